From an optimization exercise on the open Yosys and OpenROAD flow, aimed at small area, a short achievable clock period and few clock cycles per item; shortcuts taken in it are not production practice. The RTL was checked by simulation tests, not by an equivalence proof against the original design. The runs stand in the order in which they began. Some may have run side by side, so a run need not build on the results above it, and the first need not be the original design. The series may have gaps, and a smaller design here may also do less where the tests do not look. Power is estimated from default activity; no workload was simulated.

===== design/flow/design.v =====
package nps_pkg;
  localparam int MAX_PROCS = 16;
  localparam int IDX_W     = $clog2(MAX_PROCS);
  localparam int CNT_W     = $clog2(MAX_PROCS + 1);
  localparam int ARR_W  = 16;
  localparam int PRI_W  = 8;
  localparam int BUR_W  = 16;
  localparam int TIME_W = 21;
  localparam int JOB_W  = 5;
  typedef struct packed {
    logic             load_job;
    logic             scan_start;
    logic             rd_en;
    logic [IDX_W-1:0] rd_addr;
    logic             decide;
    logic             first;
    logic             calc_tat;
    logic             emit;
    logic             last;
    logic             finish;
  } ctl_cmd_t;
  typedef struct packed {
    logic [CNT_W-1:0] job_count;
    logic             out_busy;
  } dp_sts_t;
endpackage
import nps_pkg::*;
module nonpreemptive_priority_scheduler_top (
  input  logic                        clk,
  input  logic                        rst_n,
  input  logic                        in_valid,
  output logic                        in_stall,
  input  logic [nps_pkg::ARR_W-1:0]   in_arrival_time,
  input  logic [nps_pkg::PRI_W-1:0]   in_priority_req,
  input  logic [nps_pkg::BUR_W-1:0]   in_burst_time,
  input  logic                        in_last_job,
  output logic                        out_valid,
  input  logic                        out_stall,
  output logic [nps_pkg::JOB_W-1:0]   out_job_number,
  output logic [nps_pkg::TIME_W-1:0]  out_completion_time,
  output logic [nps_pkg::TIME_W-1:0]  out_turnaround_time,
  output logic [nps_pkg::TIME_W-1:0]  out_waiting_time,
  output logic                        out_last_result
);
  localparam int NP = MAX_PROCS;
  localparam int QD = 3;                 
  localparam int QW = $clog2(QD + 1);
  localparam int QP = $clog2(QD);
  localparam int HW = TIME_W - ARR_W;    
  function automatic logic [1:0] cmp_tree(input logic [31:0] a, input logic [31:0] b,
                                          input int w);
    logic [31:0] g, e;
    for (int i = 0; i < 32; i++) begin
      g[i] = (i < w) ? (a[i] & ~b[i]) : 1'b0;
      e[i] = (i < w) ? ~(a[i] ^ b[i]) : 1'b1;
    end
    for (int s = 1; s < 32; s = s * 2) begin
      for (int i = 0; i + s < 32; i = i + 2 * s) begin
        g[i] = g[i+s] | (e[i+s] & g[i]);
        e[i] = e[i+s] & e[i];
      end
    end
    cmp_tree = {g[0], e[0]};
  endfunction
  logic [ARR_W-1:0] e_arr [NP];
  logic [PRI_W-1:0] e_pri [NP];
  logic [BUR_W-1:0] e_bur [NP];
  logic [IDX_W-1:0] e_num [NP];
  logic [NP-1:0]    done_r;
  logic [CNT_W-1:0] occ_r;               
  logic [CNT_W-1:0] lo_r;                
  logic [CNT_W-1:0] nrem_r;              
  logic [CNT_W-1:0] nopen_r;             
  logic [ARR_W-1:0] omin_r;              
  logic [CNT_W-1:0] q_n   [QD];
  logic [ARR_W-1:0] q_min [QD];
  logic [QW-1:0]    q_cnt_r;
  logic [QP-1:0]    q_rd_r, q_wr_r;
  logic [TIME_W-1:0] t_r;                
  logic              srch_r;             
  logic              a_v_r;
  logic [TIME_W-1:0] a_ct_r;
  logic [ARR_W-1:0]  a_arr_r;
  logic [BUR_W-1:0]  a_bur_r;
  logic [IDX_W-1:0]  a_num_r;
  logic              a_last_r;
  logic              ov_r;
  logic [JOB_W-1:0]  onum_r;
  logic [TIME_W-1:0] oct_r, otat_r, owt_r;
  logic              olast_r;
  logic          take, keep, close;
  logic          q_full;
  logic [NP-1:0] up;                     
  assign q_full   = (q_cnt_r == QW'(QD));
  assign in_stall = (occ_pop == CNT_W'(NP) && nopen_r != CNT_W'(NP)) || q_full;
  assign take     = in_valid && !in_stall;
  assign keep     = take && (nopen_r != CNT_W'(NP));
  assign close    = take && in_last_job;
  always_comb begin
    for (int i = 0; i < NP; i++) begin
      logic [1:0] c;
      c = cmp_tree(32'({in_priority_req, ~in_arrival_time}), 32'({e_pri[i], ~e_arr[i]}),
                   PRI_W + ARR_W);
      up[i] = (CNT_W'(i) >= nopen_r) || !c[1];
    end
  end
  logic [NP-1:0]     act, rdy, above, onehot, aabove, afirst, msel;
  logic              any;
  logic              a_free, b_take, pick;
  logic [ARR_W:0]    p_sum;
  logic [BUR_W-1:0]  p_bur;
  logic [ARR_W-1:0]  p_arr;
  logic [IDX_W-1:0]  p_num;
  logic [HW-1:0]     t_hi1;
  logic [TIME_W-1:0] ct;
  logic              act_done, activate;
  logic [CNT_W-1:0]  occ_pop;
  always_comb begin
    for (int i = 0; i < NP; i++) begin
      logic [1:0] c;
      c = cmp_tree(32'(e_arr[i]), 32'(t_r[ARR_W-1:0]), ARR_W);
      act[i]  = (CNT_W'(i) >= lo_r) && (CNT_W'(i) < occ_r) && !done_r[i];
      rdy[i]  = act[i] && ((t_r[TIME_W-1:ARR_W] != '0) || !(c[1] || (srch_r && c[0])));
    end
    above[NP-1] = 1'b0;
    for (int i = NP - 2; i >= 0; i--) above[i] = above[i+1] | rdy[i+1];
    onehot = rdy & ~above;
    any    = |rdy;
    aabove[NP-1] = 1'b0;
    for (int i = NP - 2; i >= 0; i--) aabove[i] = aabove[i+1] | act[i+1];
    afirst = act & ~aabove;
    msel   = onehot | (afirst & {NP{!any}});
    p_bur = '0;
    p_arr = '0;
    p_num = '0;
    for (int i = 0; i < NP; i++) begin
      p_bur |= {BUR_W{onehot[i]}}     & e_bur[i];
      p_arr |= {ARR_W{msel[i]}}       & e_arr[i];
      p_num |= {IDX_W{onehot[i]}}     & e_num[i];
    end
  end
  assign t_hi1    = t_r[TIME_W-1:ARR_W] + HW'(1);
  assign p_sum    = {1'b0, t_r[ARR_W-1:0]} + {1'b0, p_bur};
  assign ct       = {p_sum[ARR_W] ? t_hi1 : t_r[TIME_W-1:ARR_W], p_sum[ARR_W-1:0]};
  assign b_take   = !ov_r || !out_stall;
  assign a_free   = !a_v_r || b_take;
  assign pick     = any && !srch_r && a_free;
  assign act_done = (nrem_r == '0) || (pick && nrem_r == CNT_W'(1));
  assign activate = act_done && (q_cnt_r != '0);
  always_comb begin
    occ_pop = '0;
    for (int i = 0; i < NP; i++) begin
      if (CNT_W'(i) < occ_r && !done_r[i]) occ_pop = CNT_W'(i + 1);
    end
  end
  always_ff @(posedge clk) begin
    for (int i = 0; i < NP; i++) begin
      if (keep && up[i]) begin
        if (i > 0 && up[(i+NP-1)%NP]) begin
          e_arr[i] <= e_arr[(i+NP-1)%NP];
          e_pri[i] <= e_pri[(i+NP-1)%NP];
          e_bur[i] <= e_bur[(i+NP-1)%NP];
          e_num[i] <= e_num[(i+NP-1)%NP];
        end else begin
          e_arr[i] <= in_arrival_time;
          e_pri[i] <= in_priority_req;
          e_bur[i] <= in_burst_time;
          e_num[i] <= nopen_r[IDX_W-1:0];
        end
      end
    end
  end
  always_ff @(posedge clk) begin
    for (int i = 0; i < NP; i++) begin
      logic dn_i, dn_p;
      dn_i = done_r[i] | (pick & onehot[i]);
      dn_p = (i > 0) ? (done_r[(i+NP-1)%NP] | (pick & onehot[(i+NP-1)%NP])) : 1'b0;
      if (keep && up[i]) begin
        done_r[i] <= (i > 0 && up[(i+NP-1)%NP]) ? dn_p : 1'b0;
      end else begin
        done_r[i] <= dn_i;
      end
    end
  end
  logic [CNT_W-1:0] nopen_nx;
  logic [ARR_W-1:0] omin_nx;
  always_comb begin
    logic [1:0] c;
    c = cmp_tree(32'(omin_r), 32'(in_arrival_time), ARR_W);
    nopen_nx = nopen_r + (keep ? CNT_W'(1) : CNT_W'(0));
    omin_nx  = omin_r;
    if (keep && (nopen_r == '0 || c[1])) omin_nx = in_arrival_time;
  end
  always_ff @(posedge clk) begin
    if (close) begin
      q_n[q_wr_r]   <= nopen_nx;
      q_min[q_wr_r] <= omin_nx;
    end
    omin_r <= omin_nx;
  end
  always_ff @(posedge clk) begin
    if (!rst_n) begin
      occ_r   <= '0;
      lo_r    <= '0;
      nrem_r  <= '0;
      nopen_r <= '0;
      q_cnt_r <= '0;
      q_rd_r  <= '0;
      q_wr_r  <= '0;
      srch_r  <= 1'b0;
      a_v_r   <= 1'b0;
      ov_r    <= 1'b0;
    end else begin
      occ_r <= occ_pop + (keep ? CNT_W'(1) : CNT_W'(0));
      lo_r  <= lo_r + (keep ? CNT_W'(1) : CNT_W'(0)) - (activate ? q_n[q_rd_r] : CNT_W'(0));
      nopen_r <= close ? '0 : nopen_nx;
      if (close) q_wr_r <= (q_wr_r == QP'(QD - 1)) ? '0 : q_wr_r + QP'(1);
      if (activate) q_rd_r <= (q_rd_r == QP'(QD - 1)) ? '0 : q_rd_r + QP'(1);
      q_cnt_r <= q_cnt_r + (close ? QW'(1) : QW'(0)) - (activate ? QW'(1) : QW'(0));
      if (activate) begin
        nrem_r <= q_n[q_rd_r];
        srch_r <= 1'b0;
      end else if (pick) begin
        nrem_r <= nrem_r - CNT_W'(1);
      end else if (nrem_r != '0 && (srch_r || !any)) begin
        srch_r <= !srch_r || any;
      end
      if (b_take) ov_r <= a_v_r;
      if (pick) a_v_r <= 1'b1;
      else if (b_take) a_v_r <= 1'b0;
    end
  end
  always_ff @(posedge clk) begin
    if (activate) begin
      t_r <= TIME_W'(q_min[q_rd_r]);
    end else if (pick) begin
      t_r <= ct;
    end else if (nrem_r != '0 && (srch_r ? any : !any)) begin
      t_r <= TIME_W'(p_arr);
    end
  end
  always_ff @(posedge clk) begin
    if (a_free) begin
      a_ct_r   <= ct;
      a_arr_r  <= p_arr;
      a_bur_r  <= p_bur;
      a_num_r  <= p_num;
      a_last_r <= (nrem_r == CNT_W'(1));
    end
    if (b_take) begin
      onum_r  <= JOB_W'(a_num_r) + JOB_W'(1);
      oct_r   <= a_ct_r;
      otat_r  <= a_ct_r - TIME_W'(a_arr_r);
      owt_r   <= a_ct_r - TIME_W'(a_arr_r) - TIME_W'(a_bur_r);
      olast_r <= a_last_r;
    end
  end
  assign out_valid           = ov_r;
  assign out_job_number      = onum_r;
  assign out_completion_time = oct_r;
  assign out_turnaround_time = otat_r;
  assign out_waiting_time    = owt_r;
  assign out_last_result     = olast_r;
endmodule

===== design/flow/run.sh =====
#!/bin/bash
# synth_recipe.tcl (not shown) runs the flow's synth.tcl, then flattens the netlist and writes it again
# the make line also repeats each setting of config.mk as NAME=value (left out here)
make -C /OpenROAD-flow-scripts/flow DESIGN_CONFIG=/design/flow/config.mk WORK_HOME=/design/flow/orfs CLKGATE_MAP_FILE= SYNTH_SCRIPT=/design/flow/synth_recipe.tcl finish

===== design/flow/config.mk =====
export PLATFORM = sky130hd
export DESIGN_NAME = nonpreemptive_priority_scheduler_top
export DESIGN_NICKNAME = nonpreemptive_priority_scheduler_top
export VERILOG_FILES = /design/flow/design.v
export SDC_FILE = /design/flow/constraint.sdc
export NUM_CORES = 4
export LEC_CHECK = 0
export CAP_MARGIN = 20
export CORE_MARGIN = 2
export CORE_UTILIZATION = 40
export SLEW_MARGIN = 20

===== design/flow/constraint.sdc =====
create_clock -name core_clock -period 6.0 [get_ports {clk}]
set_input_delay 1.2000 -clock core_clock [delete_from_list [all_inputs] [get_ports {clk}]]
set_output_delay 1.2000 -clock core_clock [all_outputs]
set_load 0.01 [all_outputs]

==> flow_summary_export.csv, run 1 <==
group,metric,value,unit
detailed_routing,final_antenna_net_count,0,
place,post-place-ws,-0.734,ns
finish,final_cell_mix,"910 x edfxtp_1, 809 x buf_4, 688 x ha_1",
detailed_routing,via_per_inst,6.09,
finish,synthToLayoutAreaGrowth,26.7,%
sta,rsz0062_at_grt,"true",
clock_network,cts-root-buf,"clkbuf_16",
run_status,so.violations,"negative setup slack",
sta,setup_ws,-0.112,ns
finish,finalNetCount,6916,
grt,grt_max_degree,61,
detailed_routing,drt-total-wl,246,mm
synth,synth.avg_cell_area,11.6,sq um
synth,netlist_area,60900,sq um
grt,grt_pass1_wl,348,mm
clock_network,clk_pin_slew,0.06,ns
detailed_routing,vias,50491,
critical_path,critPathCaptureType,"flop",
min_path,worstHoldStart,"a_last_r",
synth,synth_ff_type,"edfxtp_1",
synth,synth_cells,5258,
finish,multiInputGateArea,31800,sq um
sta,maxSlewViolCount,0,
finish,final_common_cell,"edfxtp_1",
synth,yosysWarnings,5,
synth,synthArstFlopShare,0,%
min_path,hold_class,"reg2reg",
finish,fin_cells,8285,
critical_path,criticalPathCategory,"reg2reg",
critical_path,startpoint_type,"flop",
detailed_routing,drtPass1Iterations,10,
min_path,min_path_cells,0,
sta,skew,0.0584,ns
pwr,peakVddDrop,0.000479,V
critical_path,cp_top_family,"simple AND/OR/NAND/NOR gates",
critical_path,ff2ff_path_depth,27,
critical_path,r2r_setup_slack,-0.11,ns
sta,finalSetupViolCount,12,
sta,relSlewSlack,23.6,%
place,gp_congestion,1.07,
sta,min_period,6.11,ns
floorplanning,die_w,394,um
synth,synth_area_leaders,"edfxtp_1 45%, ha_1 15%, mux2_2 9.4%",
critical_path,crit_required,6.47,ns
place,port-buffer-count,115,
synth,synth.top_cell.area_share,44.8,%
pwr,power-per-cell-area,532,nW/um^2
detailed_routing,wl_per_cell,29.7,um
finish,design_area,77200,sq um
critical_path,reg2reg_to,"a_ct_r[20]",
synth,synth_largest_area_cell,"edfxtp_1",
sta,post-route-period-util,102,%
finish,seq_area,28700,sq um
min_path,hold_end,"olast_r",
critical_path,r2r-start,"t_r[11]",
grt,grt_usage,30.7,%
detailed_routing,drc,0,
sta,tns,-0.840,ns
clock_network,cts.sinks,978,
finish,drive_above_1_share,30.1,%
critical_path,worst_path_largest_cell_delay,0.53,ns
synth,syn-num-nets,6015,
synth,synth_seq_cells,978,
critical_path,path_max_fanout,6,
grt,grt_pass1_vias,48495,
pwr,p_leak,0.0317,uW
floorplanning,ios,116,
sta,hold_viol,0,
place,dp.cells,8016,
clock_network,htreeDepth,3,
grt,antenna_found_initial,16,
clock_network,tritoncts,"built",
critical_path,cp.arrival,6.58,ns
run_status,outcome,"complete, but fails checks",
floorplanning,die_area,156000,sq um
run,drv_cap,0,
floorplanning,die_h,394,um
floorplanning,initial_core_util,40.2,%
critical_path,slowest_stage,"or4_4",
finish,n_fill_cell,13427,
clock_network,cts_max_path_buffers,3,
clock_network,cts_buffers,109,
critical_path,crit_top_cell,"buf_6",
place,hpwl,189,mm
clock_network,clkLatencyLatePin,0.77,ns
sta,fmax,164,MHz
floorplanning,num_rows,143,
synth,ys_seq_area_share,47.1,%
place,place_area,71500,sq um
detailed_routing,drt_iter0_drc,6069,
synth,ys_types,101,
synth,synth_edf_count,910,
grt,gr-total-overflow,0,
sta,worst_pin_slew,1.14,ns
critical_path,crit_buf_inv,6,
floorplanning,coreArea,152000,sq um
-- where the power goes --
part           internal, uW  leakage [uW]  switching, uW  total, uW
sequential             9620       0.00959            724      10300
combinational         10100        0.0203          13400      23400
clock                  4250       0.00186           3040       7290
-- through the flow --
step	total power (uW)	util [%]	hold WS (ns)
global placement	31700	47.2	0.409
global route	42700	50.9	0.444
CTS	39900	50.3	0.424
floorplan	20400	-	0.400
finish	41100	50.9	0.422
detailed placement	31900	47.2	0.414
-- flip-flops by register name (all words and copies together), names as in the netlist, 15 cells and up, named ones only --
name and count:
e_num 64, e_bur 256, omin_r 16, e_pri 128, otat_r 21, done_r 16, oct_r 21, a_arr_r 16
e_arr 256, q_min 48, owt_r 21, q_n 15, a_ct_r 21, t_r 21, a_bur_r 16
-- how the worst max path moves through the flow --
| stage | start | to | slack [ns] | cells past startpoint |
|---|---|---|---|---|
| floorplan | t_r[15] | a_ct_r[20] | -0.05 | 28 |
| global placement | t_r[9] | t_r[15] | -0.67 | 28 |
| detailed placement | t_r[0] | t_r[15] | -0.73 | 29 |
| CTS | t_r[15] | a_ct_r[20] | -0.002 | 29 |
| global route | t_r[15] | t_r[20] | -0.27 | 31 |
| finish | t_r[11] | a_ct_r[20] | -0.11 | 27 |
-- kinds of logic (layout without fill, tap and decap cells) --
| logic type | Yosys count | count (layout) | share of synthesized area, % |
|---|---|---|---|
| flops | 978 | 978 | 47.1 |
| other cells | 0 | 5 | 0 |
| simple gates | 1065 | 1065 | 8.69 |
| xor+xnor | 68 | 68 | 0.977 |
| buf+inv | 508 | 1500 | 3.25 |
| compound gates | 1390 | 1390 | 15.5 |
| mux | 537 | 537 | 9.87 |
| fa+ha+maj | 712 | 712 | 14.7 |
-- layout make-up --
| class | count | area share, % |
|---|---|---|
| Clock buffer | 143 | 3.87 |
| Sequential cell | 978 | 37.2 |
| Inverter | 252 | 1.24 |
| Multi-Input combinational cell | 3772 | 41.2 |
| Clock inverter | 59 | 1.08 |
| Tap cell | 2030 | 3.29 |
| Antenna cell | 5 | 0.0162 |
| Timing Repair Buffer | 1046 | 12.1 |
-- layer usage --
| layer | share of wire [%] | track usage [%] | up-vias |
|---|---|---|---|
| li1 | - | - | 22258 |
| met1 | 42 | 42.4 | 25142 |
| met4 | 6.1 | 16.2 | 8 |
| met2 | 43 | 46.2 | 2551 |
| met5 | 0.023 | 0 | - |
| met3 | 8.9 | 5.12 | 532 |
-- Yosys cell counts (32+ instances only) --
| cell | count |
|---|---|
| nor2_1 | 176 |
| and3_1 | 43 |
| a21o_1 | 135 |
| a22o_1 | 44 |
| nand2_1 | 385 |
| xnor2_1 | 49 |
| clkbuf_1 | 191 |
| a221oi_1 | 64 |
| a222oi_1 | 32 |
| inv_1 | 250 |
| a211oi_1 | 55 |
| nand3_1 | 115 |
| nor2b_1 | 46 |
| a21oi_1 | 263 |
| ha_1 | 708 |
| edfxtp_1 | 910 |
| nor3_1 | 58 |
| o21ai_0 | 353 |
| dfxtp_1 | 68 |
| nand4_1 | 68 |
| mux2_2 | 510 |
| a22oi_1 | 119 |
-- timing repair --
item | in CTS | in global routing
setup buffers | 37 | 29
endpoints found under the setup margin | 25 | 24
hold buffers | 0 | 0
pin swaps | 70 | 80
cloned | 1 | 0
gates resized for setup | 128 | 149
Testbench counts, summed over its fixed seeds: cycles 22,204, jobs 19,788.
==> inputs of run 2 (changes only) <==
--- a/design/flow/design.v
+++ b/design/flow/design.v
@@ -107,2 +107,3 @@
   logic [NP-1:0]     act, rdy, above, onehot, aabove, afirst, msel;
+  logic [ARR_W:0]    esum [NP];           
   logic              any;
@@ -123,2 +124,3 @@
       rdy[i]  = act[i] && ((t_r[TIME_W-1:ARR_W] != '0) || !(c[1] || (srch_r && c[0])));
+      esum[i] = {1'b0, t_r[ARR_W-1:0]} + {1'b0, e_bur[i]};
     end
@@ -132,2 +134,3 @@
     msel   = onehot | (afirst & {NP{!any}});
+    p_sum = '0;
     p_bur = '0;
@@ -136,2 +139,3 @@
     for (int i = 0; i < NP; i++) begin
+      p_sum |= {(ARR_W+1){onehot[i]}} & esum[i];
       p_bur |= {BUR_W{onehot[i]}}     & e_bur[i];
@@ -142,3 +146,2 @@
   assign t_hi1    = t_r[TIME_W-1:ARR_W] + HW'(1);
-  assign p_sum    = {1'b0, t_r[ARR_W-1:0]} + {1'b0, p_bur};
   assign ct       = {p_sum[ARR_W] ? t_hi1 : t_r[TIME_W-1:ARR_W], p_sum[ARR_W-1:0]};
--- a/design/flow/config.mk
+++ b/design/flow/config.mk
@@ -10,2 +10,3 @@
 export CORE_UTILIZATION = 40
+export SETUP_SLACK_MARGIN = 1.5
 export SLEW_MARGIN = 20
==> flow_summary_export.csv, run 2 <==
group,metric,value,unit
detailed_routing,drtPass1Iterations,10,
synth,synth_ff_type,"edfxtp_1",
synth,synth_most_common_cell,"ha_1",
sta,maxSlewViolCount,0,
critical_path,crit_required,6.65,ns
synth,synth_edf_count,910,
synth,synth_cells,6868,
pwr,pwr-share-seq,21.5,%
grt,grt_max_degree,70,
critical_path,worst_path_largest_cell_delay,0.46,ns
grt,gr-total-overflow,0,
min_path,hold_class,"reg2reg",
pwr,peakVddDrop,0.000430,V
synth,synth_seq_cells,978,
finish,top_regs,"e_arr x256, e_bur x256, e_pri x128",
clock_network,cts_buffers,118,
critical_path,slowest_stage,"edfxtp_1",
detailed_routing,wl_per_cell,30.6,um
synth,ys_seq_area_share,39.7,%
finish,final_cell_mix,"915 x ha_1, 910 x edfxtp_1, 604 x nand2_1",
detailed_routing,drt_iter0_drc,7893,
sta,tns,0,ns
synth,synth.top_cell.area_share,37.9,%
clock_network,tritoncts,"built",
critical_path,path_max_fanout,6,
clock_network,clk_pin_slew,0.06,ns
place,port-buffer-count,115,
synth,ys_types,108,
floorplanning,die_h,429,um
critical_path,endpoint,"lo_r[4]",
place,post-place-ws,0.0563,ns
critical_path,ff2ff_path_depth,30,
pwr,clkPwrFrac,14.7,%
clock_network,cts.sinks,978,
synth,synth_area_leaders,"edfxtp_1 38%, ha_1 16%, mux2_2 7.7%",
floorplanning,coreArea,179000,sq um
sta,fmax,189,MHz
critical_path,criticalPathCategory,"reg2reg",
grt,antenna_found_initial,14,
clock_network,cts-root-buf,"clkbuf_16",
pwr,power-per-cell-area,578,nW/um^2
finish,final_common_cell,"ha_1",
critical_path,crit_buf_inv,9,
sta,skew,0.103,ns
synth,synth_mux_area_share,8.07,%
synth,yosysWarnings,6,
synth,synth_largest_area_cell,"edfxtp_1",
pwr,p_comb_share,63.8,%
critical_path,r2r-start,"t_r[7]",
critical_path,reg2reg_to,"lo_r[4]",
detailed_routing,drt-total-wl,302,mm
clock_network,htreeDepth,3,
sta,rsz0062_at_grt,"true",
place,dp.cells,9433,
critical_path,r2r_setup_slack,0.71,ns
clock_network,cts_max_path_buffers,3,
sta,worst_pin_slew,1.13,ns
floorplanning,ios,116,
synth,yosys.area_share.xor_xnor,3.20,%
sta,post-route-period-util,88.2,%
sta,min_period,5.29,ns
pwr,p_sw_share,46.7,%
critical_path,cp.arrival,5.94,ns
place,gp_congestion,1.06,
critical_path,path_depth,30,
pwr,intPower,27100,uW
critical_path,cp_top_family,"simple AND/OR/NAND/NOR gates",
synth,netlist_area,72200,sq um
grt,grt_usage,31.5,%
detailed_routing,via_per_inst,6.36,
critical_path,crit_start,"t_r[7]",
synth,synth-simple-area-share,11.0,%
place,hpwl,229,mm
synth,synth_comb_area_leader,"compound AO/OA/AOI/OAI gates",
sta,relSlewSlack,24.9,%
synth,netlist_top_cells_count,"948 x ha_1, 910 x edfxtp_1, 615 x nand2_1",
finish,drive_above_1_share,23.1,%
grt,grt_pass1_wl,426,mm
run,drv_cap,0,
synth,synth_compound_area_share,17.9,%
min_path,worstHoldStart,"a_last_r",
critical_path,startpoint_type,"flop",
grt,grt_pass1_vias,60175,
detailed_routing,final_antenna_net_count,0,
synth,synthArstFlopShare,0,%
critical_path,critPathCaptureType,"flop",
sta,hold_viol,0,
floorplanning,num_rows,155,
run_status,outcome,"finished clean",
clock_network,clkLatencyLatePin,0.83,ns
floorplanning,die_area,184000,sq um
finish,fin_cells,9878,
finish,finalNetCount,8431,
sta,finalSetupViolCount,0,
floorplanning,initial_core_util,40.4,%
finish,synthToLayoutAreaGrowth,21.8,%
detailed_routing,drc,0,
synth,synth.avg_cell_area,10.5,sq um
synth,yosys.area_share.adder,17.0,%
synth,syn-num-nets,7880,
pwr,p_leak,0.0352,uW
detailed_routing,vias,62808,
sta,setup_ws,0.708,ns
pwr,power.switching,23700,uW
floorplanning,die_w,429,um
run 2: cell types whose count changed in the layout (fill, tap and decap cells not counted), moves of 35 or more:
cell      delta
nand2_1    +225
a21o_1      +37
a21oi_1    +147
nor2_1      +92
nand4_1     +35
buf_4      -375
ha_1       +227
nor3_1      +70
o21ai_0     +58
nand3_1     +59
xnor2_1    +113
xor2_1      +80
a22oi_1     -47
o211ai_1    +37
run 2: worst min path at each step:
stage,to,slack (ns),depth (start not counted)
floorplan,olast_r,0.40,0
global placement,olast_r,0.42,0
detailed placement,olast_r,0.42,0
CTS,olast_r,0.43,0
global route,olast_r,0.44,0
finish,olast_r,0.43,0
run 2: stage by stage:
step	instance area (sq um)	util (%)	power [uW]	hold WS, ns
2_1_floorplan	72800	-	26300	0.400
3_3_place_gp	79400	44.4	37800	0.417
3_5_place_dp	79400	44.4	38100	0.417
4_1_cts	86400	48.3	48700	0.432
5_1_grt	87900	49.2	53000	0.438
6_report	87900	49.2	50900	0.426
run 2: logic make-up after synthesis:
kind of cell,after synthesis
multiplexers,520
XOR/XNOR,264
buffers and inverters,568
flip-flops,978
AO/OA/AOI/OAI,1923
AND/OR/NAND/NOR,1648
adder cells (fa/ha/maj),967
run 2: worst register-to-register path, delay by kind of cell (launching register included):
family	cells	cell delay [ns]
AO/OA/AOI/OAI	6	0.96
XOR/XNOR	2	0.29
adder cells (fa/ha/maj)	4	1.07
buffers and inverters	9	0.85
flip-flops	1	0.46
AND/OR/NAND/NOR	9	1.52
run 2: repair_timing:
item                                    4_1_cts  5_1_grt
hold buffers                                  0        0
setup buffers                               145       63
gates resized for setup                     385      189
cloned                                        4        8
pin swaps                                   132      154
endpoints found under the setup margin      732     1217
run 2: metal layers:
metal  vias up  share of wire, %  GRT usage (%)
met4         6               7.4           20.2
li1      27722                 -              -
met2      3375                45           50.1
met1     30734                39           39.2
met5         -             0.014              0
met3       971               8.7           6.05
run 2: power groups by stage:
stage | combinational (uW) | clock, uW | sequential [uW]
6_report | 32400 | 7460 | 11000
5_1_grt | 34100 | 7780 | 11000
4_1_cts | 30300 | 7530 | 10900
3_5_place_dp | 27100 | 0 | 11000
3_3_place_gp | 26700 | 0 | 11000
2_1_floorplan | 15600 | 0 | 10700
run 2: layout make-up:
type                       count  area (sq um)
clock buffer                 145          3200
timing repair buffer         721          7350
tap                         2355          2950
fill                       16205         90900
clock inverter                75           778
sequential                   978         28700
antenna                        4          10.0
inverter                     276          1080
multi-input combinational   5324         43900
Testbench counts for the RTL of run 2, summed over its fixed seeds: cycles 22,204, jobs 19,788.
==> inputs of run 3 (changes only) <==
--- a/design/flow/design.v
+++ b/design/flow/design.v
@@ -107,3 +107,2 @@
   logic [NP-1:0]     act, rdy, above, onehot, aabove, afirst, msel;
-  logic [ARR_W:0]    esum [NP];           
   logic              any;
@@ -124,3 +123,2 @@
       rdy[i]  = act[i] && ((t_r[TIME_W-1:ARR_W] != '0) || !(c[1] || (srch_r && c[0])));
-      esum[i] = {1'b0, t_r[ARR_W-1:0]} + {1'b0, e_bur[i]};
     end
@@ -134,3 +132,2 @@
     msel   = onehot | (afirst & {NP{!any}});
-    p_sum = '0;
     p_bur = '0;
@@ -139,3 +136,2 @@
     for (int i = 0; i < NP; i++) begin
-      p_sum |= {(ARR_W+1){onehot[i]}} & esum[i];
       p_bur |= {BUR_W{onehot[i]}}     & e_bur[i];
@@ -146,2 +142,3 @@
   assign t_hi1    = t_r[TIME_W-1:ARR_W] + HW'(1);
+  assign p_sum    = {1'b0, t_r[ARR_W-1:0]} + {1'b0, p_bur};
   assign ct       = {p_sum[ARR_W] ? t_hi1 : t_r[TIME_W-1:ARR_W], p_sum[ARR_W-1:0]};
--- a/design/flow/config.mk
+++ b/design/flow/config.mk
@@ -10,3 +10,3 @@
 export CORE_UTILIZATION = 40
-export SETUP_SLACK_MARGIN = 1.5
+export SETUP_SLACK_MARGIN = 1.0
 export SLEW_MARGIN = 20
==> flow_summary_export.csv, run 3 <==
group,metric,value,unit
run_status,outcome,"complete, but fails checks",
run_status,so.violations,"antenna violations, negative setup slack",
synth,synth_most_common_cell,"edfxtp_1",
place,hpwl,191,mm
synth,syn-num-nets,6015,
critical_path,path_max_fanout,7,
detailed_routing,drt_iter0_drc,6038,
critical_path,startpoint_type,"flop",
grt,antenna_found_initial,12,
synth,synth_seq_cells,978,
pwr,peakVddDrop,0.000531,V
synth,netlist_area,60900,sq um
place,port-buffer-count,115,
detailed_routing,vias,50261,
sta,setup_ws,-0.284,ns
detailed_routing,via_per_inst,6.06,
floorplanning,die_h,394,um
synth,ys_types,101,
synth,netlist_top_cells_count,"910 x edfxtp_1, 708 x ha_1, 510 x mux2_2",
grt,grt_usage,31.1,%
synth,synth.top_cell.area_share,44.8,%
finish,multiInputGateArea,32300,sq um
sta,relSlewSlack,28.1,%
min_path,hold_class,"reg2reg",
grt,grt_max_degree,70,
clock_network,clkLatencyLatePin,0.76,ns
synth,synth_largest_area_cell,"edfxtp_1",
run,drv_cap,0,
clock_network,tritoncts,"built",
critical_path,r2r_setup_slack,-0.28,ns
detailed_routing,final_antenna_net_count,1,
critical_path,worst_path_largest_cell_delay,0.44,ns
detailed_routing,wl_per_cell,30.0,um
sta,tns,-3.53,ns
sta,maxSlewViolCount,0,
critical_path,slowest_stage,"a2111oi_4",
pwr,power-per-cell-area,542,nW/um^2
synth,synth_area_leaders,"edfxtp_1 45%, ha_1 15%, mux2_2 9.4%",
sta,rsz0062_at_grt,"true",
critical_path,criticalPathCategory,"reg2reg",
synth,synthArstFlopShare,0,%
floorplanning,die_w,394,um
grt,grt_pass1_vias,48167,
sta,finalSetupViolCount,18,
finish,final_common_cell,"edfxtp_1",
synth,ys_seq_area_share,47.1,%
detailed_routing,drc,0,
finish,final_cell_mix,"910 x edfxtp_1, 814 x buf_4, 676 x ha_1",
clock_network,cts_max_path_buffers,3,
sta,whs,0.445,ns
grt,grt_pass1_wl,351,mm
finish,drive_above_1_share,31.3,%
floorplanning,initial_core_util,40.2,%
sta,worst_pin_slew,1.08,ns
detailed_routing,drt-total-wl,249,mm
floorplanning,num_rows,143,
floorplanning,die_area,156000,sq um
floorplanning,coreArea,152000,sq um
sta,post-route-period-util,105,%
clock_network,cts.sinks,978,
sta,hold_viol,0,
synth,yosysWarnings,5,
detailed_routing,drtPass1Iterations,7,
sta,fmax,159,MHz
critical_path,cp.arrival,6.78,ns
finish,synthToLayoutAreaGrowth,27.2,%
finish,finalNetCount,6924,
synth,synth_ff_type,"edfxtp_1",
finish,n_fill_cell,13263,
clock_network,cts_buffers,110,
sta,min_period,6.28,ns
clock_network,cts-root-buf,"clkbuf_16",
synth,synth.avg_cell_area,11.6,sq um
synth,synth_cells,5258,
clock_network,htreeDepth,3,
synth,synth_edf_count,910,
finish,seq_area,28700,sq um
place,gp_congestion,1.03,
clock_network,holdBufCountCts,0,
critical_path,critPathCaptureType,"flop",
sta,skew,0.0285,ns
clock_network,clk_pin_slew,0.06,ns
floorplanning,ios,116,
pwr,p_leak,0.0317,uW
grt,gr-total-overflow,0,
critical_path,crit_required,6.50,ns
finish,top_regs,"e_arr x256, e_bur x256, e_pri x128",
## run 3: area by class of cell
cell class | count | area share, %
inverter | 252 | 1.28
clock buffer | 148 | 3.90
timing repair buffer | 1053 | 11.9
multi-input combinational | 3772 | 41.7
clock inverter | 56 | 0.859
antenna | 11 | 0.0355
sequential | 978 | 37.0
tap | 2030 | 3.28
## run 3: cells by family after synthesis
group                    after synthesis  share of synthesized area, %
AO/OA/AOI/OAI                       1390                          15.5
multiplexers                         537                          9.87
AND/OR/NAND/NOR                     1065                          8.69
adder cells (fa/ha/maj)              712                          14.7
flip-flops                           978                          47.1
buffers and inverters                508                          3.25
XOR/XNOR                              68                         0.977
## run 3: report_power, final
group,switching [uW],internal (uW)
clock network,3050,4020
registers,766,9630
logic,13600,10900
total,17400,24500
## run 3: what timing repair did
item                                    in CTS  in global routing
cloned                                       0                  0
resized for setup                          192                202
pin swaps                                   67                 90
setup buffers                               47                 45
endpoints found under the setup margin     164                247
## run 3: worst max-delay path, delay by kind of cell (launching register included)
kind / cells / cell delay (ns)
buffers and inverters: 10 / 1.40
AOI/OAI and AO/OA: 12 / 2.75
adders and majority gates: 2 / 0.47
DFF: 1 / 0.39
and+or+nand+nor: 6 / 0.92
xor gates and xnor gates: 1 / 0.09
## run 3: worst paths after layout
check,from,endpoint,cells past startpoint
worst max-delay path,t_r[9],t_r[11],31
worst min-delay path,a_last_r,olast_r,0
worst max register to register,t_r[9],t_r[11],31
worst min register to register,a_last_r,olast_r,0
## run 3: layer usage
| layer | up-vias | share of wire [%] | GRT usage (%) |
|---|---|---|---|
| li1 | 22294 | - | - |
| met1 | 25019 | 43 | 44.6 |
| met2 | 2502 | 43 | 46.0 |
| met3 | 438 | 9.0 | 5.18 |
| met4 | 8 | 4.9 | 13.9 |
| met5 | - | 0.018 | 0 |
## run 3: through the flow
stage / cells / utilization (%) / total power (uW) / instance area, sq um / setup slack, ns
3_3_place_gp: 7993 / 47.0 / 31200 / 71200 / -1.13
5_1_grt: 8290 / 51.1 / 43800 / 77500 / -0.501
4_1_cts: 8244 / 50.2 / 40000 / 76100 / -0.309
2_1_floorplan: 5258 / - / 20500 / 61400 / 0.300
6_report: 8300 / 51.1 / 42000 / 77500 / -0.284
3_5_place_dp: 7993 / 47.0 / 31300 / 71200 / -1.07
Testbench counts for the RTL of run 3, summed over its fixed seeds: cycles 22,204, jobs 19,788.
==> inputs of run 4 (changes only) <==
--- a/design/flow/design.v
+++ b/design/flow/design.v
@@ -83,3 +83,3 @@
   logic [ARR_W-1:0]  a_arr_r;
-  logic [BUR_W-1:0]  a_bur_r;
+  logic [TIME_W-1:0] a_st_r;
   logic [IDX_W-1:0]  a_num_r;
@@ -106,3 +106,6 @@
   end
-  logic [NP-1:0]     act, rdy, above, onehot, aabove, afirst, msel;
+  localparam int VW = (ARR_W + 1) + ARR_W + IDX_W;    
+  logic [NP-1:0]     act, rdy, above, onehot, aabove, afirst;
+  logic [VW-1:0]     tv  [2*NP];          
+  logic [2*NP-1:0]   tr;                  
   logic              any;
@@ -110,4 +113,3 @@
   logic [ARR_W:0]    p_sum;
-  logic [BUR_W-1:0]  p_bur;
-  logic [ARR_W-1:0]  p_arr;
+  logic [ARR_W-1:0]  p_arr, f_arr;
   logic [IDX_W-1:0]  p_num;
@@ -115,3 +117,3 @@
   logic [TIME_W-1:0] ct;
-  logic              act_done, activate;
+  logic              act_done, activate, enter;
   logic [CNT_W-1:0]  occ_pop;
@@ -121,5 +123,15 @@
       c = cmp_tree(32'(e_arr[i]), 32'(t_r[ARR_W-1:0]), ARR_W);
-      act[i]  = (CNT_W'(i) >= lo_r) && (CNT_W'(i) < occ_r) && !done_r[i];
-      rdy[i]  = act[i] && ((t_r[TIME_W-1:ARR_W] != '0) || !(c[1] || (srch_r && c[0])));
-    end
+      act[i] = (CNT_W'(i) >= lo_r) && (CNT_W'(i) < occ_r) && !done_r[i];
+      rdy[i] = act[i] && ((t_r[TIME_W-1:ARR_W] != '0) || !(c[1] || (srch_r && c[0])));
+      tv[NP+i] = {{1'b0, t_r[ARR_W-1:0]} + {1'b0, e_bur[i]}, e_arr[i], e_num[i]};
+      tr[NP+i] = rdy[i];
+    end
+    for (int k = NP - 1; k >= 1; k--) begin
+      tr[k] = tr[2*k] | tr[2*k+1];
+      tv[k] = tr[2*k+1] ? tv[2*k+1] : tv[2*k];
+    end
+    tr[0] = 1'b0;
+    tv[0] = '0;
+    any   = tr[1];
+    {p_sum, p_arr, p_num} = tv[1];
     above[NP-1] = 1'b0;
@@ -127,3 +139,2 @@
     onehot = rdy & ~above;
-    any    = |rdy;
     aabove[NP-1] = 1'b0;
@@ -131,14 +142,6 @@
     afirst = act & ~aabove;
-    msel   = onehot | (afirst & {NP{!any}});
-    p_bur = '0;
-    p_arr = '0;
-    p_num = '0;
-    for (int i = 0; i < NP; i++) begin
-      p_bur |= {BUR_W{onehot[i]}}     & e_bur[i];
-      p_arr |= {ARR_W{msel[i]}}       & e_arr[i];
-      p_num |= {IDX_W{onehot[i]}}     & e_num[i];
-    end
+    f_arr = '0;
+    for (int i = 0; i < NP; i++) f_arr |= {ARR_W{afirst[i]}} & e_arr[i];
   end
   assign t_hi1    = t_r[TIME_W-1:ARR_W] + HW'(1);
-  assign p_sum    = {1'b0, t_r[ARR_W-1:0]} + {1'b0, p_bur};
   assign ct       = {p_sum[ARR_W] ? t_hi1 : t_r[TIME_W-1:ARR_W], p_sum[ARR_W-1:0]};
@@ -147,2 +150,3 @@
   assign pick     = any && !srch_r && a_free;
+  assign enter    = !any && !srch_r && (nrem_r != '0);
   assign act_done = (nrem_r == '0) || (pick && nrem_r == CNT_W'(1));
@@ -224,4 +228,6 @@
         nrem_r <= nrem_r - CNT_W'(1);
-      end else if (nrem_r != '0 && (srch_r || !any)) begin
-        srch_r <= !srch_r || any;
+      end else if (enter) begin
+        srch_r <= 1'b1;
+      end else if (srch_r && !any) begin
+        srch_r <= 1'b0;
       end
@@ -237,4 +243,6 @@
       t_r <= ct;
-    end else if (nrem_r != '0 && (srch_r ? any : !any)) begin
+    end else if (srch_r && any) begin
       t_r <= TIME_W'(p_arr);
+    end else if (enter) begin
+      t_r <= TIME_W'(f_arr);
     end
@@ -245,3 +253,3 @@
       a_arr_r  <= p_arr;
-      a_bur_r  <= p_bur;
+      a_st_r   <= t_r;
       a_num_r  <= p_num;
@@ -253,3 +261,3 @@
       otat_r  <= a_ct_r - TIME_W'(a_arr_r);
-      owt_r   <= a_ct_r - TIME_W'(a_arr_r) - TIME_W'(a_bur_r);
+      owt_r   <= a_st_r - TIME_W'(a_arr_r);
       olast_r <= a_last_r;
--- a/design/flow/config.mk
+++ b/design/flow/config.mk
@@ -10,3 +10,3 @@
 export CORE_UTILIZATION = 40
-export SETUP_SLACK_MARGIN = 1.0
+export SETUP_SLACK_MARGIN = 1.5
 export SLEW_MARGIN = 20
==> flow_summary_export.csv, run 4 <==
group,metric,value,unit
synth,yosysWarnings,6,
pwr,p_leak,0.0323,uW
floorplanning,num_rows,145,
place,port-buffer-count,115,
critical_path,startpoint_type,"flop",
finish,top_regs,"e_arr x256, e_bur x256, e_pri x128",
critical_path,criticalPathCategory,"reg2reg",
synth,netlist_top_cells_count,"915 x edfxtp_1, 706 x ha_1, 523 x mux2_2",
sta,worst_pin_slew,1.21,ns
sta,relSlewSlack,18.8,%
grt,grt_pass1_vias,49566,
clock_network,cts_max_path_buffers,3,
grt,grt_usage,30.5,%
critical_path,slowest_stage,"edfxtp_1",
clock_network,cts-root-buf,"clkbuf_16",
detailed_routing,wl_per_cell,29.7,um
synth,synth_most_common_cell,"edfxtp_1",
detailed_routing,vias,52011,
synth,synth_ff_type,"edfxtp_1",
grt,antenna_found_initial,14,
sta,finalSetupViolCount,0,
clock_network,clk_pin_slew,0.06,ns
finish,finalCoreUtilization,51.3,%
floorplanning,die_w,400,um
critical_path,cp.arrival,6.22,ns
synth,netlist_area,62800,sq um
finish,finalNetCount,7126,
critical_path,crit_required,6.47,ns
synth,syn-num-nets,6336,
critical_path,cp_top_family,"compound AO/OA/AOI/OAI gates",
synth,ys_types,103,
min_path,hold_class,"reg2reg",
critical_path,path_max_fanout,8,
finish,drive_above_1_share,29.9,%
clock_network,tritoncts,"built",
sta,post-route-period-util,95.8,%
floorplanning,ios,116,
sta,hold_viol,0,
sta,rsz0062_at_grt,"true",
sta,min_period,5.75,ns
synth,synth.top_cell.area_share,43.7,%
synth,synth_area_leaders,"edfxtp_1 44%, ha_1 14%, mux2_2 9.4%",
critical_path,critPathCaptureType,"flop",
floorplanning,die_h,400,um
synth,ys_seq_area_share,45.9,%
synth,synth_seq_cells,983,
finish,final_cell_mix,"915 x edfxtp_1, 656 x ha_1, 652 x buf_4",
clock_network,cts.sinks,983,
finish,synthToLayoutAreaGrowth,27.4,%
floorplanning,coreArea,156000,sq um
run,drv_cap,0,
sta,tns,0,ns
synth,synth.avg_cell_area,11.3,sq um
floorplanning,initial_core_util,40.3,%
clock_network,cts_buffers,112,
sta,fmax,174,MHz
clock_network,holdBufCountCts,0,
sta,skew,0.0315,ns
synth,synth_largest_area_cell,"edfxtp_1",
detailed_routing,drt-total-wl,253,mm
synth,synthArstFlopShare,0,%
sta,whs,0.449,ns
grt,grt_max_degree,70,
sta,maxSlewViolCount,0,
critical_path,crit_top_cell,"buf_4",
place,gp_congestion,1.04,
synth,synth_cells,5581,
detailed_routing,final_antenna_net_count,0,
detailed_routing,drc,0,
clock_network,clkLatencyLatePin,0.77,ns
synth,synth_edf_count,915,
pwr,power-per-cell-area,422,nW/um^2
critical_path,crit_buf_inv,10,
run_status,outcome,"finished clean",
grt,gr-total-overflow,0,
detailed_routing,via_per_inst,6.10,
detailed_routing,drt_iter0_drc,6727,
grt,grt_pass1_wl,359,mm
clock_network,htreeDepth,3,
pwr,peakVddDrop,0.000333,V
detailed_routing,drtPass1Iterations,9,
floorplanning,die_area,160000,sq um
finish,final_common_cell,"edfxtp_1",
finish,n_fill_cell,13759,
critical_path,worst_path_largest_cell_delay,0.41,ns
place,hpwl,194,mm
## run 4: cell types whose count changed after synthesis, sizes merged, moves of 25 or more
cell / change
buf: +27
mux2i: +65
nor2: +79
a211oi: +39
nor3: +28
o22ai: +30
nand2: +65
a22oi: -32
o21ai: +47
a22o: -25
## run 4: layer usage
| layer | wire length, um | vias up | track usage, % |
|---|---|---|---|
| met3 | 24300 | 522 | 5.50 |
| met2 | 106000 | 2719 | 44.3 |
| met1 | 109000 | 25558 | 43.2 |
| met5 | 74 | - | 0 |
| li1 | - | 23200 | - |
| met4 | 14200 | 12 | 15.3 |
## run 4: cell type report
cell class,count,area (sq um),share of cell area [%]
Antenna cell,4,10.0,0.0125
Clock buffer,134,2970,3.71
Clock inverter,77,783,0.979
Multi-Input combinational cell,4071,34400,43.0
Sequential cell,983,28800,36.0
Inverter,240,942,1.18
Tap cell,2058,2570,3.22
Timing Repair Buffer,963,9520,11.9
## run 4: repair_timing
action	4_1_cts	5_1_grt
gates resized for setup	315	175
pin swaps	108	105
endpoints found under the setup margin	1085	964
cloned	6	7
setup buffers	93	74
## run 4: power breakdown
part	leakage (uW)	switching (uW)	internal, uW
sequential	0.00963	907	9370
combinational	0.0209	9030	7360
clock	0.00184	3100	4020
total	0.0323	13000	20800
## run 4: final timing paths
kind	slack [ns]	cells past startpoint	end	startpoint
max	0.25	32	t_r[13]	t_r[9]
min	0.45	0	oct_r[0]	a_ct_r[0]
max reg2reg	0.25	32	t_r[13]	t_r[9]
min reg2reg	0.45	0	oct_r[0]	a_ct_r[0]
## run 4: worst register-to-register path: cells and delay by family (launching register included)
family	cells	cell delay (ns)
flip-flops	1	0.41
buffers and inverters	10	1.57
XOR/XNOR	1	0.09
AO/OA/AOI/OAI	11	1.92
adder cells (fa/ha/maj)	2	0.44
AND/OR/NAND/NOR	8	1.03
## run 4: logic make-up after synthesis
kind of cell	after synthesis	synth area share (%)
AOI/OAI and AO/OA	1470	15.6
adders and majority gates	710	14.2
xor gates and xnor gates	64	0.893
buffers and inverters	527	3.32
DFF	983	45.9
and+or+nand+nor	1211	9.19
muxes	616	10.9
## run 4: metrics by stage
stage                     setup slack [ns]  instance area (sq um)  power [uW]  cells
after floorplan                      0.636                  63200       17000   5581
after global placement              -0.623                  72200       23600   8135
after detailed placement            -0.605                  72200       23800   8135
after CTS                            0.307                  78400       32500   8445
after global routing                0.0694                  80000       35300   8527
final                                0.249                  80000       33800   8530
Testbench counts for the RTL of run 4, summed over its fixed seeds: cycles 22,204, jobs 19,788.
==> inputs of run 5 (changes only) <==
--- a/design/flow/config.mk
+++ b/design/flow/config.mk
@@ -10,3 +10,3 @@
 export CORE_UTILIZATION = 40
-export SETUP_SLACK_MARGIN = 1.5
+export SETUP_SLACK_MARGIN = 0.7
 export SLEW_MARGIN = 20
==> flow_summary_export.csv, run 5 <==
group,metric,value,unit
place,gp_congestion,1.00,
place,hpwl,190,mm
synth,synth_mux_area_share,10.9,%
floorplanning,num_rows,145,
synth,ys_types,103,
synth,synth_compound_area_share,15.6,%
synth,synthArstFlopShare,0,%
synth,synth.top_cell.area_share,43.7,%
finish,final_common_cell,"edfxtp_1",
sta,rsz0062_at_grt,"true",
grt,grt_pass1_vias,49609,
detailed_routing,final_antenna_net_count,0,
sta,finalSetupViolCount,0,
detailed_routing,vias,50838,
critical_path,crit_top_cell,"buf_4",
critical_path,worst_path_largest_cell_delay,0.47,ns
synth,yosysWarnings,6,
detailed_routing,drtPass1Iterations,7,
synth,yosys.area_share.adder,14.2,%
floorplanning,die_area,160000,sq um
synth,synth_ff_type,"edfxtp_1",
place,dp.cells,8105,
sta,maxSlewViolCount,0,
sta,min_period,5.71,ns
clock_network,cts.sinks,983,
detailed_routing,drt-total-wl,242,mm
detailed_routing,drc,0,
sta,relSlewSlack,19.1,%
synth,synth_most_common_cell,"edfxtp_1",
clock_network,cts_buffers,111,
sta,fmax,175,MHz
grt,grt_pass1_wl,348,mm
critical_path,cp.arrival,6.36,ns
clock_network,tritoncts,"built",
run,drv_cap,0,
clock_network,clk_pin_slew,0.06,ns
place,port-buffer-count,115,
grt,met2_usage,45.5,%
synth,synth.avg_cell_area,11.3,sq um
grt,met1_usage,40.1,%
synth,synth_area_leaders,"edfxtp_1 44%, ha_1 14%, mux2_2 9.4%",
synth,synth_seq_cells,983,
grt,use_met3,4.22,%
synth,netlist_area,62800,sq um
finish,top_regs,"e_arr x256, e_bur x256, e_pri x128",
synth,synth_comb_area_leader,"compound AO/OA/AOI/OAI gates",
floorplanning,coreArea,156000,sq um
synth,yosys.area_share.xor_xnor,0.893,%
critical_path,startpoint_type,"flop",
floorplanning,die_w,400,um
pwr,power-per-cell-area,421,nW/um^2
min_path,hold_class,"reg2reg",
grt,grt_usage,29.5,%
grt,grt-busiest-layer,"met2",
clock_network,cts-root-buf,"clkbuf_16",
synth,synth_cells,5581,
floorplanning,ios,116,
floorplanning,die_h,400,um
synth,ys_seq_area_share,45.9,%
pwr,p_leak,0.0312,uW
critical_path,crit_chain,"clkinvlp_4, buf_4, ha_1, a211oi_1, o21ai_1, a211oi_2, a21oi_2, buf_4, nand2b_4, buf_4, buf_4, nor2_1, a311oi_1, a21oi_1, o22ai_1, or3_1, ha_1, nand2_1, o211a_1, o21ai_4, nand4_1, xnor2_1, a22oi_1, nor2_1",
finish,drive_above_1_share,27.1,%
critical_path,cp_top_family,"compound AO/OA/AOI/OAI gates",
critical_path,critPathCaptureType,"flop",
detailed_routing,drt_iter0_drc,5130,
critical_path,slowest_stage,"or3_1",
critical_path,crit_buf_inv,5,
clock_network,htreeDepth,3,
synth,synth-simple-area-share,9.19,%
critical_path,path_max_fanout,24,
detailed_routing,wl_per_cell,28.8,um
finish,finalNetCount,7001,
floorplanning,initial_core_util,40.3,%
finish,final_cell_mix,"915 x edfxtp_1, 677 x ha_1, 596 x buf_4",
sta,skew,0.0370,ns
grt,grt_max_degree,70,
critical_path,criticalPathCategory,"reg2reg",
detailed_routing,via_per_inst,6.05,
synth,synth_edf_count,915,
finish,fin_cells,8406,
clock_network,clkLatencyLatePin,0.77,ns
synth,synth_largest_area_cell,"edfxtp_1",
sta,post-route-period-util,95.1,%
grt,gr-total-overflow,0,
sta,tns,0,ns
clock_network,holdBufCountCts,0,
critical_path,crit_required,6.65,ns
sta,hold_viol,0,
pwr,peakVddDrop,0.000293,V
finish,synthToLayoutAreaGrowth,23.6,%
sta,worst_pin_slew,1.20,ns
clock_network,cts_max_path_buffers,3,
grt,antenna_found_initial,22,
run_status,outcome,"finished clean",
synth,netlist_top_cells_count,"915 x edfxtp_1, 706 x ha_1, 523 x mux2_2",
synth,syn-num-nets,6336,
## run 5: changes by cell type in the layout (fill, tap and decap cells not counted), sizes merged
cell / delta
clkinvlp: +3
dlygate4sd2: -2
clkinv: -12
bufinv: +2
buf: -115
dlymetal6s2s: -3
clkbuf: +2
clkdlybuf4s50: +4
bufbuf: -3
## run 5: worst paths after layout
path                  from  slack (ns)      end  cells after the start
hold / removal    a_last_r        0.42  olast_r                      0
setup reg to reg    t_r[9]        0.29  t_r[19]                     24
hold reg to reg   a_last_r        0.42  olast_r                      0
setup / recovery    t_r[9]        0.29  t_r[19]                     24
## run 5: power breakdown
group / total [uW] / internal, uW / switching [uW]
registers: 10200 / 9370 / 874
clock network: 7220 / 4140 / 3080
logic: 15200 / 6520 / 8710
## run 5: cell type report
type,count,area [sq um]
inverters,240,926
multi-input cells,4071,33700
repair buffers,839,7790
flip-flops and latches,983,28800
diodes,4,10.0
clock inverters,70,795
fillers,13838,78400
clock buffers,141,3020
well taps,2058,2570
## run 5: cells by family (layout without fill, tap and decap cells)
group / Yosys count / in the layout
other: 0 / 4
buffers and inverters: 527 / 1290
muxes: 616 / 616
DFF: 983 / 983
and+or+nand+nor: 1211 / 1211
adders and majority gates: 710 / 710
xor gates and xnor gates: 64 / 64
AOI/OAI and AO/OA: 1470 / 1470
## run 5: what timing repair did
item / 4_1_cts / 5_1_grt
gates resized for setup: 165 / 148
setup endpoints to repair: 40 / 36
cloned: 0 / 2
pin swaps: 87 / 117
hold endpoints to repair: 0 / 0
setup buffers: 37 / 47
## run 5: metrics by stage
step                instance area [sq um]  hold WS [ns]  util, %  total power (uW)  setup WS, ns
floorplan                           63000         0.400        -             17000         0.688
global placement                    71500         0.412     45.8             23500        -0.473
detailed placement                  71500         0.409     45.9             23600        -0.465
CTS                                 76500         0.424     49.0             31700         0.360
global route                        77600         0.429     49.8             34100         0.142
finish                              77600         0.421     49.8             32700         0.294
## run 5: worst reg2reg max path: stages, from the launching register on
cell	delay (ns)
edfxtp_1	0.39
clkinvlp_4	0.20
buf_4	0.19
ha_1	0.32
a211oi_1	0.30
o21ai_1	0.17
a211oi_2	0.26
a21oi_2	0.10
buf_4	0.15
nand2b_4	0.13
buf_4	0.19
buf_4	0.27
nor2_1	0.15
a311oi_1	0.06
a21oi_1	0.45
o22ai_1	0.18
or3_1	0.47
ha_1	0.47
nand2_1	0.08
o211a_1	0.28
o21ai_4	0.24
nand4_1	0.14
xnor2_1	0.16
a22oi_1	0.17
nor2_1	0.06
## run 5: routing by layer
metal	vias to the layer above	share of wire [%]
li1	22936	-
met1	25192	42
met2	2220	44
met3	480	7.8
met4	10	5.9
met5	-	0.032
==> inputs of run 6 (changes only) <==
--- a/design/flow/design.v
+++ b/design/flow/design.v
@@ -64,2 +64,18 @@
   endfunction
+  function automatic logic [ARR_W:0] add_pf(input logic [ARR_W-1:0] a, input logic [ARR_W-1:0] b);
+    logic [ARR_W-1:0] g, p, gg, pp;
+    g  = a & b;
+    p  = a ^ b;
+    gg = g;
+    pp = p;
+    for (int s = 1; s < ARR_W; s = s * 2) begin
+      for (int i = 0; i < ARR_W; i++) begin
+        if ((i / s) % 2 == 1) begin
+          gg[i] = gg[i] | (pp[i] & gg[(i / s) * s - 1]);
+          pp[i] = pp[i] & pp[(i / s) * s - 1];
+        end
+      end
+    end
+    add_pf = {gg[ARR_W-1], p ^ {gg[ARR_W-2:0], 1'b0}};
+  endfunction
   logic [ARR_W-1:0] e_arr [NP];
@@ -125,3 +141,3 @@
       rdy[i] = act[i] && ((t_r[TIME_W-1:ARR_W] != '0) || !(c[1] || (srch_r && c[0])));
-      tv[NP+i] = {{1'b0, t_r[ARR_W-1:0]} + {1'b0, e_bur[i]}, e_arr[i], e_num[i]};
+      tv[NP+i] = {add_pf(t_r[ARR_W-1:0], e_bur[i]), e_arr[i], e_num[i]};
       tr[NP+i] = rdy[i];
@@ -190,2 +206,8 @@
   logic [ARR_W-1:0] omin_nx;
+  logic [CNT_W-1:0] lo_keep, lo_act;
+  logic [QW-1:0]    q_cnt_keep, q_cnt_act;
+  assign lo_keep    = lo_r + (keep ? CNT_W'(1) : CNT_W'(0));
+  assign lo_act     = lo_keep - q_n[q_rd_r];
+  assign q_cnt_keep = q_cnt_r + (close ? QW'(1) : QW'(0));
+  assign q_cnt_act  = q_cnt_keep - QW'(1);
   always_comb begin
@@ -218,3 +240,3 @@
       occ_r <= occ_pop + (keep ? CNT_W'(1) : CNT_W'(0));
-      lo_r  <= lo_r + (keep ? CNT_W'(1) : CNT_W'(0)) - (activate ? q_n[q_rd_r] : CNT_W'(0));
+      lo_r  <= activate ? lo_act : lo_keep;
       nopen_r <= close ? '0 : nopen_nx;
@@ -222,3 +244,3 @@
       if (activate) q_rd_r <= (q_rd_r == QP'(QD - 1)) ? '0 : q_rd_r + QP'(1);
-      q_cnt_r <= q_cnt_r + (close ? QW'(1) : QW'(0)) - (activate ? QW'(1) : QW'(0));
+      q_cnt_r <= activate ? q_cnt_act : q_cnt_keep;
       if (activate) begin
--- a/design/flow/config.mk
+++ b/design/flow/config.mk
@@ -10,3 +10,3 @@
 export CORE_UTILIZATION = 40
-export SETUP_SLACK_MARGIN = 0.7
+export SETUP_SLACK_MARGIN = 1.5
 export SLEW_MARGIN = 20
==> flow_summary_export.csv, run 6 <==
group,metric,value,unit
place,place_area,78600,sq um
critical_path,crit_start,"t_r[6]",
grt,grt_pass1_vias,57462,
floorplanning,ios,116,
clock_network,cts_buffers,116,
floorplanning,initial_core_util,40.4,%
synth,ys_types,107,
detailed_routing,drtPass1Iterations,8,
place,gp_congestion,1.01,
sta,rsz0062_at_grt,"true",
clock_network,tritoncts,"built",
critical_path,startpoint_type,"flop",
pwr,p_comb_share,54.6,%
detailed_routing,via_per_inst,6.20,
critical_path,reg2reg_to,"t_r[1]",
sta,tns,0,ns
clock_network,htreeDepth,3,
critical_path,path_max_fanout,7,
sta,finalSetupViolCount,0,
synth,synth_largest_area_cell,"edfxtp_1",
pwr,power.switching,17400,uW
clock_network,cts_max_path_buffers,3,
grt,gr-total-overflow,0,
pwr,pwr-share-seq,27.0,%
pwr,p_sw_share,43.8,%
floorplanning,coreArea,179000,sq um
clock_network,clk_pin_slew,0.06,ns
finish,design_area,85500,sq um
synth,synthArstFlopShare,0,%
grt,antenna_found_initial,15,
critical_path,r2r-start,"t_r[6]",
finish,seq_area,28900,sq um
detailed_routing,final_antenna_net_count,0,
finish,final_common_cell,"edfxtp_1",
min_path,min_path_cells,0,
sta,hold_viol,0,
sta,relSlewSlack,26.5,%
synth,yosysWarnings,6,
critical_path,criticalPathCategory,"reg2reg",
grt,grt_max_degree,70,
clock_network,cts.sinks,983,
sta,skew,0.0341,ns
pwr,power-per-cell-area,464,nW/um^2
synth,synth.avg_cell_area,10.6,sq um
min_path,hold_class,"reg2reg",
place,dp.cells,9301,
min_path,worstHoldStart,"a_last_r",
pwr,p_leak,0.0349,uW
sta,min_period,4.69,ns
detailed_routing,drc,0,
place,port-buffer-count,115,
floorplanning,die_h,429,um
sta,worst_pin_slew,1.10,ns
pwr,clkPwrFrac,18.5,%
finish,final_cell_mix,"915 x edfxtp_1, 908 x ha_1, 526 x nand2_1",
detailed_routing,wl_per_cell,28.2,um
synth,synth.top_cell.area_share,38.1,%
synth,netlist_top_cells_count,"927 x ha_1, 915 x edfxtp_1, 538 x nand2_1",
detailed_routing,drt-total-wl,273,mm
grt,grt_usage,28.6,%
critical_path,crit_required,6.52,ns
grt,grt_pass1_wl,390,mm
clock_network,clkLatencyLatePin,0.79,ns
pwr,peakVddDrop,0.000295,V
clock_network,cts-root-buf,"clkbuf_16",
detailed_routing,drt_iter0_drc,6728,
finish,finalNetCount,8250,
run,drv_cap,0,
synth,synth_edf_count,915,
synth,synth_area_leaders,"edfxtp_1 38%, ha_1 16%, mux2_2 7.7%",
sta,post-route-period-util,78.2,%
synth,synth_ff_type,"edfxtp_1",
finish,synthToLayoutAreaGrowth,18.5,%
finish,fin_cells,9674,
finish,top_regs,"e_arr x256, e_bur x256, e_pri x128",
floorplanning,die_area,184000,sq um
sta,maxSlewViolCount,0,
pwr,intPower,22300,uW
min_path,hold_end,"olast_r",
finish,n_fill_cell,16319,
finish,drive_above_1_share,21.0,%
detailed_routing,vias,60012,
critical_path,cp.arrival,5.22,ns
run_status,outcome,"finished clean",
synth,syn-num-nets,7821,
critical_path,critPathCaptureType,"flop",
place,hpwl,211,mm
synth,synth_cells,6782,
critical_path,r2r_setup_slack,1.31,ns
synth,synth_seq_cells,983,
finish,multiInputGateArea,42900,sq um
floorplanning,num_rows,155,
sta,fmax,213,MHz
critical_path,ff2ff_path_depth,18,
floorplanning,die_w,429,um
synth,synth_most_common_cell,"ha_1",
synth,ys_seq_area_share,40.0,%
synth,netlist_area,72200,sq um
-- run 6: cell count changes after synthesis, moves of 46 or more --
cell / before / now
a21o_1: 126 / 195
a21oi_1: 266 / 343
fa_1: 4 / 67
ha_1: 706 / 927
inv_1: 238 / 308
mux2i_1: 92 / 45
nand2_1: 450 / 538
nand3_1: 99 / 146
nor2_1: 256 / 306
o21a_1: 47 / 93
o21ai_0: 398 / 495
xnor2_1: 43 / 111
-- run 6: layout make-up --
| cell class | instances | share of cell area, % |
|---|---|---|
| Antenna cell | 7 | 0.0205 |
| Clock buffer | 152 | 3.68 |
| Clock inverter | 67 | 0.837 |
| Inverter | 309 | 1.43 |
| Multi-Input combinational cell | 5185 | 50.1 |
| Sequential cell | 983 | 33.7 |
| Tap cell | 2355 | 3.44 |
| Timing Repair Buffer | 616 | 6.74 |
-- run 6: what timing repair did --
action | 4_1_cts | 5_1_grt
pin swaps | 39 | 61
endpoints found under the setup margin | 870 | 372
hold buffers | 0 | 0
gates cloned | 7 | 6
gates resized for setup | 198 | 151
hold endpoints to repair | 0 | 0
setup buffers | 86 | 48
-- run 6: how the worst max path moves through the flow --
stage                     to  cells after the start
3_5_place_dp    e_bur[12][9]                     14
6_report              t_r[1]                     18
2_1_floorplan      done_r[2]                     14
3_3_place_gp   e_bur[12][10]                     14
4_1_cts               t_r[9]                     15
5_1_grt              t_r[13]                     17
-- run 6: power by group through the flow --
stage / clock, uW / sequential [uW] / combinational [uW]
finish: 7330 / 10700 / 21700
CTS: 7410 / 10700 / 20300
detailed placement: 0 / 10800 / 19400
global route: 7670 / 10800 / 23200
floorplan: 0 / 10600 / 11600
global placement: 0 / 10800 / 18900
-- run 6: cell families (layout without fill, tap and decap cells) --
logic type / count (synthesis) / in the layout / share of synthesized area [%]
AOI/OAI and AO/OA: 1941 / 1944 / 18.1
and+or+nand+nor: 1529 / 1533 / 10.2
adders and majority gates: 994 / 994 / 17.9
DFF: 983 / 983 / 40.0
buffers and inverters: 621 / 1144 / 3.40
muxes: 537 / 537 / 8.30
xor gates and xnor gates: 177 / 177 / 2.15
other: 0 / 7 / 0
-- run 6: per-layer routing --
| layer | track usage (%) | share of wire (%) |
|---|---|---|
| met1 | 39.5 | 42 |
| met3 | 6.24 | 9.9 |
| met4 | 11.6 | 4.9 |
| met5 | 0 | 0.022 |
| met2 | 43.2 | 43 |
-- run 6: stage by stage --
stage          utilization, %  worst slack [ns]  power [uW]  hold WS (ns)
6_report                 47.8              1.31       39700         0.417
5_1_grt                  47.8              1.41       41700         0.428
4_1_cts                  47.1              1.28       38400         0.419
3_5_place_dp             44.0             0.211       30100         0.405
3_3_place_gp             43.9             0.170       29600         0.407
2_1_floorplan               -              1.10       22200         0.400
-- run 6: worst max-delay path: stages, from the launching register on --
cell and delay [ns]:
edfxtp_1 0.47, clkinvlp_4 0.15, buf_12 0.16, buf_4 0.18, ha_1 0.30, o21ai_0 0.11
nor2_1 0.32, o21ai_0 0.18, o21ai_2 0.26, nand2_2 0.14, nor2_2 0.17, buf_6 0.14
nand4b_1 0.14, buf_6 0.20, o21ai_4 0.28, buf_12 0.19, o211ai_1 0.44, o211a_1 0.31
a221o_1 0.26
Testbench counts for the RTL of run 6, summed over its fixed seeds: cycles 22,204, jobs 19,788.
==> inputs of run 7 (changes only) <==
--- a/design/flow/config.mk
+++ b/design/flow/config.mk
@@ -9,3 +9,3 @@
 export CORE_MARGIN = 2
-export CORE_UTILIZATION = 40
+export CORE_UTILIZATION = 60
 export SETUP_SLACK_MARGIN = 1.5
==> flow_summary_export.csv, run 7 <==
group,metric,value,unit
clock_network,tritoncts,"built",
clock_network,htreeDepth,3,
finish,drive_above_1_share,19.5,%
critical_path,critPathCaptureType,"flop",
sta,maxSlewViolCount,0,
clock_network,cts_buffers,110,
pwr,p_leak,0.0344,uW
floorplanning,num_rows,127,
synth,synth_compound_area_share,18.1,%
synth,synth.top_cell.area_share,38.1,%
finish,fin_cells,8835,
floorplanning,die_h,351,um
critical_path,startpoint_type,"flop",
sta,hold_viol,0,
synth,synth_most_common_cell,"ha_1",
synth,synth-simple-area-share,10.2,%
pwr,power.switching,17000,uW
sta,tns,0,ns
finish,design_area,83500,sq um
sta,fmax,212,MHz
clock_network,holdBufCountCts,0,
clock_network,clk_pin_slew,0.07,ns
synth,yosysWarnings,6,
detailed_routing,drt-total-wl,261,mm
detailed_routing,drt_iter0_drc,7368,
synth,yosys.area_share.xor_xnor,2.15,%
detailed_routing,final_antenna_net_count,0,
synth,netlist_area,72200,sq um
place,place_area,77200,sq um
critical_path,cp.arrival,5.22,ns
floorplanning,ios,116,
sta,whs,0.432,ns
grt,grt_pass1_wl,376,mm
detailed_routing,via_per_inst,6.83,
synth,syn-num-nets,7821,
floorplanning,coreArea,120000,sq um
pwr,clkPwrFrac,18.6,%
min_path,hold_class,"reg2reg",
synth,synth_edf_count,915,
sta,rsz0062_at_grt,"true",
sta,finalSetupViolCount,0,
synth,synth_largest_area_cell,"edfxtp_1",
synth,synth_cells,6782,
synth,netlist_top_cells_count,"927 x ha_1, 915 x edfxtp_1, 538 x nand2_1",
place,dp.cells,8503,
detailed_routing,wl_per_cell,29.5,um
pwr,p_comb_share,54.2,%
run_status,outcome,"finished clean",
synth,synthArstFlopShare,0,%
critical_path,worst_path_largest_cell_delay,0.59,ns
sta,worst_pin_slew,1.14,ns
pwr,intPower,22000,uW
sta,post-route-period-util,78.6,%
sta,relSlewSlack,23.1,%
pwr,power-per-cell-area,467,nW/um^2
critical_path,criticalPathCategory,"reg2reg",
critical_path,cp_top_family,"compound AO/OA/AOI/OAI gates",
floorplanning,initial_core_util,60.3,%
grt,grt_pass1_vias,57876,
pwr,peakVddDrop,0.000436,V
floorplanning,die_w,351,um
critical_path,crit_chain,"buf_4, a31oi_1, nand3_1, nor3b_2, buf_4, a222oi_1, o221ai_1, a221oi_1, nand3_1, a221oi_1, nand3_1, o2111ai_1, o211ai_1",
place,port-buffer-count,115,
critical_path,crit_buf_inv,2,
finish,top_regs,"e_arr x256, e_bur x256, e_pri x128",
critical_path,path_max_fanout,16,
synth,yosys.area_share.adder,17.9,%
sta,skew,0.0487,ns
detailed_routing,vias,60342,
grt,antenna_found_initial,10,
floorplanning,die_area,123000,sq um
synth,ys_seq_area_share,40.0,%
pwr,pwr-share-seq,27.3,%
place,hpwl,200,mm
synth,synth_comb_area_leader,"compound AO/OA/AOI/OAI gates",
critical_path,crit_required,6.51,ns
clock_network,cts-root-buf,"clkbuf_16",
grt,gr-total-overflow,0,
synth,ys_types,107,
pwr,p_sw_share,43.7,%
critical_path,crit_top_cell,"nand3_1",
grt,grt_usage,41.4,%
clock_network,clkLatencyLatePin,0.77,ns
finish,final_common_cell,"edfxtp_1",
synth,synth_ff_type,"edfxtp_1",
clock_network,cts_max_path_buffers,3,
run,drv_cap,0,
detailed_routing,drtPass1Iterations,7,
synth,synth_seq_cells,983,
synth,synth_mux_area_share,8.30,%
finish,synthToLayoutAreaGrowth,15.7,%
finish,finalNetCount,8158,
synth,synth.avg_cell_area,10.6,sq um
pwr,power,39000,uW
place,gp_congestion,1.06,
clock_network,cts.sinks,983,
synth,synth_area_leaders,"edfxtp_1 38%, ha_1 16%, mux2_2 7.7%",
detailed_routing,drc,0,
critical_path,slowest_stage,"a222oi_1",
sta,min_period,4.72,ns
finish,final_cell_mix,"915 x edfxtp_1, 912 x ha_1, 524 x nand2_1",
grt,grt_max_degree,70,
## run 7: cell counts after synthesis
Identical to the previous run, type by type.
## run 7: power groups by stage
| stage | logic, uW | clock network, uW | registers (uW) |
|---|---|---|---|
| floorplan | 11600 | 0 | 10600 |
| global placement | 18300 | 0 | 10700 |
| detailed placement | 18800 | 0 | 10700 |
| CTS | 19600 | 7260 | 10600 |
| global route | 22500 | 7510 | 10700 |
| finish | 21100 | 7240 | 10600 |
## run 7: path summary, 6_finish.rpt
path / startpoint / to / slack, ns / cells past startpoint
worst max-delay path: lo_r[4] / t_r[3] / 1.28 / 13
worst min register to register: a_last_r / olast_r / 0.43 / 0
worst min-delay path: a_last_r / olast_r / 0.43 / 0
worst max register to register: lo_r[4] / t_r[3] / 1.28 / 13
## run 7: cell families (layout without fill, tap and decap cells)
logic type	after synthesis	after routing
compound gates	1941	1941
xor+xnor	177	177
flops	983	983
other cells	0	6
mux	537	537
buf+inv	621	1049
simple gates	1529	1536
fa+ha+maj	994	994
## run 7: final cells by class
| type | count | area (sq um) |
|---|---|---|
| Fill cell | 8851 | 36100 |
| Clock buffer | 141 | 2980 |
| Multi-Input combinational cell | 5185 | 42500 |
| Inverter | 309 | 1220 |
| Sequential cell | 983 | 28800 |
| Tap cell | 1612 | 2020 |
| Antenna cell | 6 | 15.0 |
| Clock inverter | 69 | 863 |
| Timing Repair Buffer | 530 | 5060 |
## run 7: metal layers
layer | global-route usage, % | vias to the layer above | wire, um
li1 | - | 26816 | -
met1 | 54.8 | 29126 | 102000
met2 | 62.6 | 3629 | 112000
met3 | 11.6 | 763 | 31900
met4 | 19.8 | 8 | 15100
met5 | 0.628 | - | 146
## run 7: per-stage QoR
step	setup WS, ns	utilization [%]
global route	1.39	69.8
floorplan	1.10	-
detailed placement	0.608	64.5
global placement	0.633	64.5
finish	1.28	69.8
CTS	1.44	68.8
## run 7: timing repair
| item | in CTS | in global routing |
|---|---|---|
| cloned | 8 | 6 |
| pin swaps | 25 | 33 |
| setup endpoints to repair | 180 | 488 |
| resized for setup | 136 | 143 |
| setup buffers | 59 | 43 |
==> inputs of run 8 (changes only) <==
--- a/design/flow/design.v
+++ b/design/flow/design.v
@@ -133,3 +133,3 @@
   logic [TIME_W-1:0] ct;
-  logic              act_done, activate, enter;
+  logic              activate;
   logic [CNT_W-1:0]  occ_pop;
@@ -161,2 +161,5 @@
   end
+  logic              nz, last1, qne, lastpick;
+  logic [TIME_W-1:0] t_any, t_none;
+  logic [CNT_W-1:0]  nrem_any, nrem_none;
   assign t_hi1    = t_r[TIME_W-1:ARR_W] + HW'(1);
@@ -165,6 +168,16 @@
   assign a_free   = !a_v_r || b_take;
+  assign nz       = (nrem_r != '0);
+  assign last1    = (nrem_r == CNT_W'(1));
+  assign qne      = (q_cnt_r != '0);
+  assign lastpick = !srch_r && a_free && last1 && qne;    
   assign pick     = any && !srch_r && a_free;
-  assign enter    = !any && !srch_r && (nrem_r != '0);
-  assign act_done = (nrem_r == '0) || (pick && nrem_r == CNT_W'(1));
-  assign activate = act_done && (q_cnt_r != '0);
+  assign activate = any ? lastpick : (!nz && qne);
+  assign t_any  = srch_r ? TIME_W'(p_arr) :
+                  !a_free ? t_r :
+                  (last1 && qne) ? TIME_W'(q_min[q_rd_r]) : ct;
+  assign t_none = !nz ? (qne ? TIME_W'(q_min[q_rd_r]) : t_r) :
+                  srch_r ? t_r : TIME_W'(f_arr);
+  assign nrem_any  = (srch_r || !a_free) ? nrem_r :
+                     last1 ? (qne ? q_n[q_rd_r] : '0) : nrem_r - CNT_W'(1);
+  assign nrem_none = (!nz && qne) ? q_n[q_rd_r] : nrem_r;
   always_comb begin
@@ -245,27 +258,10 @@
       q_cnt_r <= activate ? q_cnt_act : q_cnt_keep;
-      if (activate) begin
-        nrem_r <= q_n[q_rd_r];
-        srch_r <= 1'b0;
-      end else if (pick) begin
-        nrem_r <= nrem_r - CNT_W'(1);
-      end else if (enter) begin
-        srch_r <= 1'b1;
-      end else if (srch_r && !any) begin
-        srch_r <= 1'b0;
-      end
+      nrem_r <= any ? nrem_any : nrem_none;
+      srch_r <= any ? srch_r : (nz && !srch_r);
       if (b_take) ov_r <= a_v_r;
-      if (pick) a_v_r <= 1'b1;
-      else if (b_take) a_v_r <= 1'b0;
-    end
-  end
-  always_ff @(posedge clk) begin
-    if (activate) begin
-      t_r <= TIME_W'(q_min[q_rd_r]);
-    end else if (pick) begin
-      t_r <= ct;
-    end else if (srch_r && any) begin
-      t_r <= TIME_W'(p_arr);
-    end else if (enter) begin
-      t_r <= TIME_W'(f_arr);
-    end
+      a_v_r <= pick || (a_v_r && !b_take);
+    end
+  end
+  always_ff @(posedge clk) begin
+    t_r <= any ? t_any : t_none;
   end
==> flow_summary_export.csv, run 8 <==
group,metric,value,unit
run_status,outcome,"finished clean",
grt,antenna_found_initial,13,
detailed_routing,drtPass1Iterations,9,
synth,synth_most_common_cell,"ha_1",
finish,final_cell_mix,"920 x edfxtp_1, 910 x ha_1, 509 x mux2_2",
sta,relSlewSlack,11.9,%
grt,grt-busiest-layer,"met2",
synth,ys_seq_area_share,40.4,%
finish,top_regs,"e_arr x256, e_bur x256, e_pri x128",
finish,seq_area,28900,sq um
detailed_routing,vias,62739,
sta,fmax,202,MHz
floorplanning,die_h,349,um
synth,netlist_top_cells_count,"927 x ha_1, 920 x edfxtp_1, 514 x mux2_2",
clock_network,holdBufCountCts,0,
floorplanning,die_area,122000,sq um
synth,synth_comb_area_leader,"adder cells",
floorplanning,coreArea,118000,sq um
clock_network,clk_pin_slew,0.06,ns
clock_network,cts.sinks,983,
synth,syn-num-nets,7642,
synth,yosys.area_share.adder,18.1,%
finish,n_fill_cell,8273,
pwr,p_leak,0.0350,uW
synth,synth.avg_cell_area,10.8,sq um
place,hpwl,220,mm
grt,grt_pass1_wl,417,mm
synth,synth.top_cell.area_share,38.7,%
clock_network,cts-root-buf,"clkbuf_16",
synth,synth_compound_area_share,16.9,%
critical_path,startpoint_type,"flop",
floorplanning,initial_core_util,60.5,%
sta,min_period,4.95,ns
sta,tns,0,ns
pwr,power.switching,19400,uW
critical_path,path_max_fanout,12,
detailed_routing,drt_iter0_drc,9018,
detailed_routing,drt-total-wl,301,mm
synth,ys_types,92,
pwr,clkPwrFrac,16.3,%
grt,grt_pass1_vias,59431,
sta,rsz0062_at_grt,"true",
finish,drive_above_1_share,21.8,%
clock_network,cts_max_path_buffers,3,
clock_network,cts_buffers,109,
place,port-buffer-count,115,
pwr,intPower,24200,uW
synth,synth_largest_area_cell,"edfxtp_1",
detailed_routing,wl_per_cell,34.5,um
clock_network,clkLatencyLatePin,0.79,ns
pwr,p_comb_share,58.9,%
floorplanning,die_w,349,um
grt,grt_usage,47.8,%
synth,synth_edf_count,920,
finish,synthToLayoutAreaGrowth,18.8,%
place,gp_congestion,1.09,
run,drv_cap,0,
sta,post-route-period-util,82.5,%
detailed_routing,drc,0,
floorplanning,ios,116,
synth,synth_cells,6603,
finish,final_common_cell,"edfxtp_1",
pwr,pwr-share-seq,24.8,%
grt,met2_usage,68.2,%
sta,finalSetupViolCount,0,
finish,multiInputGateArea,42200,sq um
grt,met1_usage,61.4,%
pwr,p_sw_share,44.5,%
synth,synth_mux_area_share,9.33,%
synth,synth_seq_cells,983,
sta,hold_viol,0,
synth,synth_ff_type,"edfxtp_1",
critical_path,crit_required,6.63,ns
pwr,peakVddDrop,0.000538,V
synth,synth_area_leaders,"edfxtp_1 39%, ha_1 16%, mux2_2 8.1%",
pwr,power-per-cell-area,514,nW/um^2
grt,grt_max_degree,70,
floorplanning,num_rows,126,
critical_path,criticalPathCategory,"reg2reg",
min_path,hold_class,"reg2reg",
detailed_routing,via_per_inst,7.20,
grt,use_met3,17.3,%
finish,finalNetCount,8110,
pwr,power,43600,uW
grt,gr-total-overflow,0,
detailed_routing,final_antenna_net_count,0,
critical_path,cp.arrival,5.57,ns
sta,worst_pin_slew,1.32,ns
synth,netlist_area,71400,sq um
synth,yosys.area_share.xor_xnor,2.49,%
sta,maxSlewViolCount,0,
critical_path,critPathCaptureType,"flop",
clock_network,tritoncts,"built",
sta,skew,0.0635,ns
synth,synthArstFlopShare,0,%
clock_network,htreeDepth,3,
synth,synth-simple-area-share,9.32,%
synth,yosysWarnings,6,
run 8: changes by cell type after synthesis, sizes merged, moves of 22 or more:
cell	delta
o21ai	-70
a211oi	-39
mux2	+22
o211ai	+24
nor2	-43
a22oi	+35
buf	-23
a211o	-22
mux2i	+43
a311oi	-26
a221oi	+32
nand2	-84
inv	+27
run 8: path summary, 6_finish.rpt:
check,slack (ns),to,start,depth (start not counted)
hold / removal,0.42,olast_r,a_last_r,0
hold reg to reg,0.42,olast_r,a_last_r,0
setup / recovery,1.05,t_r[0],t_r[7],15
setup reg to reg,1.05,t_r[0],t_r[7],15
run 8: kinds of logic (layout without fill, tap and decap cells):
family / Yosys count / after routing
other: 0 / 11
AO/OA/AOI/OAI: 1816 / 1817
flip-flops: 983 / 983
multiplexers: 602 / 602
XOR/XNOR: 203 / 203
adder cells (fa/ha/maj): 994 / 994
buffers and inverters: 635 / 1193
AND/OR/NAND/NOR: 1370 / 1371
run 8: final cells by class:
type	count	area share [%]
Clock inverter	72	1.06
Timing Repair Buffer	654	7.93
Multi-Input combinational cell	4987	49.8
Clock buffer	131	3.34
Tap cell	1536	2.27
Inverter	336	1.57
Sequential cell	983	34.0
Antenna cell	11	0.0324
run 8: per-stage QoR:
step	hold slack (ns)	setup WS [ns]	util, %	instance area, sq um	instances
floorplan	0.400	0.559	-	72000	6603
global placement	0.404	0.169	65.4	77200	8309
detailed placement	0.405	0.182	65.4	77200	8309
CTS	0.424	1.41	70.2	83000	8601
global route	0.439	1.02	71.8	84800	8700
finish	0.423	1.05	71.9	84800	8710
run 8: power groups by stage:
stage,clock (uW),combinational (uW),sequential (uW)
after global placement,0,20100,10800
after global routing,7350,26800,10900
final,7130,25700,10800
after CTS,7110,22600,10700
after floorplan,0,12200,10600
after detailed placement,0,20700,10800
run 8: repair_timing:
item                        CTS  global route
setup endpoints to repair  1027           806
pin swaps                    46            76
cloned                        8            10
setup buffers                81            88
gates resized for setup     220           207
run 8: critical path, cell delays in order (launching register included):
cell       delay, ns
edfxtp_1        0.39
inv_1           0.07
buf_4           0.32
buf_4           0.26
ha_1            0.40
nor3_1          0.16
a21boi_0        0.16
a31oi_2         0.44
a21o_1          0.25
o2111ai_4       0.43
buf_4           0.37
o211ai_1        0.66
o21ai_2         0.19
a211oi_2        0.27
buf_4           0.20
a221o_1         0.19
run 8: layer usage:
layer  vias to the layer above  routed length (um)
li1                      26357                   -
met2                      4815              123000
met1                     30320              110000
met5                         -                  85
met3                      1235               44900
met4                        12               23600
Testbench counts for the RTL of run 8, summed over its fixed seeds: cycles 22,204, jobs 19,788.
==> inputs of run 9 (changes only) <==
--- a/design/flow/config.mk
+++ b/design/flow/config.mk
@@ -10,3 +10,3 @@
 export CORE_UTILIZATION = 60
-export SETUP_SLACK_MARGIN = 1.5
+export SETUP_SLACK_MARGIN = 2.5
 export SLEW_MARGIN = 20
==> flow_summary_export.csv, run 9 <==
group,metric,value,unit
place,port-buffer-count,115,
synth,synth_largest_area_cell,"edfxtp_1",
synth,synth_area_leaders,"edfxtp_1 39%, ha_1 16%, mux2_2 8.1%",
synth,ys_types,92,
synth,yosys.area_share.xor_xnor,2.49,%
synth,synth_most_common_cell,"ha_1",
synth,synth_mux_area_share,9.33,%
floorplanning,ios,116,
run_status,outcome,"did not finish",
sta,worst_endpoint,"done_r[12]$_DFF_P_/D",
clock_network,cts-root-buf,"clkbuf_16",
synth,synth_cells,6603,
synth,synth_ff_type,"edfxtp_1",
synth,netlist_area,71400,sq um
clock_network,cts.sinks,983,
synth,synth_comb_area_leader,"adder cells",
synth,synth_compound_area_share,16.9,%
synth,syn-num-nets,7642,
clock_network,htreeDepth,3,
clock_network,cts_buffers,109,
synth,synth_seq_cells,983,
synth,ys_seq_area_share,40.4,%
synth,yosys.area_share.adder,18.1,%
synth,synth.avg_cell_area,10.8,sq um
floorplanning,initial_core_util,60.5,%
place,hpwl,221,mm
synth,synthArstFlopShare,0,%
grt,grt_usage,76.3,%
grt,grt_max_degree,70,
floorplanning,num_rows,126,
grt,gr-total-overflow,100,
clock_network,cts_max_path_buffers,3,
grt,antenna_found_initial,66,
floorplanning,die_h,349,um
synth,yosysWarnings,6,
synth,synth.top_cell.area_share,38.7,%
sta,endpoint_type,"register data pin",
run_status,error,"[ERROR GRT-0232] Routing congestion too high. Check the congestion heatmap in the GUI.",
synth,netlist_top_cells_count,"927 x ha_1, 920 x edfxtp_1, 514 x mux2_2",
synth,synth_edf_count,920,
floorplanning,die_w,349,um
synth,synth-simple-area-share,9.32,%
run_status,haltStage,"5_1_grt",
place,gp_congestion,1.09,
run 9: cell counts after synthesis:
Identical to the previous run, type by type.
run 9: what timing repair did:
item / in CTS
setup buffers: 415
hold buffers: 0
setup endpoints to repair: 1549
resized for setup: 1385
pin swaps: 243
gates cloned: 142
run 9: power by group through the flow:
stage,Sequential [uW],Clock (uW),Combinational [uW]
floorplan,10600,0,12200
global placement,10800,0,20200
detailed placement,10800,0,20800
CTS,10700,7120,25700
run 9: worst min-delay path by stage:
stage	startpoint	end	slack, ns	depth (start not counted)
after detailed placement	a_last_r	olast_r	0.41	0
after CTS	a_last_r	olast_r	0.42	0
after global placement	a_last_r	olast_r	0.41	0
after floorplan	a_last_r	olast_r	0.40	0
run 9: routing by layer:
| metal | global-route usage [%] | GRT overflow |
|---|---|---|
| met5 | 48.4 | 3 |
| met4 | 70.7 | 37 |
| met3 | 64.0 | 4 |
| met2 | 89.9 | 47 |
| met1 | 77.3 | 9 |
run 9: kinds of logic after synthesis:
| group | Yosys count |
|---|---|
| AO/OA/AOI/OAI | 1816 |
| AND/OR/NAND/NOR | 1370 |
| adder cells (fa/ha/maj) | 994 |
| flip-flops | 983 |
| buffers and inverters | 635 |
| multiplexers | 602 |
| XOR/XNOR | 203 |
run 9: through the flow:
| step | std cells | utilization, % | worst slack [ns] | power [uW] | instance area [sq um] |
|---|---|---|---|---|---|
| detailed placement | 8311 | 65.5 | 0.286 | 31600 | 77400 |
| CTS | 9071 | 79.5 | 1.62 | 43500 | 93900 |
| floorplan | 6603 | - | 0.559 | 22800 | 72200 |
| global placement | 8311 | 65.5 | 0.281 | 30900 | 77400 |
==> inputs of run 10 (changes only) <==
--- a/design/flow/design.v
+++ b/design/flow/design.v
@@ -106,10 +106,31 @@
   logic              olast_r;
-  logic          take, keep, close;
-  logic          q_full;
+  logic             iv_r;
+  logic [ARR_W-1:0] i_arr;
+  logic [PRI_W-1:0] i_pri;
+  logic [BUR_W-1:0] i_bur;
+  logic             i_last;
+  logic          igo, keep, close;
+  logic          q_full, room;
   logic [NP-1:0] up;                     
   assign q_full   = (q_cnt_r == QW'(QD));
-  assign in_stall = (occ_pop == CNT_W'(NP) && nopen_r != CNT_W'(NP)) || q_full;
-  assign take     = in_valid && !in_stall;
-  assign keep     = take && (nopen_r != CNT_W'(NP));
-  assign close    = take && in_last_job;
+  assign room     = (nopen_r == CNT_W'(NP)) || (occ_pop != CNT_W'(NP));
+  assign igo      = iv_r && room && !(i_last && q_full);
+  assign keep     = igo && (nopen_r != CNT_W'(NP));
+  assign close    = igo && i_last;
+  assign in_stall = iv_r && !igo;
+  always_ff @(posedge clk) begin
+    if (!rst_n) begin
+      iv_r <= 1'b0;
+    end else if (!in_stall) begin
+      iv_r <= in_valid;
+    end
+  end
+  always_ff @(posedge clk) begin
+    if (!in_stall) begin
+      i_arr  <= in_arrival_time;
+      i_pri  <= in_priority_req;
+      i_bur  <= in_burst_time;
+      i_last <= in_last_job;
+    end
+  end
   always_comb begin
@@ -117,3 +138,3 @@
       logic [1:0] c;
-      c = cmp_tree(32'({in_priority_req, ~in_arrival_time}), 32'({e_pri[i], ~e_arr[i]}),
+      c = cmp_tree(32'({i_pri, ~i_arr}), 32'({e_pri[i], ~e_arr[i]}),
                    PRI_W + ARR_W);
@@ -197,5 +218,5 @@
         end else begin
-          e_arr[i] <= in_arrival_time;
-          e_pri[i] <= in_priority_req;
-          e_bur[i] <= in_burst_time;
+          e_arr[i] <= i_arr;
+          e_pri[i] <= i_pri;
+          e_bur[i] <= i_bur;
           e_num[i] <= nopen_r[IDX_W-1:0];
@@ -227,6 +248,6 @@
     logic [1:0] c;
-    c = cmp_tree(32'(omin_r), 32'(in_arrival_time), ARR_W);
+    c = cmp_tree(32'(omin_r), 32'(i_arr), ARR_W);
     nopen_nx = nopen_r + (keep ? CNT_W'(1) : CNT_W'(0));
     omin_nx  = omin_r;
-    if (keep && (nopen_r == '0 || c[1])) omin_nx = in_arrival_time;
+    if (keep && (nopen_r == '0 || c[1])) omin_nx = i_arr;
   end
--- a/design/flow/config.mk
+++ b/design/flow/config.mk
@@ -9,4 +9,4 @@
 export CORE_MARGIN = 2
-export CORE_UTILIZATION = 60
-export SETUP_SLACK_MARGIN = 2.5
+export CORE_UTILIZATION = 40
+export SETUP_SLACK_MARGIN = 1.5
 export SLEW_MARGIN = 20
==> flow_summary_export.csv, run 10 <==
group,metric,value,unit
run_status,outcome,"finished clean",
critical_path,criticalPathCategory,"reg2reg",
pwr,peakVddDrop,0.000217,V
critical_path,critPathCaptureType,"flop",
sta,skew,0.0431,ns
synth,synth_cells,6813,
grt,grt_pass1_vias,58524,
critical_path,cp.arrival,5.18,ns
finish,synthToLayoutAreaGrowth,18.8,%
place,dp.cells,9404,
detailed_routing,wl_per_cell,32.6,um
clock_network,cts-root-buf,"clkbuf_16",
synth,synth_edf_count,961,
place,hpwl,243,mm
finish,top_regs,"e_arr x256, e_bur x256, e_pri x128",
sta,relSlewSlack,19.4,%
detailed_routing,drt-total-wl,320,mm
synth,netlist_area,72800,sq um
floorplanning,ios,116,
critical_path,startpoint_type,"flop",
grt,grt_usage,33.7,%
pwr,p_leak,0.0353,uW
detailed_routing,drt_iter0_drc,7911,
synth,synth_seq_cells,1025,
critical_path,r2r_setup_slack,1.38,ns
clock_network,tritoncts,"built",
sta,maxSlewViolCount,0,
grt,gr-total-overflow,0,
synth,yosysWarnings,6,
synth,synth_largest_area_cell,"edfxtp_1",
grt,grt_max_degree,64,
synth,synth_area_leaders,"edfxtp_1 40%, ha_1 16%, mux2_2 7.0%",
synth,synthArstFlopShare,0,%
sta,finalSetupViolCount,0,
synth,synth_most_common_cell,"edfxtp_1",
finish,finalNetCount,8363,
detailed_routing,final_antenna_net_count,0,
synth,netlist_top_cells_count,"961 x edfxtp_1, 927 x ha_1, 600 x nand2_1",
sta,worst_pin_slew,1.20,ns
grt,antenna_found_initial,24,
critical_path,crit_required,6.56,ns
synth,syn-num-nets,7852,
sta,rsz0062_at_grt,"true",
clock_network,clk_pin_slew,0.07,ns
floorplanning,initial_core_util,40.3,%
synth,ys_seq_area_share,41.4,%
synth,ys_types,89,
place,gp_congestion,1.07,
floorplanning,die_h,431,um
finish,fin_cells,9802,
clock_network,cts_max_path_buffers,3,
sta,hold_viol,0,
finish,finalCoreUtilization,47.9,%
floorplanning,die_area,185000,sq um
pwr,power-per-cell-area,443,nW/um^2
sta,post-route-period-util,77.1,%
clock_network,htreeDepth,4,
detailed_routing,drtPass1Iterations,6,
sta,fmax,216,MHz
sta,min_period,4.62,ns
detailed_routing,via_per_inst,6.31,
clock_network,clkLatencyLatePin,0.85,ns
grt,grt_pass1_wl,446,mm
floorplanning,die_w,431,um
finish,final_common_cell,"edfxtp_1",
place,port-buffer-count,115,
min_path,hold_class,"reg2reg",
finish,drive_above_1_share,20.4,%
synth,synth_ff_type,"edfxtp_1",
clock_network,cts_buffers,130,
sta,tns,0,ns
finish,final_cell_mix,"961 x edfxtp_1, 922 x ha_1, 593 x nand2_1",
detailed_routing,vias,61892,
detailed_routing,drc,0,
critical_path,path_max_fanout,6,
floorplanning,num_rows,156,
synth,synth.top_cell.area_share,39.6,%
run,drv_cap,0,
clock_network,cts.sinks,1025,
floorplanning,coreArea,181000,sq um
synth,synth.avg_cell_area,10.7,sq um
run 10: cell count changes after synthesis, moves of 22 or more:
| cell | change |
|---|---|
| a211oi_1 | +36 |
| a21o_1 | -28 |
| edfxtp_1 | +41 |
| mux2_2 | -61 |
| nand2_1 | +146 |
| nand3_1 | -29 |
| nor2_1 | +70 |
| o21ai_0 | +85 |
| o22ai_1 | -22 |
run 10: area by class of cell:
cell class	count	area, sq um
inverter	332	1340
sequential	1025	30100
antenna	7	17.5
fill	16574	94200
tap	2370	2970
multi-input combinational	5161	41900
timing repair buffer	672	6050
clock inverter	65	643
clock buffer	168	3480
timing repair inverter	2	13.8
run 10: worst paths after layout:
kind / from / end / cells after the start
max: t_r[7] / t_r[12] / 14
min: a_last_r / olast_r / 0
max reg2reg: t_r[7] / t_r[12] / 14
min reg2reg: a_last_r / olast_r / 0
run 10: where the power goes:
| part | total (uW) | leakage, uW | switching (uW) | internal (uW) |
|---|---|---|---|---|
| logic | 20200 | 0.0235 | 12300 | 7880 |
| clock network | 7830 | 0.00199 | 3430 | 4400 |
| registers | 10300 | 0.00983 | 982 | 9320 |
run 10: cells by family (layout without fill, tap and decap cells):
kind of cell | count (synthesis) | count (layout) | synth area share [%]
simple gates | 1541 | 1543 | 9.94
other cells | 0 | 7 | 0
xor+xnor | 190 | 190 | 2.29
buf+inv | 631 | 1239 | 3.33
mux | 530 | 530 | 8.07
fa+ha+maj | 994 | 994 | 17.8
compound gates | 1902 | 1904 | 17.2
flops | 1025 | 1025 | 41.4
run 10: through the flow:
step	worst slack [ns]	power (uW)	instance area [sq um]	hold WS (ns)
global placement	0.486	28200	79500	0.404
detailed placement	0.591	28400	79500	0.421
CTS	1.42	37100	85100	0.436
finish	1.38	38300	86500	0.430
floorplan	0.650	20500	73000	0.400
global route	1.39	40000	86500	0.450
run 10: what timing repair did:
action                                  in CTS  in global routing
endpoints found under the setup margin    1125                471
hold buffers                                 0                  0
setup buffers                               76                 69
gates cloned                                 7                  5
pin swaps                                   27                 57
gates resized for setup                    190                168
run 10: worst max-delay path, cell delays in order, from the launching register on:
cell and delay, ns:
edfxtp_1 0.39, clkinvlp_4 0.29, buf_4 0.27, ha_1 0.30, and3_1 0.16, nand2_1 0.05, o21ai_0 0.34, a31oi_1 0.21
o41ai_4 0.80, and4b_4 0.56, nand2b_4 0.20, o21ai_2 0.05, buf_6 0.17, o2bb2ai_2 0.11, a221o_2 0.39
run 10: routing by layer:
layer  routed length, um  GRT usage (%)
met1              135000           46.7
met2              132000           49.0
met3               34900           8.69
met4               17800           15.6
met5                  74              0
Testbench counts for the RTL of run 10, summed over its fixed seeds: cycles 22,023, jobs 19,788.
==> inputs of run 11 (changes only) <==
--- a/design/flow/design.v
+++ b/design/flow/design.v
@@ -115,3 +115,3 @@
   assign q_full   = (q_cnt_r == QW'(QD));
-  assign room     = (nopen_r == CNT_W'(NP)) || (occ_pop != CNT_W'(NP));
+  assign room     = (nopen_r == CNT_W'(NP)) || hole;
   assign igo      = iv_r && room && !(i_last && q_full);
@@ -156,2 +156,4 @@
   logic [CNT_W-1:0]  occ_pop;
+  logic [NP-1:0]     below;               
+  logic              hole, absorb;
   always_comb begin
@@ -209,5 +211,20 @@
   end
+  always_comb begin
+    logic seen;
+    seen = 1'b0;
+    for (int i = 0; i < NP; i++) begin
+      below[i] = !seen;
+      seen = seen | done_r[i] | (CNT_W'(i) >= occ_pop);
+    end
+    hole = seen;
+  end
+  always_comb begin
+    absorb = 1'b0;
+    for (int i = 0; i < NP; i++) begin
+      if (below[i] && done_r[i] && CNT_W'(i) < occ_pop) absorb = 1'b1;
+    end
+  end
   always_ff @(posedge clk) begin
     for (int i = 0; i < NP; i++) begin
-      if (keep && up[i]) begin
+      if (keep && up[i] && below[i]) begin
         if (i > 0 && up[(i+NP-1)%NP]) begin
@@ -231,3 +248,3 @@
       dn_p = (i > 0) ? (done_r[(i+NP-1)%NP] | (pick & onehot[(i+NP-1)%NP])) : 1'b0;
-      if (keep && up[i]) begin
+      if (keep && up[i] && below[i]) begin
         done_r[i] <= (i > 0 && up[(i+NP-1)%NP]) ? dn_p : 1'b0;
@@ -273,3 +290,3 @@
     end else begin
-      occ_r <= occ_pop + (keep ? CNT_W'(1) : CNT_W'(0));
+      occ_r <= occ_pop + ((keep && !absorb) ? CNT_W'(1) : CNT_W'(0));
       lo_r  <= activate ? lo_act : lo_keep;
==> flow_summary_export.csv, run 11 <==
group,metric,value,unit
critical_path,crit_required,6.58,ns
finish,n_fill_cell,16695,
finish,synthToLayoutAreaGrowth,17.5,%
floorplanning,coreArea,183000,sq um
sta,relSlewSlack,15.8,%
floorplanning,num_rows,157,
sta,hold_viol,0,
synth,synth_seq_cells,1025,
detailed_routing,vias,61662,
grt,antenna_found_initial,18,
synth,synthArstFlopShare,0,%
clock_network,cts-root-buf,"clkbuf_16",
clock_network,cts_max_path_buffers,3,
pwr,power,33400,uW
floorplanning,die_h,433,um
finish,design_area,86500,sq um
sta,post-route-period-util,78.1,%
critical_path,worst_path_largest_cell_delay,0.45,ns
critical_path,slowest_stage,"or3_4",
detailed_routing,final_antenna_net_count,0,
pwr,power.switching,13900,uW
critical_path,crit_top_cell,"buf_4",
clock_network,cts_buffers,121,
critical_path,critPathCaptureType,"flop",
synth,synth.top_cell.area_share,39.2,%
pwr,p_comb_share,48.1,%
grt,grt_max_degree,70,
finish,top_regs,"e_arr x256, e_bur x256, e_pri x128",
sta,worst_pin_slew,1.26,ns
critical_path,r2r_setup_slack,1.31,ns
critical_path,reg2reg_to,"t_r[17]",
critical_path,startpoint_type,"flop",
clock_network,tritoncts,"built",
detailed_routing,wl_per_cell,31.7,um
clock_network,clk_pin_slew,0.06,ns
synth,syn-num-nets,7872,
sta,min_period,4.69,ns
synth,netlist_top_cells_count,"961 x edfxtp_1, 927 x ha_1, 579 x nand2_1",
synth,ys_types,102,
synth,synth_largest_area_cell,"edfxtp_1",
pwr,p_leak,0.0346,uW
synth,synth_ff_type,"edfxtp_1",
floorplanning,initial_core_util,40.2,%
floorplanning,ios,116,
clock_network,cts.sinks,1025,
detailed_routing,drt_iter0_drc,7816,
sta,tns,0,ns
critical_path,crit_chain,"clkinvlp_4, buf_4, ha_1, a2111oi_2, buf_4, o21ai_0, buf_4, nand3b_1, nand2_2, buf_12, nand2_2, o22ai_1, or3_4, a311oi_4, buf_6, mux2_4, and2_1",
synth,synth_area_leaders,"edfxtp_1 39%, ha_1 16%, mux2_2 7.5%",
synth,yosysWarnings,6,
finish,final_common_cell,"edfxtp_1",
sta,rsz0062_at_grt,"true",
floorplanning,die_w,433,um
place,place_area,80100,sq um
min_path,hold_class,"reg2reg",
finish,final_cell_mix,"961 x edfxtp_1, 921 x ha_1, 570 x nand2_1",
synth,synth_cells,6833,
clock_network,clkLatencyLatePin,0.84,ns
critical_path,path_max_fanout,31,
pwr,intPower,19400,uW
floorplanning,die_area,187000,sq um
run,drv_cap,0,
synth,synth.avg_cell_area,10.8,sq um
clock_network,htreeDepth,3,
critical_path,r2r-start,"t_r[7]",
grt,grt_pass1_wl,435,mm
detailed_routing,drtPass1Iterations,10,
grt,gr-total-overflow,0,
place,post-place-ws,0.359,ns
detailed_routing,via_per_inst,6.28,
critical_path,cp_top_family,"buffers and inverters",
detailed_routing,drt-total-wl,311,mm
place,hpwl,233,mm
sta,setup_ws,1.31,ns
finish,drive_above_1_share,19.5,%
min_path,min_path_cells,0,
pwr,power-per-cell-area,386,nW/um^2
sta,fmax,213,MHz
run_status,outcome,"finished clean",
grt,grt_pass1_vias,58288,
pwr,peakVddDrop,0.000297,V
critical_path,cp.arrival,5.27,ns
pwr,pwr-share-seq,28.4,%
critical_path,ff2ff_path_depth,17,
sta,skew,0.0533,ns
synth,synth_most_common_cell,"edfxtp_1",
min_path,worstHoldStart,"a_last_r",
place,gp_congestion,1.17,
finish,seq_area,30200,sq um
min_path,hold_end,"olast_r",
pwr,p_sw_share,41.7,%
finish,finalNetCount,8273,
synth,synth_edf_count,961,
grt,grt_usage,32.3,%
critical_path,criticalPathCategory,"reg2reg",
pwr,clkPwrFrac,23.5,%
critical_path,crit_buf_inv,6,
sta,maxSlewViolCount,0,
finish,multiInputGateArea,42500,sq um
finish,finalCoreUtilization,47.3,%
detailed_routing,drc,0,
synth,ys_seq_area_share,40.9,%
synth,netlist_area,73600,sq um
sta,finalSetupViolCount,0,
place,port-buffer-count,115,
run 11: how the worst max path moves through the flow:
stage,start,end,slack (ns),cells after the start
floorplan,t_r[2],t_r[17],1.13,13
global route,t_r[16],t_r[10],1.32,12
finish,t_r[7],t_r[17],1.31,17
global placement,i_arr[5],e_bur[14][4],0.12,10
detailed placement,i_arr[5],e_bur[8][12],0.36,10
CTS,t_r[7],t_r[10],1.42,15
run 11: logic make-up after synthesis:
kind of cell,Yosys count,synth area share [%]
AO/OA/AOI/OAI,1927,17.3
XOR/XNOR,197,2.34
adder cells (fa/ha/maj),994,17.6
buffers and inverters,620,3.27
flip-flops,1025,40.9
multiplexers,603,9.03
AND/OR/NAND/NOR,1467,9.57
run 11: routing by layer:
| metal | vias up | wire, um | share of wire (%) | GRT usage [%] |
|---|---|---|---|---|
| met4 | 16 | 19500 | 6.3 | 17.1 |
| li1 | 27037 | - | - | - |
| met2 | 3499 | 128000 | 41 | 46.6 |
| met1 | 30372 | 128000 | 41 | 43.7 |
| met3 | 738 | 36000 | 12 | 9.46 |
| met5 | - | 108 | 0.035 | 0 |
run 11: power groups by stage:
stage / sequential, uW / combinational (uW) / clock (uW)
floorplan: 9620 / 8690 / 0
detailed placement: 9600 / 14700 / 0
global placement: 9590 / 14600 / 0
CTS: 9450 / 15300 / 7910
global route: 9520 / 17000 / 8200
finish: 9470 / 16000 / 7850
run 11: metrics by stage:
| stage | instances | hold slack [ns] |
|---|---|---|
| floorplan | 6833 | 0.400 |
| global placement | 9444 | 0.412 |
| detailed placement | 9447 | 0.436 |
| CTS | 9767 | 0.451 |
| global route | 9809 | 0.449 |
| finish | 9814 | 0.447 |
run 11: area by class of cell:
cell class | count | share of cell area [%]
multi-input combinational | 5190 | 49.1
sequential | 1025 | 34.9
timing repair buffer | 572 | 6.18
clock buffer | 138 | 3.64
tap | 2464 | 3.57
inverter | 323 | 1.49
clock inverter | 93 | 1.11
antenna | 8 | 0.0232
timing repair inverter | 1 | 0.00868
run 11: timing repair:
| item | in CTS | in global routing |
|---|---|---|
| resized for setup | 126 | 119 |
| hold buffers | 0 | 0 |
| setup buffers | 87 | 36 |
| endpoints found under the setup margin | 1392 | 843 |
| gates cloned | 2 | 2 |
| pin swaps | 22 | 18 |
Testbench counts for the RTL of run 11, summed over its fixed seeds: cycles 21,259, jobs 19,788.
==> inputs of run 12 (changes only) <==
--- a/design/flow/config.mk
+++ b/design/flow/config.mk
@@ -7,2 +7,3 @@
 export LEC_CHECK = 0
+export ABC_AREA = 1
 export CAP_MARGIN = 20
==> flow_summary_export.csv, run 12 <==
group,metric,value,unit
run_status,outcome,"finished clean",
place,hpwl,198,mm
synth,netlist_top_cells_count,"2,070 x nand2_1, 961 x edfxtp_1, 929 x o21ai_0",
detailed_routing,drc,0,
pwr,p_sw_share,42.6,%
synth,synthArstFlopShare,0,%
place,gp_congestion,0.984,
sta,fmax,211,MHz
critical_path,cp.arrival,5.27,ns
floorplanning,die_area,185000,sq um
sta,relSlewSlack,20.6,%
min_path,min_path_cells,0,
detailed_routing,wl_per_cell,23.9,um
synth,synth_largest_area_cell,"edfxtp_1",
synth,ys_types,63,
sta,hold_viol,0,
synth,synth.top_cell.area_share,39.7,%
sta,maxSlewViolCount,0,
critical_path,critPathCaptureType,"flop",
synth,synth_most_common_cell,"nand2_1",
min_path,hold_class,"reg2reg",
synth,synth_ff_type,"edfxtp_1",
sta,tns,0,ns
grt,grt_max_degree,90,
pwr,p_leak,0.0366,uW
critical_path,ff2ff_path_depth,16,
clock_network,cts_buffers,116,
critical_path,startpoint_type,"flop",
critical_path,path_max_fanout,16,
finish,final_common_cell,"nand2_1",
pwr,power.switching,14600,uW
pwr,power,34200,uW
pwr,p_comb_share,48.6,%
synth,ys_seq_area_share,41.4,%
finish,drive_above_1_share,9.33,%
clock_network,cts_max_path_buffers,3,
pwr,clkPwrFrac,22.8,%
grt,grt_usage,27.5,%
pwr,pwr-share-seq,28.5,%
clock_network,htreeDepth,3,
detailed_routing,drt_iter0_drc,6690,
clock_network,cts.sinks,1025,
clock_network,tritoncts,"built",
floorplanning,die_h,430,um
floorplanning,coreArea,181000,sq um
place,port-buffer-count,115,
critical_path,criticalPathCategory,"reg2reg",
synth,synth_cells,8380,
sta,worst_pin_slew,1.18,ns
synth,netlist_area,72700,sq um
detailed_routing,final_antenna_net_count,0,
sta,min_period,4.73,ns
detailed_routing,via_per_inst,5.78,
grt,gr-total-overflow,0,
synth,yosysWarnings,6,
pwr,power-per-cell-area,408,nW/um^2
clock_network,clkLatencyLatePin,0.79,ns
finish,top_regs,"e_arr x256, e_bur x256, e_pri x128",
grt,antenna_found_initial,8,
run,drv_cap,0,
synth,synth_area_leaders,"edfxtp_1 40%, ha_1 16%, nand2_1 11%",
detailed_routing,vias,64085,
synth,synth_edf_count,961,
grt,grt_pass1_wl,386,mm
synth,synth.avg_cell_area,8.68,sq um
detailed_routing,drtPass1Iterations,8,
finish,final_cell_mix,"2,010 x nand2_1, 961 x edfxtp_1, 924 x ha_1",
sta,skew,0.0380,ns
sta,finalSetupViolCount,0,
detailed_routing,drt-total-wl,265,mm
synth,syn-num-nets,9419,
critical_path,crit_required,6.54,ns
finish,finalNetCount,9641,
clock_network,cts-root-buf,"clkbuf_16",
synth,synth_seq_cells,1025,
floorplanning,num_rows,156,
floorplanning,die_w,430,um
floorplanning,initial_core_util,40.2,%
sta,post-route-period-util,78.9,%
clock_network,holdBufCountCts,0,
finish,synthToLayoutAreaGrowth,15.2,%
pwr,peakVddDrop,0.000307,V
clock_network,clk_pin_slew,0.06,ns
grt,grt_pass1_vias,61202,
sta,rsz0062_at_grt,"true",
pwr,intPower,19600,uW
floorplanning,ios,116,
-- run 12: changes by cell type in the layout (fill, tap and decap cells not counted), sizes merged, moves of 72 or more --
| cell | delta |
|---|---|
| a21o | -134 |
| a21oi | +124 |
| buf | -155 |
| inv | +372 |
| mux2 | -488 |
| mux2i | -115 |
| nand2 | +1506 |
| nand3 | +335 |
| nor2 | +188 |
| o21a | -72 |
| o21ai | +474 |
-- run 12: critical path: stages (launching register included) --
cell and delay, ns:
dfxtp_4 0.39, a31oi_2 0.18, nor2_1 0.48, nand3_1 0.55, nand3_1 0.40, nor2_1 0.10
buf_4 0.23, a221oi_1 0.46, nand3_1 0.17, nor2_1 0.22, nand3_1 0.11, nor2_1 0.22
nand3_1 0.15, nor2_1 0.27, o2111ai_1 0.31, o211ai_1 0.17, nand2_1 0.08
-- run 12: power by group through the flow --
stage / registers, uW / logic (uW) / clock network, uW
after global routing: 9830 / 18300 / 8130
after global placement: 9870 / 15200 / 0
final: 9760 / 16600 / 7800
after floorplan: 9930 / 9850 / 0
after detailed placement: 9860 / 15600 / 0
after CTS: 9740 / 15900 / 7890
-- run 12: path summary, 6_finish.rpt --
check / from / end / slack (ns)
setup / recovery: occ_r[1] / t_r[12] / 1.27
hold / removal: a_last_r / olast_r / 0.43
setup reg to reg: occ_r[1] / t_r[12] / 1.27
hold reg to reg: a_last_r / olast_r / 0.43
-- run 12: cells by family (layout without fill, tap and decap cells) --
| family | after synthesis | in the layout | synth area share [%] |
|---|---|---|---|
| simple gates | 3256 | 3256 | 18.8 |
| compound gates | 1892 | 1893 | 14.3 |
| buf+inv | 1026 | 1351 | 5.42 |
| flops | 1025 | 1025 | 41.4 |
| fa+ha+maj | 994 | 994 | 17.8 |
| xor+xnor | 187 | 187 | 2.25 |
| other cells | 0 | 3 | 0 |
-- run 12: area by class of cell --
cell class / instances / area (sq um)
repair buffers: 422 / 4160
fillers: 17296 / 97000
diodes: 3 / 7.51
flip-flops and latches: 1025 / 30200
clock buffers: 147 / 3110
clock inverters: 75 / 943
repair inverters: 1 / 5.00
well taps: 2370 / 2970
inverters: 706 / 2790
multi-input cells: 6330 / 39600
-- run 12: through the flow --
stage	setup slack, ns	instances	util [%]	area, sq um	hold slack, ns
floorplan	1.38	8380	-	72800	0.400
global placement	0.755	10734	42.8	77400	0.417
detailed placement	0.810	10734	42.8	77400	0.418
CTS	1.24	11002	45.6	82400	0.427
global route	1.15	11076	46.3	83800	0.431
finish	1.27	11079	46.3	83800	0.430
-- run 12: layer usage --
layer  share of wire (%)  vias up  GRT usage (%)
met4                 6.0        6           14.1
li1                    -    29820              -
met5               0.060        -              0
met2                  45     2771           44.9
met1                  40    30814           35.0
met3                 8.4      674           4.68
-- run 12: timing repair --
item / in CTS / in global routing
cloned: 1 / 10
setup buffers: 45 / 63
hold endpoints to repair: 0 / 0
pin swaps: 16 / 28
setup endpoints to repair: 884 / 857
gates resized for setup: 148 / 164
==> inputs of run 13 (changes only) <==
--- a/design/flow/design.v
+++ b/design/flow/design.v
@@ -102,6 +102,2 @@
   logic              a_last_r;
-  logic              ov_r;
-  logic [JOB_W-1:0]  onum_r;
-  logic [TIME_W-1:0] oct_r, otat_r, owt_r;
-  logic              olast_r;
   logic             iv_r;
@@ -148,3 +144,3 @@
   logic              any;
-  logic              a_free, b_take, pick;
+  logic              a_free, pick;
   logic [ARR_W:0]    p_sum;
@@ -189,4 +185,3 @@
   assign ct       = {p_sum[ARR_W] ? t_hi1 : t_r[TIME_W-1:ARR_W], p_sum[ARR_W-1:0]};
-  assign b_take   = !ov_r || !out_stall;
-  assign a_free   = !a_v_r || b_take;
+  assign a_free   = !a_v_r || !out_stall;
   assign nz       = (nrem_r != '0);
@@ -288,3 +283,2 @@
       a_v_r   <= 1'b0;
-      ov_r    <= 1'b0;
     end else begin
@@ -298,4 +292,3 @@
       srch_r <= any ? srch_r : (nz && !srch_r);
-      if (b_take) ov_r <= a_v_r;
-      a_v_r <= pick || (a_v_r && !b_take);
+      a_v_r <= pick || (a_v_r && out_stall);
     end
@@ -313,16 +306,9 @@
     end
-    if (b_take) begin
-      onum_r  <= JOB_W'(a_num_r) + JOB_W'(1);
-      oct_r   <= a_ct_r;
-      otat_r  <= a_ct_r - TIME_W'(a_arr_r);
-      owt_r   <= a_st_r - TIME_W'(a_arr_r);
-      olast_r <= a_last_r;
-    end
   end
-  assign out_valid           = ov_r;
-  assign out_job_number      = onum_r;
-  assign out_completion_time = oct_r;
-  assign out_turnaround_time = otat_r;
-  assign out_waiting_time    = owt_r;
-  assign out_last_result     = olast_r;
+  assign out_valid           = a_v_r;
+  assign out_job_number      = JOB_W'(a_num_r) + JOB_W'(1);
+  assign out_completion_time = a_ct_r;
+  assign out_turnaround_time = a_ct_r - TIME_W'(a_arr_r);
+  assign out_waiting_time    = a_st_r - TIME_W'(a_arr_r);
+  assign out_last_result     = a_last_r;
 endmodule
--- a/design/flow/config.mk
+++ b/design/flow/config.mk
@@ -7,3 +7,2 @@
 export LEC_CHECK = 0
-export ABC_AREA = 1
 export CAP_MARGIN = 20
==> flow_summary_export.csv, run 13 <==
group,metric,value,unit
run_status,outcome,"finished clean",
clock_network,cts-root-buf,"clkbuf_16",
finish,final_common_cell,"ha_1",
synth,synth_seq_cells,955,
floorplanning,initial_core_util,40.3,%
place,port-buffer-count,115,
sta,fmax,206,MHz
grt,antenna_found_initial,13,
synth,syn-num-nets,7894,
synth,synth_most_common_cell,"ha_1",
floorplanning,coreArea,178000,sq um
synth,netlist_top_cells_count,"927 x ha_1, 892 x edfxtp_1, 580 x nand2_1",
pwr,power-per-cell-area,408,nW/um^2
floorplanning,die_w,428,um
detailed_routing,final_antenna_net_count,0,
sta,maxSlewViolCount,0,
clock_network,tritoncts,"built",
synth,ys_seq_area_share,39.0,%
sta,relSlewSlack,19.7,%
synth,synth_ff_type,"edfxtp_1",
synth,synth.avg_cell_area,10.5,sq um
clock_network,clkLatencyLatePin,0.82,ns
finish,top_regs,"e_arr x256, e_bur x256, e_pri x128",
sta,rsz0062_at_grt,"true",
synth,ys_types,100,
sta,skew,0.0548,ns
sta,worst_pin_slew,1.20,ns
synth,synth_area_leaders,"edfxtp_1 37%, ha_1 16%, mux2_2 7.8%",
synth,synth_cells,6855,
detailed_routing,vias,62842,
detailed_routing,drtPass1Iterations,9,
clock_network,cts.sinks,955,
pwr,peakVddDrop,0.000298,V
pwr,p_leak,0.0344,uW
critical_path,startpoint_type,"flop",
clock_network,cts_max_path_buffers,3,
finish,drive_above_1_share,21.9,%
floorplanning,die_h,428,um
synth,yosysWarnings,6,
finish,finalCoreUtilization,48.2,%
sta,tns,0,ns
place,hpwl,236,mm
finish,synthToLayoutAreaGrowth,19.7,%
run,drv_cap,0,
detailed_routing,drt_iter0_drc,8341,
grt,grt_pass1_wl,438,mm
synth,netlist_area,71900,sq um
sta,finalSetupViolCount,0,
grt,gr-total-overflow,0,
synth,synth_edf_count,892,
clock_network,htreeDepth,3,
grt,grt_max_degree,64,
critical_path,critPathCaptureType,"output port",
finish,final_cell_mix,"911 x ha_1, 892 x edfxtp_1, 570 x nand2_1",
detailed_routing,drt-total-wl,315,mm
finish,finalNetCount,8375,
sta,min_period,4.85,ns
place,gp_congestion,1.08,
clock_network,cts_buffers,116,
clock_network,holdBufCountCts,0,
synth,synth.top_cell.area_share,37.3,%
detailed_routing,drc,0,
critical_path,cp.arrival,3.65,ns
floorplanning,die_area,183000,sq um
critical_path,crit_required,4.80,ns
detailed_routing,wl_per_cell,32.1,um
grt,grt_usage,32.9,%
floorplanning,ios,116,
detailed_routing,via_per_inst,6.41,
critical_path,r2r_setup_slack,1.41,ns
grt,grt_pass1_vias,58380,
sta,hold_viol,0,
floorplanning,num_rows,155,
sta,post-route-period-util,80.9,%
critical_path,criticalPathCategory,"reg2out",
synth,synthArstFlopShare,0,%
clock_network,clk_pin_slew,0.06,ns
critical_path,path_max_fanout,2,
min_path,hold_class,"reg2reg",
synth,synth_largest_area_cell,"edfxtp_1",
[run 13: changes by cell type after synthesis, moves of 221 or more]
| cell | before | now |
|---|---|---|
| o21ai_0 | 929 | 512 |
| a21oi_1 | 588 | 367 |
| nand2_1 | 2070 | 580 |
| mux2_2 | 0 | 498 |
| inv_1 | 676 | 327 |
| nand3_1 | 435 | 136 |
[run 13: path summary, 6_finish.rpt]
path / depth (start not counted) / to / from
min: 2 / flop / q_rd_r[0]
max: 15 / out_turnaround_time[18] / a_arr_r[0]
max reg2reg: 18 / t_r[15] / t_r[11]
min reg2reg: 2 / flop / q_rd_r[0]
[run 13: final cells by class]
class / instances / area (sq um)
flip-flops and latches: 955 / 28100
clock inverters: 74 / 937
fillers: 16281 / 92400
clock buffers: 146 / 3160
diodes: 9 / 22.5
inverters: 327 / 1330
well taps: 2355 / 2950
multi-input cells: 5262 / 43300
repair buffers: 674 / 6290
[run 13: routing by layer]
layer  wire (um)  track usage, %
met5          46               0
met4       19600            17.8
met3       38200            9.16
met2      125000            45.6
met1      132000            46.2
[run 13: critical path: stages (launching register included)]
cell and delay [ns]:
edfxtp_1 0.46, ha_4 0.20, fa_2 0.36, nor2b_2 0.13, o21ai_2 0.07, a21boi_2 0.17
o21ai_1 0.09, nand2b_1 0.14, a21oi_2 0.09, o2111ai_2 0.25, nand3_1 0.13, a41oi_2 0.22
buf_4 0.18, nor2_4 0.03, xor2_1 0.14, buf_2 0.16
[run 13: what timing repair did]
item | in CTS | in global routing
endpoints found under the hold margin | 0 | 0
pin swaps | 57 | 73
resized for setup | 269 | 219
setup buffers | 124 | 66
cloned | 3 | 6
endpoints found under the setup margin | 1234 | 827
[run 13: kinds of logic (layout without fill, tap and decap cells)]
kind of cell	Yosys count	in the layout	synth area share, %
mux	589	589	9.07
compound gates	1902	1903	17.6
buf+inv	642	1221	3.45
simple gates	1581	1584	10.5
fa+ha+maj	994	994	18.0
flops	955	955	39.0
other cells	0	9	0
xor+xnor	192	192	2.34
[run 13: metrics by stage]
stage	power, uW	hold slack, ns	std cells	area, sq um	worst slack, ns
2_1_floorplan	18100	0.406	6855	72300	1.05
3_3_place_gp	24900	0.478	9373	78400	0.420
3_5_place_dp	25100	0.477	9374	78500	0.575
4_1_cts	33800	0.490	9721	84500	1.21
5_1_grt	36600	0.525	9793	86000	0.962
6_report	35100	0.488	9802	86100	1.15
[run 13: power breakdown]
| part | leakage, uW | switching, uW | internal (uW) |
|---|---|---|---|
| Sequential | 0.00876 | 660 | 7960 |
| Combinational | 0.0237 | 11100 | 7580 |
| Clock | 0.00197 | 3240 | 4550 |
| Total | 0.0344 | 15000 | 20100 |
Testbench counts for the RTL of run 13, summed over its fixed seeds: cycles 21,251, jobs 19,788.
==> inputs of run 14 (changes only) <==
--- a/design/flow/config.mk
+++ b/design/flow/config.mk
@@ -7,2 +7,3 @@
 export LEC_CHECK = 0
+export ABC_AREA = 1
 export CAP_MARGIN = 20
@@ -10,2 +11,3 @@
 export CORE_UTILIZATION = 40
+export PLACE_DENSITY = 0.75
 export SETUP_SLACK_MARGIN = 1.5
==> flow_summary_export.csv, run 14 <==
group,metric,value,unit
place,hpwl,197,mm
synth,syn-num-nets,9196,
grt,grt_pass1_vias,60566,
critical_path,critPathCaptureType,"output port",
critical_path,startpoint_type,"flop",
clock_network,cts_max_path_buffers,3,
sta,post-route-period-util,81.7,%
floorplanning,die_area,179000,sq um
synth,netlist_top_cells_count,"1,867 x nand2_1, 1,003 x o21ai_0, 927 x ha_1",
detailed_routing,vias,64202,
sta,setup_ws,1.10,ns
clock_network,tritoncts,"built",
floorplanning,initial_core_util,40.3,%
finish,synthToLayoutAreaGrowth,15.3,%
detailed_routing,drtPass1Iterations,7,
synth,synth.top_cell.area_share,38.1,%
detailed_routing,drt_iter0_drc,8219,
pwr,p_sw_share,44.6,%
place,gp_congestion,1.04,
floorplanning,die_w,423,um
critical_path,r2r_setup_slack,1.49,ns
finish,seq_area,28100,sq um
pwr,pwr-share-seq,25.7,%
synth,ys_types,64,
sta,maxSlewViolCount,0,
synth,synth_seq_cells,955,
synth,yosysWarnings,6,
critical_path,path_max_fanout,3,
grt,antenna_found_initial,4,
synth,synth_largest_area_cell,"edfxtp_1",
critical_path,crit_required,4.80,ns
clock_network,cts.sinks,955,
critical_path,cp.arrival,3.70,ns
clock_network,htreeDepth,3,
detailed_routing,drt-total-wl,259,mm
finish,n_fill_cell,16339,
synth,synthArstFlopShare,0,%
critical_path,criticalPathCategory,"reg2out",
pwr,power-per-cell-area,422,nW/um^2
detailed_routing,via_per_inst,5.92,
sta,min_period,4.90,ns
critical_path,endpoint,"out_turnaround_time[18]",
sta,fmax,204,MHz
floorplanning,coreArea,174000,sq um
run,drv_cap,0,
synth,netlist_area,70300,sq um
synth,synth_most_common_cell,"nand2_1",
grt,grt_usage,27.9,%
finish,top_regs,"e_arr x256, e_bur x256, e_pri x128",
run_status,outcome,"finished clean",
sta,skew,0.0608,ns
detailed_routing,drc,0,
min_path,hold_class,"reg2reg",
clock_network,cts-root-buf,"clkbuf_16",
critical_path,ff2ff_path_depth,24,
detailed_routing,wl_per_cell,23.9,um
pwr,clkPwrFrac,20.1,%
synth,synth.avg_cell_area,8.62,sq um
grt,grt_max_degree,90,
clock_network,cts_buffers,106,
grt,grt_pass1_wl,379,mm
pwr,intPower,19000,uW
synth,synth_area_leaders,"edfxtp_1 38%, ha_1 17%, nand2_1 10%",
detailed_routing,final_antenna_net_count,0,
clock_network,clk_pin_slew,0.06,ns
floorplanning,num_rows,153,
clock_network,clkLatencyLatePin,0.78,ns
sta,relSlewSlack,27.4,%
finish,drive_above_1_share,11.4,%
place,post-place-ws,0.718,ns
sta,hold_viol,0,
synth,synth_edf_count,892,
finish,final_common_cell,"nand2_1",
finish,multiInputGateArea,39400,sq um
sta,worst_pin_slew,1.09,ns
finish,final_cell_mix,"1,813 x nand2_1, 966 x o21ai_0, 913 x ha_1",
sta,rsz0062_at_grt,"true",
critical_path,crit_start,"a_arr_r[1]",
pwr,p_comb_share,54.2,%
pwr,peakVddDrop,0.000496,V
synth,synth_cells,8157,
sta,finalSetupViolCount,0,
place,port-buffer-count,115,
pwr,p_leak,0.0349,uW
grt,gr-total-overflow,0,
critical_path,r2r-start,"t_r[0]",
floorplanning,die_h,423,um
clock_network,holdBufCountCts,0,
sta,tns,0,ns
critical_path,reg2reg_to,"t_r[0]",
synth,ys_seq_area_share,39.9,%
finish,finalNetCount,9462,
synth,synth_ff_type,"edfxtp_1",
pwr,power,34200,uW
floorplanning,ios,116,
pwr,power.switching,15200,uW
==> run 14: logic make-up (layout without fill, tap and decap cells) <==
kind of cell | count (synthesis) | count (layout) | synth area share [%]
simple gates | 3015 | 3016 | 18.1
compound gates | 1983 | 1983 | 15.8
buf+inv | 1036 | 1389 | 5.68
fa+ha+maj | 994 | 994 | 18.4
flops | 955 | 955 | 39.9
xor+xnor | 174 | 174 | 2.17
other cells | 0 | 3 | 0
==> run 14: final cells by class <==
class	instances	area share, %
Clock inverter	50	0.823
Sequential cell	955	34.6
Timing Repair Buffer	480	5.25
Tap cell	2325	3.59
Multi-Input combinational cell	6167	48.6
Timing Repair inverter	2	0.0278
Clock buffer	146	3.55
Inverter	711	3.51
Antenna cell	3	0.00926
==> run 14: timing repair <==
action,in CTS,in global routing
setup buffers,85,74
gates cloned,1,2
pin swaps,29,52
resized for setup,258,203
setup endpoints to repair,718,793
hold endpoints to repair,0,0
==> run 14: worst max-delay path, cell delays in order, from the launching register on <==
cell      delay (ns)
edfxtp_1        0.48
buf_6           0.17
fa_2            0.37
nor2_2          0.10
a211oi_2        0.07
o21ai_2         0.19
a21oi_2         0.10
o21ai_2         0.15
a21oi_2         0.09
o21ai_2         0.17
a21oi_2         0.08
o21bai_1        0.19
nand3_1         0.16
nand2_2         0.11
nand3_1         0.09
nand3_2         0.11
xor2_2          0.18
buf_2           0.16
==> run 14: metal layers <==
| metal | global-route usage (%) | vias to the layer above | routed length, um |
|---|---|---|---|
| met5 | 0 | - | 0 |
| met4 | 16.8 | 0 | 18000 |
| met3 | 6.21 | 734 | 31800 |
| met2 | 42.0 | 3936 | 110000 |
| met1 | 36.6 | 30389 | 98600 |
| li1 | - | 29143 | - |
==> run 14: how the worst min path moves through the flow <==
| stage | start | to | slack (ns) | cells after the start |
|---|---|---|---|---|
| after floorplan | nopen_r[2] | e_num[0][2] | 0.41 | 0 |
| after CTS | i_bur[10] | e_bur[0][10] | 0.46 | 0 |
| after global routing | i_bur[9] | e_bur[0][9] | 0.47 | 0 |
| final | i_bur[11] | e_bur[0][11] | 0.46 | 0 |
| after detailed placement | i_bur[10] | e_bur[0][10] | 0.44 | 0 |
| after global placement | i_bur[10] | e_bur[0][10] | 0.44 | 0 |
==> run 14: per-stage QoR <==
| step | util [%] | cells | instance area [sq um] | hold WS [ns] |
|---|---|---|---|---|
| after global routing | 46.5 | 10837 | 81000 | 0.474 |
| after CTS | 45.8 | 10760 | 79800 | 0.458 |
| after floorplan | - | 8157 | 70300 | 0.406 |
| final | 46.5 | 10839 | 81000 | 0.457 |
| after global placement | 43.0 | 10478 | 74900 | 0.441 |
| after detailed placement | 43.0 | 10478 | 74900 | 0.437 |
==> run 14: power by group through the flow <==
stage | sequential [uW] | combinational [uW] | clock [uW]
CTS | 8730 | 17100 | 6880
finish | 8790 | 18500 | 6870
global route | 8790 | 19900 | 7100
floorplan | 8780 | 9540 | 0
global placement | 8840 | 15800 | 0
detailed placement | 8840 | 16100 | 0
==> inputs of run 15 (changes only) <==
--- a/design/flow/design.v
+++ b/design/flow/design.v
@@ -97,2 +97,6 @@
   logic              a_v_r;
+  logic              ov_r;
+  logic [JOB_W-1:0]  onum_r;
+  logic [TIME_W-1:0] oct_r, otat_r, owt_r;
+  logic              olast_r;
   logic [TIME_W-1:0] a_ct_r;
@@ -132,3 +136,3 @@
   always_comb begin
-    for (int i = 0; i < NP; i++) begin
+    for (int i = 0; i < NP - 1; i++) begin
       logic [1:0] c;
@@ -138,4 +142,5 @@
     end
+    up[NP-1] = 1'b1;
   end
-  localparam int VW = (ARR_W + 1) + ARR_W + IDX_W;    
+  localparam int VW = ARR_W + 1;          
   logic [NP-1:0]     act, rdy, above, onehot, aabove, afirst;
@@ -144,4 +149,5 @@
   logic              any;
-  logic              a_free, pick;
+  logic              a_free, b_take, pick;
   logic [ARR_W:0]    p_sum;
+  logic [ARR_W-1:0]  t_add;
   logic [ARR_W-1:0]  p_arr, f_arr;
@@ -160,3 +166,3 @@
       rdy[i] = act[i] && ((t_r[TIME_W-1:ARR_W] != '0) || !(c[1] || (srch_r && c[0])));
-      tv[NP+i] = {add_pf(t_r[ARR_W-1:0], e_bur[i]), e_arr[i], e_num[i]};
+      tv[NP+i] = add_pf(t_add, srch_r ? e_arr[i] : e_bur[i]);
       tr[NP+i] = rdy[i];
@@ -170,3 +176,3 @@
     any   = tr[1];
-    {p_sum, p_arr, p_num} = tv[1];
+    p_sum = tv[1];
     above[NP-1] = 1'b0;
@@ -174,2 +180,8 @@
     onehot = rdy & ~above;
+    p_arr = '0;
+    p_num = '0;
+    for (int i = 0; i < NP; i++) begin
+      p_arr |= {ARR_W{onehot[i]}} & e_arr[i];
+      p_num |= {IDX_W{onehot[i]}} & e_num[i];
+    end
     aabove[NP-1] = 1'b0;
@@ -183,5 +195,7 @@
   logic [CNT_W-1:0]  nrem_any, nrem_none;
+  assign t_add    = srch_r ? '0 : t_r[ARR_W-1:0];
   assign t_hi1    = t_r[TIME_W-1:ARR_W] + HW'(1);
-  assign ct       = {p_sum[ARR_W] ? t_hi1 : t_r[TIME_W-1:ARR_W], p_sum[ARR_W-1:0]};
-  assign a_free   = !a_v_r || !out_stall;
+  assign ct       = {srch_r ? '0 : p_sum[ARR_W] ? t_hi1 : t_r[TIME_W-1:ARR_W], p_sum[ARR_W-1:0]};
+  assign b_take   = !ov_r || !out_stall;
+  assign a_free   = !a_v_r || b_take;
   assign nz       = (nrem_r != '0);
@@ -192,3 +206,3 @@
   assign activate = any ? lastpick : (!nz && qne);
-  assign t_any  = srch_r ? TIME_W'(p_arr) :
+  assign t_any  = srch_r ? ct :
                   !a_free ? t_r :
@@ -283,2 +297,3 @@
       a_v_r   <= 1'b0;
+      ov_r    <= 1'b0;
     end else begin
@@ -292,3 +307,4 @@
       srch_r <= any ? srch_r : (nz && !srch_r);
-      a_v_r <= pick || (a_v_r && out_stall);
+      if (b_take) ov_r <= a_v_r;
+      a_v_r <= pick || (a_v_r && !b_take);
     end
@@ -307,8 +323,17 @@
   end
-  assign out_valid           = a_v_r;
-  assign out_job_number      = JOB_W'(a_num_r) + JOB_W'(1);
-  assign out_completion_time = a_ct_r;
-  assign out_turnaround_time = a_ct_r - TIME_W'(a_arr_r);
-  assign out_waiting_time    = a_st_r - TIME_W'(a_arr_r);
-  assign out_last_result     = a_last_r;
+  always_ff @(posedge clk) begin
+    if (b_take) begin
+      onum_r  <= JOB_W'(a_num_r) + JOB_W'(1);
+      oct_r   <= a_ct_r;
+      otat_r  <= a_ct_r - TIME_W'(a_arr_r);
+      owt_r   <= a_st_r - TIME_W'(a_arr_r);
+      olast_r <= a_last_r;
+    end
+  end
+  assign out_valid           = ov_r;
+  assign out_job_number      = onum_r;
+  assign out_completion_time = oct_r;
+  assign out_turnaround_time = otat_r;
+  assign out_waiting_time    = owt_r;
+  assign out_last_result     = olast_r;
 endmodule
--- a/design/flow/config.mk
+++ b/design/flow/config.mk
@@ -11,3 +11,2 @@
 export CORE_UTILIZATION = 40
-export PLACE_DENSITY = 0.75
 export SETUP_SLACK_MARGIN = 1.5
==> flow_summary_export.csv, run 15 <==
group,metric,value,unit
synth,synth_edf_count,953,
finish,final_common_cell,"nand2_1",
floorplanning,num_rows,157,
sta,relSlewSlack,18.3,%
synth,netlist_top_cells_count,"2,245 x nand2_1, 1,064 x o21ai_0, 953 x edfxtp_1",
grt,antenna_found_initial,6,
clock_network,holdBufCountCts,0,
finish,synthToLayoutAreaGrowth,17.0,%
critical_path,criticalPathCategory,"reg2out",
sta,min_period,4.61,ns
clock_network,cts_max_path_buffers,3,
grt,grt-busiest-layer,"met2",
min_path,worstHoldStart,"a_last_r",
synth,synth_ff_type,"edfxtp_1",
critical_path,crit_top_cell,"nor2_4",
detailed_routing,drt_iter0_drc,8775,
critical_path,crit_start,"occ_r[1]",
synth,yosys.area_share.adder,17.1,%
synth,synth.top_cell.area_share,38.8,%
clock_network,htreeDepth,3,
pwr,power,37500,uW
sta,post-route-period-util,76.8,%
min_path,hold_end,"olast_r",
detailed_routing,vias,68100,
clock_network,tritoncts,"built",
sta,maxSlewViolCount,0,
floorplanning,coreArea,183000,sq um
synth,synth_seq_cells,1017,
synth,yosysWarnings,6,
finish,finalNetCount,10094,
place,gp_congestion,1.00,
grt,grt_pass1_wl,443,mm
floorplanning,ios,116,
sta,rsz0062_at_grt,"true",
floorplanning,die_area,188000,sq um
sta,hold_viol,0,
clock_network,clkLatencyLatePin,0.80,ns
min_path,hold_class,"reg2reg",
finish,final_cell_mix,"2,160 x nand2_1, 1,007 x o21ai_0, 953 x edfxtp_1",
critical_path,r2r_setup_slack,1.44,ns
sta,worst_pin_slew,1.22,ns
critical_path,slowest_stage,"dfxtp_4",
critical_path,crit_required,4.80,ns
critical_path,crit_buf_inv,8,
floorplanning,die_w,434,um
critical_path,r2r-start,"t_r[2]",
min_path,min_path_cells,0,
finish,drive_above_1_share,11.4,%
grt,met1_usage,43.1,%
detailed_routing,wl_per_cell,27.0,um
synth,synth_compound_area_share,15.5,%
sta,fmax,217,MHz
pwr,p_leak,0.0378,uW
finish,n_antenna_cell,0,
sta,tns,0,ns
detailed_routing,drtPass1Iterations,6,
synth,synth.avg_cell_area,8.43,sq um
pwr,peakVddDrop,0.000241,V
clock_network,cts_buffers,120,
synth,synthArstFlopShare,0,%
finish,top_regs,"e_arr x256, e_bur x256, e_pri x120",
synth,yosys.area_share.xor_xnor,1.98,%
place,port-buffer-count,115,
synth,netlist_area,73800,sq um
grt,use_met3,4.68,%
sta,skew,0.0482,ns
sta,finalSetupViolCount,0,
run,drv_cap,0,
clock_network,cts-root-buf,"clkbuf_16",
critical_path,ff2ff_path_depth,22,
critical_path,path_max_fanout,6,
critical_path,worst_path_largest_cell_delay,0.39,ns
floorplanning,initial_core_util,40.3,%
detailed_routing,final_antenna_net_count,0,
synth,synth_largest_area_cell,"edfxtp_1",
synth,syn-num-nets,9775,
synth,synth_mux_area_share,0.0949,%
clock_network,clk_pin_slew,0.06,ns
detailed_routing,via_per_inst,5.85,
detailed_routing,drc,0,
critical_path,reg2reg_to,"done_r[15]",
run_status,outcome,"finished clean",
clock_network,cts.sinks,1017,
pwr,power-per-cell-area,434,nW/um^2
grt,grt_max_degree,115,
synth,synth_cells,8759,
synth,synth_area_leaders,"edfxtp_1 39%, ha_1 15%, nand2_1 11%",
grt,gr-total-overflow,0,
grt,grt_usage,32.4,%
critical_path,cp.arrival,3.41,ns
grt,grt_pass1_vias,64122,
floorplanning,die_h,434,um
detailed_routing,drt-total-wl,314,mm
synth,ys_seq_area_share,40.5,%
grt,met2_usage,50.4,%
synth,synth_comb_area_leader,"simple AND/OR/NAND/NOR gates",
critical_path,critPathCaptureType,"output port",
critical_path,startpoint_type,"flop",
critical_path,cp_top_family,"simple AND/OR/NAND/NOR gates",
synth,synth-simple-area-share,18.9,%
synth,synth_most_common_cell,"nand2_1",
synth,ys_types,63,
place,hpwl,238,mm
[run 15: per-stage QoR]
| stage | hold slack [ns] | std cells | cell area [sq um] | utilization, % | setup WS (ns) |
|---|---|---|---|---|---|
| floorplan | 0.400 | 8759 | 73900 | - | 1.48 |
| global placement | 0.403 | 11249 | 79300 | 43.3 | 0.308 |
| detailed placement | 0.410 | 11251 | 79300 | 43.3 | 0.264 |
| CTS | 0.425 | 11571 | 84800 | 46.2 | 1.31 |
| global route | 0.444 | 11642 | 86300 | 47.1 | 1.20 |
| finish | 0.430 | 11642 | 86300 | 47.1 | 1.39 |
[run 15: per-layer routing]
metal | wire length, um | up-vias
met5 | 19 | -
met4 | 22200 | 2
met3 | 28700 | 727
met2 | 138000 | 3454
met1 | 125000 | 32823
li1 | - | 31094
[run 15: logic make-up (layout without fill, tap and decap cells)]
logic type	Yosys count	in the layout
compound gates	2079	2079
fa+ha+maj	971	971
xor+xnor	167	167
buf+inv	1131	1548
simple gates	3387	3389
flops	1017	1017
mux	7	7
[run 15: power breakdown]
group | leakage [uW] | switching (uW) | internal, uW | total, uW
sequential | 0.00948 | 687 | 8910 | 9600
combinational | 0.0264 | 12900 | 7490 | 20400
clock | 0.00189 | 3270 | 4230 | 7500
total | 0.0378 | 16800 | 20600 | 37500
[run 15: worst max path at each step]
stage                  end  slack, ns  depth (start not counted)
6_report          in_stall       1.39                         25
5_1_grt           in_stall       1.20                         25
4_1_cts           in_stall       1.31                         28
3_5_place_dp   e_bur[3][0]       0.26                         18
3_3_place_gp   e_bur[3][0]       0.31                         18
2_1_floorplan       t_r[9]       1.48                         25
[run 15: cell type report]
cell class,instances,area [sq um]
multi-input combinational,6613,41100
timing repair buffer,542,5300
inverter,782,3060
timing repair inverter,2,16.3
fill,17597,96900
tap,2464,3080
sequential,1017,29900
clock inverter,76,743
clock buffer,146,3140
[run 15: worst register-to-register path, stage by stage (launching register included)]
cell        delay, ns
edfxtp_1         0.41
clkinvlp_4       0.20
buf_4            0.25
buf_4            0.18
ha_1             0.29
a21oi_1          0.19
nor2_1           0.07
nor2_1           0.27
o21ai_2          0.16
a21oi_1          0.34
o21ai_1          0.18
a21oi_1          0.33
nor3_2           0.11
buf_4            0.20
nand2_1          0.11
nor2_4           0.08
buf_4            0.17
nor2_1           0.09
buf_4            0.24
nand2_1          0.12
a21oi_1          0.31
nor2_1           0.09
nor2_1           0.11
[run 15: what timing repair did]
item	CTS	global route
gates resized for setup	180	276
pin swaps	34	70
setup endpoints to repair	1493	804
setup buffers	93	63
cloned	5	8
Testbench counts for the RTL of run 15, summed over its fixed seeds: cycles 21,259, jobs 19,788.
==> inputs of run 16 (changes only) <==
--- a/design/flow/config.mk
+++ b/design/flow/config.mk
@@ -11,2 +11,3 @@
 export CORE_UTILIZATION = 40
+export PLACE_DENSITY = 0.75
 export SETUP_SLACK_MARGIN = 1.5
==> flow_summary_export.csv, run 16 <==
group,metric,value,unit
run_status,outcome,"finished clean",
critical_path,cp_top_family,"simple AND/OR/NAND/NOR gates",
synth,yosysWarnings,6,
sta,tns,0,ns
grt,grt_usage,32.1,%
run,drv_cap,0,
grt,grt_pass1_vias,65663,
finish,design_area,86300,sq um
critical_path,startpoint_type,"flop",
grt,grt_max_degree,90,
clock_network,cts_buffers,120,
floorplanning,num_rows,157,
finish,final_cell_mix,"2,178 x nand2_1, 1,017 x o21ai_0, 953 x edfxtp_1",
detailed_routing,final_antenna_net_count,0,
critical_path,criticalPathCategory,"reg2out",
detailed_routing,drt-total-wl,311,mm
synth,netlist_area,73800,sq um
synth,synth_most_common_cell,"nand2_1",
finish,synthToLayoutAreaGrowth,16.9,%
finish,top_regs,"e_arr x256, e_bur x256, e_pri x120",
pwr,peakVddDrop,0.000263,V
detailed_routing,drt_iter0_drc,8270,
critical_path,slowest_stage,"dfxtp_4",
floorplanning,die_w,434,um
floorplanning,ios,116,
grt,gr-total-overflow,0,
synth,synth_seq_cells,1017,
place,port-buffer-count,115,
grt,antenna_found_initial,7,
clock_network,htreeDepth,3,
synth,synth_cells,8759,
synth,synth_area_leaders,"edfxtp_1 39%, ha_1 15%, nand2_1 11%",
clock_network,clk_pin_slew,0.07,ns
detailed_routing,via_per_inst,5.93,
sta,worst_pin_slew,1.18,ns
synth,synthArstFlopShare,0,%
pwr,power-per-cell-area,438,nW/um^2
clock_network,tritoncts,"built",
floorplanning,initial_core_util,40.3,%
finish,finalNetCount,10064,
min_path,hold_class,"reg2reg",
synth,ys_types,63,
floorplanning,coreArea,183000,sq um
clock_network,cts.sinks,1017,
finish,drive_above_1_share,11.2,%
place,gp_congestion,1.03,
critical_path,critPathCaptureType,"output port",
synth,synth.top_cell.area_share,38.8,%
clock_network,holdBufCountCts,0,
synth,ys_seq_area_share,40.5,%
place,place_area,79400,sq um
synth,synth.avg_cell_area,8.43,sq um
synth,synth_largest_area_cell,"edfxtp_1",
synth,synth_ff_type,"edfxtp_1",
pwr,p_leak,0.0378,uW
sta,hold_viol,0,
sta,relSlewSlack,21.5,%
sta,finalSetupViolCount,0,
synth,synth_edf_count,953,
sta,rsz0062_at_grt,"true",
clock_network,clkLatencyLatePin,0.81,ns
synth,netlist_top_cells_count,"2,245 x nand2_1, 1,064 x o21ai_0, 953 x edfxtp_1",
place,hpwl,237,mm
critical_path,worst_path_largest_cell_delay,0.39,ns
clock_network,cts_max_path_buffers,3,
detailed_routing,vias,68870,
finish,final_common_cell,"nand2_1",
detailed_routing,drc,0,
sta,fmax,214,MHz
sta,min_period,4.67,ns
floorplanning,die_h,434,um
synth,syn-num-nets,9775,
floorplanning,die_area,188000,sq um
critical_path,path_max_fanout,6,
critical_path,crit_required,4.80,ns
detailed_routing,wl_per_cell,26.7,um
grt,grt_pass1_wl,442,mm
critical_path,crit_buf_inv,9,
sta,post-route-period-util,77.8,%
critical_path,cp.arrival,3.47,ns
sta,skew,0.0492,ns
detailed_routing,drtPass1Iterations,7,
sta,maxSlewViolCount,0,
clock_network,cts-root-buf,"clkbuf_16",
[run 16: changes by cell type in the layout (fill, tap and decap cells not counted), moves of 10 or more]
cell	delta
a21oi_2	-10
buf_12	+15
buf_4	-31
clkinv_1	-13
nand2_1	+18
nand2_2	-13
o21ai_0	+10
o21ai_1	-22
o21ai_2	+10
[run 16: stage by stage]
step,utilization (%),hold slack (ns),std cells,worst slack [ns],power [uW]
after global placement,43.3,0.432,11248,0.462,27800
final,47.1,0.458,11621,1.33,37800
after CTS,46.3,0.455,11545,1.29,36500
after detailed placement,43.3,0.441,11248,0.513,28100
after floorplan,-,0.400,8759,1.48,21100
after global routing,47.1,0.480,11619,1.15,39900
[run 16: power breakdown]
| part | internal (uW) | switching (uW) |
|---|---|---|
| sequential | 8910 | 672 |
| combinational | 7490 | 13000 |
| clock | 4350 | 3370 |
| total | 20700 | 17100 |
[run 16: cell families (layout without fill, tap and decap cells)]
logic type | count (synthesis) | in the layout | share of synthesized area, %
and+or+nand+nor | 3387 | 3387 | 18.9
AOI/OAI and AO/OA | 2079 | 2079 | 15.5
buffers and inverters | 1131 | 1527 | 5.88
DFF | 1017 | 1017 | 40.5
adders and majority gates | 971 | 971 | 17.1
xor gates and xnor gates | 167 | 167 | 1.98
muxes | 7 | 7 | 0.0949
other | 0 | 2 | 0
[run 16: metal layers]
metal	vias to the layer above	share of wire, %	global-route usage [%]
met2	3943	44	50.2
met5	-	0.011	0
met1	32891	38	40.3
met4	6	8.6	23.3
li1	31073	-	-
met3	957	9.1	5.03
[run 16: worst paths after layout]
check	end	startpoint	cells past startpoint	slack, ns
max	in_stall	occ_r[4]	26	1.33
min	a_st_r[10]	t_r[10]	0	0.46
max reg2reg	e_arr[4][7]	i_arr[3]	15	1.52
min reg2reg	a_st_r[10]	t_r[10]	0	0.46
[run 16: layout make-up]
cell class | count | area [sq um]
clock buffers | 151 | 3300
diodes | 2 | 5.00
inverters | 782 | 3040
multi-input cells | 6611 | 41000
repair buffers | 516 | 5150
flip-flops and latches | 1017 | 29900
fillers | 17456 | 97000
well taps | 2464 | 3080
clock inverters | 78 | 768
[run 16: what timing repair did]
item,4_1_cts,5_1_grt
setup endpoints to repair,345,516
gates cloned,3,3
pin swaps,27,56
hold endpoints to repair,0,0
gates resized for setup,193,231
setup buffers,65,71
==> inputs of run 17 (changes only) <==
--- a/design/flow/config.mk
+++ b/design/flow/config.mk
@@ -7,3 +7,2 @@
 export LEC_CHECK = 0
-export ABC_AREA = 1
 export CAP_MARGIN = 20
==> flow_summary_export.csv, run 17 <==
group,metric,value,unit
synth,ys_types,109,
sta,relSlewSlack,12.3,%
critical_path,reg2reg_to,"t_r[8]",
sta,hold_viol,0,
critical_path,r2r_setup_slack,1.36,ns
detailed_routing,drt-total-wl,361,mm
synth,synth_cells,6914,
finish,synthToLayoutAreaGrowth,19.3,%
sta,whs,0.438,ns
finish,finalCoreUtilization,48.0,%
finish,finalNetCount,8413,
detailed_routing,drt_iter0_drc,8919,
critical_path,criticalPathCategory,"reg2reg",
synth,yosysWarnings,6,
synth,netlist_area,75500,sq um
critical_path,crit_chain,"buf_4, buf_16, buf_4, mux2_2, ha_1, nor2b_2, o31a_1, o21ai_0, nand2b_1, a21oi_1, o21bai_1, fa_1, nor3_1, a31oi_2, mux2i_2, a32oi_1, buf_4, nor4b_4, o22a_1",
finish,fin_cells,10021,
critical_path,r2r-start,"srch_r",
grt,antenna_found_initial,37,
synth,synth_largest_area_cell,"edfxtp_1",
clock_network,cts-root-buf,"clkbuf_16",
critical_path,startpoint_type,"flop",
synth,synth.top_cell.area_share,37.9,%
critical_path,crit_start,"srch_r",
grt,grt_pass1_vias,62960,
place,place_area,83200,sq um
clock_network,holdBufCountCts,0,
pwr,power-per-cell-area,448,nW/um^2
grt,gr-total-overflow,0,
synth,ys_seq_area_share,39.6,%
finish,design_area,90100,sq um
sta,worst_pin_slew,1.32,ns
floorplanning,num_rows,159,
critical_path,cp.arrival,5.33,ns
critical_path,critPathCaptureType,"flop",
synth,synth_area_leaders,"edfxtp_1 38%, ha_1 15%, mux2_2 11%",
place,post-place-ws,0.533,ns
detailed_routing,topRoutingLayerUsed,"met5",
sta,post-route-period-util,77.3,%
detailed_routing,wirelength_met1,135,mm
floorplanning,initial_core_util,40.2,%
detailed_routing,vias,65810,
critical_path,slowest_stage,"fa_1",
synth,synth_edf_count,953,
critical_path,worst_path_largest_cell_delay,0.53,ns
floorplanning,die_h,438,um
pwr,p_leak,0.0355,uW
synth,synthArstFlopShare,0,%
finish,top_regs,"e_arr x256, e_bur x256, e_pri x120",
sta,rsz0062_at_grt,"true",
synth,netlist_top_cells_count,"953 x edfxtp_1, 904 x ha_1, 731 x mux2_2",
critical_path,crit_top_cell,"buf_4",
floorplanning,coreArea,188000,sq um
floorplanning,die_w,438,um
grt,grt_pass1_wl,494,mm
floorplanning,die_area,192000,sq um
sta,maxSlewViolCount,0,
grt,grt_max_degree,70,
finish,n_fill_cell,16753,
pwr,peakVddDrop,0.000362,V
detailed_routing,wl_per_cell,36.1,um
synth,syn-num-nets,7930,
synth,synth_ff_type,"edfxtp_1",
place,hpwl,278,mm
detailed_routing,drtPass1Iterations,7,
synth,synth_most_common_cell,"edfxtp_1",
critical_path,endpoint,"t_r[8]",
place,dp.cells,9635,
sta,setup_ws,1.36,ns
critical_path,crit_required,6.69,ns
detailed_routing,dr_wl_met3,40.6,mm
finish,final_common_cell,"edfxtp_1",
synth,synth_seq_cells,1017,
finish,final_cell_mix,"953 x edfxtp_1, 893 x ha_1, 728 x mux2_2",
critical_path,ff2ff_path_depth,19,
sta,skew,0.0862,ns
min_path,hold_class,"reg2reg",
detailed_routing,drc,0,
detailed_routing,via_per_inst,6.57,
clock_network,clk_pin_slew,0.07,ns
sta,finalSetupViolCount,0,
clock_network,cts_max_path_buffers,3,
grt,grt_usage,36.5,%
place,gp_congestion,1.08,
synth,synth.avg_cell_area,10.9,sq um
run,drv_cap,0,
place,port-buffer-count,115,
finish,drive_above_1_share,24.2,%
clock_network,clkLatencyLatePin,0.84,ns
clock_network,tritoncts,"built",
clock_network,cts.sinks,1017,
sta,min_period,4.64,ns
detailed_routing,wl_met2,150,mm
clock_network,htreeDepth,3,
floorplanning,ios,116,
critical_path,path_max_fanout,10,
run_status,outcome,"finished clean",
clock_network,cts_buffers,119,
detailed_routing,final_antenna_net_count,0,
sta,fmax,216,MHz
## run 17: where the power goes
group | total (uW) | switching [uW] | internal (uW) | leakage, uW
clock | 7790 | 3330 | 4460 | 0.00197
sequential | 9640 | 808 | 8830 | 0.00949
combinational | 23000 | 13700 | 9230 | 0.0240
## run 17: worst min-delay path by stage
stage,endpoint,startpoint,cells past startpoint
2_1_floorplan,olast_r,a_last_r,0
3_3_place_gp,olast_r,a_last_r,0
3_5_place_dp,olast_r,a_last_r,0
4_1_cts,olast_r,a_last_r,0
5_1_grt,olast_r,a_last_r,0
6_report,olast_r,a_last_r,0
## run 17: per-stage QoR
stage	TNS (ns)	power (uW)
6_report	0	40400
3_5_place_dp	0	30000
4_1_cts	0	38900
5_1_grt	0	41900
2_1_floorplan	0	21200
3_3_place_gp	-0.0181	29900
## run 17: logic make-up (layout without fill, tap and decap cells)
kind of cell,Yosys count,count (layout),share of synthesized area [%]
other cells,0,28,0
compound gates,1818,1819,16.7
mux,813,813,12.0
xor+xnor,175,175,2.03
simple gates,1514,1514,9.85
fa+ha+maj,971,971,16.8
buf+inv,606,1189,3.08
flops,1017,1017,39.6
## run 17: layout make-up
type	count	area [sq um]	area share [%]
Timing Repair Buffer	678	6780	7.52
Tap cell	2495	3120	3.47
Antenna cell	28	70.1	0.0778
Multi-Input combinational cell	5292	45000	49.9
Sequential cell	1017	29900	33.2
Inverter	289	1130	1.25
Clock buffer	154	3230	3.59
Clock inverter	68	861	0.955
## run 17: worst max-delay path, delay by kind of cell (launching register included)
| kind | cells | cell delay (ns) |
|---|---|---|
| AOI/OAI and AO/OA | 7 | 1.48 |
| adders and majority gates | 2 | 0.81 |
| buffers and inverters | 4 | 0.63 |
| DFF | 1 | 0.40 |
| muxes | 2 | 0.49 |
| and+or+nand+nor | 4 | 0.70 |
## run 17: metal layers
layer | vias to the layer above | global-route usage, %
li1 | 27844 | -
met1 | 32243 | 45.2
met2 | 4509 | 53.4
met3 | 1194 | 9.90
met4 | 20 | 29.5
met5 | - | 0.447
## run 17: timing repair
item | 4_1_cts | 5_1_grt
cloned | 4 | 4
endpoints found under the setup margin | 645 | 216
setup buffers | 81 | 45
hold endpoints to repair | 0 | 0
gates resized for setup | 175 | 150
pin swaps | 38 | 42
==> inputs of run 18 (changes only) <==
--- a/design/flow/design.v
+++ b/design/flow/design.v
@@ -224,6 +224,6 @@
     for (int i = 0; i < NP; i++) begin
-      below[i] = !seen;
-      seen = seen | done_r[i] | (CNT_W'(i) >= occ_pop);
+      below[i] = !seen && (CNT_W'(i) <= occ_r);
+      seen = seen | done_r[i];
     end
-    hole = seen;
+    hole = seen || (occ_r != CNT_W'(NP));
   end
--- a/design/flow/config.mk
+++ b/design/flow/config.mk
@@ -7,2 +7,3 @@
 export LEC_CHECK = 0
+export ABC_AREA = 1
 export CAP_MARGIN = 20
@@ -10,3 +11,2 @@
 export CORE_UTILIZATION = 40
-export PLACE_DENSITY = 0.75
 export SETUP_SLACK_MARGIN = 1.5
==> flow_summary_export.csv, run 18 <==
group,metric,value,unit
run_status,outcome,"finished clean",
synth,synth_ff_type,"edfxtp_1",
pwr,power.switching,18500,uW
grt,grt_pass1_vias,68214,
pwr,p_sw_share,47.0,%
detailed_routing,wl_per_cell,30.2,um
grt,grt_usage,37.1,%
clock_network,htreeDepth,4,
floorplanning,num_rows,161,
floorplanning,initial_core_util,40.1,%
run,drv_cap,0,
synth,syn-num-nets,10561,
finish,multiInputGateArea,42700,sq um
grt,antenna_found_initial,35,
synth,synth_area_leaders,"edfxtp_1 37%, ha_1 15%, nand2_1 12%",
critical_path,r2r-start,"t_r[1]",
pwr,intPower,20800,uW
critical_path,slowest_stage,"edfxtp_1",
sta,fmax,222,MHz
floorplanning,die_w,443,um
detailed_routing,drc,0,
floorplanning,coreArea,192000,sq um
synth,synth.avg_cell_area,8.07,sq um
pwr,clkPwrFrac,21.3,%
grt,use_met3,8.15,%
finish,top_regs,"e_arr x256, e_bur x256, e_pri x120",
min_path,hold_class,"reg2reg",
clock_network,cts_buffers,131,
critical_path,path_depth,17,
synth,synth.top_cell.area_share,37.2,%
detailed_routing,drtPass1Iterations,7,
synth,synth_largest_area_cell,"edfxtp_1",
grt,met1_usage,51.5,%
sta,finalSetupViolCount,0,
critical_path,crit_buf_inv,2,
finish,drive_above_1_share,8.02,%
clock_network,cts.sinks,1017,
synth,synth_edf_count,953,
synth,ys_seq_area_share,38.8,%
synth,netlist_area,77000,sq um
sta,worst_pin_slew,1.21,ns
finish,final_common_cell,"nand2_1",
critical_path,reg2reg_to,"a_arr_r[2]",
sta,min_period,4.51,ns
critical_path,crit_start,"t_r[1]",
finish,n_fill_cell,18939,
finish,finalNetCount,10785,
detailed_routing,vias,74298,
critical_path,worst_path_largest_cell_delay,0.53,ns
finish,seq_area,29900,sq um
sta,skew,0.0522,ns
floorplanning,ios,116,
critical_path,path_max_fanout,17,
clock_network,cts_max_path_buffers,3,
critical_path,criticalPathCategory,"reg2reg",
clock_network,tritoncts,"built",
clock_network,clk_pin_slew,0.06,ns
detailed_routing,drt-total-wl,375,mm
sta,hold_viol,0,
synth,synth_seq_cells,1017,
place,hpwl,290,mm
synth,synth_most_common_cell,"nand2_1",
grt,met2_usage,54.5,%
detailed_routing,drt_iter0_drc,10583,
pwr,peakVddDrop,0.000266,V
pwr,power,39300,uW
finish,synthToLayoutAreaGrowth,14.5,%
sta,tns,0,ns
synth,synthArstFlopShare,0,%
place,port-buffer-count,115,
synth,synth_cells,9545,
grt,grt_pass1_wl,517,mm
critical_path,critPathCaptureType,"flop",
grt,gr-total-overflow,0,
finish,final_cell_mix,"2,523 x nand2_1, 1,015 x o21ai_0, 953 x edfxtp_1",
pwr,power-per-cell-area,446,nW/um^2
critical_path,ff2ff_path_depth,17,
critical_path,r2r_setup_slack,1.49,ns
detailed_routing,via_per_inst,5.99,
grt,grt-busiest-layer,"met2",
sta,relSlewSlack,19.1,%
sta,maxSlewViolCount,0,
synth,ys_types,60,
synth,yosysWarnings,6,
detailed_routing,final_antenna_net_count,0,
critical_path,crit_chain,"inv_1, buf_6, ha_1, a21oi_1, nor2_1, o21ai_0, nand2_1, nand2_1, nand3_1, a21oi_4, nor2_2, nand2_2, o21ai_1, nor2_1, nand3_1, nor2_1, nand3_1",
critical_path,cp_top_family,"simple AND/OR/NAND/NOR gates",
synth,netlist_top_cells_count,"2,545 x nand2_1, 1,018 x o21ai_0, 953 x edfxtp_1",
sta,whs,0.449,ns
floorplanning,die_area,196000,sq um
floorplanning,die_h,443,um
clock_network,holdBufCountCts,0,
critical_path,startpoint_type,"flop",
critical_path,crit_required,6.54,ns
place,gp_congestion,1.05,
pwr,pwr-share-seq,24.6,%
sta,post-route-period-util,75.1,%
critical_path,cp.arrival,5.05,ns
sta,rsz0062_at_grt,"true",
pwr,p_leak,0.0407,uW
grt,grt_max_degree,91,
pwr,p_comb_share,54.0,%
clock_network,cts-root-buf,"clkbuf_16",
clock_network,clkLatencyLatePin,0.85,ns
critical_path,endpoint,"a_arr_r[2]",
[run 18: cell types whose count changed after synthesis, sizes merged, moves of 127 or more]
cell / previous run / this run
a21oi: 321 / 523
inv: 288 / 865
mux2: 734 / 0
nand2: 483 / 2562
nand3: 128 / 748
nand4: 69 / 196
nor2: 286 / 659
o21ai: 453 / 1032
[run 18: stage by stage]
stage / utilization, % / std cells / setup WS (ns) / area, sq um
floorplan: - / 9545 / 1.56 / 77000
global placement: 43.0 / 12096 / 0.786 / 82500
detailed placement: 43.0 / 12096 / 0.861 / 82500
CTS: 45.7 / 12382 / 1.45 / 87700
global route: 45.9 / 12405 / 1.48 / 88100
finish: 45.9 / 12414 / 1.49 / 88200
[run 18: worst min-delay path by stage]
| stage | from | end | cells after the start |
|---|---|---|---|
| floorplan | a_last_r | olast_r | 0 |
| global placement | t_r[14] | a_st_r[14] | 0 |
| detailed placement | i_arr[11] | e_arr[0][11] | 0 |
| CTS | i_arr[11] | e_arr[0][11] | 0 |
| global route | i_arr[0] | e_arr[0][0] | 0 |
| finish | i_bur[12] | e_bur[0][12] | 0 |
[run 18: repair_timing]
action / in CTS / in global routing
setup buffers: 40 / 18
gates cloned: 3 / 5
resized for setup: 53 / 55
pin swaps: 7 / 9
endpoints found under the setup margin: 102 / 95
[run 18: power groups by stage]
stage	combinational (uW)	clock (uW)	sequential, uW
floorplan	12400	0	9440
global placement	20100	0	9740
detailed placement	20100	0	9750
CTS	20600	8460	9640
global route	23100	8720	9710
finish	21200	8390	9670
[run 18: kinds of logic after synthesis]
kind of cell	count (synthesis)	share of synthesized area, %
flops	1017	38.8
mux	7	0.0910
compound gates	1818	12.7
xor+xnor	187	2.13
buf+inv	1260	6.33
simple gates	4285	23.5
fa+ha+maj	971	16.4
[run 18: area by class of cell]
type	instances	area share, %
Multi-Input combinational cell	7270	48.5
Sequential cell	1017	33.9
Timing Repair Buffer	478	5.11
Clock buffer	171	4.02
Inverter	868	3.78
Tap cell	2526	3.58
Clock inverter	72	1.06
Antenna cell	9	0.0255
Timing Repair inverter	3	0.0241
[run 18: worst register-to-register path, delay by kind of cell, from the launching register on]
kind / cells / cell delay, ns
AOI/OAI and AO/OA: 4 / 0.96
adders and majority gates: 1 / 0.35
buffers and inverters: 2 / 0.40
DFF: 1 / 0.53
and+or+nand+nor: 10 / 1.96
[run 18: metal layers]
metal  share of wire (%)  wire length (um)
met1                  42            158000
met5               0.038               142
met3                  10             39300
met2                  42            157000
met4                 5.6             20900
Testbench counts for the RTL of run 18, summed over its fixed seeds: cycles 21,259, jobs 19,788.
==> inputs of run 19 (changes only) <==
--- a/design/flow/design.v
+++ b/design/flow/design.v
@@ -224,6 +224,6 @@
     for (int i = 0; i < NP; i++) begin
-      below[i] = !seen && (CNT_W'(i) <= occ_r);
-      seen = seen | done_r[i];
+      below[i] = !seen;
+      seen = seen | done_r[i] | (CNT_W'(i) >= occ_pop);
     end
-    hole = seen || (occ_r != CNT_W'(NP));
+    hole = seen;
   end
--- a/design/flow/config.mk
+++ b/design/flow/config.mk
@@ -11,2 +11,4 @@
 export CORE_UTILIZATION = 40
+export CTS_CLUSTER_DIAMETER = 60
+export CTS_CLUSTER_SIZE = 20
 export SETUP_SLACK_MARGIN = 1.5
==> flow_summary_export.csv, run 19 <==
group,metric,value,unit
grt,grt_pass1_vias,63993,
critical_path,path_max_fanout,4,
critical_path,worst_path_largest_cell_delay,0.36,ns
grt,grt_usage,32.3,%
sta,worst_pin_slew,1.17,ns
sta,fmax,214,MHz
sta,rsz0062_at_grt,"true",
floorplanning,die_area,188000,sq um
synth,synthArstFlopShare,0,%
place,port-buffer-count,115,
synth,synth_most_common_cell,"nand2_1",
place,hpwl,238,mm
finish,top_regs,"e_arr x256, e_bur x256, e_pri x120",
grt,gr-total-overflow,0,
clock_network,holdBufCountCts,0,
synth,syn-num-nets,9775,
finish,final_cell_mix,"2,170 x nand2_1, 1,018 x o21ai_0, 953 x edfxtp_1",
critical_path,crit_start,"done_r[0]",
run_status,outcome,"finished clean",
detailed_routing,drt-total-wl,314,mm
sta,skew,0.0424,ns
clock_network,clkLatencyLatePin,0.79,ns
synth,ys_seq_area_share,40.5,%
clock_network,htreeDepth,3,
detailed_routing,via_per_inst,5.87,
sta,relSlewSlack,22.1,%
finish,finalNetCount,10085,
detailed_routing,drc,0,
floorplanning,coreArea,183000,sq um
floorplanning,ios,116,
sta,finalSetupViolCount,0,
floorplanning,num_rows,157,
finish,n_fill_cell,17572,
grt,grt_max_degree,115,
grt,antenna_found_initial,5,
synth,synth.top_cell.area_share,38.8,%
critical_path,slowest_stage,"dfxtp_1",
critical_path,r2r-start,"occ_r[1]",
min_path,hold_class,"reg2reg",
critical_path,cp_top_family,"simple AND/OR/NAND/NOR gates",
floorplanning,die_w,434,um
critical_path,cp.arrival,3.46,ns
finish,synthToLayoutAreaGrowth,17.3,%
floorplanning,initial_core_util,40.3,%
synth,synth.avg_cell_area,8.43,sq um
sta,hold_viol,0,
floorplanning,die_h,434,um
pwr,p_leak,0.0379,uW
pwr,power,37500,uW
detailed_routing,wl_per_cell,27.0,um
place,post-place-ws,0.264,ns
sta,maxSlewViolCount,0,
sta,tns,0,ns
critical_path,criticalPathCategory,"reg2out",
clock_network,cts.sinks,1017,
critical_path,startpoint_type,"flop",
synth,synth_edf_count,953,
critical_path,crit_chain,"inv_1, nand2_2, nor2_4, inv_2, nor2_4, inv_2, nor2_2, inv_2, nor2_4, inv_2, nor2_2, inv_2, nor2_4, inv_2, nor2_4, nand4_4, nor2_4, nand3_4, nor2_4, nand3_4, nand2_8, nand2_8, clkinv_4, buf_6",
clock_network,cts_max_path_buffers,3,
place,gp_congestion,1.00,
finish,drive_above_1_share,11.5,%
run,drv_cap,0,
critical_path,r2r_setup_slack,1.47,ns
sta,post-route-period-util,77.7,%
synth,yosysWarnings,6,
clock_network,tritoncts,"built",
finish,final_common_cell,"nand2_1",
min_path,worstHoldStart,"a_last_r",
detailed_routing,drt_iter0_drc,8620,
critical_path,crit_top_cell,"nor2_4",
synth,synth_largest_area_cell,"edfxtp_1",
synth,synth_cells,8759,
critical_path,crit_required,4.80,ns
finish,design_area,86600,sq um
clock_network,cts_buffers,110,
clock_network,clk_pin_slew,0.07,ns
synth,synth_ff_type,"edfxtp_1",
synth,ys_types,63,
synth,netlist_top_cells_count,"2,245 x nand2_1, 1,064 x o21ai_0, 953 x edfxtp_1",
synth,netlist_area,73800,sq um
sta,min_period,4.66,ns
critical_path,crit_buf_inv,9,
pwr,peakVddDrop,0.000278,V
detailed_routing,drtPass1Iterations,9,
clock_network,cts-root-buf,"clkbuf_16",
grt,grt_pass1_wl,442,mm
pwr,power-per-cell-area,434,nW/um^2
detailed_routing,vias,68218,
synth,synth_seq_cells,1017,
detailed_routing,final_antenna_net_count,0,
place,place_area,79300,sq um
synth,synth_area_leaders,"edfxtp_1 39%, ha_1 15%, nand2_1 11%",
sta,setup_ws,1.34,ns
critical_path,critPathCaptureType,"output port",
-- run 19: cell types whose count changed in the layout (fill, tap and decap cells not counted), moves of 48 or more --
cell	previous run	this run
a211oi_1	8	56
nand3_1	718	287
nor2_1	610	488
nand2_1	2523	2170
nand4_1	194	139
inv_1	818	725
-- run 19: kinds of logic (layout without fill, tap and decap cells) --
kind of cell / Yosys count / in the layout / share of synthesized area (%)
AO/OA/AOI/OAI: 2079 / 2079 / 15.5
XOR/XNOR: 167 / 167 / 1.98
adder cells (fa/ha/maj): 971 / 971 / 17.1
buffers and inverters: 1131 / 1534 / 5.88
flip-flops: 1017 / 1017 / 40.5
multiplexers: 7 / 7 / 0.0949
other: 0 / 1 / 0
AND/OR/NAND/NOR: 3387 / 3389 / 18.9
-- run 19: layout make-up --
| type | count | area, sq um | share of cell area, % |
|---|---|---|---|
| Antenna cell | 1 | 2.50 | 0.00289 |
| Sequential cell | 1017 | 29900 | 34.6 |
| Tap cell | 2464 | 3080 | 3.56 |
| Multi-Input combinational cell | 6613 | 41100 | 47.4 |
| Clock buffer | 115 | 2790 | 3.23 |
| Clock inverter | 92 | 1230 | 1.42 |
| Inverter | 782 | 3070 | 3.54 |
| Timing Repair Buffer | 543 | 5400 | 6.23 |
| Timing Repair inverter | 2 | 27.5 | 0.0318 |
-- run 19: stage by stage --
| step | hold slack [ns] | instances | util, % |
|---|---|---|---|
| after floorplan | 0.400 | 8759 | - |
| after global placement | 0.403 | 11249 | 43.3 |
| after detailed placement | 0.410 | 11251 | 43.3 |
| after CTS | 0.426 | 11555 | 46.3 |
| after global routing | 0.444 | 11628 | 47.2 |
| final | 0.430 | 11629 | 47.2 |
-- run 19: per-layer routing --
layer / vias up / GRT usage (%) / routed length (um)
met3: 726 / 4.45 / 28300
met2: 3599 / 50.2 / 138000
met5: - / 0 / 13
met1: 32801 / 43.1 / 126000
li1: 31090 / - / -
met4: 2 / 18.8 / 22400
-- run 19: what timing repair did --
item	4_1_cts	5_1_grt
pin swaps	36	75
cloned	4	9
resized for setup	177	263
endpoints found under the setup margin	1493	835
setup buffers	93	64
-- run 19: power breakdown --
part | switching [uW] | internal [uW] | leakage (uW)
sequential | 684 | 8900 | 0.00948
clock | 3660 | 4010 | 0.00194
combinational | 12900 | 7420 | 0.0265
-- run 19: worst paths after layout --
| path | to | depth (start not counted) |
|---|---|---|
| hold reg to reg | olast_r | 0 |
| setup / recovery | in_stall | 24 |
| setup reg to reg | t_r[12] | 17 |
| hold / removal | olast_r | 0 |
-- run 19: worst register-to-register path: stages, from the launching register on --
cell       delay (ns)
dfxtp_4          0.40
a31oi_2          0.14
nor2_1           0.40
nand3_1          0.47
nand3_2          0.28
nor2_1           0.06
nand2_1          0.20
nor2_2           0.13
nand2_1          0.61
nor2_1           0.09
a211oi_1         0.40
nand3_1          0.16
nor2_1           0.20
nand3_1          0.17
nor2_1           0.22
o2111ai_1        0.17
o211ai_1         0.12
nand2_1          0.07
Testbench counts for the RTL of run 19, summed over its fixed seeds: cycles 21,259, jobs 19,788.
==> inputs of run 20 (changes only) <==
--- a/design/flow/config.mk
+++ b/design/flow/config.mk
@@ -11,5 +11,3 @@
 export CORE_UTILIZATION = 40
-export CTS_CLUSTER_DIAMETER = 60
-export CTS_CLUSTER_SIZE = 20
-export SETUP_SLACK_MARGIN = 1.5
+export SETUP_SLACK_MARGIN = 1.2
 export SLEW_MARGIN = 20
==> flow_summary_export.csv, run 20 <==
group,metric,value,unit
run_status,outcome,"finished clean",
finish,final_cell_mix,"2,212 x nand2_1, 1,034 x o21ai_0, 953 x edfxtp_1",
critical_path,critPathCaptureType,"flop",
pwr,pwr-share-seq,25.7,%
synth,synth_comb_area_leader,"simple AND/OR/NAND/NOR gates",
floorplanning,die_w,434,um
pwr,p_comb_share,53.8,%
clock_network,htreeDepth,3,
floorplanning,die_area,188000,sq um
critical_path,criticalPathCategory,"reg2reg",
floorplanning,die_h,434,um
place,hpwl,241,mm
clock_network,cts_buffers,120,
sta,fmax,212,MHz
grt,grt_pass1_vias,64159,
detailed_routing,drt-total-wl,311,mm
finish,top_regs,"e_arr x256, e_bur x256, e_pri x120",
pwr,clkPwrFrac,20.5,%
critical_path,startpoint_type,"flop",
clock_network,cts.sinks,1017,
synth,synth_ff_type,"edfxtp_1",
sta,rsz0062_at_grt,"true",
place,place_area,79500,sq um
place,port-buffer-count,115,
pwr,peakVddDrop,0.000325,V
clock_network,clk_pin_slew,0.07,ns
synth,ys_seq_area_share,40.5,%
run,drv_cap,0,
grt,grt_usage,32.3,%
synth,synthArstFlopShare,0,%
sta,tns,0,ns
grt,gr-total-overflow,0,
min_path,worstHoldStart,"a_last_r",
synth,netlist_area,73800,sq um
min_path,hold_class,"reg2reg",
grt,grt_pass1_wl,442,mm
critical_path,path_max_fanout,21,
clock_network,cts_max_path_buffers,3,
sta,maxSlewViolCount,0,
synth,synth_mux_area_share,0.0949,%
detailed_routing,final_antenna_net_count,0,
pwr,power-per-cell-area,439,nW/um^2
floorplanning,initial_core_util,40.3,%
synth,synth_seq_cells,1017,
pwr,p_sw_share,45.6,%
clock_network,tritoncts,"built",
sta,skew,0.0479,ns
floorplanning,ios,116,
critical_path,r2r-start,"t_r[1]",
detailed_routing,drt_iter0_drc,8460,
detailed_routing,drtPass1Iterations,9,
finish,final_common_cell,"nand2_1",
synth,yosys.area_share.adder,17.1,%
synth,yosysWarnings,6,
floorplanning,coreArea,183000,sq um
synth,synth_area_leaders,"edfxtp_1 39%, ha_1 15%, nand2_1 11%",
critical_path,cp.arrival,5.39,ns
synth,synth_largest_area_cell,"edfxtp_1",
clock_network,clkLatencyLatePin,0.82,ns
synth,synth_edf_count,953,
synth,synth_compound_area_share,15.5,%
sta,relSlewSlack,27.0,%
sta,min_period,4.73,ns
finish,synthToLayoutAreaGrowth,15.1,%
synth,ys_types,63,
grt,antenna_found_initial,4,
critical_path,crit_required,6.66,ns
synth,synth.top_cell.area_share,38.8,%
grt,grt_max_degree,114,
pwr,p_leak,0.0374,uW
synth,netlist_top_cells_count,"2,245 x nand2_1, 1,064 x o21ai_0, 953 x edfxtp_1",
sta,finalSetupViolCount,0,
finish,design_area,84900,sq um
synth,yosys.area_share.xor_xnor,1.98,%
synth,synth_cells,8759,
detailed_routing,drc,0,
finish,n_fill_cell,17718,
clock_network,cts-root-buf,"clkbuf_16",
sta,post-route-period-util,78.8,%
floorplanning,num_rows,157,
detailed_routing,via_per_inst,5.84,
detailed_routing,vias,67686,
sta,hold_viol,0,
detailed_routing,wl_per_cell,26.8,um
pwr,power.switching,17000,uW
synth,syn-num-nets,9775,
finish,drive_above_1_share,9.21,%
pwr,intPower,20300,uW
synth,synth.avg_cell_area,8.43,sq um
synth,synth-simple-area-share,18.9,%
clock_network,holdBufCountCts,0,
finish,finalNetCount,10038,
critical_path,crit_start,"t_r[1]",
synth,synth_most_common_cell,"nand2_1",
sta,worst_pin_slew,1.07,ns
place,gp_congestion,1.02,
## run 20: changes by cell type in the layout (fill, tap and decap cells not counted), sizes merged
cell	change
clkbuf	+41
nand2	-1
bufbuf	-1
buf	-50
clkinv	+3
clkinvlp	-3
nor2	-1
inv	-22
## run 20: area by class of cell
type / instances / area [sq um] / share of cell area, %
multi-input cells: 6611 / 40300 / 47.5
flip-flops and latches: 1017 / 29900 / 35.2
repair buffers: 488 / 4620 / 5.44
clock buffers: 160 / 3300 / 3.88
well taps: 2464 / 3080 / 3.63
inverters: 782 / 3010 / 3.54
clock inverters: 70 / 679 / 0.800
repair inverters: 2 / 16.3 / 0.0191
diodes: 1 / 2.50 / 0.00295
## run 20: final timing paths
check / end / slack (ns) / cells after the start
worst max-delay path: a_arr_r[9] / 1.27 / 23
worst min-delay path: olast_r / 0.42 / 0
worst max register to register: a_arr_r[9] / 1.27 / 23
worst min register to register: olast_r / 0.42 / 0
## run 20: worst max-delay path: stages (launching register included)
cell and delay [ns]:
edfxtp_1 0.49, buf_12 0.16, clkinvlp_4 0.19, ha_1 0.34, inv_1 0.04, o21bai_1 0.17, a21o_1 0.15, a21oi_1 0.10
o21ai_1 0.37, a21oi_1 0.13, o21ai_1 0.16, a21oi_1 0.11, buf_4 0.21, nor3_2 0.24, buf_12 0.24, nand2_4 0.18
nor2_2 0.19, inv_2 0.07, nor2_2 0.12, nand3_1 0.12, buf_4 0.23, o21ai_1 0.40, nor2_1 0.09, nand2_1 0.08
## run 20: logic make-up (layout without fill, tap and decap cells)
kind of cell / count (synthesis) / in the layout
buf+inv: 1131 / 1502
simple gates: 3387 / 3387
compound gates: 2079 / 2079
mux: 7 / 7
other cells: 0 / 1
xor+xnor: 167 / 167
fa+ha+maj: 971 / 971
flops: 1017 / 1017
## run 20: power groups by stage
| stage | sequential, uW | clock (uW) | combinational (uW) |
|---|---|---|---|
| 6_report | 9590 | 7650 | 20000 |
| 5_1_grt | 9640 | 7950 | 21800 |
| 2_1_floorplan | 9490 | 0 | 11700 |
| 3_3_place_gp | 9750 | 0 | 18500 |
| 3_5_place_dp | 9760 | 0 | 18800 |
| 4_1_cts | 9590 | 7700 | 19100 |
## run 20: repair_timing
action / 4_1_cts / 5_1_grt
setup endpoints to repair: 642 / 267
pin swaps: 18 / 25
gates resized for setup: 78 / 124
gates cloned: 0 / 5
endpoints found under the hold margin: 0 / 0
setup buffers: 38 / 42
## run 20: per-layer routing
layer / share of wire, % / GRT usage (%) / routed length, um / up-vias
met5: 0.0042 / 0 / 13 / -
met3: 8.7 / 4.77 / 27000 / 719
li1: - / - / - / 30985
met4: 7.3 / 19.6 / 22800 / 2
met1: 40 / 42.6 / 124000 / 32589
met2: 44 / 49.9 / 137000 / 3391
## run 20: per-stage QoR
| stage | hold slack [ns] | power, uW | util [%] | setup WS, ns | instances |
|---|---|---|---|---|---|
| 2_1_floorplan | 0.400 | 21100 | - | 1.33 | 8759 |
| 6_report | 0.421 | 37300 | 46.3 | 1.27 | 11595 |
| 5_1_grt | 0.439 | 39400 | 46.3 | 1.07 | 11595 |
| 4_1_cts | 0.423 | 36400 | 45.9 | 1.13 | 11547 |
| 3_5_place_dp | 0.408 | 28500 | 43.4 | 0.525 | 11279 |
| 3_3_place_gp | 0.407 | 28200 | 43.4 | 0.591 | 11279 |

[static timing again, ports no longer ideal]
The results above use ideal ports. As a check the final layouts listed here were re-extracted and re-timed, cells and wires unchanged.
Step 1: set_driving_cell puts a clkbuf_16 on clk and a buf_2 on each other input, an assumption about the parent block.
Step 2 moves the port delays by t, midway between the first and last clock arrival at a register: inputs arrive t later, outputs are due t later. That takes back most of the time a late clock gives input paths.
a / b / c = no drivers / after step 1 / after step 2; a / b = the first two.
run	t (ns)	setup WS [ns]	hold WS [ns]	worst setup path at the end
run 1	0.828	-0.112 / -0.112 / -0.112	0.422 / 0.422 / 0.422	register to register
run 2	0.862	0.708 / 0.708 / 0.706	0.426 / 0.426 / 0.426	input to register
run 3	0.820	-0.284 / -0.284 / -0.284	0.445 / 0.445 / 0.445	register to register
run 4	0.844	0.249 / 0.249 / 0.249	0.449 / 0.449 / 0.449	register to register
run 5	0.833	0.294 / 0.294 / -0.037	0.421 / 0.421 / 0.421	input to register
run 6	0.863	1.307 / 1.307 / 0.637	0.417 / 0.417 / 0.417	input to register
run 7	0.824	1.285 / 1.285 / 0.836	0.432 / 0.432 / 0.432	input to register
run 8	0.842	1.052 / 1.052 / 0.646	0.423 / 0.423 / 0.423	input to register
run 10	0.910	1.377 / 1.377 / 1.377	0.430 / 0.430 / 0.430	register to register
run 11	0.899	1.313 / 1.313 / 1.313	0.447 / 0.447 / 0.447	register to register
run 12	0.858	1.265 / 1.228 / 1.265	0.430 / 0.430 / 0.430	register to register
run 13	0.873	1.149 / 1.065 / 1.412	0.488 / 0.488 / 0.488	register to register
run 14	0.839	1.100 / 1.011 / 1.491	0.457 / 0.457 / 0.457	register to register
run 15	0.863	1.394 / 1.308 / 1.442	0.430 / 0.430 / 0.430	register to register
run 16	0.851	1.333 / 1.269 / 1.519	0.458 / 0.458 / 0.458	register to register
run 17	0.884	1.364 / 1.364 / 1.364	0.438 / 0.438 / 0.438	register to register
run 18	0.915	1.492 / 1.492 / 1.492	0.449 / 0.449 / 0.449	register to register
run 19	0.858	1.336 / 1.249 / 1.471	0.430 / 0.430 / 0.430	register to register
run 20	0.885	1.273 / 1.189 / 1.273	0.421 / 0.421 / 0.421	register to register
Met with ideal ports but missed after step 2: setup timing in run 5. The setup slack of run 6, which loses most, moves by 0.000 ns with the drivers and by -0.670 ns with both steps.
